From an optimization exercise on the open Yosys and OpenROAD flow, aimed at small area; shortcuts taken in it are not production practice.
At most, simulation tests tie the RTL to the original design; equivalence was not proved.
Runs are listed by start time; runs that overlapped did not see each other's results, and the first one shown may already differ from the original design.
Not every run is shown, and edits may drop behaviour that the tests do not exercise.
Only the layout flow was run in run 9; the RTL was not checked for function there.
Power is estimated from default activity; no workload was simulated.

File: design/flow/design.v
package spwm_pkg;
    localparam int CNT_W   = 16;
    localparam int ANGLE_W = 8;
    localparam int NIB_W   = 4;
    localparam int PWM_W   = 3;
    localparam int CLAW_W  = 2;
    localparam int DB_W    = 7;
    localparam int STEP_W  = 7;
    localparam int DIV_W   = 4;
    localparam int REG_IDX_W = 3;
    localparam int PHASE_W = 2;
    localparam logic [REG_IDX_W-1:0] REG_PERIOD_TOP    = 3'd0;
    localparam logic [REG_IDX_W-1:0] REG_PULSE_OFFSET  = 3'd1;
    localparam logic [REG_IDX_W-1:0] REG_PULSE_LIMIT   = 3'd2;
    localparam logic [REG_IDX_W-1:0] REG_DEADBAND      = 3'd3;
    localparam logic [REG_IDX_W-1:0] REG_SLEW_STEP     = 3'd4;
    localparam logic [REG_IDX_W-1:0] REG_SLEW_INTERVAL = 3'd5;
    localparam logic [REG_IDX_W-1:0] REG_QUIET_LOW     = 3'd6;
    localparam logic [REG_IDX_W-1:0] REG_QUIET_HIGH    = 3'd7;
    localparam logic [CNT_W-1:0]  RST_PERIOD_TOP    = 16'd19999;
    localparam logic [CNT_W-1:0]  RST_PULSE_OFFSET  = 16'd400;
    localparam logic [CNT_W-1:0]  RST_PULSE_LIMIT   = 16'd2200;
    localparam logic [DB_W-1:0]   RST_DEADBAND      = 7'd7;
    localparam logic [STEP_W-1:0] RST_SLEW_STEP     = 7'd10;
    localparam logic [DIV_W-1:0]  RST_SLEW_INTERVAL = 4'd10;
    localparam logic [CNT_W-1:0]  RST_QUIET_LOW     = 16'd300;
    localparam logic [CNT_W-1:0]  RST_QUIET_HIGH    = 16'd2300;
    localparam logic [ANGLE_W-1:0] ANGLE_CENTER = 8'd90;
    localparam logic [ANGLE_W-1:0] ANGLE_ZERO   = 8'd0;
    localparam logic [ANGLE_W-1:0] TARGET_MAX   = 8'd180;
    localparam int                 PULSE_SCALE  = 10;
    localparam logic [NIB_W-1:0] NIB_STROBE  = 4'b1100;
    localparam logic [NIB_W-1:0] NIB_LOW     = 4'b0011;
    localparam logic [NIB_W-1:0] CAPTURE_RST = 4'b1111;
    localparam logic [PHASE_W-1:0] PH_YAW    = 2'd0;
    localparam logic [PHASE_W-1:0] PH_ROLL   = 2'd1;
    localparam logic [PHASE_W-1:0] PH_CLAW   = 2'd2;
    localparam logic [PHASE_W-1:0] PH_UNUSED = 2'd3;
    localparam logic [CLAW_W-1:0] CLAW_NONE  = 2'd0;
    localparam logic [CLAW_W-1:0] CLAW_OPEN  = 2'd1;
    localparam logic [CLAW_W-1:0] CLAW_CLOSE = 2'd2;
    localparam logic [CLAW_W-1:0] CLAW_EMPTY = 2'd3;
    typedef struct packed {
        logic [PWM_W-1:0]  pwm_levels;
        logic [CLAW_W-1:0] claw_event;
        logic              frame_error;
    } res_t;
endpackage
import spwm_pkg::*;
module servo_pwm_with_nibble_command_link_top #(
    parameter int SERVO_COUNT = 3
) (
    input  logic                              clk,
    input  logic                              rst_n,
    input  logic                              in_valid,
    output logic                              in_stall,
    input  logic [spwm_pkg::NIB_W-1:0]        port_nibble,
    output logic                              out_valid,
    input  logic                              out_stall,
    output logic [spwm_pkg::PWM_W-1:0]        pwm_levels,
    output logic [spwm_pkg::CLAW_W-1:0]       claw_event,
    output logic                              frame_error,
    input  logic                              cfg_valid,
    output logic                              cfg_ready,
    input  logic [spwm_pkg::REG_IDX_W-1:0]    cfg_index,
    input  logic [spwm_pkg::CNT_W-1:0]        cfg_data
);
    localparam int LANE_W = (SERVO_COUNT > PWM_W) ? SERVO_COUNT : PWM_W;
    localparam int WIDE_W = CNT_W + 1;
    localparam int SL_W   = ANGLE_W + 3;
    logic [CNT_W-1:0]  period_top_reg, pulse_offset_reg, pulse_limit_reg;
    logic [CNT_W-1:0]  quiet_low_reg, quiet_high_reg;
    logic [DB_W-1:0]   deadband_reg;
    logic [STEP_W-1:0] slew_step_reg;
    logic [DIV_W-1:0]  slew_interval_reg;
    logic [CNT_W-1:0]       count_reg, count_next;
    logic [DIV_W-1:0]       div_reg, div_next;
    logic [ANGLE_W-1:0]     angle_reg [SERVO_COUNT];
    logic [ANGLE_W-1:0]     angle_next [SERVO_COUNT];
    logic [ANGLE_W-1:0]     target_reg [SERVO_COUNT];
    logic [ANGLE_W-1:0]     target_next [SERVO_COUNT];
    logic [PHASE_W-1:0]     phase_reg, phase_next;
    logic [NIB_W-1:0]       capture_reg, capture_next;
    logic [SERVO_COUNT-1:0] pin_reg, pin_next;
    spwm_pkg::res_t out_reg;
    spwm_pkg::res_t skid_reg;
    spwm_pkg::res_t res_next;
    logic out_valid_reg, skid_valid_reg;
    logic              accept, take;
    logic              strobe, in_window, period_end, do_slew;
    logic [DIV_W-1:0]  div_inc;
    logic [LANE_W-1:0] nudge_up, nudge_dn, pin_pad;
    logic              err;
    logic [CLAW_W-1:0] claw;
    function automatic logic [ANGLE_W-1:0] slew_one(
        input logic [ANGLE_W-1:0] a,
        input logic [ANGLE_W-1:0] t,
        input logic [DB_W-1:0]    db,
        input logic [STEP_W-1:0]  st
    );
        logic signed [SL_W-1:0] a_s, t_lo, t_hi, st_s, a1, a2;
        logic [ANGLE_W-1:0]     r;
        a_s  = signed'(SL_W'(a));
        st_s = signed'(SL_W'(st));
        t_lo = signed'(SL_W'(t)) - signed'(SL_W'(db));
        t_hi = signed'(SL_W'(t)) + signed'(SL_W'(db));
        a1 = (a_s < t_lo) ? a_s + st_s : a_s;
        a2 = (a1 > t_hi) ? a1 - st_s : a1;
        if (a2 < 0)
        begin
            r = '0;
        end
        else if (a2 > signed'(SL_W'({ANGLE_W{1'b1}})))
        begin
            r = '1;
        end
        else
        begin
            r = a2[ANGLE_W-1:0];
        end
        slew_one = r;
    endfunction
    function automatic logic [ANGLE_W-1:0] nudge(
        input logic [ANGLE_W-1:0] t,
        input logic               up,
        input logic               dn
    );
        logic [ANGLE_W-1:0] r;
        r = t;
        if (up)
        begin
            r = (t >= TARGET_MAX) ? TARGET_MAX : t + 1'b1;
        end
        else if (dn)
        begin
            r = (t == ANGLE_ZERO) ? ANGLE_ZERO : t - 1'b1;
        end
        nudge = r;
    endfunction
    assign take      = out_valid_reg && !out_stall;
    assign accept    = in_valid && !in_stall;
    assign in_stall  = skid_valid_reg;
    assign cfg_ready = 1'b1;
    assign strobe     = (port_nibble & NIB_STROBE) == NIB_STROBE;
    assign in_window  = (count_reg >= quiet_low_reg) && (count_reg <= quiet_high_reg);
    assign period_end = count_reg >= period_top_reg;
    assign div_inc    = div_reg + 1'b1;
    assign do_slew    = period_end && (div_inc >= slew_interval_reg);
    always_comb
    begin
        phase_next   = phase_reg;
        capture_next = capture_reg;
        err          = 1'b0;
        claw         = CLAW_NONE;
        nudge_up     = '0;
        nudge_dn     = '0;
        if (!in_window)
        begin
            case (phase_reg)
                PH_YAW:
                begin
                    if (strobe)
                    begin
                        if ((port_nibble & NIB_LOW) == NIB_LOW)
                        begin
                            err = 1'b1;
                        end
                        else
                        begin
                            phase_next  = PH_ROLL;
                            nudge_up[0] = port_nibble[1];
                            nudge_dn[0] = !port_nibble[1] && port_nibble[0];
                        end
                    end
                end
                PH_ROLL:
                begin
                    if (!strobe)
                    begin
                        if ((port_nibble & NIB_LOW) == NIB_LOW)
                        begin
                            err          = 1'b1;
                            capture_next = CAPTURE_RST;
                            phase_next   = PH_YAW;
                        end
                        else
                        begin
                            capture_next = port_nibble;
                            phase_next   = PH_CLAW;
                            nudge_up[1]  = port_nibble[3];
                            nudge_dn[1]  = !port_nibble[3] && port_nibble[2];
                            nudge_up[2]  = port_nibble[1];
                            nudge_dn[2]  = !port_nibble[1] && port_nibble[0];
                        end
                    end
                end
                PH_CLAW:
                begin
                    if (strobe || ((port_nibble & NIB_LOW) != NIB_LOW))
                    begin
                        err        = 1'b1;
                        phase_next = PH_YAW;
                    end
                    else if (port_nibble != capture_reg)
                    begin
                        capture_next = CAPTURE_RST;
                        phase_next   = PH_YAW;
                        if (port_nibble[3])
                        begin
                            claw = CLAW_OPEN;
                        end
                        else if (port_nibble[2])
                        begin
                            claw = CLAW_CLOSE;
                        end
                        else
                        begin
                            claw = CLAW_EMPTY;
                        end
                    end
                end
                default:
                begin
                    phase_next = PH_YAW;
                end
            endcase
        end
    end
    always_comb
    begin
        logic [WIDE_W-1:0] w_raw;
        logic [CNT_W-1:0]  w_clip;
        pin_next = (count_reg == '0) ? '1 : pin_reg;
        for (int i = 0; i < SERVO_COUNT; i++)
        begin
            w_raw  = WIDE_W'(pulse_offset_reg) + WIDE_W'(angle_reg[i]) * WIDE_W'(PULSE_SCALE);
            w_clip = (w_raw > WIDE_W'(pulse_limit_reg)) ? pulse_limit_reg : w_raw[CNT_W-1:0];
            if (in_window && (count_reg >= w_clip))
            begin
                pin_next[i] = 1'b0;
            end
            target_next[i] = nudge(target_reg[i], nudge_up[i], nudge_dn[i]);
            angle_next[i]  = do_slew ?
                slew_one(angle_reg[i], target_next[i], deadband_reg, slew_step_reg) :
                angle_reg[i];
        end
        if (period_end)
        begin
            count_next = '0;
            div_next   = do_slew ? '0 : div_inc;
        end
        else
        begin
            count_next = count_reg + 1'b1;
            div_next   = div_reg;
        end
    end
    assign pin_pad              = LANE_W'(pin_next);
    assign res_next.pwm_levels  = pin_pad[PWM_W-1:0];
    assign res_next.claw_event  = claw;
    assign res_next.frame_error = err;
    always_ff @(posedge clk or negedge rst_n)
    begin
        if (!rst_n)
        begin
            period_top_reg    <= RST_PERIOD_TOP;
            pulse_offset_reg  <= RST_PULSE_OFFSET;
            pulse_limit_reg   <= RST_PULSE_LIMIT;
            deadband_reg      <= RST_DEADBAND;
            slew_step_reg     <= RST_SLEW_STEP;
            slew_interval_reg <= RST_SLEW_INTERVAL;
            quiet_low_reg     <= RST_QUIET_LOW;
            quiet_high_reg    <= RST_QUIET_HIGH;
        end
        else if (cfg_valid && cfg_ready)
        begin
            case (cfg_index)
                REG_PERIOD_TOP:    period_top_reg    <= cfg_data;
                REG_PULSE_OFFSET:  pulse_offset_reg  <= cfg_data;
                REG_PULSE_LIMIT:   pulse_limit_reg   <= cfg_data;
                REG_DEADBAND:      deadband_reg      <= cfg_data[DB_W-1:0];
                REG_SLEW_STEP:     slew_step_reg     <= cfg_data[STEP_W-1:0];
                REG_SLEW_INTERVAL: slew_interval_reg <= cfg_data[DIV_W-1:0];
                REG_QUIET_LOW:     quiet_low_reg     <= cfg_data;
                REG_QUIET_HIGH:    quiet_high_reg    <= cfg_data;
                default:           ;
            endcase
        end
    end
    always_ff @(posedge clk or negedge rst_n)
    begin
        if (!rst_n)
        begin
            count_reg   <= '0;
            div_reg     <= '0;
            phase_reg   <= PH_YAW;
            capture_reg <= CAPTURE_RST;
            pin_reg     <= '0;
            for (int i = 0; i < SERVO_COUNT; i++)
            begin
                angle_reg[i]  <= (i == 0) ? ANGLE_ZERO : ANGLE_CENTER;
                target_reg[i] <= ANGLE_CENTER;
            end
        end
        else if (accept)
        begin
            count_reg   <= count_next;
            div_reg     <= div_next;
            phase_reg   <= phase_next;
            capture_reg <= capture_next;
            pin_reg     <= pin_next;
            for (int i = 0; i < SERVO_COUNT; i++)
            begin
                angle_reg[i]  <= angle_next[i];
                target_reg[i] <= target_next[i];
            end
        end
    end
    always_ff @(posedge clk or negedge rst_n)
    begin
        if (!rst_n)
        begin
            out_valid_reg  <= 1'b0;
            skid_valid_reg <= 1'b0;
        end
        else if (skid_valid_reg)
        begin
            if (take)
            begin
                skid_valid_reg <= 1'b0;
            end
        end
        else if (accept)
        begin
            if (out_valid_reg && !take)
            begin
                skid_valid_reg <= 1'b1;
            end
            else
            begin
                out_valid_reg <= 1'b1;
            end
        end
        else if (take)
        begin
            out_valid_reg <= 1'b0;
        end
    end
    always_ff @(posedge clk)
    begin
        if (skid_valid_reg)
        begin
            if (take)
            begin
                out_reg <= skid_reg;
            end
        end
        else if (accept)
        begin
            if (out_valid_reg && !take)
            begin
                skid_reg <= res_next;
            end
            else
            begin
                out_reg <= res_next;
            end
        end
    end
    assign out_valid   = out_valid_reg;
    assign pwm_levels  = out_reg.pwm_levels;
    assign claw_event  = out_reg.claw_event;
    assign frame_error = out_reg.frame_error;
endmodule
File: design/flow/run.sh
#!/bin/bash
# synth_recipe.tcl (not shown) runs the flow's synth.tcl, then flattens the netlist and writes it again
# the make line also repeats each setting of config.mk as NAME=value (left out here)
make -C /OpenROAD-flow-scripts/flow DESIGN_CONFIG=/design/flow/config.mk WORK_HOME=/design/flow/orfs CLKGATE_MAP_FILE= SYNTH_SCRIPT=/design/flow/synth_recipe.tcl finish
File: design/flow/config.mk
export PLATFORM = sky130hd
export DESIGN_NAME = servo_pwm_with_nibble_command_link_top
export DESIGN_NICKNAME = servo_pwm_with_nibble_command_link_top
export VERILOG_FILES = /design/flow/design.v
export SDC_FILE = /design/flow/constraint.sdc
export NUM_CORES = 4
export LEC_CHECK = 0
export CAP_MARGIN = 20
export CORE_MARGIN = 2
export CORE_UTILIZATION = 40
export SLEW_MARGIN = 20
File: design/flow/constraint.sdc
create_clock -name core_clock -period 12.0 [get_ports {clk}]
set_input_delay 2.4000 -clock core_clock [delete_from_list [all_inputs] [get_ports {clk}]]
set_output_delay 2.4000 -clock core_clock [all_outputs]
set_load 0.01 [all_outputs]
==> run_results.csv, run 1 <==
group,metric,value,unit
global_route,grt_max_degree,108,
die,start_util,40.28,%
synthesis,ys.flop_type,"dfrtp_1",
sta,finalCritPeriodShare,84.66,%
critical_path,reg2reg_depth,36,
placement,place_hpwl,47.12,mm
cts,ctsHoldBuffers,0,
global_route,antenna_found_initial,0,
synthesis,ys_seq_elements,189,
critical_path,critPathRequiredTime,12.35,ns
synthesis,avgSynthCellArea,8.660,um^2
cts,cts_tree,"built",
sta,fin_skew,0.02381,ns
layout,area_delta_synth_final,8.558,%
die,fp.dieW,230.6,um
synthesis,post-synth-top-count-cell,"ha_1",
synthesis,synth_commonest_cells,"ha_1, nand2_1, inv_1, a21oi_1",
global_route,overflow,0,
sta,fmax,98.43,MHz
critical_path,worstSetupPathType,"primary input to flop",
synthesis,synth_cells,2372,
global_route,grt_pass1_vias,16877,
cts,clock_path_buffers,2,
cts,postCtsSetupBuffers,0,
sta,slew_headroom,30.43,%
sta,setup_viol,0,
synthesis,synth-async-reset-ratio,93.65,%
layout,final_nets,2775,
sta,tightest_slew,1.043,ns
die,die_area,0.05318,mm^2
detailed_routing,drt_first_pass_iters,6,
detailed_routing,routed_wl,60.39,mm
critical_path,cpPeakStageDelay,0.71,ns
synthesis,synth_top_cell_by_area,"ha_1",
global_route,track_usage,23.18,%
synthesis,synth_edf_count,12,
critical_path,cp-start-kind,"primary input",
die,io_pins,37,
die,chipHeight,230.6,um
cts,clk_latency,0.52,ns
sta,hold_violations,0,
layout,diodes,0,
critical_path,endpoint_kind,"flop",
layout,register_area,0.004862,mm^2
sta,drv_slew,0,
cts,clockRootBuffer,"clkbuf_16",
cts,clk_pin_slew,0.08,ns
job,maxCapViolCount,0,
die,rows,83,
layout,drive_above_1_share,9.698,%
min_path,hp-class,"flop to flop",
min_path,hold_path_depth,2,
detailed_routing,drtIter0Drc,1430,
detailed_routing,avgViaCountPerCell,5.718,
critical_path,r2r_slack,2.82,ns
detailed_routing,drc_errors,0,
critical_path,arrival,10.51,ns
layout,fill_cells,4940,
cts,numCtsBuffers,17,
synthesis,yosys-top-cells-area,"ha_1, dfrtp_1, dfstp_2, mux2_2, xnor2_1",
placement,port_buffers,35,
sta,fin_setup_tns,0,ns
outcome,status,"finished clean",
sta,rsz0062_at_grt,"false",
synthesis,seq_area_frac_synth,23.67,%
detailed_routing,vias,17509,
detailed_routing,wl_per_cell,19.72,um
layout,multiInputGateArea,0.01473,mm^2
cts,postCtsResizedCells,0,
critical_path,crit_top_cell,"o21ai_0",
critical_path,cpMaxStageDelayCell,"o31ai_1",
synthesis,ys_types,89,
sta,post-route-min-period,10.16,ns
detailed_routing,final_antenna_net_count,0,
synthesis,yosys_warnings,5,
synthesis,synthesis.nets,2778,
placement,gp_congestion,0.9413,
global_route,grt_pass1_wl,96.45,mm
die,core_area,0.05099,mm^2
cts,htree_levels,4,
synthesis,netlist.area_leader.share,21.93,%
critical_path,path_max_fanout,11,
synthesis,syn_area,0.02054,mm^2
cts,cts.sinks,189,
-- cell type report --
type                    instances  share of cell area (%)
flip-flops and latches        189                   21.80
multi-input cells            1920                   66.04
clock buffers                  17                   1.908
clock inverters                15                  0.9819
well taps                     680                   3.816
repair buffers                 54                   2.301
inverters                     187                   3.148
-- metal layers --
layer | share of wire, % | vias up | GRT usage (%)
li1 | - | 8588 | -
met5 | 0 | - | 0
met1 | 50 | 8409 | 33.46
met3 | 4.6 | 85 | 3.533
met4 | 2.6 | 0 | 7.480
met2 | 43 | 427 | 35.30
-- cells by family (layout without fill, tap and decap cells) --
kind of cell    after synthesis  in the layout  share of synthesized area, %
compound gates              626            626                         19.85
xor+xnor                    124            124                         5.287
fa+ha+maj                   378            378                         23.68
buf+inv                     263            273                         4.861
flops                       189            189                         23.67
mux                         128            128                         6.755
other cells                   1              1                       0.01826
simple gates                663            663                         15.88
-- critical path: cells and delay by family --
family | cells | cell delay (ns)
buf+inv | 3 | 0.85
xor+xnor | 1 | 0.13
fa+ha+maj | 4 | 1.11
mux | 1 | 0.42
simple gates | 7 | 1.35
compound gates | 17 | 4.28
-- placed cells by master, fill, tap and decap left out, drive strengths merged, types with 69 or more instances in the layout --
cell type / n
a21oi: 154
inv: 193
ha: 360
o21ai: 157
nand2: 188
xnor2: 91
mux2: 82
nor2: 151
a21o: 69
dfrtp: 119
-- stage by stage --
stage / area (um^2) / utilization (%) / hold WS, ns / setup slack, ns / std cells
after floorplan: 20540 / - / 0.4598 / 3.230 / 2372
after global placement: 21620 / 42.41 / 0.4817 / 1.729 / 3028
after detailed placement: 21620 / 42.41 / 0.4877 / 1.480 / 3028
after CTS: 22270 / 43.67 / 0.5070 / 2.006 / 3060
after global routing: 22300 / 43.73 / 0.5177 / 1.109 / 3062
final: 22300 / 43.73 / 0.5040 / 1.841 / 3062
-- path summary, 6_finish.rpt --
check / from / to
min in group asynchronous: rst_n / slew_interval_reg[2]
max: port_nibble[0] / angle_reg[0][0]
min reg2reg: div_reg[3] / div_reg[3]
max reg2reg: count_reg[14] / angle_reg[0][0]
min: div_reg[3] / div_reg[3]
max in group asynchronous: rst_n / capture_reg[0]
Power of run 1 is not shown: the default activity estimate is doubtful for this run.
==> inputs of run 2 (changes only) <==
==> design/flow/design.v (replaced) <==
package spwm_pkg;
    localparam int CNT_W   = 16;
    localparam int ANGLE_W = 8;
    localparam int NIB_W   = 4;
    localparam int PWM_W   = 3;
    localparam int CLAW_W  = 2;
    localparam int DB_W    = 7;
    localparam int STEP_W  = 7;
    localparam int DIV_W   = 4;
    localparam int REG_IDX_W = 3;
    localparam int PHASE_W = 2;
    localparam logic [REG_IDX_W-1:0] REG_PERIOD_TOP    = 3'd0;
    localparam logic [REG_IDX_W-1:0] REG_PULSE_OFFSET  = 3'd1;
    localparam logic [REG_IDX_W-1:0] REG_PULSE_LIMIT   = 3'd2;
    localparam logic [REG_IDX_W-1:0] REG_DEADBAND      = 3'd3;
    localparam logic [REG_IDX_W-1:0] REG_SLEW_STEP     = 3'd4;
    localparam logic [REG_IDX_W-1:0] REG_SLEW_INTERVAL = 3'd5;
    localparam logic [REG_IDX_W-1:0] REG_QUIET_LOW     = 3'd6;
    localparam logic [REG_IDX_W-1:0] REG_QUIET_HIGH    = 3'd7;
    localparam logic [CNT_W-1:0]  RST_PERIOD_TOP    = 16'd19999;
    localparam logic [CNT_W-1:0]  RST_PULSE_OFFSET  = 16'd400;
    localparam logic [CNT_W-1:0]  RST_PULSE_LIMIT   = 16'd2200;
    localparam logic [DB_W-1:0]   RST_DEADBAND      = 7'd7;
    localparam logic [STEP_W-1:0] RST_SLEW_STEP     = 7'd10;
    localparam logic [DIV_W-1:0]  RST_SLEW_INTERVAL = 4'd10;
    localparam logic [CNT_W-1:0]  RST_QUIET_LOW     = 16'd300;
    localparam logic [CNT_W-1:0]  RST_QUIET_HIGH    = 16'd2300;
    localparam logic [ANGLE_W-1:0] ANGLE_CENTER = 8'd90;
    localparam logic [ANGLE_W-1:0] ANGLE_ZERO   = 8'd0;
    localparam logic [ANGLE_W-1:0] TARGET_MAX   = 8'd180;
    localparam int                 PULSE_SCALE  = 10;
    localparam logic [NIB_W-1:0] NIB_STROBE  = 4'b1100;
    localparam logic [NIB_W-1:0] NIB_LOW     = 4'b0011;
    localparam logic [NIB_W-1:0] CAPTURE_RST = 4'b1111;
    localparam logic [PHASE_W-1:0] PH_YAW    = 2'd0;
    localparam logic [PHASE_W-1:0] PH_ROLL   = 2'd1;
    localparam logic [PHASE_W-1:0] PH_CLAW   = 2'd2;
    localparam logic [PHASE_W-1:0] PH_UNUSED = 2'd3;
    localparam logic [CLAW_W-1:0] CLAW_NONE  = 2'd0;
    localparam logic [CLAW_W-1:0] CLAW_OPEN  = 2'd1;
    localparam logic [CLAW_W-1:0] CLAW_CLOSE = 2'd2;
    localparam logic [CLAW_W-1:0] CLAW_EMPTY = 2'd3;
    typedef struct packed {
        logic [PWM_W-1:0]  pwm_levels;
        logic [CLAW_W-1:0] claw_event;
        logic              frame_error;
    } res_t;
endpackage
import spwm_pkg::*;
module servo_pwm_with_nibble_command_link_top #(
    parameter int SERVO_COUNT = 3
) (
    input  logic                              clk,
    input  logic                              rst_n,
    input  logic                              in_valid,
    output logic                              in_stall,
    input  logic [spwm_pkg::NIB_W-1:0]        port_nibble,
    output logic                              out_valid,
    input  logic                              out_stall,
    output logic [spwm_pkg::PWM_W-1:0]        pwm_levels,
    output logic [spwm_pkg::CLAW_W-1:0]       claw_event,
    output logic                              frame_error,
    input  logic                              cfg_valid,
    output logic                              cfg_ready,
    input  logic [spwm_pkg::REG_IDX_W-1:0]    cfg_index,
    input  logic [spwm_pkg::CNT_W-1:0]        cfg_data
);
    function automatic logic ge16(input logic [15:0] x, input logic [15:0] y);
        logic c;
        c = 1'b1;
        for (int i = 0; i < 16; i++)
            c = (x[i] & ~y[i]) | (x[i] & c) | (~y[i] & c);
        ge16 = c;
    endfunction
    function automatic logic ge9(input logic [8:0] x, input logic [8:0] y);
        logic c;
        c = 1'b1;
        for (int i = 0; i < 9; i++)
            c = (x[i] & ~y[i]) | (x[i] & c) | (~y[i] & c);
        ge9 = c;
    endfunction
    function automatic logic ges10(input logic [9:0] x, input logic [9:0] y);
        logic c;
        logic [9:0] xs, ys;
        xs = {~x[9], x[8:0]};
        ys = {~y[9], y[8:0]};
        c = 1'b1;
        for (int i = 0; i < 10; i++)
            c = (xs[i] & ~ys[i]) | (xs[i] & c) | (~ys[i] & c);
        ges10 = c;
    endfunction
    function automatic logic [3:0] div5_step(input logic [2:0] r, input logic b);
        logic q;
        logic [2:0] n;
        q    = r[2] | (r[1] & (r[0] | b));
        n[2] = (r[1] & ~r[0] & ~b) | (r[2] & b);
        n[1] = (~r[1] & r[0]) | (r[1] & r[0] & b) | (r[2] & ~b);
        n[0] = (~r[2] & ~r[1] & b) | (r[1] & r[0] & ~b) | (r[2] & ~b);
        div5_step = {q, n};
    endfunction
    logic [15:0] period_top_reg, pulse_offset_reg, pulse_limit_reg;
    logic [15:0] quiet_low_reg, quiet_high_reg;
    logic [6:0]  deadband_reg;
    logic [6:0]  slew_step_reg;
    logic [3:0]  slew_interval_reg;
    logic [15:0] count_reg;
    logic [3:0]  div_reg;
    logic [7:0]  angle_reg  [3];
    logic [7:0]  target_reg [3];
    logic [1:0]  phase_reg;
    logic [3:0]  capture_reg;
    logic [2:0]  pin_reg;
    logic [2:0]  ev_reg;           
    logic        out_valid_reg, full_reg;
    logic [5:0]  old_reg;
    logic        accept, take;
    logic        strobe, full_n, in_window, period_end, do_slew, cnt_zero;
    logic [3:0]  div_inc;
    logic [2:0]  nudge_up, nudge_dn;
    logic        err;
    logic [1:0]  claw;
    logic [1:0]  phase_next;
    logic [3:0]  capture_next;
    logic [2:0]  pin_next;
    logic [7:0]  target_next [3];
    logic [7:0]  angle_next  [3];
    logic [15:0] count_next;
    logic [3:0]  div_next;
    assign take      = out_valid_reg & ~out_stall;
    assign accept    = in_valid & ~full_reg;
    assign in_stall  = full_reg;
    assign cfg_ready = 1'b1;
    assign strobe     = port_nibble[3] & port_nibble[2];
    assign full_n     = port_nibble[1] & port_nibble[0];
    assign in_window  = ge16(count_reg, quiet_low_reg) & ge16(quiet_high_reg, count_reg);
    assign period_end = ge16(count_reg, period_top_reg);
    assign cnt_zero   = ~|count_reg;
    assign div_inc[0] = ~div_reg[0];
    assign div_inc[1] = div_reg[1] ^ div_reg[0];
    assign div_inc[2] = div_reg[2] ^ (div_reg[1] & div_reg[0]);
    assign div_inc[3] = div_reg[3] ^ (div_reg[2] & div_reg[1] & div_reg[0]);
    assign do_slew    = period_end & ge9({5'd0, div_inc}, {5'd0, slew_interval_reg});
    always_comb
    begin
        phase_next   = phase_reg;
        capture_next = capture_reg;
        err          = 1'b0;
        claw         = 2'd0;
        nudge_up     = '0;
        nudge_dn     = '0;
        if (!in_window)
        begin
            case (phase_reg)
                2'd0:
                begin
                    if (strobe)
                    begin
                        if (full_n)
                            err = 1'b1;
                        else
                        begin
                            phase_next  = 2'd1;
                            nudge_up[0] = port_nibble[1];
                            nudge_dn[0] = !port_nibble[1] && port_nibble[0];
                        end
                    end
                end
                2'd1:
                begin
                    if (!strobe)
                    begin
                        if (full_n)
                        begin
                            err          = 1'b1;
                            capture_next = 4'b1111;
                            phase_next   = 2'd0;
                        end
                        else
                        begin
                            capture_next = port_nibble;
                            phase_next   = 2'd2;
                            nudge_up[1]  = port_nibble[3];
                            nudge_dn[1]  = !port_nibble[3] && port_nibble[2];
                            nudge_up[2]  = port_nibble[1];
                            nudge_dn[2]  = !port_nibble[1] && port_nibble[0];
                        end
                    end
                end
                2'd2:
                begin
                    if (strobe || !full_n)
                    begin
                        err        = 1'b1;
                        phase_next = 2'd0;
                    end
                    else if (port_nibble != capture_reg)
                    begin
                        capture_next = 4'b1111;
                        phase_next   = 2'd0;
                        if (port_nibble[3])
                            claw = 2'd1;
                        else if (port_nibble[2])
                            claw = 2'd2;
                        else
                            claw = 2'd3;
                    end
                end
                default:
                begin
                    phase_next = 2'd0;
                end
            endcase
        end
    end
    logic [16:0] dif;           
    logic        dif_big;       
    logic [8:0]  quo;           
    logic        ge_lim;
    always_comb
    begin
        logic c;
        logic [2:0] r;
        logic [3:0] s;
        c = 1'b1;
        for (int i = 0; i < 16; i++)
        begin
            dif[i] = count_reg[i] ^ ~pulse_offset_reg[i] ^ c;
            c = (count_reg[i] & ~pulse_offset_reg[i]) | (count_reg[i] & c) | (~pulse_offset_reg[i] & c);
        end
        dif[16] = c;
        dif_big = |dif[15:12];
        r = dif[11:9];
        quo[8] = r[2] & (r[1] | r[0]);
        r = quo[8] ? (r - 3'd5) : r;
        for (int i = 7; i >= 0; i--)
        begin
            s = div5_step(r, dif[i+1]);
            quo[i] = s[3];
            r = s[2:0];
        end
        ge_lim = ge16(count_reg, pulse_limit_reg);
    end
    always_comb
    begin
        pin_next = cnt_zero ? 3'b111 : pin_reg;
        for (int i = 0; i < 3; i++)
        begin
            if (in_window && (ge_lim || (dif[16] && (dif_big || ge9(quo, {1'b0, angle_reg[i]})))))
                pin_next[i] = 1'b0;
        end
    end
    logic [9:0] kst;      
    always_comb
    begin
        logic c;
        c = 1'b1;
        for (int j = 0; j < 10; j++)
        begin
            logic x, y;
            x = (j < 7) ? slew_step_reg[j] : 1'b0;
            y = (j < 7) ? ~deadband_reg[j] : 1'b1;
            kst[j] = x ^ y ^ c;
            c = (x & y) | (x & c) | (y & c);
        end
    end
    always_comb
    begin
        for (int i = 0; i < 3; i++)
        begin
            logic [7:0] t, a, tn, msk, nv;
            logic       ge180, tz, en, dn;
            logic [9:0] e, dbx, ndb;
            logic       c, up, down, over, chg;
            logic [8:0] r;
            t  = target_reg[i];
            a  = angle_reg[i];
            ge180 = t[7] & (t[6] | (t[5] & t[4] & (t[3] | t[2])));
            tz    = ~|t;
            dn    = ~nudge_up[i];
            en    = (nudge_up[i] & ~ge180) | (nudge_dn[i] & ~tz);
            c = en;
            for (int j = 0; j < 8; j++)
            begin
                msk[j] = c;
                c = c & (t[j] ^ dn);
            end
            tn = t ^ msk;
            if (nudge_up[i] && ge180)
                tn = 8'd180;
            target_next[i] = tn;
            c = 1'b1;
            for (int j = 0; j < 10; j++)
            begin
                logic x, y;
                x = (j < 8) ? tn[j] : 1'b0;
                y = (j < 8) ? ~a[j] : 1'b1;
                e[j] = x ^ y ^ c;
                c = (x & y) | (x & c) | (y & c);
            end
            dbx  = {3'b000, deadband_reg};
            up   = ~ges10(dbx, e);                
            c = 1'b0;
            for (int j = 0; j < 9; j++)
                c = (e[j] & dbx[j]) | (e[j] & c) | (dbx[j] & c);
            down = e[9] ^ c;                      
            over = ~ges10(e, kst);                
            c = ~up;
            for (int j = 0; j < 8; j++)
            begin
                logic x, y;
                x = a[j];
                y = ((j < 7) ? slew_step_reg[j] : 1'b0) ^ ~up;
                r[j] = x ^ y ^ c;
                c = (x & y) | (x & c) | (y & c);
            end
            r[8] = c;
            if (up)
                nv = r[8] ? 8'hFF : r[7:0];
            else
                nv = r[8] ? r[7:0] : 8'h00;
            chg = up ? ~over : down;
            angle_next[i] = (do_slew && chg) ? nv : a;
        end
    end
    always_comb
    begin
        logic c;
        c = 1'b1;
        for (int j = 0; j < 16; j++)
        begin
            count_next[j] = (count_reg[j] ^ c) & ~period_end;
            c = c & count_reg[j];
        end
        if (period_end)
            div_next = do_slew ? 4'd0 : div_inc;
        else
            div_next = div_reg;
    end
    always_ff @(posedge clk or negedge rst_n)
    begin
        if (!rst_n)
        begin
            period_top_reg    <= RST_PERIOD_TOP;
            pulse_offset_reg  <= RST_PULSE_OFFSET;
            pulse_limit_reg   <= RST_PULSE_LIMIT;
            deadband_reg      <= RST_DEADBAND;
            slew_step_reg     <= RST_SLEW_STEP;
            slew_interval_reg <= RST_SLEW_INTERVAL;
            quiet_low_reg     <= RST_QUIET_LOW;
            quiet_high_reg    <= RST_QUIET_HIGH;
        end
        else if (cfg_valid)
        begin
            case (cfg_index)
                3'd0: period_top_reg    <= cfg_data;
                3'd1: pulse_offset_reg  <= cfg_data;
                3'd2: pulse_limit_reg   <= cfg_data;
                3'd3: deadband_reg      <= cfg_data[6:0];
                3'd4: slew_step_reg     <= cfg_data[6:0];
                3'd5: slew_interval_reg <= cfg_data[3:0];
                3'd6: quiet_low_reg     <= cfg_data;
                default: quiet_high_reg <= cfg_data;
            endcase
        end
    end
    always_ff @(posedge clk or negedge rst_n)
    begin
        if (!rst_n)
        begin
            count_reg   <= '0;
            div_reg     <= '0;
            phase_reg   <= 2'd0;
            capture_reg <= 4'b1111;
            pin_reg     <= '0;
            angle_reg[0]  <= 8'd0;
            angle_reg[1]  <= 8'd90;
            angle_reg[2]  <= 8'd90;
            target_reg[0] <= 8'd90;
            target_reg[1] <= 8'd90;
            target_reg[2] <= 8'd90;
        end
        else if (accept)
        begin
            count_reg   <= count_next;
            div_reg     <= div_next;
            phase_reg   <= phase_next;
            capture_reg <= capture_next;
            pin_reg     <= pin_next;
            for (int i = 0; i < 3; i++)
            begin
                angle_reg[i]  <= angle_next[i];
                target_reg[i] <= target_next[i];
            end
        end
    end
    always_ff @(posedge clk or negedge rst_n)
    begin
        if (!rst_n)
        begin
            out_valid_reg <= 1'b0;
            full_reg      <= 1'b0;
        end
        else
        begin
            if (full_reg)
            begin
                if (take)
                    full_reg <= 1'b0;
            end
            else if (accept)
            begin
                if (out_valid_reg && !take)
                    full_reg <= 1'b1;
                else
                    out_valid_reg <= 1'b1;
            end
            else if (take)
                out_valid_reg <= 1'b0;
        end
    end
    always_ff @(posedge clk)
    begin
        if (accept)
        begin
            ev_reg <= {claw, err};
            if (out_valid_reg && !take)
                old_reg <= {pin_reg, ev_reg};
        end
    end
    assign out_valid   = out_valid_reg;
    assign pwm_levels  = full_reg ? old_reg[5:3] : pin_reg;
    assign claw_event  = full_reg ? old_reg[2:1] : ev_reg[2:1];
    assign frame_error = full_reg ? old_reg[0]   : ev_reg[0];
endmodule
--- a/design/flow/config.mk
+++ b/design/flow/config.mk
@@ -5,6 +5,7 @@
 export SDC_FILE = /design/flow/constraint.sdc
 export NUM_CORES = 4
 export LEC_CHECK = 0
+export ABC_AREA = 1
 export CAP_MARGIN = 20
 export CORE_MARGIN = 2
 export CORE_UTILIZATION = 40
==> run 2 against run 1 <==
Compared with the run above:
- synthesized area down 36%
- cell count is 30% lower
- register-to-register slack worse by 0.70 ns
- core utilization increased by 1.1 points
- critical path depth grew 8
- still clean
- synthesized cell count down 29%
- final area decreased by 35%
- clock skew fell by 0.0032 ns
==> run_results.csv, run 2 <==
group,metric,value,unit
outcome,status,"finished clean",
layout,final_common_cell,"nand2_1",
critical_path,endpoint_kind,"flop",
sta,rsz0062_at_grt,"false",
layout,area_delta_synth_final,10.57,%
critical_path,crit_top_cell,"fa_1",
critical_path,r2r_slack,2.12,ns
sta,fin_setup_tns,0,ns
synthesis,synth-async-reset-ratio,95.16,%
min_path,hold_path_depth,0,
detailed_routing,drtIter0Drc,816,
placement,place_hpwl,25.11,mm
sta,fin_ws,1.043,ns
cts,postCtsSetupBuffers,0,
layout,fill_cells,3283,
synthesis,yosys_warnings,5,
critical_path,cpPeakStageDelay,0.55,ns
cts,clockRootBuffer,"clkbuf_16",
sta,tightest_slew,0.9863,ns
layout,finish.instance_area,0.01454,mm^2
die,fp.dieW,185.3,um
synthesis,synth_commonest_cells,"nand2_1, inv_1, o21ai_0, dfrtp_1, nand3_1",
synthesis,netlist.area_leader.share,22.65,%
sta,drv_slew,0,
layout,final_nets,1822,
cts,clk_latency,0.45,ns
critical_path,worstSetupStartpoint,"port_nibble[2]",
min_path,min_to,"old_reg[0]",
critical_path,r2r_end,"angle_reg[2][0]",
sta,fin_skew,0.02057,ns
detailed_routing,routed_wl,33.51,mm
cts,htree_levels,4,
synthesis,synth_cells,1687,
placement,dp_slack,0.6822,ns
detailed_routing,vias,11353,
die,rows,66,
synthesis,avgSynthCellArea,7.795,um^2
synthesis,ys_types,53,
synthesis,synth_edf_count,9,
cts,cts_tree,"built",
sta,setup_viol,0,
die,die_area,0.03434,mm^2
placement,dpl_cell_area,0.01392,mm^2
layout,diodes,0,
layout,drive_above_1_share,8.868,%
detailed_routing,wl_per_cell,15.54,um
global_route,antenna_found_initial,0,
detailed_routing,drc_errors,0,
synthesis,synth_top_cell_by_area,"dfrtp_1",
critical_path,cp-start-kind,"primary input",
min_path,holdCritStartpoint,"ev_reg[0]",
placement,port_buffers,35,
die,start_util,40.52,%
layout,layout_common_cells,"nand2_1, inv_1, o21ai_0",
min_path,hp-class,"flop to flop",
cts,clock_path_buffers,2,
job,maxCapViolCount,0,
synthesis,seq_area_frac_synth,36.29,%
synthesis,synthesis.nets,1808,
synthesis,syn_area,0.01315,mm^2
cts,clk_pin_slew,0.08,ns
critical_path,cpMaxStageDelayCell,"nor4_1",
synthesis,ys_seq_elements,186,
cts,ctsHoldBuffers,0,
global_route,track_usage,20.90,%
cts,cts.sinks,186,
detailed_routing,drt_first_pass_iters,5,
critical_path,critPathRequiredTime,12.32,ns
sta,slew_headroom,34.08,%
critical_path,path_max_fanout,9,
placement,gp_congestion,0.9357,
critical_path,worstSetupPathType,"primary input to flop",
synthesis,post-synth-top-count-cell,"nand2_1",
global_route,grt_max_degree,68,
synthesis,ys.flop_type,"dfrtp_1",
global_route,grt_pass1_vias,11124,
synthesis,yosys-top-cells-area,"dfrtp_1, nand2_1, dfstp_2, fa_1, inv_1",
sta,post-route-min-period,10.96,ns
sta,worst_hold_slack,0.4747,ns
die,chipHeight,185.3,um
sta,hold_violations,0,
detailed_routing,avgViaCountPerCell,5.266,
global_route,grt_pass1_wl,56.77,mm
detailed_routing,final_antenna_net_count,0,
cts,numCtsBuffers,17,
global_route,overflow,0,
cts,postCtsResizedCells,0,
die,core_area,0.03245,mm^2
sta,finalCritPeriodShare,91.31,%
critical_path,reg2reg_depth,55,
critical_path,reg2reg_from,"count_reg[0]",
critical_path,arrival,11.28,ns
die,io_pins,37,
sta,fmax,91.27,MHz
-- run 2: cell count changes after synthesis, sizes merged, moves of 45 or more --
cell,previous run,this run
ha,360,27
nand2,188,501
a21oi,154,41
nor2,151,61
xnor2,91,5
mux2,82,0
a21o,69,0
inv,187,247
fa,18,66
o22ai,10,58
mux2i,46,0
nor2b,45,0
-- run 2: metal layers --
metal,wire length [um],GRT usage (%)
met5,0,0
met4,844,7.556
met3,1261,3.225
met2,15940,34.60
met1,15460,27.74
-- run 2: cells by family after synthesis --
logic type / synth area share [%]
buf+inv: 8.601
compound gates: 16.14
fa+ha+maj: 12.62
xor+xnor: 2.198
other cells: 0.02852
flops: 36.29
simple gates: 24.13
-- run 2: final cells by class --
class | count | area [um^2] | share of cell area, %
inverter | 253 | 950.9 | 6.540
timing repair buffer | 41 | 396.6 | 2.728
clock inverter | 14 | 186.4 | 1.282
tap | 442 | 553.0 | 3.803
clock buffer | 18 | 429.2 | 2.952
sequential | 186 | 4772 | 32.82
multi-input combinational | 1202 | 7252 | 49.88
-- run 2: worst max path at each step --
stage,end,slack (ns),cells after the start
3_5_place_dp,angle_reg[0][6],0.68,39
2_1_floorplan,angle_reg[0][5],2.18,38
3_3_place_gp,angle_reg[2][0],0.84,41
6_report,angle_reg[2][0],1.04,41
4_1_cts,angle_reg[2][0],1.12,41
5_1_grt,angle_reg[0][5],0.39,39
-- run 2: critical path, delay by kind of cell --
family | cells | cell delay (ns)
AOI/OAI and AO/OA | 3 | 0.28
adders and majority gates | 15 | 4.79
and+or+nand+nor | 11 | 2.21
buffers and inverters | 12 | 1.60
-- run 2: metrics by stage --
stage                     util, %  cells
after floorplan                 -   1687
after global placement      42.91   2124
after detailed placement    42.91   2124
after CTS                   44.80   2156
after global routing        44.80   2156
final                       44.80   2156
Power of run 2 is not shown: default switching activity piles up to over one toggle a cycle in this logic, so the estimate is an artifact.
==> inputs of run 3 (changes only) <==
--- a/design/flow/design.v
+++ b/design/flow/design.v
@@ -69,14 +69,14 @@
         logic c;
         c = 1'b1;
         for (int i = 0; i < 16; i++)
-            c = (x[i] & ~y[i]) | (x[i] & c) | (~y[i] & c);
+            c = (x[i] & ~y[i]) | ((x[i] | ~y[i]) & c);
         ge16 = c;
     endfunction
     function automatic logic ge9(input logic [8:0] x, input logic [8:0] y);
         logic c;
         c = 1'b1;
         for (int i = 0; i < 9; i++)
-            c = (x[i] & ~y[i]) | (x[i] & c) | (~y[i] & c);
+            c = (x[i] & ~y[i]) | ((x[i] | ~y[i]) & c);
         ge9 = c;
     endfunction
     function automatic logic ges10(input logic [9:0] x, input logic [9:0] y);
@@ -86,7 +86,7 @@
         ys = {~y[9], y[8:0]};
         c = 1'b1;
         for (int i = 0; i < 10; i++)
-            c = (xs[i] & ~ys[i]) | (xs[i] & c) | (~ys[i] & c);
+            c = (xs[i] & ~ys[i]) | ((xs[i] | ~ys[i]) & c);
         ges10 = c;
     endfunction
     function automatic logic [3:0] div5_step(input logic [2:0] r, input logic b);
@@ -108,19 +108,16 @@
     logic [7:0]  angle_reg  [3];
     logic [7:0]  target_reg [3];
     logic [1:0]  phase_reg;
-    logic [3:0]  capture_reg;
     logic [2:0]  pin_reg;
     logic [2:0]  ev_reg;           
     logic        out_valid_reg, full_reg;
     logic [5:0]  old_reg;
-    logic        accept, take;
-    logic        strobe, full_n, in_window, period_end, do_slew, cnt_zero;
-    logic [3:0]  div_inc;
+    logic        accept, take, act;
+    logic        strobe, full_n, in_window, period_end, do_slew, cnt_zero, clr;
     logic [2:0]  nudge_up, nudge_dn;
     logic        err;
     logic [1:0]  claw;
     logic [1:0]  phase_next;
-    logic [3:0]  capture_next;
     logic [2:0]  pin_next;
     logic [7:0]  target_next [3];
     logic [7:0]  angle_next  [3];
@@ -135,19 +132,24 @@
     assign in_window  = ge16(count_reg, quiet_low_reg) & ge16(quiet_high_reg, count_reg);
     assign period_end = ge16(count_reg, period_top_reg);
     assign cnt_zero   = ~|count_reg;
-    assign div_inc[0] = ~div_reg[0];
-    assign div_inc[1] = div_reg[1] ^ div_reg[0];
-    assign div_inc[2] = div_reg[2] ^ (div_reg[1] & div_reg[0]);
-    assign div_inc[3] = div_reg[3] ^ (div_reg[2] & div_reg[1] & div_reg[0]);
-    assign do_slew    = period_end & ge9({5'd0, div_inc}, {5'd0, slew_interval_reg});
+    assign act        = accept & ~in_window;
+    assign clr        = accept & period_end;
     always_comb
     begin
-        phase_next   = phase_reg;
-        capture_next = capture_reg;
-        err          = 1'b0;
-        claw         = 2'd0;
-        nudge_up     = '0;
-        nudge_dn     = '0;
+        logic [3:0] d;
+        d[0] = ~div_reg[0];
+        d[1] = div_reg[1] ^ div_reg[0];
+        d[2] = div_reg[2] ^ (div_reg[1] & div_reg[0]);
+        d[3] = div_reg[3] ^ (div_reg[2] & div_reg[1] & div_reg[0]);
+        do_slew = clr & ge9({5'd0, d}, {5'd0, slew_interval_reg});
+    end
+    always_comb
+    begin
+        phase_next = phase_reg;
+        err        = 1'b0;
+        claw       = 2'd0;
+        nudge_up   = '0;
+        nudge_dn   = '0;
         if (!in_window)
         begin
             case (phase_reg)
@@ -171,43 +173,30 @@
                     begin
                         if (full_n)
                         begin
-                            err          = 1'b1;
-                            capture_next = 4'b1111;
-                            phase_next   = 2'd0;
+                            err        = 1'b1;
+                            phase_next = 2'd0;
                         end
                         else
                         begin
-                            capture_next = port_nibble;
-                            phase_next   = 2'd2;
-                            nudge_up[1]  = port_nibble[3];
-                            nudge_dn[1]  = !port_nibble[3] && port_nibble[2];
-                            nudge_up[2]  = port_nibble[1];
-                            nudge_dn[2]  = !port_nibble[1] && port_nibble[0];
+                            phase_next  = 2'd2;
+                            nudge_up[1] = port_nibble[3];
+                            nudge_dn[1] = !port_nibble[3] && port_nibble[2];
+                            nudge_up[2] = port_nibble[1];
+                            nudge_dn[2] = !port_nibble[1] && port_nibble[0];
                         end
                     end
                 end
-                2'd2:
-                begin
-                    if (strobe || !full_n)
-                    begin
-                        err        = 1'b1;
-                        phase_next = 2'd0;
-                    end
-                    else if (port_nibble != capture_reg)
-                    begin
-                        capture_next = 4'b1111;
-                        phase_next   = 2'd0;
-                        if (port_nibble[3])
-                            claw = 2'd1;
-                        else if (port_nibble[2])
-                            claw = 2'd2;
-                        else
-                            claw = 2'd3;
-                    end
-                end
                 default:
                 begin
                     phase_next = 2'd0;
+                    if (strobe || !full_n)
+                        err = 1'b1;
+                    else if (port_nibble[3])
+                        claw = 2'd1;
+                    else if (port_nibble[2])
+                        claw = 2'd2;
+                    else
+                        claw = 2'd3;
                 end
             endcase
         end
@@ -225,7 +214,7 @@
         for (int i = 0; i < 16; i++)
         begin
             dif[i] = count_reg[i] ^ ~pulse_offset_reg[i] ^ c;
-            c = (count_reg[i] & ~pulse_offset_reg[i]) | (count_reg[i] & c) | (~pulse_offset_reg[i] & c);
+            c = (count_reg[i] & ~pulse_offset_reg[i]) | ((count_reg[i] | ~pulse_offset_reg[i]) & c);
         end
         dif[16] = c;
         dif_big = |dif[15:12];
@@ -242,11 +231,11 @@
     end
     always_comb
     begin
-        pin_next = cnt_zero ? 3'b111 : pin_reg;
         for (int i = 0; i < 3; i++)
         begin
-            if (in_window && (ge_lim || (dif[16] && (dif_big || ge9(quo, {1'b0, angle_reg[i]})))))
-                pin_next[i] = 1'b0;
+            logic clr_pin;
+            clr_pin = in_window & (ge_lim | (dif[16] & (dif_big | ge9(quo, {1'b0, angle_reg[i]}))));
+            pin_next[i] = accept ? ((cnt_zero | pin_reg[i]) & ~clr_pin) : pin_reg[i];
         end
     end
     logic [9:0] kst;      
@@ -260,81 +249,90 @@
             x = (j < 7) ? slew_step_reg[j] : 1'b0;
             y = (j < 7) ? ~deadband_reg[j] : 1'b1;
             kst[j] = x ^ y ^ c;
-            c = (x & y) | (x & c) | (y & c);
+            c = (x & y) | ((x | y) & c);
         end
     end
-    always_comb
-    begin
-        for (int i = 0; i < 3; i++)
-        begin
-            logic [7:0] t, a, tn, msk, nv;
-            logic       ge180, tz, en, dn;
-            logic [9:0] e, dbx, ndb;
-            logic       c, up, down, over, chg;
-            logic [8:0] r;
-            t  = target_reg[i];
-            a  = angle_reg[i];
-            ge180 = t[7] & (t[6] | (t[5] & t[4] & (t[3] | t[2])));
-            tz    = ~|t;
-            dn    = ~nudge_up[i];
-            en    = (nudge_up[i] & ~ge180) | (nudge_dn[i] & ~tz);
+    for (genvar i = 0; i < 3; i++)
+    begin : g_servo
+        logic [7:0] tn, r;
+        logic [9:0] e;
+        logic       up, down, over, add, sub, bor;
+        always_comb
+        begin
+            logic [7:0] t;
+            logic       at_max, tz, en, dn, c;
+            t      = target_reg[i];
+            at_max = t[7] & t[5] & t[4] & t[2];
+            tz     = ~|t;
+            dn     = ~nudge_up[i];
+            en     = act & ((nudge_up[i] & ~at_max) | (nudge_dn[i] & ~tz));
             c = en;
             for (int j = 0; j < 8; j++)
             begin
-                msk[j] = c;
+                tn[j] = t[j] ^ c;
                 c = c & (t[j] ^ dn);
             end
-            tn = t ^ msk;
-            if (nudge_up[i] && ge180)
-                tn = 8'd180;
-            target_next[i] = tn;
+        end
+        always_comb
+        begin
+            logic c;
             c = 1'b1;
             for (int j = 0; j < 10; j++)
             begin
-                logic x, y;
+                logic x, z;
                 x = (j < 8) ? tn[j] : 1'b0;
-                y = (j < 8) ? ~a[j] : 1'b1;
-                e[j] = x ^ y ^ c;
-                c = (x & y) | (x & c) | (y & c);
+                z = (j < 8) ? ~angle_reg[i][j] : 1'b1;
+                e[j] = x ^ z ^ c;
+                c = (x & z) | ((x | z) & c);
             end
+        end
+        always_comb
+        begin
+            logic c;
+            logic [9:0] dbx;
             dbx  = {3'b000, deadband_reg};
             up   = ~ges10(dbx, e);                
             c = 1'b0;
             for (int j = 0; j < 9; j++)
-                c = (e[j] & dbx[j]) | (e[j] & c) | (dbx[j] & c);
+                c = (e[j] & dbx[j]) | ((e[j] | dbx[j]) & c);
             down = e[9] ^ c;                      
             over = ~ges10(e, kst);                
-            c = ~up;
+        end
+        assign add = do_slew & up & ~over;
+        assign sub = do_slew & ~up & down;
+        always_comb
+        begin
+            logic c;
+            logic [7:0] a, y;
+            a = angle_reg[i];
+            for (int j = 0; j < 8; j++)
+                y[j] = ((j < 7) ? (slew_step_reg[j] & (add | sub)) : 1'b0) ^ sub;
+            c = sub;
             for (int j = 0; j < 8; j++)
             begin
-                logic x, y;
-                x = a[j];
-                y = ((j < 7) ? slew_step_reg[j] : 1'b0) ^ ~up;
-                r[j] = x ^ y ^ c;
-                c = (x & y) | (x & c) | (y & c);
+                r[j] = a[j] ^ y[j] ^ c;
+                c = (a[j] & y[j]) | ((a[j] | y[j]) & c);
             end
-            r[8] = c;
-            if (up)
-                nv = r[8] ? 8'hFF : r[7:0];
-            else
-                nv = r[8] ? r[7:0] : 8'h00;
-            chg = up ? ~over : down;
-            angle_next[i] = (do_slew && chg) ? nv : a;
+            bor = sub & ~c;
         end
+        assign target_next[i] = tn;
+        assign angle_next[i]  = bor ? 8'd0 : r;
     end
     always_comb
     begin
         logic c;
-        c = 1'b1;
+        c = accept;
         for (int j = 0; j < 16; j++)
         begin
-            count_next[j] = (count_reg[j] ^ c) & ~period_end;
+            count_next[j] = (count_reg[j] ^ c) & ~clr;
             c = c & count_reg[j];
         end
-        if (period_end)
-            div_next = do_slew ? 4'd0 : div_inc;
-        else
-            div_next = div_reg;
+        c = clr;
+        for (int j = 0; j < 4; j++)
+        begin
+            div_next[j] = (div_reg[j] ^ c) & ~do_slew;
+            c = c & div_reg[j];
+        end
     end
     always_ff @(posedge clk or negedge rst_n)
     begin
@@ -367,11 +365,10 @@
     begin
         if (!rst_n)
         begin
-            count_reg   <= '0;
-            div_reg     <= '0;
-            phase_reg   <= 2'd0;
-            capture_reg <= 4'b1111;
-            pin_reg     <= '0;
+            count_reg     <= '0;
+            div_reg       <= '0;
+            phase_reg     <= 2'd0;
+            pin_reg       <= '0;
             angle_reg[0]  <= 8'd0;
             angle_reg[1]  <= 8'd90;
             angle_reg[2]  <= 8'd90;
@@ -379,13 +376,13 @@
             target_reg[1] <= 8'd90;
             target_reg[2] <= 8'd90;
         end
-        else if (accept)
+        else
         begin
-            count_reg   <= count_next;
-            div_reg     <= div_next;
-            phase_reg   <= phase_next;
-            capture_reg <= capture_next;
-            pin_reg     <= pin_next;
+            count_reg <= count_next;
+            div_reg   <= div_next;
+            pin_reg   <= pin_next;
+            if (accept)
+                phase_reg <= phase_next;
             for (int i = 0; i < 3; i++)
             begin
                 angle_reg[i]  <= angle_next[i];
==> run 3 against run 2 <==
Compared with the run above:
- still clean on timing, DRC and antenna
- global-route usage decreased by 1.5 points
- cell count fell by 4.7%
- core utilization up 0.20 points
- final area is 5.6% lower
- count of clock-buffer cells in the layout fell by 1
- clock skew down 0.0042 ns
- worst hold slack worse by 0.021 ns
- wire length decreased by 9.3%
- worst setup slack better by 0.81 ns
- non-clock buffer count stayed put
- synthesized area down 6.2%
- critical path type unchanged
==> run_results.csv, run 3 <==
group,metric,value,unit
synthesis,seq_area_frac_synth,37.83,%
cts,clk_latency,0.44,ns
synthesis,ys_seq_elements,182,
synthesis,yosys_warnings,5,
synthesis,ys_types,53,
synthesis,synthesis.nets,1727,
layout,finish.instance_area,0.01373,mm^2
cts,postCtsSetupBuffers,0,
sta,fmax,98.58,MHz
layout,area_delta_synth_final,11.30,%
global_route,overflow,0,
critical_path,cpMaxStageDelayCell,"fa_1",
die,io_pins,37,
sta,fin_skew,0.01635,ns
sta,drv_slew,0,
min_path,hold_path_depth,0,
cts,cts.sinks,182,
synthesis,avgSynthCellArea,7.657,um^2
synthesis,netlist.area_leader.share,24.14,%
critical_path,endpoint_kind,"flop",
die,chipHeight,179.6,um
outcome,status,"finished clean",
layout,drive_above_1_share,10.74,%
cts,postCtsResizedCells,0,
detailed_routing,routed_wl,30.38,mm
min_path,holdCritStartpoint,"ev_reg[1]",
placement,gp_congestion,0.8853,
cts,clockRootBuffer,"clkbuf_16",
placement,dpl_cell_area,0.01311,mm^2
critical_path,path_max_fanout,7,
global_route,antenna_found_initial,0,
critical_path,r2r_slack,2.90,ns
synthesis,synth_top_cell_by_area,"dfrtp_1",
die,die_area,0.03226,mm^2
critical_path,cp-start-kind,"primary input",
layout,final_common_cell,"nand2_1",
cts,clk_pin_slew,0.07,ns
layout,layout_common_cells,"nand2_1, inv_1, o21ai_0",
synthesis,synth_commonest_cells,"nand2_1, inv_1, o21ai_0, dfrtp_1, nand3_1",
sta,finalCritPeriodShare,84.53,%
sta,post-route-min-period,10.14,ns
global_route,track_usage,19.45,%
sta,rsz0062_at_grt,"false",
sta,setup_viol,0,
critical_path,critPathRequiredTime,12.33,ns
critical_path,reg2reg_from,"count_reg[2]",
global_route,grt_pass1_wl,50.72,mm
critical_path,crit_family,"adder cells",
sta,tightest_slew,1.026,ns
detailed_routing,drtIter0Drc,715,
placement,dp_slack,1.442,ns
cts,numCtsBuffers,17,
sta,hold_violations,0,
detailed_routing,drc_errors,0,
global_route,grt_max_degree,67,
sta,fin_ws,1.856,ns
detailed_routing,wl_per_cell,14.79,um
layout,final_nets,1761,
synthesis,ys.flop_type,"dfrtp_1",
die,fp.dieW,179.6,um
global_route,grt_pass1_vias,9986,
sta,fin_setup_tns,0,ns
critical_path,crit_top_cell,"fa_1",
die,core_area,0.03051,mm^2
critical_path,cp_num_buf_inv,11,
min_path,hp-class,"flop to flop",
cts,clock_path_buffers,2,
detailed_routing,drt_first_pass_iters,5,
min_path,min_to,"old_reg[1]",
cts,htree_levels,4,
synthesis,synth-async-reset-ratio,95.05,%
layout,diodes,0,
placement,place_hpwl,23.40,mm
synthesis,synth_cells,1611,
placement,port_buffers,35,
synthesis,syn_area,0.01234,mm^2
critical_path,r2r_end,"angle_reg[2][2]",
critical_path,cpPeakStageDelay,0.59,ns
die,start_util,40.43,%
synthesis,synth_edf_count,9,
synthesis,post-synth-top-count-cell,"nand2_1",
detailed_routing,vias,10247,
critical_path,worstSetupPathType,"primary input to flop",
sta,slew_headroom,31.44,%
die,rows,64,
cts,cts_tree,"built",
critical_path,arrival,10.48,ns
job,maxCapViolCount,0,
detailed_routing,avgViaCountPerCell,4.989,
synthesis,yosys-top-cells-area,"dfrtp_1, nand2_1, dfstp_2, fa_1, inv_1",
cts,ctsHoldBuffers,0,
critical_path,reg2reg_depth,60,
detailed_routing,final_antenna_net_count,0,
[run 3: cell count changes in the layout (fill, tap and decap cells not counted), sizes merged, moves of 7 or more]
cell    previous run  this run
o221ai            43         3
nand2            501       472
or2                5        15
nor2              61        82
a22oi             17         3
maj3               0         7
a21oi             41        48
fa                66        57
nand4             47        15
o22ai             58        43
inv              251       310
[run 3: worst max-delay path by stage]
stage / start / cells past startpoint / to / slack, ns
floorplan: port_nibble[3] / 40 / angle_reg[2][2] / 2.78
global placement: port_nibble[2] / 44 / angle_reg[2][2] / 1.54
detailed placement: port_nibble[2] / 44 / angle_reg[2][2] / 1.44
CTS: port_nibble[2] / 44 / angle_reg[2][2] / 1.88
global route: port_nibble[2] / 44 / angle_reg[2][2] / 1.21
finish: port_nibble[2] / 44 / angle_reg[2][2] / 1.86
[run 3: cell type report]
type / count / area [um^2]
repair buffers: 41 / 404.1
inverters: 308 / 1156
clock inverters: 15 / 182.7
fillers: 3084 / 16780
well taps: 396 / 495.5
clock buffers: 17 / 425.4
flip-flops and latches: 182 / 4667
multi-input cells: 1095 / 6399
[run 3: cells by family after synthesis]
kind of cell	count (synthesis)	synth area share, %
compound gates	282	13.01
fa+ha+maj	95	12.96
buf+inv	334	10.34
flops	182	37.83
other cells	1	0.03040
xor+xnor	29	2.059
simple gates	688	23.77
[run 3: worst register-to-register path, delay by kind of cell (launching register included)]
kind	cells	cell delay (ns)
xor+xnor	1	0.20
buf+inv	11	0.87
simple gates	34	2.93
fa+ha+maj	12	4.27
flops	1	0.46
compound gates	2	0.25
[run 3: through the flow]
step,utilization [%],hold WS (ns),instances
3_5_place_dp,42.96,0.4384,2021
3_3_place_gp,42.96,0.4346,2021
5_1_grt,45.00,0.4568,2054
2_1_floorplan,-,0.4268,1611
4_1_cts,44.95,0.4555,2053
6_report,45.00,0.4539,2054
[run 3: layer usage]
metal / part of all wire (%) / GRT usage, % / routed length, um / vias to the layer above
met5: 0 / 0 / 0 / -
met2: 46 / 31.54 / 13890 / 199
met3: 3.9 / 3.485 / 1171 / 24
met4: 2.3 / 5.398 / 687 / 0
met1: 48 / 26.79 / 14630 / 4840
li1: - / - / - / 5184
Power of run 3 is not shown: the default activity estimate is doubtful for this run.
==> inputs of run 4 (changes only) <==
==> design/flow/flow/run.sh (new file) <==
#!/bin/bash
set -euo pipefail
W=$(pwd)
RES=orfs/results/${FLOW_PLATFORM}/servo_pwm_with_nibble_command_link_top/base
export AREA_ABC_SCRIPT=$W/flow/abc_area.script

# reference: the standard synthesis, in a folder of its own
sed "s|WORK_HOME=[^ ]*|WORK_HOME=$W/ref|" standard.sh > ref_standard.sh
bash ref_standard.sh synth > synth_ref.log 2>&1

# the area synthesis and the rest of the layout
sed "s|SYNTH_SCRIPT=[^ ]*|SYNTH_SCRIPT=$W/flow/synth_area.tcl|" standard.sh > area_standard.sh
bash area_standard.sh synth > synth_area.log 2>&1

python3 flow/flops.py ref/results/${FLOW_PLATFORM}/servo_pwm_with_nibble_command_link_top/base/1_2_yosys.v > flops_ref.txt
python3 flow/flops.py $RES/1_2_yosys.v > flops_area.txt
if ! cmp -s flops_ref.txt flops_area.txt || [ ! -s flops_ref.txt ]; then
  echo "flip-flops differ from the standard synthesis; using the standard netlist" | tee fallback.txt
  rm -f $RES/1_synth.odb $RES/1_synth.sdc
  cp ref/results/${FLOW_PLATFORM}/servo_pwm_with_nibble_command_link_top/base/1_2_yosys.v $RES/1_2_yosys.v
  bash area_standard.sh synth > synth_fallback.log 2>&1
fi

bash area_standard.sh "BUFFER_PORTS_ARGS=-buffer_cell sky130_fd_sc_hd__buf_1" finish > layout.log 2>&1
==> design/flow/flow/abc_area.script (new file) <==
strash
&get -n
&fraig -x
&put
strash
balance
rewrite
refactor
balance
rewrite -z
rewrite -z
balance
refactor -z
rewrite -z
balance
dch -f
map -a
topo
==> design/flow/flow/flops.py (new file) <==
# Lists a netlist's flip-flops as "name celltype" (drive strength removed), sorted.
import re, sys
cells = []
for line in open(sys.argv[1]):
    m = re.match(r'\s*(sky130_fd_sc_hd__(?:df|edf|sdf|dl)\w*?)(?:_\d+)?\s+(\S+)\s*\(', line)
    if m:
        cells.append(f"{m.group(2)} {m.group(1)}")
print("\n".join(sorted(cells)))
==> design/flow/flow/synth_area.tcl (new file) <==
# The standard synthesis script (synth_recipe.tcl), with one change: the final ABC
# technology mapping runs an area-oriented script (flow/abc_area.script) in place of
# ORFS's timing-driven one. Registers and their names are untouched by this step.
proc synth {args} { yosys synth -nofsm -noshare {*}$args }
proc abc {args} {
  set i [lsearch -exact $args -script]
  if { $i >= 0 } { lset args [expr {$i + 1}] $::env(AREA_ABC_SCRIPT) }
  yosys abc {*}$args
}
source $::env(SCRIPTS_DIR)/synth.tcl
# left out here: clear keep_hierarchy, flatten, clean up, hide names made inside functions, write 1_2_yosys.v
==> design/flow/standard.sh (new file) <==
#!/bin/bash
# synth_recipe.tcl (not shown) runs the flow's synth.tcl, then flattens the netlist and writes it again
# the make line also repeats each setting of config.mk as NAME=value (left out here)
make -C /OpenROAD-flow-scripts/flow DESIGN_CONFIG=/design/flow/config.mk WORK_HOME=/design/flow/orfs CLKGATE_MAP_FILE= SYNTH_SCRIPT=/design/flow/synth_recipe.tcl "${@:-finish}"
removed: design/flow/run.sh
==> run 4 against run 3 <==
Compared with the run above:
- fmax down 8.7%
- worst hold slack better by 0.0031 ns
- synthesized area down 7.9%
- count of clock-buffer cells in the layout up 1
- die area down 7.7%
- global-route usage down 0.19 points
- register-to-register slack worse by 2.0 ns
- largest cell class unchanged
- highest routed layer unchanged
==> run_results.csv, run 4 <==
group,metric,value,unit
outcome,status,"finished clean",
job,maxCapViolCount,0,
layout,diodes,0,
cts,ctsHoldBuffers,0,
sta,fmax,89.97,MHz
placement,port_buffers,35,
sta,finalCritPeriodShare,92.63,%
critical_path,critPathRequiredTime,12.31,ns
layout,final_cells,1805,
global_route,grt_max_degree,76,
critical_path,reg2reg_depth,53,
synthesis,synth-async-reset-ratio,95.05,%
placement,place_hpwl,21.11,mm
critical_path,r2r_slack,0.88,ns
detailed_routing,final_antenna_net_count,0,
sta,drv_slew,0,
critical_path,reg2reg_from,"count_reg[1]",
cts,cts.sinks,182,
sta,fin_setup_tns,0,ns
synthesis,yosys-top-cells-area,"dfrtp_1, dfstp_2, fa_1, nand2_1, clkinv_1",
cts,numCtsBuffers,17,
detailed_routing,wl_per_cell,15.17,um
detailed_routing,routed_wl,27.37,mm
synthesis,ys_types,36,
cts,clockRootBuffer,"clkbuf_16",
global_route,overflow,0,
placement,dp_cells,1773,
detailed_routing,drt_first_pass_iters,5,
sta,tightest_slew,1.028,ns
synthesis,avgSynthCellArea,8.370,um^2
cts,htree_levels,4,
global_route,grt_pass1_vias,9136,
cts,clock_path_buffers,2,
critical_path,arrival,11.43,ns
critical_path,worstSetupPathType,"flop to flop",
synthesis,synth_commonest_cells,"nand2_1, clkinv_1, o21ai_0, nor2_1, dfrtp_1",
critical_path,worstSetupStartpoint,"count_reg[1]",
sta,fin_skew,0.01636,ns
cts,clk_latency,0.45,ns
layout,drive_above_1_share,7.428,%
sta,post-route-min-period,11.12,ns
die,start_util,40.80,%
critical_path,cp_num_buf_inv,7,
global_route,antenna_found_initial,0,
sta,hold_violations,0,
sta,rsz0062_at_grt,"false",
layout,finish.instance_area,0.01263,mm^2
min_path,hp-class,"flop to flop",
synthesis,ys_seq_elements,182,
synthesis,yosys_warnings,5,
layout,layout_common_cells,"nand2_1, clkinv_1, o21ai_0",
critical_path,cpPeakStageDelay,0.46,ns
synthesis,seq_area_frac_synth,41.06,%
cts,cts_tree,"built",
critical_path,endpoint_kind,"flop",
synthesis,post-synth-top-count-cell,"nand2_1",
cts,clk_pin_slew,0.08,ns
placement,gp_congestion,0.9157,
placement,dpl_cell_area,0.01201,mm^2
die,die_area,0.02978,mm^2
power,leakage,5.234,nW
detailed_routing,drc_errors,0,
synthesis,synth_top_cell_by_area,"dfrtp_1",
critical_path,crit_top_cell,"fa_1",
layout,fin_util,45.33,%
detailed_routing,drtIter0Drc,576,
sta,slew_headroom,31.33,%
synthesis,syn_area,0.01137,mm^2
global_route,grt_pass1_wl,46.26,mm
synthesis,ys.flop_type,"dfrtp_1",
layout,fill_cells,2763,
sta,worst_hold_slack,0.4570,ns
critical_path,r2r_end,"angle_reg[2][7]",
critical_path,path_max_fanout,10,
global_route,track_usage,19.25,%
die,fp.dieW,172.6,um
synthesis,synth_cells,1358,
synthesis,synthesis.nets,1474,
critical_path,crit_family,"adder cells",
critical_path,cp-endpoint,"angle_reg[2][7]",
detailed_routing,vias,9308,
critical_path,cp.depth,53,
die,chipHeight,172.6,um
detailed_routing,avgViaCountPerCell,5.157,
die,rows,61,
layout,final_common_cell,"nand2_1",
die,core_area,0.02786,mm^2
critical_path,cp-start-kind,"flop",
die,io_pins,37,
layout,area_delta_synth_final,11.11,%
synthesis,netlist.area_leader.share,26.20,%
critical_path,cpMaxStageDelayCell,"fa_1",
synthesis,synth_edf_count,9,
power,p_per_area,187.6,mW/mm^2
power,ir_worst_vdd,115.6,uV
layout,final_nets,1530,
sta,setup_viol,0,
-- run 4: routing by layer --
layer | share of wire (%) | global-route usage, % | vias to the layer above | routed length (um)
li1 | - | - | 4655 | -
met1 | 48 | 26.02 | 4457 | 13060
met2 | 47 | 31.69 | 154 | 12760
met3 | 2.9 | 2.946 | 42 | 794
met4 | 2.8 | 6.588 | 0 | 754
met5 | 0 | 0 | - | 0
-- run 4: final cells by class --
class	instances	area [um^2]	area share (%)
well taps	378	473.0	3.745
multi-input cells	935	5818	46.07
clock buffers	18	429.2	3.398
clock inverters	14	160.2	1.268
repair buffers	44	202.7	1.605
flip-flops and latches	182	4667	36.96
inverters	234	878.3	6.955
-- run 4: where the power goes --
group | internal [mW] | leakage (nW) | switching [mW]
logic | 0.356 | 2.84 | 0.612
registers | 0.730 | 2.12 | 0.112
clock network | 0.280 | 0.280 | 0.279
-- run 4: cells by family after synthesis --
| group | Yosys count | share of synthesized area, % |
|---|---|---|
| buffers and inverters | 241 | 7.992 |
| and+or+nand+nor | 444 | 15.50 |
| xor gates and xnor gates | 37 | 2.851 |
| other | 1 | 0.03299 |
| DFF | 182 | 41.06 |
| AOI/OAI and AO/OA | 360 | 18.67 |
| adders and majority gates | 93 | 13.89 |
-- run 4: stage by stage --
step                power, mW  setup slack [ns]
floorplan               1.535             2.035
global placement        1.787            0.6879
detailed placement      1.800            0.5755
CTS                     2.376            0.5351
global route            2.560          0.005143
finish                  2.369            0.8849
-- run 4: worst min path at each step --
stage	slack, ns	depth (start not counted)	start	end
floorplan	0.43	0	ev_reg[0]	old_reg[0]
global placement	0.43	0	ev_reg[1]	old_reg[1]
detailed placement	0.44	0	pin_reg[1]	old_reg[4]
CTS	0.46	0	pin_reg[1]	old_reg[4]
global route	0.47	0	pin_reg[1]	old_reg[4]
finish	0.46	0	pin_reg[1]	old_reg[4]
-- run 4: what timing repair did --
action                                  in CTS  in global routing
endpoints found under the setup margin       0                 16
setup buffers                                0                  0
gates resized for setup                      0                  7
==> inputs of run 5 (changes only) <==
==> design/flow/flow/synth_area.tcl (replaced) <==
# The standard synthesis script (synth_recipe.tcl), with one change: the final ABC
# technology mapping runs an area-oriented script (flow/abc_area.script) in place of
# ORFS's timing-driven one, and only full adders (not half adders) are extracted as adder
# cells. Registers and their names are untouched by these steps.
proc synth {args} { yosys synth -nofsm -noshare {*}$args }
proc abc {args} {
  set i [lsearch -exact $args -script]
  if { $i >= 0 } { lset args [expr {$i + 1}] $::env(AREA_ABC_SCRIPT) }
  yosys abc {*}$args
}
proc extract_fa {args} { yosys extract_fa -fa }
source $::env(SCRIPTS_DIR)/synth.tcl
# left out here: clear keep_hierarchy, flatten, clean up, hide names made inside functions, write 1_2_yosys.v
--- a/design/flow/config.mk
+++ b/design/flow/config.mk
@@ -9,4 +9,5 @@
 export CAP_MARGIN = 20
 export CORE_MARGIN = 2
 export CORE_UTILIZATION = 40
+export CTS_BUF_LIST = sky130_fd_sc_hd__clkbuf_8
 export SLEW_MARGIN = 20
==> run 5 against run 4 <==
Compared with the run above:
- sequential share of layout area grew 0.99 points
- highest routed layer unchanged
- still clean
- clock skew grew 0.0040 ns
- fmax grew 2.3%
- sequential power grew 4.4%
- synthesized cell count grew 1.2%
- core utilization shrank 0.94 points
- combinational power grew 19%
- worst setup slack gained 0.25 ns
- cell count grew 1.1%
- clock power shrank 23%
- register-to-register slack gained 0.25 ns
- count of clock-buffer cells in the layout is the same
==> run_results.csv, run 5 <==
group,metric,value,unit
layout,final_nets,1519,
cts,numCtsBuffers,17,
critical_path,cpMaxStageDelayCell,"fa_1",
critical_path,path_max_fanout,11,
layout,finish.instance_area,0.01230,mm^2
synthesis,ys.flop_type,"dfrtp_1",
critical_path,crit_top_cell,"fa_1",
detailed_routing,drtIter0Drc,573,
cts,postCtsSetupBuffers,0,
die,chipHeight,171.3,um
power,ir_worst_vdd,85.26,uV
critical_path,worstSetupPathType,"flop to flop",
placement,port_buffers,35,
layout,final_cells,1825,
global_route,grt_pass1_wl,47.10,mm
synthesis,ys_seq_elements,182,
sta,hold_violations,0,
placement,dpl_cell_area,0.01183,mm^2
global_route,grt_max_degree,78,
cts,clk_latency,0.48,ns
detailed_routing,drt_first_pass_iters,5,
synthesis,avgSynthCellArea,8.147,um^2
sta,tightest_slew,0.9561,ns
synthesis,syn_area,0.01119,mm^2
placement,gp_congestion,0.8956,
sta,rsz0062_at_grt,"false",
outcome,status,"finished clean",
cts,cts_tree,"built",
power,leakage,4.948,nW
sta,setup_viol,0,
synthesis,seq_area_frac_synth,41.69,%
sta,drv_slew,0,
detailed_routing,final_antenna_net_count,0,
critical_path,critPathRequiredTime,12.34,ns
job,maxCapViolCount,0,
global_route,antenna_found_initial,0,
detailed_routing,drc_errors,0,
cts,ctsHoldBuffers,0,
sta,slew_headroom,36.10,%
synthesis,synth-adder-area-share,10.64,%
synthesis,synth_cells,1374,
cts,htree_levels,4,
die,core_area,0.02771,mm^2
power,p_per_area,200.0,mW/mm^2
min_path,hp-class,"flop to flop",
synthesis,synthesis.nets,1459,
layout,final_common_cell,"clkinv_1",
sta,fin_setup_tns,0,ns
critical_path,endpoint_kind,"flop",
global_route,overflow,0,
placement,place_hpwl,21.34,mm
global_route,track_usage,20.51,%
synthesis,synth_top_cell_by_area,"dfrtp_1",
die,io_pins,37,
detailed_routing,top_layer_used,"met4",
layout,diodes,0,
detailed_routing,avgViaCountPerCell,5.204,
sta,fmax,92.02,MHz
layout,area_delta_synth_final,9.858,%
detailed_routing,vias,9498,
sta,fin_skew,0.02031,ns
detailed_routing,wl_per_cell,15.48,um
placement,dp_cells,1791,
detailed_routing,dr_wl_met2,13.69,mm
layout,drive_above_1_share,7.464,%
synthesis,synth_commonest_cells,"clkinv_1, nand2_1, nor2_1, o21ai_0, dfrtp_1",
critical_path,arrival,11.21,ns
die,die_area,0.02934,mm^2
synthesis,yosys.area_share.simple,16.54,%
synthesis,yosys-top-cells-area,"dfrtp_1, dfstp_2, fa_1, clkinv_1, nand2_1",
critical_path,cpPeakStageDelay,0.56,ns
synthesis,yosys_warnings,5,
sta,finalCritPeriodShare,90.56,%
synthesis,post-synth-top-count-cell,"clkinv_1",
synthesis,synth_comb_area_leader,"compound AO/OA/AOI/OAI gates",
critical_path,cp-start-kind,"flop",
global_route,grt_pass1_vias,9219,
cts,clock_path_buffers,2,
cts,postCtsResizedCells,0,
sta,post-route-min-period,10.87,ns
synthesis,ys_types,33,
layout,layout_common_cells,"clkinv_1, nand2_1, nor2_1",
cts,clk_pin_slew,0.10,ns
synthesis,synth_edf_count,9,
cts,cts.sinks,182,
detailed_routing,wl_met3,971,um
die,start_util,40.41,%
sta,worst_hold_slack,0.4600,ns
synthesis,synth-async-reset-ratio,95.05,%
synthesis,synthMuxAreaShare,0.1006,%
synthesis,synth_xor_area_share,3.051,%
detailed_routing,wl_met1,12.78,mm
die,rows,61,
die,fp.dieW,171.3,um
cts,clockRootBuffer,"clkbuf_8",
detailed_routing,routed_wl,28.24,mm
synthesis,synth_compound_area_share,19.59,%
synthesis,netlist.area_leader.share,26.60,%
-- run 5: changes by cell type after synthesis, sizes merged, moves of 4 or more --
cell    change
a21oi       +8
a31oi       +6
buf         -6
clkinv     +13
ha         -31
nand2      -26
nand4       -5
nor2       +43
nor3       +11
o221ai      -4
o22ai       +6
xnor2       -7
xor2        +9
-- run 5: power by group --
group	internal, mW	switching, mW	leakage, nW	total (mW)
sequential	0.748	0.131	2.07	0.879
clock	0.193	0.240	0.211	0.433
combinational	0.447	0.700	2.66	1.15
-- run 5: critical path, delay by kind of cell, from the launching register on --
kind,cells,cell delay (ns)
xor gates and xnor gates,1,0.23
buffers and inverters,6,0.72
and+or+nand+nor,13,1.76
AOI/OAI and AO/OA,18,3.05
adders and majority gates,13,4.62
DFF,1,0.36
-- run 5: routing by layer --
metal	GRT usage [%]	vias to the layer above
li1	-	4703
met1	27.01	4569
met2	34.59	182
met3	2.692	44
met4	7.664	0
met5	0	-
-- run 5: worst paths after layout --
| kind | from | endpoint | slack [ns] | cells past startpoint |
|---|---|---|---|---|
| worst max-delay path | count_reg[1] | angle_reg[2][0] | 1.13 | 51 |
| worst min-delay path | ev_reg[2] | old_reg[2] | 0.46 | 0 |
| worst max register to register | count_reg[1] | angle_reg[2][0] | 1.13 | 51 |
| worst min register to register | ev_reg[2] | old_reg[2] | 0.46 | 0 |
| max in group asynchronous | rst_n | period_top_reg[2] | 8.33 | 5 |
| min in group asynchronous | rst_n | phase_reg[0] | 1.82 | 1 |
-- run 5: cell type report --
type	count	area, um^2
Clock buffer	18	247.7
Inverter	247	927.1
Tap cell	378	473.0
Multi-Input combinational cell	944	5615
Sequential cell	182	4667
Fill cell	2820	15410
Timing Repair Buffer	42	220.2
Clock inverter	14	147.6
-- run 5: metrics by stage --
step / utilization, % / power (mW) / setup slack (ns)
after floorplan: - / 1.730 / 2.165
after global placement: 42.71 / 1.992 / 1.262
after global routing: 44.39 / 2.684 / 0.1223
after CTS: 44.14 / 2.464 / 1.013
final: 44.39 / 2.459 / 1.133
after detailed placement: 42.71 / 2.021 / 1.043
-- run 5: cell families (layout without fill, tap and decap cells) --
| family | Yosys count | count (layout) |
|---|---|---|
| AO/OA/AOI/OAI | 374 | 374 |
| flip-flops | 182 | 182 |
| buffers and inverters | 248 | 321 |
| adder cells (fa/ha/maj) | 62 | 62 |
| XOR/XNOR | 39 | 39 |
| multiplexers | 1 | 1 |
| other | 1 | 1 |
| AND/OR/NAND/NOR | 467 | 467 |
==> inputs of run 6 (changes only) <==
--- a/design/flow/config.mk
+++ b/design/flow/config.mk
@@ -9,5 +9,5 @@
 export CAP_MARGIN = 20
 export CORE_MARGIN = 2
 export CORE_UTILIZATION = 40
-export CTS_BUF_LIST = sky130_fd_sc_hd__clkbuf_8
+export CTS_BUF_LIST = sky130_fd_sc_hd__clkbuf_4 sky130_fd_sc_hd__clkbuf_8 sky130_fd_sc_hd__clkbuf_16
 export SLEW_MARGIN = 20
==> run 6 against run 5 <==
Compared with the run above:
- core utilization rose by 0.70 points
- non-clock buffer count did not move
- worst setup slack improved by 0.013 ns
==> run_results.csv, run 6 <==
group,metric,value,unit
die,fp.dieW,171.3,um
sta,setup_viol,0,
sta,finalCritPeriodShare,90.45,%
synthesis,yosys-top-cells-area,"dfrtp_1, dfstp_2, fa_1, clkinv_1, nand2_1",
critical_path,critPathRequiredTime,12.31,ns
synthesis,synth_edf_count,9,
synthesis,ys.flop_type,"dfrtp_1",
detailed_routing,drtIter0Drc,629,
synthesis,seq_area_frac_synth,41.69,%
cts,htree_levels,4,
synthesis,yosys_warnings,5,
cts,clk_pin_slew,0.07,ns
cts,clock_path_buffers,2,
cts,clockRootBuffer,"clkbuf_16",
critical_path,arrival,11.16,ns
power,ir_worst_vdd,120.1,uV
global_route,track_usage,20.51,%
placement,gp_congestion,0.8956,
detailed_routing,drt_first_pass_iters,5,
detailed_routing,wl_per_cell,15.44,um
die,rows,61,
sta,fin_ws,1.146,ns
detailed_routing,avgViaCountPerCell,5.212,
synthesis,netlist.area_leader.share,26.60,%
synthesis,avgSynthCellArea,8.147,um^2
synthesis,synth_top_cell_by_area,"dfrtp_1",
synthesis,ys_types,33,
sta,rsz0062_at_grt,"false",
power,p_sw_share,41.74,%
power,p_seq_share,33.9,%
die,die_area,0.02934,mm^2
power,p_int,1.513,mW
detailed_routing,drc_errors,0,
power,netSwitchingPower,1.084,mW
cts,cts_tree,"built",
critical_path,cpPeakStageDelay,0.56,ns
global_route,grt_pass1_wl,47.11,mm
cts,numCtsBuffers,17,
sta,drv_slew,0,
die,start_util,40.41,%
synthesis,ys_seq_elements,182,
critical_path,crit_top_cell,"fa_1",
power,p_per_area,207.9,mW/mm^2
job,maxCapViolCount,0,
synthesis,synth_commonest_cells,"clkinv_1, nand2_1, nor2_1, o21ai_0, dfrtp_1",
sta,tightest_slew,0.9618,ns
cts,postCtsResizedCells,0,
sta,slew_headroom,35.73,%
sta,hold_violations,0,
placement,dp_slack,1.043,ns
layout,fin_util,45.09,%
layout,drive_above_1_share,7.533,%
die,chipHeight,171.3,um
detailed_routing,routed_wl,28.17,mm
global_route,overflow,0,
placement,dpl_cell_area,0.01183,mm^2
die,core_area,0.02771,mm^2
global_route,grt_pass1_vias,9220,
die,io_pins,37,
min_path,hp-class,"flop to flop",
synthesis,synthesis.nets,1459,
layout,final_common_cell,"clkinv_1",
placement,port_buffers,35,
sta,fin_setup_tns,0,ns
critical_path,endpoint_kind,"flop",
cts,cts.sinks,182,
synthesis,syn_area,0.01119,mm^2
sta,fin_skew,0.01094,ns
sta,fmax,92.13,MHz
critical_path,path_max_fanout,11,
layout,layout_common_cells,"clkinv_1, nand2_1, nor2_1",
outcome,status,"finished clean",
detailed_routing,final_antenna_net_count,0,
layout,finish.instance_area,0.01249,mm^2
sta,post-route-min-period,10.85,ns
synthesis,synth-async-reset-ratio,95.05,%
cts,ctsHoldBuffers,0,
power,share_comb_of_total_power,44.0,%
layout,final_nets,1519,
critical_path,cp-start-kind,"flop",
synthesis,post-synth-top-count-cell,"clkinv_1",
power,clock_power_share,22.1,%
critical_path,r2r_slack,1.15,ns
layout,diodes,0,
critical_path,cpMaxStageDelayCell,"fa_1",
global_route,antenna_found_initial,0,
cts,postCtsSetupBuffers,0,
placement,place_hpwl,21.34,mm
layout,area_delta_synth_final,11.60,%
power,leakage,5.035,nW
critical_path,worstSetupPathType,"flop to flop",
global_route,grt_max_degree,78,
detailed_routing,vias,9511,
cts,clk_latency,0.44,ns
synthesis,synth_cells,1374,
sta,worst_hold_slack,0.4521,ns
run 6: cell counts after synthesis:
Identical to the previous run, type by type.
run 6: kinds of logic (layout without fill, tap and decap cells):
kind of cell | after synthesis | after routing | share of synthesized area [%]
and+or+nand+nor | 467 | 467 | 16.54
AOI/OAI and AO/OA | 374 | 374 | 19.59
buffers and inverters | 248 | 321 | 8.349
DFF | 182 | 182 | 41.69
adders and majority gates | 62 | 62 | 10.64
xor gates and xnor gates | 39 | 39 | 3.051
other | 1 | 1 | 0.03350
muxes | 1 | 1 | 0.1006
run 6: stage by stage:
step                      total power, mW  cells
after floorplan                     1.730   1374
final                               2.597   1825
after global routing                2.827   1825
after CTS                           2.607   1823
after detailed placement            2.021   1791
after global placement              1.992   1791
run 6: routing by layer:
| layer | part of all wire, % | global-route usage (%) |
|---|---|---|
| met1 | 45 | 26.90 |
| met2 | 49 | 34.55 |
| met3 | 3.5 | 3.267 |
| met4 | 2.6 | 7.074 |
| met5 | 0 | 0 |
run 6: layout make-up:
| cell class | count | area (um^2) |
|---|---|---|
| fill | 2797 | 15210 |
| inverter | 247 | 927.1 |
| tap | 378 | 473.0 |
| clock inverter | 13 | 143.9 |
| timing repair buffer | 42 | 220.2 |
| multi-input combinational | 944 | 5615 |
| clock buffer | 19 | 446.7 |
| sequential | 182 | 4667 |
run 6: critical path, delay by kind of cell (launching register included):
family	cells	cell delay (ns)
AOI/OAI and AO/OA	18	3.03
DFF	1	0.35
buffers and inverters	6	0.74
adders and majority gates	13	4.62
and+or+nand+nor	13	1.76
xor gates and xnor gates	1	0.23
run 6: final timing paths:
kind,startpoint,end,cells after the start
setup reg to reg,count_reg[2],angle_reg[2][0],51
hold / removal,ev_reg[2],old_reg[2],0
setup / recovery,count_reg[2],angle_reg[2][0],51
min in group asynchronous,rst_n,phase_reg[0],1
hold reg to reg,ev_reg[2],old_reg[2],0
max in group asynchronous,rst_n,pulse_limit_reg[4],5
run 6: power by group through the flow:
stage               Clock, mW  Sequential (mW)  Combinational (mW)
finish                  0.574            0.880                1.14
global route            0.614            0.898                1.32
CTS                     0.589            0.880                1.14
detailed placement          0            0.891                1.13
global placement            0            0.890                1.10
floorplan                   0            0.843               0.887
==> inputs of run 7 (changes only) <==
--- a/design/flow/config.mk
+++ b/design/flow/config.mk
@@ -9,5 +9,7 @@
 export CAP_MARGIN = 20
 export CORE_MARGIN = 2
 export CORE_UTILIZATION = 40
-export CTS_BUF_LIST = sky130_fd_sc_hd__clkbuf_4 sky130_fd_sc_hd__clkbuf_8 sky130_fd_sc_hd__clkbuf_16
+export CTS_BUF_LIST = sky130_fd_sc_hd__clkbuf_8
+export CTS_CLUSTER_DIAMETER = 40
+export CTS_CLUSTER_SIZE = 12
 export SLEW_MARGIN = 20
==> run 7 against run 6 <==
Compared with the run above:
- still clean on timing, DRC and antenna
- non-clock buffer count unchanged
- worst hold slack gained 0.0079 ns
- fmax fell by 0.12%
- sequential power hardly changed
- core utilization shrank 0.70 points
- clock power fell by 25%
- clock skew is 0.0094 ns higher
- first-iteration DRC count is 8.9% lower
- final area shrank 1.6%
==> run_results.csv, run 7 <==
group,metric,value,unit
outcome,status,"finished clean",
sta,drv_slew,0,
placement,gp_congestion,0.8956,
cts,clock_path_buffers,2,
power,p_per_area,200.0,mW/mm^2
placement,dp_cells,1791,
critical_path,cp_num_buf_inv,6,
die,die_area,0.02934,mm^2
synthesis,ys.flop_type,"dfrtp_1",
synthesis,synth-async-reset-ratio,95.05,%
layout,diodes,0,
synthesis,seq_area_frac_synth,41.69,%
cts,clk_latency,0.48,ns
layout,final_common_cell,"clkinv_1",
die,io_pins,37,
sta,fmax,92.02,MHz
power,ir_worst_vdd,85.26,uV
layout,drive_above_1_share,7.464,%
synthesis,syn_area,0.01119,mm^2
sta,fin_skew,0.02031,ns
synthesis,synth_top_cell_by_area,"dfrtp_1",
detailed_routing,drt_first_pass_iters,5,
die,start_util,40.41,%
detailed_routing,drc_errors,0,
critical_path,crit_family,"adder cells",
global_route,grt_max_degree,78,
placement,place_hpwl,21.34,mm
critical_path,critPathRequiredTime,12.34,ns
placement,port_buffers,35,
power,fin_total_pwr,2.459,mW
synthesis,ys_seq_elements,182,
synthesis,yosys_warnings,5,
layout,final_nets,1519,
layout,layout_common_cells,"clkinv_1, nand2_1, nor2_1",
cts,postCtsSetupBuffers,0,
synthesis,yosys-top-cells-area,"dfrtp_1, dfstp_2, fa_1, clkinv_1, nand2_1",
synthesis,synth_cells,1374,
min_path,hold_path_depth,0,
cts,cts_tree,"built",
cts,clk_pin_slew,0.10,ns
global_route,antenna_found_initial,0,
critical_path,r2r_end,"angle_reg[2][0]",
detailed_routing,wl_per_cell,15.48,um
cts,clockRootBuffer,"clkbuf_8",
synthesis,avgSynthCellArea,8.147,um^2
critical_path,path_max_fanout,11,
power,leakage,4.948,nW
global_route,track_usage,20.51,%
min_path,hp-class,"flop to flop",
critical_path,cpMaxStageDelayCell,"fa_1",
sta,tightest_slew,0.9561,ns
layout,final_cells,1825,
critical_path,reg2reg_depth,51,
critical_path,endpoint_kind,"flop",
detailed_routing,drtIter0Drc,573,
job,maxCapViolCount,0,
critical_path,worstSetupPathType,"flop to flop",
sta,rsz0062_at_grt,"false",
cts,htree_levels,4,
cts,numCtsBuffers,17,
die,rows,61,
critical_path,crit_top_cell,"fa_1",
sta,post-route-min-period,10.87,ns
synthesis,netlist.area_leader.share,26.60,%
sta,fin_setup_tns,0,ns
critical_path,reg2reg_from,"count_reg[1]",
detailed_routing,vias,9498,
global_route,grt_pass1_vias,9219,
synthesis,synthesis.nets,1459,
sta,hold_violations,0,
cts,cts.sinks,182,
critical_path,cpPeakStageDelay,0.56,ns
die,core_area,0.02771,mm^2
layout,area_delta_synth_final,9.858,%
synthesis,synth_commonest_cells,"clkinv_1, nand2_1, nor2_1, o21ai_0, dfrtp_1",
synthesis,synth_edf_count,9,
critical_path,r2r_slack,1.13,ns
critical_path,arrival,11.21,ns
global_route,grt_pass1_wl,47.10,mm
synthesis,post-synth-top-count-cell,"clkinv_1",
critical_path,cp-start-kind,"flop",
synthesis,ys_types,33,
detailed_routing,avgViaCountPerCell,5.204,
die,fp.dieW,171.3,um
min_path,holdCritStartpoint,"ev_reg[2]",
global_route,overflow,0,
sta,setup_viol,0,
detailed_routing,routed_wl,28.24,mm
min_path,min_to,"old_reg[2]",
sta,slew_headroom,36.10,%
die,chipHeight,171.3,um
sta,finalCritPeriodShare,90.56,%
detailed_routing,final_antenna_net_count,0,
==> run 7: cell counts after synthesis <==
Identical to the previous run, type by type.
==> run 7: metrics by stage <==
stage / setup WS (ns) / hold slack, ns / utilization [%] / area [um^2]
after global routing: 0.1223 / 0.4685 / 44.39 / 12300
after CTS: 1.013 / 0.4613 / 44.14 / 12230
after detailed placement: 1.043 / 0.4372 / 42.71 / 11830
final: 1.133 / 0.4600 / 44.39 / 12300
after floorplan: 2.165 / 0.4268 / - / 11190
after global placement: 1.262 / 0.4310 / 42.71 / 11830
==> run 7: cell families (layout without fill, tap and decap cells) <==
| family | after synthesis | in the layout | share of synthesized area, % |
|---|---|---|---|
| simple gates | 467 | 467 | 16.54 |
| buf+inv | 248 | 321 | 8.349 |
| xor+xnor | 39 | 39 | 3.051 |
| other cells | 1 | 1 | 0.03350 |
| fa+ha+maj | 62 | 62 | 10.64 |
| flops | 182 | 182 | 41.69 |
| compound gates | 374 | 374 | 19.59 |
| mux | 1 | 1 | 0.1006 |
==> run 7: metal layers <==
layer | global-route usage, % | part of all wire [%] | up-vias
met5 | 0 | 0 | -
met3 | 2.692 | 3.4 | 44
met1 | 27.01 | 45 | 4569
li1 | - | - | 4703
met4 | 7.664 | 2.9 | 0
met2 | 34.59 | 48 | 182
==> run 7: worst max-delay path by stage <==
stage / to / start / cells past startpoint / slack (ns)
detailed placement: angle_reg[2][0] / count_reg[2] / 51 / 1.04
floorplan: angle_reg[2][0] / port_nibble[3] / 36 / 2.16
CTS: angle_reg[2][0] / count_reg[2] / 51 / 1.01
global placement: angle_reg[2][0] / count_reg[1] / 51 / 1.26
global route: angle_reg[2][0] / count_reg[2] / 51 / 0.12
finish: angle_reg[2][0] / count_reg[1] / 51 / 1.13
==> run 7: report_power, final <==
group	total (mW)	internal, mW	switching (mW)	leakage, nW
sequential	0.879	0.748	0.131	2.07
combinational	1.15	0.447	0.700	2.66
clock	0.433	0.193	0.240	0.211
==> run 7: cell type report <==
cell class	count	area (um^2)
Timing Repair Buffer	42	220.2
Inverter	247	927.1
Sequential cell	182	4667
Tap cell	378	473.0
Multi-Input combinational cell	944	5615
Clock buffer	18	247.7
Clock inverter	14	147.6
Fill cell	2820	15410
==> run 7: timing repair <==
action                     4_1_cts  5_1_grt
hold buffers                     0        0
resized for setup                0        1
setup endpoints to repair        0        2
==> inputs of run 8 (changes only) <==
--- a/design/flow/design.v
+++ b/design/flow/design.v
@@ -103,13 +103,23 @@
     logic [6:0]  deadband_reg;
     logic [6:0]  slew_step_reg;
     logic [3:0]  slew_interval_reg;
+    logic [15:0] period_top, pulse_offset, pulse_limit, quiet_low, quiet_high;
+    logic [6:0]  deadband, slew_step;
+    logic [3:0]  slew_interval;
+    assign period_top    = period_top_reg    ^ RST_PERIOD_TOP;
+    assign pulse_offset  = pulse_offset_reg  ^ RST_PULSE_OFFSET;
+    assign pulse_limit   = pulse_limit_reg   ^ RST_PULSE_LIMIT;
+    assign deadband      = deadband_reg      ^ RST_DEADBAND;
+    assign slew_step     = slew_step_reg     ^ RST_SLEW_STEP;
+    assign slew_interval = slew_interval_reg ^ RST_SLEW_INTERVAL;
+    assign quiet_low     = quiet_low_reg     ^ RST_QUIET_LOW;
+    assign quiet_high    = quiet_high_reg    ^ RST_QUIET_HIGH;
     logic [15:0] count_reg;
     logic [3:0]  div_reg;
     logic [7:0]  angle_reg  [3];
     logic [7:0]  target_reg [3];
-    logic [1:0]  phase_reg;
+    logic [2:0]  phase_reg;        
     logic [2:0]  pin_reg;
-    logic [2:0]  ev_reg;           
     logic        out_valid_reg, full_reg;
     logic [5:0]  old_reg;
     logic        accept, take, act;
@@ -117,7 +127,7 @@
     logic [2:0]  nudge_up, nudge_dn;
     logic        err;
     logic [1:0]  claw;
-    logic [1:0]  phase_next;
+    logic [2:0]  phase_next;
     logic [2:0]  pin_next;
     logic [7:0]  target_next [3];
     logic [7:0]  angle_next  [3];
@@ -129,8 +139,8 @@
     assign cfg_ready = 1'b1;
     assign strobe     = port_nibble[3] & port_nibble[2];
     assign full_n     = port_nibble[1] & port_nibble[0];
-    assign in_window  = ge16(count_reg, quiet_low_reg) & ge16(quiet_high_reg, count_reg);
-    assign period_end = ge16(count_reg, period_top_reg);
+    assign in_window  = ge16(count_reg, quiet_low) & ge16(quiet_high, count_reg);
+    assign period_end = ge16(count_reg, period_top);
     assign cnt_zero   = ~|count_reg;
     assign act        = accept & ~in_window;
     assign clr        = accept & period_end;
@@ -141,64 +151,67 @@
         d[1] = div_reg[1] ^ div_reg[0];
         d[2] = div_reg[2] ^ (div_reg[1] & div_reg[0]);
         d[3] = div_reg[3] ^ (div_reg[2] & div_reg[1] & div_reg[0]);
-        do_slew = clr & ge9({5'd0, d}, {5'd0, slew_interval_reg});
+        do_slew = clr & ge9({5'd0, d}, {5'd0, slew_interval});
     end
+    localparam logic [2:0] ST_YAW   = 3'b000;    
+    localparam logic [2:0] ST_ERR   = 3'b001;    
+    localparam logic [2:0] ST_OPEN  = 3'b010;    
+    localparam logic [2:0] ST_CLOSE = 3'b100;    
+    localparam logic [2:0] ST_EMPTY = 3'b110;    
+    localparam logic [2:0] ST_ROLL  = 3'b011;
+    localparam logic [2:0] ST_CLAW  = 3'b101;
+    logic in_yaw;
+    assign in_yaw = ~phase_reg[0] | ~(phase_reg[1] | phase_reg[2]);
+    assign err    = phase_reg[0] & ~phase_reg[1] & ~phase_reg[2];
+    assign claw   = phase_reg[2:1] & {2{~phase_reg[0]}};
     always_comb
     begin
-        phase_next = phase_reg;
-        err        = 1'b0;
-        claw       = 2'd0;
+        phase_next = in_yaw ? ST_YAW : phase_reg;
         nudge_up   = '0;
         nudge_dn   = '0;
         if (!in_window)
         begin
-            case (phase_reg)
-                2'd0:
+            if (in_yaw)
+            begin
+                if (strobe)
                 begin
-                    if (strobe)
+                    if (full_n)
+                        phase_next = ST_ERR;
+                    else
                     begin
-                        if (full_n)
-                            err = 1'b1;
-                        else
-                        begin
-                            phase_next  = 2'd1;
-                            nudge_up[0] = port_nibble[1];
-                            nudge_dn[0] = !port_nibble[1] && port_nibble[0];
-                        end
+                        phase_next  = ST_ROLL;
+                        nudge_up[0] = port_nibble[1];
+                        nudge_dn[0] = !port_nibble[1] && port_nibble[0];
                     end
                 end
-                2'd1:
+            end
+            else if (!phase_reg[2])
+            begin
+                if (!strobe)
                 begin
-                    if (!strobe)
+                    if (full_n)
+                        phase_next = ST_ERR;
+                    else
                     begin
-                        if (full_n)
-                        begin
-                            err        = 1'b1;
-                            phase_next = 2'd0;
-                        end
-                        else
-                        begin
-                            phase_next  = 2'd2;
-                            nudge_up[1] = port_nibble[3];
-                            nudge_dn[1] = !port_nibble[3] && port_nibble[2];
-                            nudge_up[2] = port_nibble[1];
-                            nudge_dn[2] = !port_nibble[1] && port_nibble[0];
-                        end
+                        phase_next  = ST_CLAW;
+                        nudge_up[1] = port_nibble[3];
+                        nudge_dn[1] = !port_nibble[3] && port_nibble[2];
+                        nudge_up[2] = port_nibble[1];
+                        nudge_dn[2] = !port_nibble[1] && port_nibble[0];
                     end
                 end
-                default:
-                begin
-                    phase_next = 2'd0;
-                    if (strobe || !full_n)
-                        err = 1'b1;
-                    else if (port_nibble[3])
-                        claw = 2'd1;
-                    else if (port_nibble[2])
-                        claw = 2'd2;
-                    else
-                        claw = 2'd3;
-                end
-            endcase
+            end
+            else
+            begin
+                if (strobe || !full_n)
+                    phase_next = ST_ERR;
+                else if (port_nibble[3])
+                    phase_next = ST_OPEN;
+                else if (port_nibble[2])
+                    phase_next = ST_CLOSE;
+                else
+                    phase_next = ST_EMPTY;
+            end
         end
     end
     logic [16:0] dif;           
@@ -213,8 +226,8 @@
         c = 1'b1;
         for (int i = 0; i < 16; i++)
         begin
-            dif[i] = count_reg[i] ^ ~pulse_offset_reg[i] ^ c;
-            c = (count_reg[i] & ~pulse_offset_reg[i]) | ((count_reg[i] | ~pulse_offset_reg[i]) & c);
+            dif[i] = count_reg[i] ^ ~pulse_offset[i] ^ c;
+            c = (count_reg[i] & ~pulse_offset[i]) | ((count_reg[i] | ~pulse_offset[i]) & c);
         end
         dif[16] = c;
         dif_big = |dif[15:12];
@@ -227,7 +240,7 @@
             quo[i] = s[3];
             r = s[2:0];
         end
-        ge_lim = ge16(count_reg, pulse_limit_reg);
+        ge_lim = ge16(count_reg, pulse_limit);
     end
     always_comb
     begin
@@ -246,15 +259,15 @@
         for (int j = 0; j < 10; j++)
         begin
             logic x, y;
-            x = (j < 7) ? slew_step_reg[j] : 1'b0;
-            y = (j < 7) ? ~deadband_reg[j] : 1'b1;
+            x = (j < 7) ? slew_step[j] : 1'b0;
+            y = (j < 7) ? ~deadband[j] : 1'b1;
             kst[j] = x ^ y ^ c;
             c = (x & y) | ((x | y) & c);
         end
     end
     for (genvar i = 0; i < 3; i++)
     begin : g_servo
-        logic [7:0] tn, r;
+        logic [7:0] tn, tnb, r;
         logic [9:0] e;
         logic       up, down, over, add, sub, bor;
         always_comb
@@ -269,20 +282,21 @@
             c = en;
             for (int j = 0; j < 8; j++)
             begin
-                tn[j] = t[j] ^ c;
+                tn[j]  = t[j] ^ c;
+                tnb[j] = t[j] ~^ c;
                 c = c & (t[j] ^ dn);
             end
         end
         always_comb
         begin
             logic c;
-            c = 1'b1;
+            c = 1'b0;
             for (int j = 0; j < 10; j++)
             begin
                 logic x, z;
-                x = (j < 8) ? tn[j] : 1'b0;
-                z = (j < 8) ? ~angle_reg[i][j] : 1'b1;
-                e[j] = x ^ z ^ c;
+                x = (j < 8) ? tnb[j] : 1'b1;
+                z = (j < 8) ? angle_reg[i][j] : 1'b0;
+                e[j] = ~(x ^ z ^ c);
                 c = (x & z) | ((x | z) & c);
             end
         end
@@ -290,7 +304,7 @@
         begin
             logic c;
             logic [9:0] dbx;
-            dbx  = {3'b000, deadband_reg};
+            dbx  = {3'b000, deadband};
             up   = ~ges10(dbx, e);                
             c = 1'b0;
             for (int j = 0; j < 9; j++)
@@ -306,7 +320,7 @@
             logic [7:0] a, y;
             a = angle_reg[i];
             for (int j = 0; j < 8; j++)
-                y[j] = ((j < 7) ? (slew_step_reg[j] & (add | sub)) : 1'b0) ^ sub;
+                y[j] = ((j < 7) ? (slew_step[j] & (add | sub)) : 1'b0) ^ sub;
             c = sub;
             for (int j = 0; j < 8; j++)
             begin
@@ -338,26 +352,26 @@
     begin
         if (!rst_n)
         begin
-            period_top_reg    <= RST_PERIOD_TOP;
-            pulse_offset_reg  <= RST_PULSE_OFFSET;
-            pulse_limit_reg   <= RST_PULSE_LIMIT;
-            deadband_reg      <= RST_DEADBAND;
-            slew_step_reg     <= RST_SLEW_STEP;
-            slew_interval_reg <= RST_SLEW_INTERVAL;
-            quiet_low_reg     <= RST_QUIET_LOW;
-            quiet_high_reg    <= RST_QUIET_HIGH;
+            period_top_reg    <= '0;
+            pulse_offset_reg  <= '0;
+            pulse_limit_reg   <= '0;
+            deadband_reg      <= '0;
+            slew_step_reg     <= '0;
+            slew_interval_reg <= '0;
+            quiet_low_reg     <= '0;
+            quiet_high_reg    <= '0;
         end
         else if (cfg_valid)
         begin
             case (cfg_index)
-                3'd0: period_top_reg    <= cfg_data;
-                3'd1: pulse_offset_reg  <= cfg_data;
-                3'd2: pulse_limit_reg   <= cfg_data;
-                3'd3: deadband_reg      <= cfg_data[6:0];
-                3'd4: slew_step_reg     <= cfg_data[6:0];
-                3'd5: slew_interval_reg <= cfg_data[3:0];
-                3'd6: quiet_low_reg     <= cfg_data;
-                default: quiet_high_reg <= cfg_data;
+                3'd0: period_top_reg    <= cfg_data ^ RST_PERIOD_TOP;
+                3'd1: pulse_offset_reg  <= cfg_data ^ RST_PULSE_OFFSET;
+                3'd2: pulse_limit_reg   <= cfg_data ^ RST_PULSE_LIMIT;
+                3'd3: deadband_reg      <= cfg_data[6:0] ^ RST_DEADBAND;
+                3'd4: slew_step_reg     <= cfg_data[6:0] ^ RST_SLEW_STEP;
+                3'd5: slew_interval_reg <= cfg_data[3:0] ^ RST_SLEW_INTERVAL;
+                3'd6: quiet_low_reg     <= cfg_data ^ RST_QUIET_LOW;
+                default: quiet_high_reg <= cfg_data ^ RST_QUIET_HIGH;
             endcase
         end
     end
@@ -367,7 +381,7 @@
         begin
             count_reg     <= '0;
             div_reg       <= '0;
-            phase_reg     <= 2'd0;
+            phase_reg     <= 3'b000;
             pin_reg       <= '0;
             angle_reg[0]  <= 8'd0;
             angle_reg[1]  <= 8'd90;
@@ -417,15 +431,11 @@
     end
     always_ff @(posedge clk)
     begin
-        if (accept)
-        begin
-            ev_reg <= {claw, err};
-            if (out_valid_reg && !take)
-                old_reg <= {pin_reg, ev_reg};
-        end
+        if (accept && out_valid_reg && !take)
+            old_reg <= {pin_reg, claw, err};
     end
     assign out_valid   = out_valid_reg;
     assign pwm_levels  = full_reg ? old_reg[5:3] : pin_reg;
-    assign claw_event  = full_reg ? old_reg[2:1] : ev_reg[2:1];
-    assign frame_error = full_reg ? old_reg[0]   : ev_reg[0];
+    assign claw_event  = full_reg ? old_reg[2:1] : claw;
+    assign frame_error = full_reg ? old_reg[0]   : err;
 endmodule
==> design/flow/flow/abc_area.script (replaced) <==
strash
&get -n
&deepsyn -T 90
&put
strash
dch -f
map -a
strash
dch -f
amap
topo
--- a/design/flow/flow/synth_area.tcl
+++ b/design/flow/flow/synth_area.tcl
@@ -1,4 +1,4 @@
-# The standard synthesis script (synth_recipe.tcl), with one change: the final ABC
+# The standard synthesis script (synth_recipe.tcl), with two changes: the final ABC
 # technology mapping runs an area-oriented script (flow/abc_area.script) in place of
 # ORFS's timing-driven one, and only full adders (not half adders) are extracted as adder
 # cells. Registers and their names are untouched by these steps.
--- a/design/flow/config.mk
+++ b/design/flow/config.mk
@@ -10,6 +10,4 @@
 export CORE_MARGIN = 2
 export CORE_UTILIZATION = 40
 export CTS_BUF_LIST = sky130_fd_sc_hd__clkbuf_8
-export CTS_CLUSTER_DIAMETER = 40
-export CTS_CLUSTER_SIZE = 12
 export SLEW_MARGIN = 20
==> run 8 against run 7 <==
Compared with the run above:
- clock skew about the same
- fmax decreased by 3.4%
- sequential cell count decreased by 2
- via count decreased by 3.0%
- worst setup slack got worse by 0.39 ns
- sequential share of layout area increased by 0.25 points
- non-clock buffer count increased by 9
- final area decreased by 2.9%
- synthesized area decreased by 3.9%
- first-iteration DRC count increased by 6.5%
- count of clock-buffer cells in the layout decreased by 1
- largest cell class unchanged
- core utilization increased by 0.41 points
==> run_results.csv, run 8 <==
group,metric,value,unit
die,io_pins,37,
global_route,grt_pass1_vias,8902,
placement,gp_congestion,0.9052,
detailed_routing,drc_errors,0,
sta,fin_skew,0.02048,ns
synthesis,synth_edf_count,6,
job,maxCapViolCount,0,
detailed_routing,drtIter0Drc,610,
layout,final_common_cell,"clkinv_1",
global_route,track_usage,21.48,%
sta,finalCritPeriodShare,93.78,%
synthesis,post-synth-top-count-cell,"clkinv_1",
layout,area_delta_synth_final,10.95,%
sta,fin_setup_tns,0,ns
critical_path,worstSetupPathType,"flop to flop",
critical_path,crit_top_cell,"fa_1",
placement,port_buffers,35,
global_route,overflow,0,
cts,htree_levels,4,
synthesis,avgSynthCellArea,8.828,um^2
detailed_routing,vias,9212,
die,rows,60,
synthesis,ys.flop_type,"dfrtp_1",
placement,place_hpwl,22.18,mm
cts,cts_tree,"built",
critical_path,crit_family,"adder cells",
critical_path,cpPeakStageDelay,0.53,ns
layout,drive_above_1_share,6.303,%
global_route,grt_max_degree,144,
sta,tightest_slew,0.8534,ns
cts,clockRootBuffer,"clkbuf_8",
die,chipHeight,168.0,um
global_route,antenna_found_initial,0,
die,start_util,40.38,%
cts,clock_path_buffers,2,
layout,fin_util,44.80,%
cts,cts.sinks,180,
critical_path,cpMaxStageDelayCell,"fa_1",
synthesis,synth_commonest_cells,"clkinv_1, nor2_1, dfrtp_1, a21oi_1, nand2_1",
sta,post-route-min-period,11.25,ns
synthesis,ys_types,47,
critical_path,arrival,11.62,ns
synthesis,synth-async-reset-ratio,96.67,%
synthesis,synthesis.nets,1310,
layout,diodes,0,
detailed_routing,routed_wl,29.39,mm
critical_path,path_max_fanout,8,
detailed_routing,wl_per_cell,17.90,um
critical_path,cp_num_buf_inv,6,
layout,layout_common_cells,"clkinv_1, nor2_1, dfrtp_1",
detailed_routing,final_antenna_net_count,0,
critical_path,cp-start-kind,"flop",
sta,hold_violations,0,
detailed_routing,drt_first_pass_iters,8,
synthesis,netlist.area_leader.share,35.81,%
cts,numCtsBuffers,17,
critical_path,endpoint_kind,"flop",
synthesis,syn_area,0.01076,mm^2
sta,setup_viol,0,
synthesis,seq_area_frac_synth,42.37,%
synthesis,yosys-top-cells-area,"dfrtp_1, fa_1, clkinv_1, nor2_1, a21oi_1",
cts,clk_pin_slew,0.11,ns
die,core_area,0.02665,mm^2
synthesis,yosys_warnings,5,
die,fp.dieW,168.0,um
detailed_routing,avgViaCountPerCell,5.610,
cts,clk_latency,0.49,ns
sta,worst_hold_slack,0.5108,ns
sta,fmax,88.86,MHz
critical_path,critPathRequiredTime,12.37,ns
outcome,status,"finished clean",
sta,drv_slew,0,
synthesis,ys_seq_elements,180,
die,die_area,0.02823,mm^2
sta,slew_headroom,42.76,%
synthesis,synth_cells,1219,
layout,final_nets,1379,
global_route,grt_pass1_wl,47.60,mm
synthesis,synth_top_cell_by_area,"dfrtp_1",
min_path,hp-class,"flop to flop",
run 8: changes by cell type after synthesis, sizes merged, moves of 18 or more:
cell	change
a22oi	-25
clkinv	-38
dfrtp	+35
dfstp	-34
nand2	-145
nand3	-18
nor2	+26
nor2b	+24
o21ai	-84
o22ai	+45
xor2	-36
run 8: final timing paths:
path / start / to / slack (ns) / depth (start not counted)
max reg2reg: count_reg[0] / angle_reg[1][7] / 0.75 / 53
max in group asynchronous: rst_n / count_reg[1] / 8.93 / 2
min reg2reg: pin_reg[2] / old_reg[5] / 0.51 / 0
max: count_reg[0] / angle_reg[1][7] / 0.75 / 53
min in group asynchronous: rst_n / target_reg[0][0] / 1.88 / 1
min: pin_reg[2] / old_reg[5] / 0.51 / 0
run 8: worst register-to-register path: cells and delay by family (launching register included):
family,cells,cell delay [ns]
fa+ha+maj,13,4.90
simple gates,13,1.55
compound gates,21,3.67
buf+inv,6,0.62
flops,1,0.40
run 8: area by class of cell:
cell class,instances,area (um^2)
fill,2578,14710
multi-input combinational,829,5479
sequential,180,4561
inverter,209,784.5
tap,341,426.7
timing repair buffer,51,267.8
clock buffer,17,234.0
clock inverter,15,187.7
run 8: cell families after synthesis:
group,share of synthesized area [%]
fa+ha+maj,11.72
other cells,0.03485
buf+inv,7.360
xor+xnor,0.08140
simple gates,13.39
compound gates,25.04
flops,42.37
run 8: per-layer routing:
layer	track usage (%)	vias to the layer above	wire [um]
met4	5.104	0	522
met3	3.056	42	1206
met1	29.18	4483	13430
met5	0	-	0
met2	36.56	243	14230
li1	-	4444	-
run 8: timing repair:
item,CTS,global route
hold buffers,0,0
setup buffers,0,1
endpoints found under the setup margin,4,24
pin swaps,0,1
gates resized for setup,1,17
gates cloned,0,0
run 8: through the flow:
stage | setup slack (ns) | cell area [um^2] | cells
final | 0.7460 | 11940 | 1642
after global routing | -0.01327 | 11940 | 1642
after CTS | 0.08120 | 11870 | 1641
after detailed placement | 0.02473 | 11450 | 1609
after global placement | 0.3365 | 11450 | 1609
after floorplan | 1.259 | 10760 | 1219
Power of run 8 is not shown: the default activity estimate is doubtful for this run.
==> inputs of run 9 (changes only) <==
--- a/design/flow/design.v
+++ b/design/flow/design.v
@@ -107,7 +107,7 @@
     logic [6:0]  deadband, slew_step;
     logic [3:0]  slew_interval;
     assign period_top    = period_top_reg    ^ RST_PERIOD_TOP;
-    assign pulse_offset  = pulse_offset_reg  ^ RST_PULSE_OFFSET;
+    assign pulse_offset  = ~pulse_offset_reg;
     assign pulse_limit   = pulse_limit_reg   ^ RST_PULSE_LIMIT;
     assign deadband      = deadband_reg      ^ RST_DEADBAND;
     assign slew_step     = slew_step_reg     ^ RST_SLEW_STEP;
@@ -226,8 +226,8 @@
         c = 1'b1;
         for (int i = 0; i < 16; i++)
         begin
-            dif[i] = count_reg[i] ^ ~pulse_offset[i] ^ c;
-            c = (count_reg[i] & ~pulse_offset[i]) | ((count_reg[i] | ~pulse_offset[i]) & c);
+            dif[i] = count_reg[i] ^ pulse_offset_reg[i] ^ c;
+            c = (count_reg[i] & pulse_offset_reg[i]) | ((count_reg[i] | pulse_offset_reg[i]) & c);
         end
         dif[16] = c;
         dif_big = |dif[15:12];
@@ -353,7 +353,7 @@
         if (!rst_n)
         begin
             period_top_reg    <= '0;
-            pulse_offset_reg  <= '0;
+            pulse_offset_reg  <= ~RST_PULSE_OFFSET;
             pulse_limit_reg   <= '0;
             deadband_reg      <= '0;
             slew_step_reg     <= '0;
@@ -365,7 +365,7 @@
         begin
             case (cfg_index)
                 3'd0: period_top_reg    <= cfg_data ^ RST_PERIOD_TOP;
-                3'd1: pulse_offset_reg  <= cfg_data ^ RST_PULSE_OFFSET;
+                3'd1: pulse_offset_reg  <= ~cfg_data;
                 3'd2: pulse_limit_reg   <= cfg_data ^ RST_PULSE_LIMIT;
                 3'd3: deadband_reg      <= cfg_data[6:0] ^ RST_DEADBAND;
                 3'd4: slew_step_reg     <= cfg_data[6:0] ^ RST_SLEW_STEP;
--- a/design/flow/config.mk
+++ b/design/flow/config.mk
@@ -8,6 +8,6 @@
 export ABC_AREA = 1
 export CAP_MARGIN = 20
 export CORE_MARGIN = 2
-export CORE_UTILIZATION = 40
+export CORE_UTILIZATION = 65
 export CTS_BUF_LIST = sky130_fd_sc_hd__clkbuf_8
 export SLEW_MARGIN = 20
==> run 9 against run 8 <==
Compared with the run above:
- highest routed layer unchanged
- synthesized area fell by 0.38%
- clock skew fell by 0.0023 ns
- largest cell class unchanged
- via count rose by 2.0%
==> run_results.csv, run 9 <==
group,metric,value,unit
synthesis,post-synth-top-count-cell,"clkinv_1",
critical_path,reg2reg_from,"count_reg[0]",
cts,clockRootBuffer,"clkbuf_8",
job,maxCapViolCount,0,
sta,fin_setup_tns,0,ns
synthesis,ys_seq_elements,180,
detailed_routing,drt_first_pass_iters,8,
synthesis,yosys_warnings,5,
synthesis,synth-async-reset-ratio,96.67,%
synthesis,synthesis.nets,1302,
die,fp.dieW,132.4,um
critical_path,reg2reg_depth,51,
synthesis,ys.flop_type,"dfrtp_1",
critical_path,worstSetupStartpoint,"count_reg[0]",
sta,rsz0062_at_grt,"false",
die,rows,46,
synthesis,ys_types,43,
sta,fmax,89.47,MHz
critical_path,crit_top_cell,"fa_1",
sta,slew_headroom,34.89,%
placement,dp_slack,0.4826,ns
layout,fin_util,72.79,%
cts,ctsHoldBuffers,0,
layout,register_area,0.004576,mm^2
detailed_routing,avgViaCountPerCell,6.259,
critical_path,r2r_slack,0.82,ns
layout,final_common_cell,"clkinv_1",
cts,cts.sinks,180,
die,io_pins,37,
critical_path,endpoint_kind,"flop",
cts,clk_pin_slew,0.09,ns
synthesis,synth_cells,1211,
die,start_util,67.00,%
synthesis,yosys-top-cells-area,"dfrtp_1, fa_1, dfstp_2, clkinv_1, nor2_1",
detailed_routing,vias,9395,
layout,multiInputGateArea,0.005418,mm^2
sta,post-route-min-period,11.18,ns
cts,postCtsSetupBuffers,0,
placement,gp_congestion,0.9380,
cts,postCtsResizedCells,0,
synthesis,synth_top_cell_by_area,"dfrtp_1",
sta,drv_slew,0,
min_path,min_to,"pulse_offset_reg[11]",
sta,tightest_slew,0.9692,ns
global_route,grt_pass1_wl,45.86,mm
critical_path,cpPeakStageDelay,0.54,ns
synthesis,seq_area_frac_synth,42.68,%
detailed_routing,drc_errors,0,
min_path,hold_path_depth,2,
synthesis,avgSynthCellArea,8.852,um^2
detailed_routing,final_antenna_net_count,0,
cts,numCtsBuffers,17,
layout,fill_cells,1247,
layout,layout_common_cells,"clkinv_1, nor2_1, dfrtp_1",
cts,clock_path_buffers,2,
min_path,holdCritStartpoint,"pulse_offset_reg[11]",
sta,setup_viol,0,
global_route,track_usage,33.26,%
layout,drive_above_1_share,6.770,%
critical_path,path_max_fanout,8,
min_path,hp-class,"flop to flop",
critical_path,r2r_end,"angle_reg[2][5]",
sta,fin_skew,0.01817,ns
detailed_routing,routed_wl,28.02,mm
synthesis,synth_edf_count,6,
global_route,antenna_found_initial,0,
die,chipHeight,132.4,um
synthesis,netlist.area_leader.share,32.91,%
critical_path,arrival,11.52,ns
critical_path,critPathRequiredTime,12.34,ns
critical_path,cp-start-kind,"flop",
cts,clk_latency,0.47,ns
placement,port_buffers,35,
layout,final_nets,1363,
global_route,grt_max_degree,77,
critical_path,worstSetupPathType,"flop to flop",
outcome,status,"finished clean",
critical_path,cpMaxStageDelayCell,"fa_1",
cts,cts_tree,"built",
global_route,overflow,0,
layout,area_delta_synth_final,8.648,%
sta,fin_ws,0.8233,ns
die,core_area,0.01600,mm^2
layout,final_cells,1501,
detailed_routing,wl_per_cell,18.67,um
synthesis,synth_commonest_cells,"clkinv_1, nor2_1, dfrtp_1, a21oi_1, o22ai_1",
global_route,grt_pass1_vias,8969,
die,die_area,0.01754,mm^2
layout,diodes,0,
cts,htree_levels,4,
sta,hold_violations,0,
placement,place_hpwl,21.23,mm
placement,dp_cells,1469,
detailed_routing,drtIter0Drc,758,
sta,finalCritPeriodShare,93.14,%
synthesis,syn_area,0.01072,mm^2
-- run 9: cell types whose count changed in the layout (fill, tap and decap cells not counted), sizes merged, moves of 6 or more --
cell,previous run,this run
dfstp,20,33
buf,50,42
nor3,10,24
o22a,15,7
o221ai,25,36
o21ai,71,79
nor2,205,193
dfrtp,154,141
clkinv,215,209
-- run 9: per-layer routing --
| metal | global-route usage, % | share of wire [%] |
|---|---|---|
| met2 | 53.17 | 49 |
| met5 | 0 | 0 |
| met4 | 13.14 | 3.2 |
| met3 | 6.054 | 6.0 |
| met1 | 45.73 | 42 |
-- run 9: worst max path at each step --
stage                                 end  slack, ns
after floorplan           angle_reg[1][0]       1.57
after global placement    angle_reg[2][5]       0.67
after detailed placement  angle_reg[1][0]       0.48
after CTS                 angle_reg[2][0]       0.45
after global routing      angle_reg[2][0]       0.03
final                     angle_reg[2][5]       0.82
-- run 9: critical path, delay by kind of cell (launching register included) --
family / cells / cell delay, ns
adder cells (fa/ha/maj): 13 / 4.79
AO/OA/AOI/OAI: 21 / 3.31
AND/OR/NAND/NOR: 12 / 1.98
buffers and inverters: 5 / 0.60
flip-flops: 1 / 0.38
-- run 9: stage by stage --
step                hold WS (ns)  cell area (um^2)
finish                    0.5156             11650
global route              0.5333             11650
CTS                       0.5159             11610
detailed placement        0.4954             11200
global placement          0.4845             11200
floorplan                 0.4490             10720
-- run 9: kinds of logic after synthesis --
logic type               synth area share, %
adder cells (fa/ha/maj)                11.76
buffers and inverters                  7.318
AO/OA/AOI/OAI                          24.93
other                                0.03498
flip-flops                             42.68
AND/OR/NAND/NOR                        13.27
-- run 9: layout make-up --
type	count	area share [%]
Multi-Input combinational cell	823	46.51
Inverter	207	6.671
Clock inverter	13	1.289
Tap cell	216	2.320
Sequential cell	180	39.28
Timing Repair Buffer	43	1.676
Clock buffer	19	2.245
Power of run 9 is not shown: the default activity estimate is doubtful for this run.
==> inputs of run 10 (changes only) <==
--- a/design/flow/design.v
+++ b/design/flow/design.v
@@ -252,9 +252,11 @@
         end
     end
     logic [9:0] kst;      
+    logic [9:0] kmin;
     always_comb
     begin
         logic c;
+        logic [9:0] dp1;
         c = 1'b1;
         for (int j = 0; j < 10; j++)
         begin
@@ -264,12 +266,19 @@
             kst[j] = x ^ y ^ c;
             c = (x & y) | ((x | y) & c);
         end
+        c = 1'b1;
+        for (int j = 0; j < 10; j++)
+        begin
+            dp1[j] = ((j < 7) ? deadband[j] : 1'b0) ^ c;
+            c = c & ((j < 7) ? deadband[j] : 1'b0);
+        end
+        kmin = ges10(kst, dp1) ? kst : dp1;
     end
     for (genvar i = 0; i < 3; i++)
     begin : g_servo
         logic [7:0] tn, tnb, r;
         logic [9:0] e;
-        logic       up, down, over, add, sub, bor;
+        logic       add, sub, bor;
         always_comb
         begin
             logic [7:0] t;
@@ -304,16 +313,13 @@
         begin
             logic c;
             logic [9:0] dbx;
-            dbx  = {3'b000, deadband};
-            up   = ~ges10(dbx, e);                
+            dbx = {3'b000, deadband};
             c = 1'b0;
             for (int j = 0; j < 9; j++)
                 c = (e[j] & dbx[j]) | ((e[j] | dbx[j]) & c);
-            down = e[9] ^ c;                      
-            over = ~ges10(e, kst);                
+            sub = do_slew & (e[9] ^ c);           
+            add = do_slew & ges10(e, kmin);       
         end
-        assign add = do_slew & up & ~over;
-        assign sub = do_slew & ~up & down;
         always_comb
         begin
             logic c;
--- a/design/flow/flow/run.sh
+++ b/design/flow/flow/run.sh
@@ -21,4 +21,6 @@
   bash area_standard.sh synth > synth_fallback.log 2>&1
 fi
 
-bash area_standard.sh "BUFFER_PORTS_ARGS=-buffer_cell sky130_fd_sc_hd__buf_1" finish > layout.log 2>&1
+bash area_standard.sh "BUFFER_PORTS_ARGS=-buffer_cell sky130_fd_sc_hd__buf_1" \
+  "CTS_ARGS=-sink_clustering_enable -repair_clock_nets -buf_list sky130_fd_sc_hd__clkbuf_8 -dont_use_dummy_load" \
+  finish > layout.log 2>&1
--- a/design/flow/config.mk
+++ b/design/flow/config.mk
@@ -8,6 +8,6 @@
 export ABC_AREA = 1
 export CAP_MARGIN = 20
 export CORE_MARGIN = 2
-export CORE_UTILIZATION = 65
+export CORE_UTILIZATION = 40
 export CTS_BUF_LIST = sky130_fd_sc_hd__clkbuf_8
 export SLEW_MARGIN = 20
==> run 10 against run 9 <==
Compared with the run above:
- worst setup slack improved by 0.17 ns
- register-to-register slack better by 0.17 ns
- wire length rose by 0.30%
- global-route usage is 12 points lower
- sequential share of layout area shrank 0.23 points
- non-clock buffer count increased by 10
- fmax rose by 1.6%
- count of clock-buffer cells in the layout shrank 2
- clock skew rose by 0.022 ns
- still clean on timing, DRC and antenna
==> run_results.csv, run 10 <==
group,metric,value,unit
sta,setup_viol,0,
critical_path,critPathRequiredTime,12.33,ns
critical_path,cp-start-kind,"flop",
synthesis,yosys_warnings,5,
synthesis,netlist.area_leader.share,33.03,%
synthesis,synth_commonest_cells,"clkinv_1, nor2_1, dfrtp_1, a21oi_1, o21ai_0",
detailed_routing,avgViaCountPerCell,5.576,
global_route,track_usage,21.13,%
critical_path,crit_top_cell,"fa_1",
placement,gp_congestion,0.8830,
synthesis,syn_area,0.01068,mm^2
synthesis,post-synth-top-count-cell,"clkinv_1",
power,ir_worst_vdd,169.3,uV
global_route,grt_pass1_vias,8933,
detailed_routing,drtIter0Drc,573,
sta,slew_headroom,34.93,%
detailed_routing,wl_per_cell,17.53,um
sta,fin_skew,0.04047,ns
job,maxCapViolCount,0,
min_path,hp-class,"flop to flop",
placement,dp_cells,1582,
power,p_per_area,281.1,mW/mm^2
layout,area_delta_synth_final,9.663,%
detailed_routing,final_antenna_net_count,0,
global_route,antenna_found_initial,0,
cts,clk_latency,0.47,ns
critical_path,path_max_fanout,8,
power,p_seq_share,29.7,%
critical_path,cpPeakStageDelay,0.53,ns
cts,htree_levels,4,
global_route,overflow,0,
power,p_sw_share,48.87,%
placement,dpl_cell_area,0.01135,mm^2
layout,final_common_cell,"clkinv_1",
die,die_area,0.02803,mm^2
global_route,grt_max_degree,78,
power,netSwitchingPower,1.609,mW
power,clock_power_share,9.8,%
synthesis,synth_cells,1199,
cts,clockRootBuffer,"clkbuf_8",
detailed_routing,routed_wl,28.11,mm
critical_path,arrival,11.33,ns
sta,tightest_slew,0.9658,ns
synthesis,synth_edf_count,6,
critical_path,r2r_slack,1.0,ns
layout,final_cells,1603,
synthesis,ys_types,46,
sta,drv_slew,0,
synthesis,avgSynthCellArea,8.910,um^2
placement,port_buffers,35,
sta,post-route-min-period,11.00,ns
cts,clock_path_buffers,2,
critical_path,reg2reg_depth,51,
die,start_util,40.88,%
cts,cts.sinks,180,
cts,clk_pin_slew,0.09,ns
synthesis,synth-async-reset-ratio,96.67,%
outcome,status,"finished clean",
sta,fmax,90.89,MHz
power,leakage,4.427,nW
detailed_routing,drt_first_pass_iters,16,
critical_path,cp-endpoint,"angle_reg[1][2]",
global_route,grt_pass1_wl,47.21,mm
die,io_pins,37,
placement,place_hpwl,21.92,mm
critical_path,r2r_end,"angle_reg[1][2]",
synthesis,synthesis.nets,1290,
die,core_area,0.02613,mm^2
synthesis,yosys-top-cells-area,"dfrtp_1, fa_1, dfstp_2, clkinv_1, nor2_1",
cts,numCtsBuffers,17,
layout,final_nets,1361,
sta,hold_violations,0,
critical_path,reg2reg_from,"count_reg[1]",
power,share_comb_of_total_power,60.5,%
cts,cts_tree,"built",
synthesis,ys_seq_elements,180,
layout,drive_above_1_share,6.703,%
synthesis,ys.flop_type,"dfrtp_1",
die,chipHeight,167.4,um
sta,finalCritPeriodShare,91.69,%
power,fin_total_pwr,3.293,mW
layout,diodes,0,
die,fp.dieW,167.4,um
layout,finish.instance_area,0.01172,mm^2
die,rows,59,
layout,layout_common_cells,"clkinv_1, nor2_1, dfrtp_1",
power,p_int,1.683,mW
detailed_routing,vias,8938,
synthesis,synth_top_cell_by_area,"dfrtp_1",
synthesis,seq_area_frac_synth,42.83,%
critical_path,endpoint_kind,"flop",
min_path,holdCritStartpoint,"div_reg[0]",
critical_path,worstSetupPathType,"flop to flop",
detailed_routing,drc_errors,0,
critical_path,worstSetupStartpoint,"count_reg[1]",
critical_path,cpMaxStageDelayCell,"or4_4",
==> run 10: changes by cell type in the layout (fill, tap and decap cells not counted), sizes merged, moves of 9 or more <==
cell and change:
o22a +9, nor2 -11, clkinv -11, buf +10, o21ai +15, a221oi -9, o221ai -11
==> run 10: kinds of logic (layout without fill, tap and decap cells) <==
kind of cell,after synthesis,after routing,share of synthesized area (%)
DFF,180,180,42.83
and+or+nand+nor,328,328,12.73
AOI/OAI and AO/OA,426,426,25.50
other,1,1,0.03510
adders and majority gates,63,63,11.81
buffers and inverters,201,270,7.098
==> run 10: worst min-delay path by stage <==
stage / cells past startpoint / end / slack, ns
6_report: 1 / div_reg[2] / 0.49
5_1_grt: 1 / div_reg[2] / 0.52
4_1_cts: 1 / div_reg[2] / 0.50
3_5_place_dp: 1 / div_reg[2] / 0.46
3_3_place_gp: 1 / div_reg[2] / 0.45
2_1_floorplan: 1 / div_reg[2] / 0.43
==> run 10: per-layer routing <==
layer  GRT usage (%)  part of all wire (%)
met1           28.86                    45
met2           34.71                    48
met3           3.687                   4.0
met4           6.238                   2.8
met5               0                     0
==> run 10: power groups by stage <==
stage	sequential [mW]	clock (mW)	combinational (mW)
after global routing	1.01	0.358	2.26
final	0.977	0.323	1.99
after floorplan	0.935	0	1.44
after global placement	0.984	0	1.93
after CTS	0.975	0.334	1.96
after detailed placement	0.987	0	1.94
==> run 10: worst max-delay path, delay by kind of cell, from the launching register on <==
| kind | cells | cell delay [ns] |
|---|---|---|
| DFF | 1 | 0.46 |
| and+or+nand+nor | 9 | 1.54 |
| buffers and inverters | 5 | 0.58 |
| adders and majority gates | 14 | 5.23 |
| AOI/OAI and AO/OA | 23 | 3.08 |
==> run 10: per-stage QoR <==
stage | utilization, % | worst slack, ns | hold WS (ns) | setup TNS [ns]
2_1_floorplan | - | 0.7774 | 0.4254 | 0
3_3_place_gp | 43.45 | 0.2980 | 0.4541 | 0
3_5_place_dp | 43.45 | 0.1139 | 0.4595 | 0
4_1_cts | 44.35 | 0.2162 | 0.5001 | 0
5_1_grt | 44.83 | -0.003898 | 0.5199 | -0.003898
6_report | 44.83 | 0.9977 | 0.4926 | 0
==> run 10: repair_timing <==
action | 4_1_cts | 5_1_grt
hold buffers | 0 | 0
hold endpoints to repair | 0 | 0
setup buffers | 0 | 3
setup endpoints to repair | 0 | 24
resized for setup | 0 | 21
==> run 10: area by class of cell <==
type / count / area, um^2
clock buffers: 17 / 234.0
fillers: 2636 / 14420
inverters: 200 / 750.7
multi-input cells: 818 / 5445
flip-flops and latches: 180 / 4576
well taps: 335 / 419.2
repair buffers: 53 / 290.3
==> inputs of run 11 (changes only) <==
--- a/design/flow/config.mk
+++ b/design/flow/config.mk
@@ -8,6 +8,6 @@
 export ABC_AREA = 1
 export CAP_MARGIN = 20
 export CORE_MARGIN = 2
-export CORE_UTILIZATION = 40
+export CORE_UTILIZATION = 65
 export CTS_BUF_LIST = sky130_fd_sc_hd__clkbuf_8
 export SLEW_MARGIN = 20
==> run 11 against run 10 <==
Compared with the run above:
- still clean
- clock power down 2%
- wire length is 2.9% lower
- combinational power shrank 2%
- worst hold slack got worse by 0.038 ns
- via count increased by 3.4%
- synthesized cell count is the same
- global-route usage grew 12 points
- final area shrank 1.9%
- critical path type unchanged
- largest power group unchanged
==> run_results.csv, run 11 <==
group,metric,value,unit
sta,slew_headroom,38.84,%
cts,htree_levels,4,
synthesis,synth_cells,1199,
critical_path,reg2reg_depth,54,
critical_path,cpMaxStageDelayCell,"or4_4",
power,clock_power_share,9.8,%
critical_path,worstSetupPathType,"flop to flop",
sta,setup_viol,0,
layout,area_delta_synth_final,7.555,%
layout,final_common_cell,"clkinv_1",
cts,cts_tree,"built",
sta,rsz0062_at_grt,"false",
detailed_routing,routed_wl,27.30,mm
global_route,track_usage,32.73,%
min_path,hp-class,"flop to flop",
cts,ctsHoldBuffers,0,
power,netSwitchingPower,1.582,mW
cts,clk_pin_slew,0.09,ns
detailed_routing,drtIter0Drc,679,
placement,place_hpwl,20.88,mm
outcome,status,"finished clean",
synthesis,ys_seq_elements,180,
die,chipHeight,132.2,um
synthesis,yosys_warnings,5,
cts,clk_latency,0.47,ns
critical_path,endpoint_kind,"flop",
synthesis,synth-adder-area-share,11.81,%
global_route,grt_pass1_wl,45.06,mm
die,core_area,0.01600,mm^2
critical_path,reg2reg_from,"count_reg[1]",
synthesis,synthMuxAreaShare,0,%
critical_path,r2r_slack,0.75,ns
detailed_routing,drt_first_pass_iters,6,
synthesis,ys_types,46,
synthesis,syn_area,0.01068,mm^2
cts,cts.sinks,180,
power,p_per_area,282.5,mW/mm^2
critical_path,arrival,11.57,ns
synthesis,yosys.area_share.simple,12.73,%
job,maxCapViolCount,0,
power,share_comb_of_total_power,60.1,%
die,fp.dieW,132.2,um
layout,final_nets,1357,
sta,fin_ws,0.7478,ns
synthesis,synth-async-reset-ratio,96.67,%
cts,clock_path_buffers,2,
min_path,min_to,"div_reg[2]",
synthesis,yosys-top-cells-area,"dfrtp_1, fa_1, dfstp_2, clkinv_1, nor2_1",
sta,fin_skew,0.04057,ns
detailed_routing,drc_errors,0,
critical_path,crit_top_cell,"fa_1",
synthesis,synth_edf_count,6,
placement,dp_slack,0.4298,ns
sta,finalCritPeriodShare,93.77,%
synthesis,synth_compound_area_share,25.50,%
placement,gp_congestion,0.9802,
synthesis,synth_xor_area_share,0,%
layout,drive_above_1_share,6.250,%
critical_path,r2r_end,"angle_reg[2][7]",
synthesis,post-synth-top-count-cell,"clkinv_1",
power,p_seq_share,30.2,%
min_path,holdCritStartpoint,"div_reg[0]",
power,leakage,4.386,nW
detailed_routing,avgViaCountPerCell,6.247,
synthesis,synth_comb_area_leader,"compound AO/OA/AOI/OAI gates",
sta,fmax,88.87,MHz
detailed_routing,vias,9245,
detailed_routing,wl_per_cell,18.44,um
synthesis,ys.flop_type,"dfrtp_1",
global_route,grt_max_degree,76,
synthesis,synth_top_cell_by_area,"dfrtp_1",
global_route,overflow,0,
sta,fin_setup_tns,0,ns
layout,diodes,0,
power,p_sw_share,48.75,%
critical_path,critPathRequiredTime,12.32,ns
sta,drv_slew,0,
critical_path,crit_family,"adder cells",
synthesis,netlist.area_leader.share,33.03,%
min_path,hold_path_depth,1,
synthesis,synth_commonest_cells,"clkinv_1, nor2_1, dfrtp_1, a21oi_1, o21ai_0",
global_route,grt_pass1_vias,8821,
power,p_int,1.664,mW
sta,post-route-min-period,11.25,ns
die,start_util,66.77,%
layout,layout_common_cells,"clkinv_1, nor2_1, dfrtp_1",
critical_path,cpPeakStageDelay,0.54,ns
die,rows,46,
critical_path,cp_num_buf_inv,7,
critical_path,cp-start-kind,"flop",
die,die_area,0.01748,mm^2
synthesis,seq_area_frac_synth,42.83,%
critical_path,path_max_fanout,8,
detailed_routing,final_antenna_net_count,0,
power,ir_worst_vdd,197.5,uV
cts,clockRootBuffer,"clkbuf_8",
global_route,antenna_found_initial,1,
sta,tightest_slew,0.9175,ns
cts,numCtsBuffers,17,
synthesis,synthesis.nets,1290,
die,io_pins,37,
synthesis,avgSynthCellArea,8.910,um^2
sta,hold_violations,0,
placement,port_buffers,35,
-- run 11: cell counts after synthesis --
No cell type changed its count.
-- run 11: how the worst max path moves through the flow --
stage	startpoint	endpoint	slack (ns)	cells past startpoint
2_1_floorplan	in_valid	angle_reg[2][0]	0.78	35
3_3_place_gp	in_valid	angle_reg[0][7]	0.54	33
3_5_place_dp	in_valid	angle_reg[2][7]	0.43	37
4_1_cts	count_reg[1]	angle_reg[2][7]	0.37	54
5_1_grt	count_reg[1]	angle_reg[2][0]	0.02	54
6_report	count_reg[1]	angle_reg[2][7]	0.75	54
-- run 11: cell families after synthesis --
logic type,count (synthesis)
compound gates,426
simple gates,328
buf+inv,201
flops,180
fa+ha+maj,63
other cells,1
-- run 11: power groups by stage --
stage	sequential [mW]	clock [mW]	combinational, mW
after detailed placement	0.986	0	1.89
after global routing	1.00	0.343	2.20
after floorplan	0.935	0	1.44
after global placement	0.981	0	1.87
after CTS	0.975	0.323	1.91
final	0.979	0.317	1.95
-- run 11: layout make-up --
cell class,count,area [um^2]
fillers,1302,4511
flip-flops and latches,180,4577
multi-input cells,818,5414
clock buffers,17,234.0
well taps,216,270.3
inverters,200,754.5
repair buffers,49,240.2
-- run 11: timing repair --
action | 4_1_cts | 5_1_grt
setup endpoints to repair | 0 | 24
setup buffers | 0 | 1
endpoints found under the hold margin | 0 | 0
gates resized for setup | 0 | 15
-- run 11: worst register-to-register path: cells and delay by family (launching register included) --
kind / cells / cell delay, ns
adders and majority gates: 14 / 5.14
AOI/OAI and AO/OA: 25 / 3.36
and+or+nand+nor: 8 / 1.34
buffers and inverters: 7 / 0.80
DFF: 1 / 0.46
-- run 11: layer usage --
layer,up-vias,track usage [%],part of all wire [%]
met5,-,0,0.048
met4,2,12.96,3.8
met3,86,6.767,6.8
met2,335,53.15,48
met1,4452,43.66,42
li1,4370,-,-
-- run 11: stage by stage --
step                total power, mW  hold slack, ns  cells  area [um^2]  util, %
floorplan                     2.371          0.4254   1199        10680        -
global placement              2.852          0.4341   1462        11200    69.99
detailed placement            2.880          0.4480   1462        11200    69.99
CTS                           3.213          0.4511   1479        11430    71.45
global route                  3.545          0.4956   1480        11490    71.81
finish                        3.246          0.4546   1480        11490    71.81
==> inputs of run 12 (changes only) <==
--- a/design/flow/design.v
+++ b/design/flow/design.v
@@ -65,12 +65,12 @@
     input  logic [spwm_pkg::REG_IDX_W-1:0]    cfg_index,
     input  logic [spwm_pkg::CNT_W-1:0]        cfg_data
 );
-    function automatic logic ge16(input logic [15:0] x, input logic [15:0] y);
+    function automatic logic cmp16(input logic [15:0] x, input logic [15:0] yn, input logic ci);
         logic c;
-        c = 1'b1;
+        c = ci;
         for (int i = 0; i < 16; i++)
-            c = (x[i] & ~y[i]) | ((x[i] | ~y[i]) & c);
-        ge16 = c;
+            c = (x[i] & yn[i]) | ((x[i] | yn[i]) & c);
+        cmp16 = c;
     endfunction
     function automatic logic ge9(input logic [8:0] x, input logic [8:0] y);
         logic c;
@@ -103,17 +103,11 @@
     logic [6:0]  deadband_reg;
     logic [6:0]  slew_step_reg;
     logic [3:0]  slew_interval_reg;
-    logic [15:0] period_top, pulse_offset, pulse_limit, quiet_low, quiet_high;
     logic [6:0]  deadband, slew_step;
     logic [3:0]  slew_interval;
-    assign period_top    = period_top_reg    ^ RST_PERIOD_TOP;
-    assign pulse_offset  = ~pulse_offset_reg;
-    assign pulse_limit   = pulse_limit_reg   ^ RST_PULSE_LIMIT;
     assign deadband      = deadband_reg      ^ RST_DEADBAND;
     assign slew_step     = slew_step_reg     ^ RST_SLEW_STEP;
     assign slew_interval = slew_interval_reg ^ RST_SLEW_INTERVAL;
-    assign quiet_low     = quiet_low_reg     ^ RST_QUIET_LOW;
-    assign quiet_high    = quiet_high_reg    ^ RST_QUIET_HIGH;
     logic [15:0] count_reg;
     logic [3:0]  div_reg;
     logic [7:0]  angle_reg  [3];
@@ -139,8 +133,8 @@
     assign cfg_ready = 1'b1;
     assign strobe     = port_nibble[3] & port_nibble[2];
     assign full_n     = port_nibble[1] & port_nibble[0];
-    assign in_window  = ge16(count_reg, quiet_low) & ge16(quiet_high, count_reg);
-    assign period_end = ge16(count_reg, period_top);
+    assign in_window  = cmp16(count_reg, quiet_low_reg, 1'b1) & ~cmp16(count_reg, quiet_high_reg, 1'b0);
+    assign period_end = cmp16(count_reg, period_top_reg, 1'b1);
     assign cnt_zero   = ~|count_reg;
     assign act        = accept & ~in_window;
     assign clr        = accept & period_end;
@@ -240,7 +234,7 @@
             quo[i] = s[3];
             r = s[2:0];
         end
-        ge_lim = ge16(count_reg, pulse_limit);
+        ge_lim = cmp16(count_reg, pulse_limit_reg, 1'b1);
     end
     always_comb
     begin
@@ -358,26 +352,26 @@
     begin
         if (!rst_n)
         begin
-            period_top_reg    <= '0;
+            period_top_reg    <= ~RST_PERIOD_TOP;
             pulse_offset_reg  <= ~RST_PULSE_OFFSET;
-            pulse_limit_reg   <= '0;
+            pulse_limit_reg   <= ~RST_PULSE_LIMIT;
             deadband_reg      <= '0;
             slew_step_reg     <= '0;
             slew_interval_reg <= '0;
-            quiet_low_reg     <= '0;
-            quiet_high_reg    <= '0;
+            quiet_low_reg     <= ~RST_QUIET_LOW;
+            quiet_high_reg    <= ~RST_QUIET_HIGH;
         end
         else if (cfg_valid)
         begin
             case (cfg_index)
-                3'd0: period_top_reg    <= cfg_data ^ RST_PERIOD_TOP;
+                3'd0: period_top_reg    <= ~cfg_data;
                 3'd1: pulse_offset_reg  <= ~cfg_data;
-                3'd2: pulse_limit_reg   <= cfg_data ^ RST_PULSE_LIMIT;
+                3'd2: pulse_limit_reg   <= ~cfg_data;
                 3'd3: deadband_reg      <= cfg_data[6:0] ^ RST_DEADBAND;
                 3'd4: slew_step_reg     <= cfg_data[6:0] ^ RST_SLEW_STEP;
                 3'd5: slew_interval_reg <= cfg_data[3:0] ^ RST_SLEW_INTERVAL;
-                3'd6: quiet_low_reg     <= cfg_data ^ RST_QUIET_LOW;
-                default: quiet_high_reg <= cfg_data ^ RST_QUIET_HIGH;
+                3'd6: quiet_low_reg     <= ~cfg_data;
+                default: quiet_high_reg <= ~cfg_data;
             endcase
         end
     end
==> run 12 against run 11 <==
Compared with the run above:
- still clean
- synthesized cell count is 0.83% lower
- first-iteration DRC count grew 11%
- core utilization down 0.27 points
- critical path depth is 7 lower
- wire length decreased by 1.7%
- worst setup slack better by 0.19 ns
- sequential share of layout area up 0.72 points
- non-clock buffer count fell by 1
- fmax increased by 1.8%
- die area shrank 0.36%
- final area is 0.73% lower
- critical path type unchanged
- critical endpoint is now angle_reg[0][5]
- highest routed layer is now met4
==> run_results.csv, run 12 <==
group,metric,value,unit
outcome,status,"finished clean",
detailed_routing,routed_wl,26.82,mm
cts,numCtsBuffers,17,
detailed_routing,final_antenna_net_count,0,
synthesis,yosys-top-cells-area,"dfrtp_1, dfstp_2, fa_1, nor2_1, clkinv_1",
min_path,hold_path_depth,2,
sta,fin_setup_tns,0,ns
global_route,overflow,0,
die,chipHeight,132.0,um
cts,htree_levels,4,
placement,dp_cells,1451,
layout,fill_cells,1286,
placement,port_buffers,35,
sta,drv_slew,0,
placement,gp_congestion,0.9556,
detailed_routing,avgViaCountPerCell,6.156,
min_path,hp-class,"flop to flop",
critical_path,path_max_fanout,10,
placement,place_hpwl,20.49,mm
layout,diodes,0,
layout,register_area,0.004626,mm^2
layout,finish.instance_area,0.01141,mm^2
die,io_pins,37,
die,start_util,66.76,%
critical_path,arrival,11.37,ns
die,rows,46,
cts,cts_tree,"built",
synthesis,ys_seq_elements,180,
synthesis,syn_area,0.01064,mm^2
critical_path,cpPeakStageDelay,0.51,ns
cts,clk_pin_slew,0.08,ns
sta,worst_hold_slack,0.4985,ns
critical_path,endpoint_kind,"flop",
critical_path,cpMaxStageDelayCell,"fa_1",
critical_path,reg2reg_depth,47,
synthesis,seq_area_frac_synth,43.46,%
cts,clk_latency,0.48,ns
placement,dpl_cell_area,0.01114,mm^2
cts,cts.sinks,180,
die,fp.dieW,132.0,um
cts,clockRootBuffer,"clkbuf_8",
detailed_routing,drc_errors,0,
sta,tightest_slew,0.9716,ns
synthesis,ys.flop_type,"dfrtp_1",
sta,rsz0062_at_grt,"false",
sta,fin_skew,0.04055,ns
layout,final_nets,1346,
sta,setup_viol,0,
detailed_routing,vias,9043,
layout,final_common_cell,"nor2_1",
sta,slew_headroom,35.23,%
critical_path,cp-start-kind,"flop",
die,die_area,0.01741,mm^2
job,maxCapViolCount,0,
layout,multiInputGateArea,0.005371,mm^2
sta,hold_violations,0,
synthesis,ys_types,46,
global_route,grt_max_degree,80,
layout,area_delta_synth_final,7.171,%
synthesis,synth_top_cell_by_area,"dfrtp_1",
synthesis,netlist.area_leader.share,23.75,%
cts,ctsHoldBuffers,0,
synthesis,synth_cells,1189,
detailed_routing,drt_first_pass_iters,8,
die,core_area,0.01594,mm^2
critical_path,crit_top_cell,"fa_1",
synthesis,yosys_warnings,5,
layout,drive_above_1_share,8.939,%
layout,layout_common_cells,"nor2_1, clkinv_1, a21oi_1",
layout,final_cells,1469,
synthesis,synth_edf_count,6,
synthesis,synth-async-reset-ratio,96.67,%
cts,clock_path_buffers,2,
sta,post-route-min-period,11.06,ns
synthesis,avgSynthCellArea,8.951,um^2
detailed_routing,drtIter0Drc,755,
synthesis,synthesis.nets,1280,
global_route,grt_pass1_wl,44.22,mm
global_route,grt_pass1_vias,8781,
synthesis,post-synth-top-count-cell,"nor2_1",
sta,fmax,90.43,MHz
critical_path,worstSetupPathType,"flop to flop",
global_route,antenna_found_initial,0,
global_route,track_usage,32.18,%
detailed_routing,wl_per_cell,18.26,um
synthesis,synth_commonest_cells,"nor2_1, clkinv_1, a21oi_1, dfrtp_1, o21ai_0",
critical_path,critPathRequiredTime,12.31,ns
sta,finalCritPeriodShare,92.15,%
run 12: timing repair:
item                                    4_1_cts  5_1_grt
endpoints found under the setup margin        0       16
resized for setup                             0        7
setup buffers                                 0        1
run 12: per-layer routing:
metal  up-vias  part of all wire, %  wire length [um]  GRT usage [%]
met4         0                  2.1               553          9.420
met1      4382                   42             11180          41.85
met2       279                   50             13500          54.72
li1       4335                    -                 -              -
met5         -                    0                 0              0
met3        47                  6.0              1600          7.036
run 12: per-stage QoR:
stage                     setup slack [ns]  utilization (%)
after floorplan                      1.209                -
after detailed placement            0.4806            69.88
final                               0.9419            71.54
after global routing               0.07799            71.54
after global placement              0.7116            69.88
after CTS                           0.4705            71.35
run 12: path summary, 6_finish.rpt:
path | from | endpoint | slack, ns
setup / recovery | count_reg[1] | angle_reg[0][5] | 0.94
hold / removal | pulse_limit_reg[9] | pulse_limit_reg[9] | 0.50
setup reg to reg | count_reg[1] | angle_reg[0][5] | 0.94
hold reg to reg | pulse_limit_reg[9] | pulse_limit_reg[9] | 0.50
max in group asynchronous | rst_n | phase_reg[1] | 7.94
min in group asynchronous | rst_n | target_reg[0][2] | 1.97
run 12: worst max-delay path: cells and delay by family (launching register included):
| family | cells | cell delay [ns] |
|---|---|---|
| simple gates | 7 | 1.19 |
| flops | 1 | 0.49 |
| compound gates | 21 | 3.39 |
| fa+ha+maj | 14 | 5.23 |
| buf+inv | 5 | 0.60 |
run 12: logic make-up (layout without fill, tap and decap cells):
family | count (synthesis) | count (layout) | share of synthesized area [%]
flip-flops | 180 | 180 | 43.46
buffers and inverters | 180 | 244 | 6.384
AND/OR/NAND/NOR | 353 | 353 | 13.68
AO/OA/AOI/OAI | 412 | 412 | 24.58
other | 1 | 1 | 0.03524
adder cells (fa/ha/maj) | 63 | 63 | 11.85
run 12: cell type report:
cell class | instances | share of cell area [%]
inverters | 179 | 5.891
repair buffers | 48 | 2.040
clock buffers | 17 | 2.051
well taps | 216 | 2.369
multi-input cells | 829 | 47.09
flip-flops and latches | 180 | 40.56
Power of run 12 is not shown: the default activity estimate is doubtful for this run.
==> inputs of run 13 (changes only) <==
--- a/design/flow/flow/run.sh
+++ b/design/flow/flow/run.sh
@@ -22,5 +22,5 @@
 fi
 
 bash area_standard.sh "BUFFER_PORTS_ARGS=-buffer_cell sky130_fd_sc_hd__buf_1" \
-  "CTS_ARGS=-sink_clustering_enable -repair_clock_nets -buf_list sky130_fd_sc_hd__clkbuf_8 -dont_use_dummy_load" \
+  "CTS_ARGS=-sink_clustering_enable -sink_clustering_size 30 -sink_clustering_max_diameter 120 -repair_clock_nets -buf_list sky130_fd_sc_hd__clkbuf_16 -dont_use_dummy_load" \
   finish > layout.log 2>&1
==> run 13 against run 12 <==
Compared with the run above:
- worst setup slack lost 0.25 ns
- fmax shrank 2.2%
- non-clock buffer count shrank 1
- global-route usage grew 0.15 points
- sequential cell count is the same
- wire length grew 0.62%
- critical path depth grew 1
- cell count grew 0.41%
- largest cell class unchanged
==> run_results.csv, run 13 <==
group,metric,value,unit
detailed_routing,avgViaCountPerCell,6.220,
die,start_util,66.89,%
cts,clock_path_buffers,2,
synthesis,synthesis.nets,1287,
detailed_routing,wl_met3,1.456,mm
global_route,grt_max_degree,75,
cts,postCtsResizedCells,0,
sta,fin_setup_tns,0,ns
detailed_routing,vias,9175,
detailed_routing,final_antenna_net_count,0,
detailed_routing,drt_first_pass_iters,7,
critical_path,worstSetupPathType,"flop to flop",
synthesis,synth_edf_count,6,
global_route,grt_pass1_wl,44.83,mm
sta,worst_hold_slack,0.4897,ns
layout,diodes,0,
detailed_routing,routed_wl,26.99,mm
layout,fin_util,73.06,%
synthesis,post-synth-top-count-cell,"nor2_1",
die,chipHeight,132.3,um
layout,drive_above_1_share,9.055,%
detailed_routing,drc_errors,0,
synthesis,synth_top_cell_by_area,"dfrtp_1",
global_route,overflow,0,
sta,finalCritPeriodShare,94.25,%
critical_path,endpoint_kind,"flop",
cts,htree_levels,4,
placement,gp_congestion,0.9852,
layout,final_nets,1352,
die,die_area,0.01751,mm^2
sta,setup_viol,0,
synthesis,ys_types,48,
synthesis,synth_commonest_cells,"nor2_1, clkinv_1, a21oi_1, dfrtp_1, o21ai_0",
sta,tightest_slew,0.9668,ns
sta,drv_slew,0,
placement,port_buffers,35,
layout,layout_common_cells,"nor2_1, clkinv_1, a21oi_1",
die,fp.dieW,132.3,um
synthesis,synth-async-reset-ratio,96.67,%
critical_path,crit_top_cell,"fa_1",
min_path,hp-class,"flop to flop",
synthesis,ys.flop_type,"dfrtp_1",
sta,hold_violations,0,
cts,cts_tree,"built",
cts,clockRootBuffer,"clkbuf_16",
sta,post-route-min-period,11.31,ns
detailed_routing,dr_wl_met2,13.21,mm
die,rows,46,
cts,cts.sinks,180,
detailed_routing,drtIter0Drc,757,
die,core_area,0.01600,mm^2
die,io_pins,37,
sta,rsz0062_at_grt,"true",
cts,clk_pin_slew,0.07,ns
synthesis,seq_area_frac_synth,43.22,%
global_route,grt_pass1_vias,8852,
synthesis,yosys_warnings,5,
critical_path,path_max_fanout,9,
placement,dp_slack,0.2004,ns
critical_path,cpMaxStageDelayCell,"fa_1",
synthesis,syn_area,0.01070,mm^2
detailed_routing,wl_per_cell,18.30,um
layout,area_delta_synth_final,9.224,%
critical_path,cpPeakStageDelay,0.50,ns
sta,slew_headroom,34.95,%
critical_path,critPathRequiredTime,12.29,ns
detailed_routing,top_layer_used,"met4",
synthesis,yosys-top-cells-area,"dfrtp_1, dfstp_2, fa_1, nor2_1, clkinv_1",
synthesis,synth_cells,1196,
critical_path,arrival,11.60,ns
critical_path,cp-start-kind,"flop",
global_route,track_usage,32.34,%
cts,clk_latency,0.44,ns
cts,numCtsBuffers,17,
sta,fin_ws,0.6897,ns
job,maxCapViolCount,0,
sta,fin_skew,0.02883,ns
global_route,antenna_found_initial,0,
synthesis,netlist.area_leader.share,23.61,%
synthesis,ys_seq_elements,180,
detailed_routing,wl_met1,11.45,mm
cts,ctsHoldBuffers,0,
layout,final_common_cell,"nor2_1",
synthesis,avgSynthCellArea,8.949,um^2
outcome,status,"finished clean",
sta,fmax,88.41,MHz
placement,place_hpwl,20.55,mm
cts,postCtsSetupBuffers,0,
critical_path,cp_num_buf_inv,5,
critical_path,crit_family,"adder cells",
==> run 13: cell count changes in the layout (fill, tap and decap cells not counted), sizes merged, moves of 6 or more <==
cell	change
o221ai	-8
a22oi	-7
a21oi	-11
a2111oi	+6
nand2	-9
clkinv	+11
==> run 13: worst reg2reg max path: cells and delay by family (launching register included) <==
| kind | cells | cell delay [ns] |
|---|---|---|
| AOI/OAI and AO/OA | 22 | 4.03 |
| buffers and inverters | 5 | 0.57 |
| adders and majority gates | 13 | 4.87 |
| and+or+nand+nor | 8 | 1.18 |
| DFF | 1 | 0.48 |
==> run 13: final timing paths <==
check,startpoint,end,slack (ns),cells after the start
setup / recovery,count_reg[1],angle_reg[0][0],0.69,48
hold / removal,pin_reg[0],old_reg[3],0.49,0
setup reg to reg,count_reg[1],angle_reg[0][0],0.69,48
hold reg to reg,pin_reg[0],old_reg[3],0.49,0
max in group asynchronous,rst_n,count_reg[10],7.94,3
min in group asynchronous,rst_n,target_reg[0][5],1.96,1
==> run 13: final cells by class <==
| class | count | area, um^2 |
|---|---|---|
| Clock buffer | 17 | 425.4 |
| Multi-Input combinational cell | 825 | 5430 |
| Inverter | 190 | 713.2 |
| Fill cell | 1264 | 4310 |
| Timing Repair Buffer | 47 | 225.2 |
| Tap cell | 216 | 270.3 |
| Sequential cell | 180 | 4626 |
==> run 13: kinds of logic (layout without fill, tap and decap cells) <==
group	count (synthesis)	in the layout	share of synthesized area [%]
compound gates	413	413	24.82
fa+ha+maj	63	63	11.78
buf+inv	191	254	6.734
flops	180	180	43.22
other cells	1	1	0.03504
simple gates	348	348	13.41
==> run 13: metrics by stage <==
stage                     instances  instance area, um^2
after floorplan                1196                10700
after global placement         1458                11200
final                          1475                11690
after CTS                      1475                11630
after global routing           1475                11690
after detailed placement       1458                11200
==> run 13: routing by layer <==
layer | global-route usage, % | vias up
met2 | 53.66 | 278
met3 | 5.729 | 64
li1 | - | 4371
met4 | 10.69 | 0
met5 | 0 | -
met1 | 43.61 | 4462
Power of run 13 is not shown: the default activity estimate is doubtful for this run.
==> inputs of run 14 (changes only) <==
==> design/flow/flow/run.sh (replaced) <==
#!/bin/bash
set -euo pipefail
W=$(pwd)
RES=orfs/results/${FLOW_PLATFORM}/servo_pwm_with_nibble_command_link_top/base
export AREA_ABC_SCRIPT=$W/flow/abc_area.script
export FAPOL_SCRIPT=$W/flow/fapol.py

# reference: the standard synthesis, in a folder of its own
sed "s|WORK_HOME=[^ ]*|WORK_HOME=$W/ref|" standard.sh > ref_standard.sh
bash ref_standard.sh synth > synth_ref.log 2>&1

# the area synthesis and the rest of the layout
sed "s|SYNTH_SCRIPT=[^ ]*|SYNTH_SCRIPT=$W/flow/synth_area.tcl|" standard.sh > area_standard.sh
bash area_standard.sh synth > synth_area.log 2>&1 || echo "area synthesis failed" > fallback.txt

python3 flow/flops.py ref/results/${FLOW_PLATFORM}/servo_pwm_with_nibble_command_link_top/base/1_2_yosys.v > flops_ref.txt
python3 flow/flops.py $RES/1_2_yosys.v > flops_area.txt 2>/dev/null || true
if [ -f fallback.txt ] || ! cmp -s flops_ref.txt flops_area.txt || [ ! -s flops_ref.txt ]; then
  echo "using the standard netlist" | tee -a fallback.txt
  rm -f $RES/1_synth.odb $RES/1_synth.sdc
  cp ref/results/${FLOW_PLATFORM}/servo_pwm_with_nibble_command_link_top/base/1_2_yosys.v $RES/1_2_yosys.v
  cp ref/results/${FLOW_PLATFORM}/servo_pwm_with_nibble_command_link_top/base/1_2_yosys.sdc $RES/1_2_yosys.sdc
  bash area_standard.sh synth > synth_fallback.log 2>&1
fi

bash area_standard.sh "BUFFER_PORTS_ARGS=-buffer_cell sky130_fd_sc_hd__buf_1" \
  "CTS_ARGS=-sink_clustering_enable -repair_clock_nets -buf_list sky130_fd_sc_hd__clkbuf_8 -dont_use_dummy_load" \
  finish > layout.log 2>&1
==> design/flow/flow/fapol.py (new file) <==
# Full-adder polarity pass for a Yosys JSON netlist (after extract_fa, before mapping).
# A full adder with all three inputs and both outputs inverted computes the same
# function: FA(~a, ~b, ~c) = (~sum, ~carry). For each 1-bit $fa cell this pass applies
# that identity where it lowers the number of $_NOT_ cells next to adders, and repeats
# until nothing improves. Only $fa and $_NOT_ cells are touched.
import json, sys
from collections import defaultdict

src, dst = sys.argv[1], sys.argv[2]
d = json.load(open(src))
(mname, m), = [(k, v) for k, v in d['modules'].items() if v.get('cells') is not None and
               any(c['type'] == '$fa' for c in v['cells'].values())] or [(None, None)]
if m is None:
    json.dump(d, open(dst, 'w'))
    sys.exit(0)

cells = m['cells']
maxbit = 1
for n in m['netnames'].values():
    for b in n['bits']:
        if isinstance(b, int): maxbit = max(maxbit, b)
for c in cells.values():
    for bits in c['connections'].values():
        for b in bits:
            if isinstance(b, int): maxbit = max(maxbit, b)
portbits = set()
for p in m['ports'].values():
    for b in p['bits']:
        if isinstance(b, int): portbits.add(b)

OUTP = {'Y', 'X', 'Q'}
def outpins(c):
    pd = c.get('port_directions', {})
    return [p for p in c['connections'] if pd.get(p) == 'output' or (not pd and p in OUTP)]

drv = {}
sinks = defaultdict(list)
def rebuild():
    drv.clear(); sinks.clear()
    for name, c in cells.items():
        outs = set(outpins(c))
        for p, bits in c['connections'].items():
            for i, b in enumerate(bits):
                if not isinstance(b, int): continue
                if p in outs: drv[b] = (name, p)
                else: sinks[b].append((name, p, i))
rebuild()

newid = [maxbit]
def nb():
    newid[0] += 1
    return newid[0]
ncount = [0]
def add_not(a, y):
    ncount[0] += 1
    name = f'$fapol$not${ncount[0]}'
    cells[name] = {'hide_name': 1, 'type': '$_NOT_', 'parameters': {}, 'attributes': {},
                   'port_directions': {'A': 'input', 'Y': 'output'},
                   'connections': {'A': [a], 'Y': [y]}}
    drv[y] = (name, 'Y'); sinks[a].append((name, 'A', 0))
    return name

def is_not(name):
    return cells[name]['type'] == '$_NOT_'
def not_of(b):
    """an existing NOT cell whose input is b"""
    for (cn, p, i) in sinks.get(b, []):
        if cells.get(cn) and is_not(cn): return cn
    return None

def benefit(f):
    c = cells[f]; gain = 0
    for p in ('A', 'B', 'C'):
        b = c['connections'][p][0]
        if not isinstance(b, int): return -99
        dv = drv.get(b)
        if dv and is_not(dv[0]):
            if len(sinks[b]) == 1 and b not in portbits: gain += 1
        else:
            if not_of(b) is None: gain -= 1
    for p in ('X', 'Y'):
        o = c['connections'][p][0]
        ss = sinks.get(o, [])
        if not ss and o not in portbits: continue
        nots = [s for s in ss if is_not(s[0])]
        for s in nots:
            y = cells[s[0]]['connections']['Y'][0]
            if y in portbits: return -99
        gain += len(nots)
        if len(nots) < len(ss) or o in portbits: gain -= 1
    return gain

def flip(f):
    c = cells[f]
    for p in ('A', 'B', 'C'):
        b = c['connections'][p][0]
        sinks[b] = [s for s in sinks[b] if not (s[0] == f and s[1] == p)]
        dv = drv.get(b)
        if dv and is_not(dv[0]):
            x = cells[dv[0]]['connections']['A'][0]
            c['connections'][p] = [x]; sinks[x].append((f, p, 0))
            if not sinks[b] and b not in portbits:
                g = dv[0]
                sinks[x] = [s for s in sinks[x] if s[0] != g]
                del cells[g]; del drv[b]
        else:
            g = not_of(b)
            if g is None:
                y = nb(); add_not(b, y)
            else:
                y = cells[g]['connections']['Y'][0]
            c['connections'][p] = [y]; sinks[y].append((f, p, 0))
    for p in ('X', 'Y'):
        o = c['connections'][p][0]
        ss = list(sinks.get(o, []))
        if not ss and o not in portbits:
            w = nb(); c['connections'][p] = [w]; drv[w] = (f, p); drv.pop(o, None); continue
        w = nb(); c['connections'][p] = [w]; drv[w] = (f, p)
        rest = []
        for s in ss:
            if is_not(s[0]):
                g = s[0]; y = cells[g]['connections']['Y'][0]
                # every use of y now uses w
                for (cn, pp, i) in sinks.get(y, []):
                    cells[cn]['connections'][pp][i] = w; sinks[w].append((cn, pp, i))
                sinks.pop(y, None); drv.pop(y, None); del cells[g]
            else:
                rest.append(s)
        sinks[o] = []
        drv.pop(o, None)
        if rest or o in portbits:
            add_not(w, o)
            sinks[o] = rest

def notcount():
    return sum(1 for c in cells.values() if c['type'] == '$_NOT_')

before = notcount()
for it in range(20):
    changed = 0
    for f in [n for n, c in cells.items() if c['type'] == '$fa']:
        if f in cells and cells[f]['parameters'].get('WIDTH', '1').lstrip('0') == '1' and benefit(f) > 0:
            flip(f); changed += 1
    if not changed: break
print(f'fapol: $_NOT_ cells {before} -> {notcount()}', file=sys.stderr)
# nets: add names for new bits is not needed; yosys creates wires for unnamed bits
json.dump(d, open(dst, 'w'))
==> design/flow/flow/synth_area.tcl (replaced) <==
# The standard synthesis script (synth_recipe.tcl), with three changes: the final ABC
# technology mapping runs an area-oriented script (flow/abc_area.script) in place of
# ORFS's timing-driven one; only full adders (not half adders) are extracted as adder
# cells; and each full adder's polarity is then chosen to need fewer inverters
# (flow/fapol.py, which rewrites only adder and inverter cells). Registers and their
# names are untouched by these steps.
proc synth {args} { yosys synth -nofsm -noshare {*}$args }
proc abc {args} {
  set i [lsearch -exact $args -script]
  if { $i >= 0 } { lset args [expr {$i + 1}] $::env(AREA_ABC_SCRIPT) }
  yosys abc {*}$args
}
proc extract_fa {args} {
  yosys extract_fa -fa
  # choose each full adder's polarity so that fewer inverters sit next to adders
  yosys opt_clean
  yosys write_json $::env(RESULTS_DIR)/fa_pre.json
  exec python3 $::env(FAPOL_SCRIPT) $::env(RESULTS_DIR)/fa_pre.json $::env(RESULTS_DIR)/fa_post.json 2>@ stderr
  yosys design -reset
  yosys read_json $::env(RESULTS_DIR)/fa_post.json
  yosys hierarchy -top $::env(DESIGN_NAME)
}
source $::env(SCRIPTS_DIR)/synth.tcl
# left out here: clear keep_hierarchy, flatten, clean up, hide names made inside functions, write 1_2_yosys.v
==> run 14 against run 13 <==
Compared with the run above:
- critical path depth fell by 5
- worst setup slack improved by 0.22 ns
- global-route usage fell by 0.89 points
- non-clock buffer count rose by 2
- synthesized area fell by 1.3%
- die area fell by 1.2%
- sequential share of layout area rose by 1.2 points
- fmax rose by 2.0%
- highest routed layer unchanged
- count of clock-buffer cells in the layout did not move
==> run_results.csv, run 14 <==
group,metric,value,unit
global_route,busiest_layer,"met2",
layout,drive_above_1_share,9.017,%
cts,htree_levels,4,
critical_path,worstSetupStartpoint,"count_reg[1]",
synthesis,avgSynthCellArea,9.064,um^2
detailed_routing,vias,8936,
sta,finalCritPeriodShare,92.38,%
cts,clk_pin_slew,0.09,ns
global_route,overflow,0,
sta,setup_viol,0,
global_route,use_met2,50.23,%
cts,cts_tree,"built",
critical_path,arrival,11.40,ns
synthesis,post-synth-top-count-cell,"nor2_1",
sta,fin_ws,0.9144,ns
global_route,grt_pass1_wl,43.12,mm
sta,worst_hold_slack,0.4981,ns
sta,fin_skew,0.04430,ns
detailed_routing,final_antenna_net_count,0,
die,fp.dieW,131.5,um
layout,register_area,0.004626,mm^2
die,start_util,66.53,%
placement,gp_congestion,0.9338,
critical_path,worstSetupPathType,"flop to flop",
layout,final_common_cell,"nor2_1",
critical_path,reg2reg_depth,43,
cts,clk_latency,0.47,ns
synthesis,synth_commonest_cells,"nor2_1, clkinv_1, a21oi_1, dfrtp_1, dfstp_2",
synthesis,yosys_warnings,5,
critical_path,critPathRequiredTime,12.31,ns
critical_path,path_max_fanout,10,
global_route,grtUsageMet3,5.285,%
synthesis,yosys-top-cells-area,"dfrtp_1, dfstp_2, fa_1, nor2_1, clkinv_1",
die,io_pins,37,
sta,slew_headroom,41.78,%
critical_path,reg2reg_from,"count_reg[1]",
detailed_routing,routed_wl,25.91,mm
min_path,hp-class,"flop to flop",
layout,multiInputGateArea,0.005329,mm^2
detailed_routing,wl_per_cell,17.91,um
layout,layout_common_cells,"nor2_1, clkinv_1, a21oi_1",
sta,rsz0062_at_grt,"false",
critical_path,cp-start-kind,"flop",
synthesis,synth-async-reset-ratio,96.67,%
sta,tightest_slew,0.8673,ns
layout,area_delta_synth_final,7.305,%
critical_path,r2r_end,"angle_reg[2][7]",
cts,clockRootBuffer,"clkbuf_8",
detailed_routing,drc_errors,0,
cts,ctsHoldBuffers,0,
synthesis,synth_edf_count,6,
critical_path,cp-endpoint,"angle_reg[2][7]",
cts,clock_path_buffers,2,
sta,post-route-min-period,11.09,ns
synthesis,ys_seq_elements,180,
layout,diodes,0,
global_route,use_met1,42.57,%
synthesis,ys_types,47,
synthesis,synthesis.nets,1257,
placement,port_buffers,35,
synthesis,netlist.area_leader.share,23.91,%
critical_path,cpMaxStageDelayCell,"dfrtp_1",
cts,numCtsBuffers,17,
layout,fill_cells,1293,
outcome,status,"finished clean",
detailed_routing,drt_first_pass_iters,5,
sta,drv_slew,0,
synthesis,synth_top_cell_by_area,"dfrtp_1",
detailed_routing,drtIter0Drc,703,
placement,place_hpwl,19.70,mm
placement,dp_slack,0.2188,ns
global_route,grt_max_degree,84,
cts,cts.sinks,180,
critical_path,cpPeakStageDelay,0.60,ns
layout,fin_util,71.39,%
job,maxCapViolCount,0,
synthesis,syn_area,0.01057,mm^2
die,core_area,0.01589,mm^2
global_route,track_usage,31.45,%
synthesis,synth_cells,1166,
global_route,grt_pass1_vias,8628,
sta,fmax,90.21,MHz
critical_path,endpoint_kind,"flop",
synthesis,ys.flop_type,"dfrtp_1",
die,rows,46,
synthesis,seq_area_frac_synth,43.77,%
detailed_routing,avgViaCountPerCell,6.176,
critical_path,r2r_slack,0.91,ns
die,die_area,0.01730,mm^2
sta,hold_violations,0,
global_route,antenna_found_initial,0,
critical_path,crit_top_cell,"fa_1",
die,chipHeight,131.5,um
layout,final_nets,1324,
sta,fin_setup_tns,0,ns
-- run 14: cell types whose count changed in the layout (fill, tap and decap cells not counted), moves of 6 or more --
cell | before | now
nor2_1 | 210 | 222
clkbuf_8 | 0 | 17
nor4_1 | 3 | 10
clkbuf_16 | 17 | 0
or2_0 | 5 | 11
nor2b_1 | 19 | 10
o21ai_0 | 86 | 60
clkinv_1 | 190 | 170
o221ai_1 | 18 | 30
-- run 14: repair_timing --
item / CTS / global route
endpoints found under the setup margin: 0 / 8
setup buffers: 0 / 0
gates resized for setup: 0 / 2
-- run 14: how the worst min path moves through the flow --
| stage | start | to | slack, ns | depth (start not counted) |
|---|---|---|---|---|
| after global routing | pin_reg[0] | old_reg[3] | 0.52 | 0 |
| after CTS | period_top_reg[13] | period_top_reg[13] | 0.50 | 2 |
| after global placement | pulse_limit_reg[1] | pulse_limit_reg[1] | 0.48 | 2 |
| after floorplan | pin_reg[0] | old_reg[3] | 0.45 | 0 |
| after detailed placement | period_top_reg[13] | period_top_reg[13] | 0.49 | 2 |
| final | period_top_reg[13] | period_top_reg[13] | 0.50 | 2 |
-- run 14: logic make-up after synthesis --
kind of cell | Yosys count | synth area share [%]
buf+inv | 171 | 6.109
compound gates | 390 | 23.97
simple gates | 361 | 14.18
flops | 180 | 43.77
other cells | 1 | 0.03548
fa+ha+maj | 63 | 11.93
-- run 14: area by class of cell --
| type | instances | share of cell area [%] |
|---|---|---|
| Inverter | 170 | 5.627 |
| Timing Repair Buffer | 49 | 2.151 |
| Sequential cell | 180 | 40.79 |
| Clock buffer | 17 | 2.063 |
| Tap cell | 216 | 2.383 |
| Multi-Input combinational cell | 815 | 46.99 |
-- run 14: metrics by stage --
step,std cells,cell area [um^2]
floorplan,1166,10570
global placement,1430,11100
detailed placement,1430,11100
CTS,1447,11330
global route,1447,11340
finish,1447,11340
-- run 14: worst max-delay path, delay by kind of cell, from the launching register on --
family | cells | cell delay [ns]
AO/OA/AOI/OAI | 17 | 2.70
buffers and inverters | 5 | 0.65
AND/OR/NAND/NOR | 7 | 1.61
adder cells (fa/ha/maj) | 14 | 5.33
flip-flops | 1 | 0.60
-- run 14: per-layer routing --
metal / up-vias / wire, um / share of wire [%]
met5: - / 0 / 0
met2: 241 / 12480 / 48
met4: 0 / 1069 / 4.1
li1: 4308 / - / -
met3: 59 / 1200 / 4.6
met1: 4328 / 11170 / 43
Power of run 14 is not shown: the default activity estimate is doubtful for this run.
==> inputs of run 15 (changes only) <==
--- a/design/flow/flow/fapol.py
+++ b/design/flow/flow/fapol.py
@@ -1,8 +1,10 @@
 # Full-adder polarity pass for a Yosys JSON netlist (after extract_fa, before mapping).
 # A full adder with all three inputs and both outputs inverted computes the same
 # function: FA(~a, ~b, ~c) = (~sum, ~carry). For each 1-bit $fa cell this pass applies
-# that identity where it lowers the number of $_NOT_ cells next to adders, and repeats
-# until nothing improves. Only $fa and $_NOT_ cells are touched.
+# that identity where it lowers the weighted number of $_NOT_ cells next to adders (an
+# inverter between an adder and other logic counts 0.3, as the mapper can often absorb
+# it; one that feeds an adder counts 1), and repeats until nothing improves. Only $fa and
+# $_NOT_ cells are touched.
 import json, sys
 from collections import defaultdict
 
@@ -68,6 +70,8 @@
         if cells.get(cn) and is_not(cn): return cn
     return None
 
+W = 1.0
+LW = float(__import__('os').environ.get('FAPOL_LW', '0.3'))
 def benefit(f):
     c = cells[f]; gain = 0
     for p in ('A', 'B', 'C'):
@@ -86,8 +90,10 @@
         for s in nots:
             y = cells[s[0]]['connections']['Y'][0]
             if y in portbits: return -99
-        gain += len(nots)
-        if len(nots) < len(ss) or o in portbits: gain -= 1
+            gain += W if any(cells[t[0]]['type'] == '$fa' for t in sinks.get(y, [])) else LW
+        rest = [s for s in ss if not is_not(s[0])]
+        if rest or o in portbits:
+            gain -= W if (o in portbits or any(cells[t[0]]['type'] == '$fa' for t in rest)) else LW
     return gain
 
 def flip(f):
@@ -139,7 +145,7 @@
 for it in range(20):
     changed = 0
     for f in [n for n, c in cells.items() if c['type'] == '$fa']:
-        if f in cells and cells[f]['parameters'].get('WIDTH', '1').lstrip('0') == '1' and benefit(f) > 0:
+        if f in cells and cells[f]['parameters'].get('WIDTH', '1').lstrip('0') == '1' and benefit(f) > 1e-9:
             flip(f); changed += 1
     if not changed: break
 print(f'fapol: $_NOT_ cells {before} -> {notcount()}', file=sys.stderr)
==> run 15 against run 14 <==
Compared with the run above:
- register-to-register slack got worse by 0.21 ns
- synthesized area fell by 0.45%
- final area fell by 0.93%
- still clean on timing, DRC and antenna
- worst hold slack got worse by 0.0075 ns
- worst setup slack got worse by 0.21 ns
- via count fell by 0.37%
==> run_results.csv, run 15 <==
group,metric,value,unit
placement,place_hpwl,20.01,mm
die,core_area,0.01583,mm^2
die,fp.dieW,131.2,um
cts,postCtsSetupBuffers,0,
detailed_routing,drt_first_pass_iters,9,
critical_path,endpoint_kind,"flop",
sta,setup_viol,0,
synthesis,synth_top_cell_by_area,"dfrtp_1",
synthesis,avgSynthCellArea,9.157,um^2
critical_path,cp-start-kind,"flop",
critical_path,path_max_fanout,10,
sta,post-route-min-period,11.30,ns
layout,area_delta_synth_final,6.791,%
synthesis,post-synth-top-count-cell,"nor2_1",
synthesis,syn_area,0.01052,mm^2
layout,diodes,0,
die,rows,46,
detailed_routing,wl_per_cell,18.24,um
cts,clk_pin_slew,0.11,ns
min_path,min_to,"old_reg[5]",
detailed_routing,drc_errors,0,
critical_path,cpPeakStageDelay,0.54,ns
global_route,antenna_found_initial,0,
min_path,hp-class,"flop to flop",
job,maxCapViolCount,0,
sta,slew_headroom,35.54,%
synthesis,synth_commonest_cells,"nor2_1, clkinv_1, dfrtp_1, a21oi_1, o21ai_0",
detailed_routing,final_antenna_net_count,0,
layout,final_nets,1302,
global_route,track_usage,31.13,%
synthesis,synth_cells,1149,
global_route,overflow,0,
critical_path,critPathRequiredTime,12.37,ns
die,die_area,0.01722,mm^2
layout,fill_cells,1239,
layout,layout_common_cells,"nor2_1, clkinv_1, dfrtp_1",
die,chipHeight,131.2,um
sta,drv_slew,0,
synthesis,seq_area_frac_synth,43.96,%
synthesis,ys_seq_elements,180,
min_path,holdCritStartpoint,"pin_reg[2]",
global_route,grt_pass1_wl,42.02,mm
sta,fmax,88.53,MHz
synthesis,yosys_warnings,5,
min_path,hold_path_depth,0,
layout,final_common_cell,"nor2_1",
critical_path,arrival,11.67,ns
synthesis,synth_edf_count,6,
cts,cts.sinks,180,
placement,port_buffers,35,
critical_path,worstSetupPathType,"flop to flop",
die,start_util,66.47,%
synthesis,ys.flop_type,"dfrtp_1",
outcome,status,"finished clean",
sta,tightest_slew,0.9581,ns
sta,rsz0062_at_grt,"false",
sta,hold_violations,0,
critical_path,r2r_end,"angle_reg[0][1]",
detailed_routing,vias,8903,
critical_path,reg2reg_from,"count_reg[1]",
critical_path,cpMaxStageDelayCell,"dfrtp_1",
critical_path,crit_top_cell,"fa_1",
detailed_routing,drtIter0Drc,771,
cts,clk_latency,0.49,ns
sta,fin_skew,0.04419,ns
global_route,grt_max_degree,68,
synthesis,netlist.area_leader.share,24.02,%
placement,gp_congestion,0.9839,
detailed_routing,routed_wl,26.00,mm
cts,clockRootBuffer,"clkbuf_8",
critical_path,reg2reg_depth,42,
detailed_routing,avgViaCountPerCell,6.248,
synthesis,synthesis.nets,1240,
cts,htree_levels,4,
cts,clock_path_buffers,2,
sta,fin_setup_tns,0,ns
cts,numCtsBuffers,17,
die,io_pins,37,
sta,finalCritPeriodShare,94.13,%
synthesis,yosys-top-cells-area,"dfrtp_1, dfstp_2, fa_1, nor2_1, clkinv_1",
layout,drive_above_1_share,8.602,%
critical_path,r2r_slack,0.70,ns
synthesis,synth-async-reset-ratio,96.67,%
cts,cts_tree,"built",
synthesis,ys_types,45,
global_route,grt_pass1_vias,8339,
==> run 15: cell types whose count changed after synthesis, sizes merged, moves of 8 or more <==
cell and delta:
o21a +9, o21ai +20, a21oi -12, o22ai +8
nor3 -9, nor2 -20
==> run 15: timing repair <==
action                     4_1_cts  5_1_grt
hold buffers                     0        0
gates resized for setup          0        1
setup endpoints to repair        0        8
==> run 15: worst max path at each step <==
stage	start	to	slack, ns	cells past startpoint
6_report	count_reg[1]	angle_reg[0][1]	0.70	42
5_1_grt	count_reg[1]	angle_reg[0][1]	0.03	43
4_1_cts	count_reg[1]	angle_reg[0][7]	0.58	43
3_5_place_dp	port_nibble[1]	angle_reg[0][1]	0.53	27
3_3_place_gp	port_nibble[1]	angle_reg[0][0]	0.89	27
2_1_floorplan	in_valid	angle_reg[0][0]	1.44	28
==> run 15: layout make-up <==
cell class	count	area [um^2]	share of cell area, %
inverter	173	649.4	5.779
multi-input combinational	795	5254	46.76
timing repair buffer	44	202.7	1.804
clock buffer	17	234.0	2.082
tap	216	270.3	2.405
sequential	180	4626	41.17
==> run 15: per-layer routing <==
| metal | part of all wire, % | routed length, um | vias up | track usage (%) |
|---|---|---|---|---|
| li1 | - | - | 4256 | - |
| met1 | 42 | 10900 | 4258 | 42.04 |
| met2 | 48 | 12610 | 325 | 50.50 |
| met3 | 5.7 | 1472 | 64 | 5.633 |
| met4 | 3.9 | 1018 | 0 | 12.62 |
| met5 | 0 | 0 | - | 0 |
==> run 15: critical path: cells and delay by family, from the launching register on <==
kind	cells	cell delay [ns]
fa+ha+maj	14	5.69
compound gates	18	3.13
simple gates	7	1.17
buf+inv	3	0.64
flops	1	0.54
==> run 15: cells by family (layout without fill, tap and decap cells) <==
group	Yosys count	count (layout)	share of synthesized area, %
other	1	1	0.03564
adders and majority gates	63	63	11.99
DFF	180	180	43.96
buffers and inverters	174	234	6.243
and+or+nand+nor	318	318	12.30
AOI/OAI and AO/OA	413	413	25.47
==> run 15: stage by stage <==
stage / utilization [%] / instance area [um^2] / hold slack, ns / setup WS (ns) / std cells
finish: 70.99 / 11240 / 0.4906 / 0.7048 / 1425
CTS: 70.96 / 11230 / 0.4934 / 0.5780 / 1425
global placement: 69.48 / 11000 / 0.4727 / 0.8900 / 1408
floorplan: - / 10520 / 0.4479 / 1.439 / 1149
global route: 70.99 / 11240 / 0.5149 / 0.03139 / 1425
detailed placement: 69.48 / 11000 / 0.4735 / 0.5331 / 1408
Power of run 15 is not shown: the default activity estimate is doubtful for this run.
==> inputs of run 16 (changes only) <==
--- a/design/flow/config.mk
+++ b/design/flow/config.mk
@@ -8,6 +8,6 @@
 export ABC_AREA = 1
 export CAP_MARGIN = 20
 export CORE_MARGIN = 2
-export CORE_UTILIZATION = 65
+export CORE_UTILIZATION = 80
 export CTS_BUF_LIST = sky130_fd_sc_hd__clkbuf_8
 export SLEW_MARGIN = 20
==> run 16 against run 15 <==
Compared with the run above:
- still clean on timing, DRC and antenna
- fmax decreased by 1.6%
- wire length is 9.1% higher
- critical path depth decreased by 1
- via count grew 7.8%
- first-iteration DRC count is 48% higher
- global-route usage grew 11 points
- cell count decreased by 3.1%
- synthesized area unchanged
- critical path type unchanged
==> run_results.csv, run 16 <==
group,metric,value,unit
synthesis,synth-async-reset-ratio,96.67,%
cts,htree_levels,4,
synthesis,post-synth-top-count-cell,"nor2_1",
critical_path,cp-endpoint,"angle_reg[1][3]",
layout,register_area,0.004626,mm^2
detailed_routing,dr_wl_met2,13.91,mm
global_route,grt_pass1_vias,9367,
synthesis,synth_top_cell_by_area,"dfrtp_1",
layout,fill_cells,646,
sta,tightest_slew,1.057,ns
synthesis,ys.flop_type,"dfrtp_1",
min_path,hp-class,"flop to flop",
critical_path,worstSetupStartpoint,"count_reg[1]",
detailed_routing,wl_met1,10.32,mm
synthesis,syn_area,0.01052,mm^2
die,die_area,0.01408,mm^2
detailed_routing,drt_first_pass_iters,7,
layout,final_cells,1381,
critical_path,crit_top_cell,"fa_1",
placement,place_hpwl,21.02,mm
sta,drv_slew,0,
critical_path,r2r_slack,0.52,ns
placement,gp_congestion,1.005,
die,io_pins,37,
placement,port_buffers,35,
critical_path,path_max_fanout,10,
synthesis,synth_edf_count,6,
synthesis,netlist.area_leader.share,24.02,%
cts,numCtsBuffers,17,
synthesis,yosys-top-cells-area,"dfrtp_1, dfstp_2, fa_1, nor2_1, clkinv_1",
detailed_routing,vias,9597,
detailed_routing,wl_met3,2.451,mm
sta,finalCritPeriodShare,95.67,%
layout,fin_util,88.01,%
cts,clock_path_buffers,2,
detailed_routing,top_layer_used,"met4",
placement,dp_cells,1364,
sta,fmax,87.11,MHz
sta,slew_headroom,28.80,%
detailed_routing,drtIter0Drc,1141,
detailed_routing,drc_errors,0,
die,core_area,0.01272,mm^2
sta,setup_viol,0,
sta,hold_violations,0,
layout,final_nets,1302,
global_route,track_usage,42.36,%
die,start_util,82.70,%
synthesis,seq_area_frac_synth,43.96,%
synthesis,synth_commonest_cells,"nor2_1, clkinv_1, dfrtp_1, a21oi_1, o21ai_0",
layout,final_common_cell,"nor2_1",
layout,diodes,0,
critical_path,endpoint_kind,"flop",
cts,cts.sinks,180,
sta,fin_ws,0.5199,ns
layout,area_delta_synth_final,6.422,%
cts,cts_tree,"built",
cts,postCtsResizedCells,0,
synthesis,ys_seq_elements,180,
detailed_routing,final_antenna_net_count,0,
layout,multiInputGateArea,0.005270,mm^2
synthesis,synthesis.nets,1240,
die,fp.dieW,118.7,um
critical_path,reg2reg_depth,41,
critical_path,r2r_end,"angle_reg[1][3]",
critical_path,reg2reg_from,"count_reg[1]",
cts,clk_pin_slew,0.08,ns
critical_path,worstSetupPathType,"flop to flop",
layout,layout_common_cells,"nor2_1, clkinv_1, dfrtp_1",
die,rows,41,
placement,dp_slack,0.3077,ns
sta,worst_hold_slack,0.4926,ns
critical_path,arrival,11.87,ns
cts,clk_latency,0.48,ns
sta,fin_skew,0.02221,ns
global_route,grt_pass1_wl,46.31,mm
synthesis,yosys_warnings,5,
detailed_routing,routed_wl,28.36,mm
global_route,antenna_found_initial,0,
global_route,grt_max_degree,68,
detailed_routing,wl_per_cell,20.54,um
critical_path,cpMaxStageDelayCell,"fa_1",
synthesis,ys_types,45,
synthesis,avgSynthCellArea,9.157,um^2
cts,clockRootBuffer,"clkbuf_8",
detailed_routing,avgViaCountPerCell,6.949,
die,chipHeight,118.7,um
sta,post-route-min-period,11.48,ns
critical_path,critPathRequiredTime,12.39,ns
job,maxCapViolCount,0,
global_route,overflow,0,
cts,ctsHoldBuffers,0,
critical_path,cpPeakStageDelay,0.52,ns
outcome,status,"finished clean",
critical_path,cp-start-kind,"flop",
layout,drive_above_1_share,9.016,%
cts,postCtsSetupBuffers,0,
synthesis,synth_cells,1149,
[run 16: cell counts after synthesis]
Identical to the previous run, type by type.
[run 16: worst min path at each step]
stage	from	depth (start not counted)	slack (ns)	to
after floorplan	pin_reg[0]	0	0.45	old_reg[3]
after detailed placement	pin_reg[2]	0	0.48	old_reg[5]
final	pulse_limit_reg[0]	2	0.49	pulse_limit_reg[0]
after global routing	pulse_limit_reg[0]	2	0.51	pulse_limit_reg[0]
after CTS	pulse_limit_reg[0]	2	0.49	pulse_limit_reg[0]
after global placement	pulse_limit_reg[0]	2	0.47	pulse_limit_reg[0]
[run 16: kinds of logic (layout without fill, tap and decap cells)]
group | after synthesis | count (layout) | synth area share, %
other cells | 1 | 1 | 0.03564
buf+inv | 174 | 234 | 6.243
flops | 180 | 180 | 43.96
fa+ha+maj | 63 | 63 | 11.99
simple gates | 318 | 318 | 12.30
compound gates | 413 | 413 | 25.47
[run 16: critical path, delay by kind of cell (launching register included)]
kind / cells / cell delay, ns
and+or+nand+nor: 8 / 1.23
AOI/OAI and AO/OA: 16 / 3.59
buffers and inverters: 3 / 0.40
adders and majority gates: 14 / 5.69
DFF: 1 / 0.50
[run 16: layout make-up]
| type | count | share of cell area (%) |
|---|---|---|
| timing repair buffer | 44 | 1.810 |
| tap | 172 | 1.922 |
| multi-input combinational | 795 | 47.07 |
| inverter | 173 | 5.800 |
| clock buffer | 17 | 2.090 |
| sequential | 180 | 41.31 |
[run 16: stage by stage]
step	TNS, ns	instance area [um^2]
final	0	11200
after detailed placement	0	10940
after global placement	0	10940
after floorplan	0	10520
after CTS	0	11180
after global routing	-0.002363	11200
[run 16: layer usage]
metal | global-route usage (%) | up-vias
li1 | - | 4241
met1 | 53.12 | 4588
met2 | 69.61 | 616
met3 | 9.073 | 152
met4 | 22.32 | 0
met5 | 0 | -
Power of run 16 is not shown: the default activity estimate is doubtful for this run.
==> inputs of run 17 (changes only) <==
--- a/design/flow/config.mk
+++ b/design/flow/config.mk
@@ -6,8 +6,9 @@
 export NUM_CORES = 4
 export LEC_CHECK = 0
 export ABC_AREA = 1
-export CAP_MARGIN = 20
+export CAP_MARGIN = 0
 export CORE_MARGIN = 2
-export CORE_UTILIZATION = 80
+export CORE_UTILIZATION = 65
 export CTS_BUF_LIST = sky130_fd_sc_hd__clkbuf_8
-export SLEW_MARGIN = 20
+export GPL_TIMING_DRIVEN = 0
+export SLEW_MARGIN = 0
==> run 17 against run 16 <==
Compared with the run above:
- fmax rose by 1.3%
- sequential cell count did not move
- count of clock-buffer cells in the layout did not move
- final area rose by 1.4%
- via count fell by 8.1%
- cell count rose by 3.2%
- register-to-register slack improved by 0.15 ns
- global-route usage fell by 11 points
- wire length fell by 8.9%
- worst setup slack improved by 0.15 ns
- synthesized area did not move
- largest cell class unchanged
==> run_results.csv, run 17 <==
group,metric,value,unit
critical_path,critPathRequiredTime,12.38,ns
global_route,overflow,0,
layout,final_nets,1302,
cts,clk_pin_slew,0.08,ns
synthesis,avgSynthCellArea,9.157,um^2
critical_path,r2r_end,"angle_reg[2][2]",
die,chipHeight,131.2,um
global_route,grt_max_degree,43,
synthesis,synth_xor_area_share,0,%
synthesis,synth-adder-area-share,11.99,%
sta,tightest_slew,1.059,ns
placement,port_buffers,35,
sta,fmax,88.22,MHz
synthesis,yosys-top-cells-area,"dfrtp_1, dfstp_2, fa_1, nor2_1, clkinv_1",
synthesis,yosys_warnings,5,
cts,htree_levels,4,
placement,gp_congestion,0.9416,
synthesis,synth_edf_count,6,
detailed_routing,avgViaCountPerCell,6.187,
outcome,status,"finished clean",
critical_path,crit_family,"adder cells",
critical_path,reg2reg_from,"count_reg[1]",
cts,ctsHoldBuffers,0,
critical_path,cp_num_buf_inv,2,
cts,cts.sinks,180,
global_route,grt_pass1_vias,8531,
detailed_routing,drc_errors,0,
synthesis,synth_commonest_cells,"nor2_1, clkinv_1, dfrtp_1, a21oi_1, o21ai_0",
die,io_pins,37,
cts,postCtsSetupBuffers,0,
sta,post-route-min-period,11.33,ns
die,core_area,0.01583,mm^2
cts,clockRootBuffer,"clkbuf_8",
die,start_util,66.47,%
detailed_routing,drtIter0Drc,584,
min_path,hp-class,"flop to flop",
critical_path,arrival,11.72,ns
critical_path,cpMaxStageDelayCell,"dfrtp_1",
detailed_routing,drt_first_pass_iters,6,
sta,slew_headroom,29.14,%
synthesis,netlist.area_leader.share,24.02,%
die,rows,46,
detailed_routing,routed_wl,25.83,mm
layout,layout_common_cells,"nor2_1, clkinv_1, dfrtp_1",
cts,clock_path_buffers,2,
sta,setup_viol,0,
critical_path,cpPeakStageDelay,0.51,ns
layout,fill_cells,1237,
placement,dp_slack,0.03877,ns
layout,drive_above_1_share,9.016,%
global_route,track_usage,31.25,%
placement,dp_cells,1408,
synthesis,synth-async-reset-ratio,96.67,%
detailed_routing,vias,8816,
sta,hold_violations,0,
layout,final_cells,1425,
job,maxCapViolCount,0,
cts,numCtsBuffers,17,
critical_path,worstSetupPathType,"flop to flop",
synthesis,synth_cells,1149,
synthesis,seq_area_frac_synth,43.96,%
critical_path,path_max_fanout,10,
critical_path,cp-start-kind,"flop",
layout,diodes,0,
global_route,grt_pass1_wl,42.80,mm
layout,final_common_cell,"nor2_1",
critical_path,endpoint_kind,"flop",
critical_path,r2r_slack,0.67,ns
layout,area_delta_synth_final,7.861,%
critical_path,worstSetupStartpoint,"count_reg[1]",
critical_path,reg2reg_depth,42,
synthesis,post-synth-top-count-cell,"nor2_1",
sta,fin_skew,0.03370,ns
synthesis,synthMuxAreaShare,0,%
cts,cts_tree,"built",
sta,finalCritPeriodShare,94.46,%
cts,clk_latency,0.47,ns
synthesis,ys.flop_type,"dfrtp_1",
synthesis,ys_seq_elements,180,
synthesis,yosys.area_share.simple,12.30,%
sta,drv_slew,0,
synthesis,synth_compound_area_share,25.47,%
synthesis,synth_top_cell_by_area,"dfrtp_1",
critical_path,cp.depth,42,
detailed_routing,wl_per_cell,18.12,um
critical_path,crit_top_cell,"fa_1",
synthesis,syn_area,0.01052,mm^2
critical_path,cp-endpoint,"angle_reg[2][2]",
global_route,antenna_found_initial,0,
die,die_area,0.01722,mm^2
sta,fin_ws,0.6652,ns
detailed_routing,final_antenna_net_count,0,
die,fp.dieW,131.2,um
synthesis,synthesis.nets,1240,
synthesis,synth_comb_area_leader,"compound AO/OA/AOI/OAI gates",
placement,place_hpwl,19.98,mm
synthesis,ys_types,45,
run 17: cell types whose count changed in the layout (fill, tap and decap cells not counted), sizes merged:
cell	previous run	this run
inv	1	0
clkbuf	18	17
clkinv	172	173
buf	43	44
run 17: worst min path at each step:
stage	start	end	slack, ns	depth (start not counted)
finish	pulse_limit_reg[0]	pulse_limit_reg[0]	0.49	2
global route	pulse_limit_reg[6]	pulse_limit_reg[6]	0.51	2
CTS	pulse_limit_reg[6]	pulse_limit_reg[6]	0.49	2
detailed placement	pin_reg[0]	old_reg[3]	0.47	0
global placement	pin_reg[0]	old_reg[3]	0.47	0
floorplan	pin_reg[0]	old_reg[3]	0.45	0
run 17: worst reg2reg max path: cells and delay by family (launching register included):
kind / cells / cell delay [ns]
AOI/OAI and AO/OA: 17 / 3.63
adders and majority gates: 14 / 5.53
buffers and inverters: 2 / 0.26
DFF: 1 / 0.51
and+or+nand+nor: 9 / 1.32
run 17: metrics by stage:
stage	cell area [um^2]	hold slack (ns)	util, %	setup TNS, ns
after floorplan	10520	0.4479	-	0
after global placement	10920	0.4693	69.01	0
after detailed placement	11070	0.4744	69.97	0
after CTS	11310	0.4925	71.45	0
after global routing	11350	0.5101	71.70	-0.06524
final	11350	0.4889	71.70	0
run 17: timing repair:
item,CTS,global route
gates resized for setup,0,9
endpoints found under the setup margin,0,24
hold endpoints to repair,0,0
run 17: cells by family after synthesis:
logic type               Yosys count
buffers and inverters            174
adder cells (fa/ha/maj)           63
AO/OA/AOI/OAI                    413
other                              1
flip-flops                       180
AND/OR/NAND/NOR                  318
run 17: cell type report:
type / count / area [um^2] / area share, %
buffer: 1 / 7.507 / 0.06615
clock buffer: 17 / 234.0 / 2.062
inverter: 173 / 649.4 / 5.722
multi-input combinational: 795 / 5289 / 46.60
sequential: 180 / 4626 / 40.76
tap: 216 / 270.3 / 2.381
timing repair buffer: 43 / 272.8 / 2.404
run 17: layer usage:
| metal | track usage (%) | vias to the layer above | part of all wire, % |
|---|---|---|---|
| met1 | 42.11 | 4281 | 42 |
| met3 | 4.167 | 52 | 4.5 |
| met4 | 12.56 | 0 | 3.1 |
| li1 | - | 4239 | - |
| met5 | 0 | - | 0 |
| met2 | 51.99 | 244 | 50 |
Power of run 17 is not shown: the default activity estimate is doubtful for this run.

-- separate check: timing with driven ports --
In the flow no input, the clock included, has a driving cell. The finished layouts below were timed again as built, in two steps.
Step 1 assumes that a clkbuf_16 drives the clock port and a buf_2 every other input.
Step 2 times the ports against the registers' clock, not the clock port: input delays grow and output delays shrink by t, the midpoint of the rising clock arrivals with the driver on.
Slacks: ideal / step 1 / step 2; pairs: ideal / step 1.
run | t (ns) | setup slack, ns | worst data-port slew with drivers (ns) | cell pins on the clock port's net
run 1 | 0.562 | 1.841 / 1.874 / 1.312 | 0.04 | 1
run 2 | 0.492 | 1.043 / 1.070 / 0.578 | 0.05 | 1
run 3 | 0.483 | 1.856 / 1.880 / 1.397 | 0.04 | 1
run 4 | 0.489 | 0.885 / 0.885 / 0.885 | 0.04 | 1
run 5 | 0.514 | 1.133 / 1.133 / 1.133 | 0.03 | 1
run 6 | 0.478 | 1.146 / 1.146 / 1.146 | 0.03 | 1
run 7 | 0.514 | 1.133 / 1.133 / 1.133 | 0.03 | 1
run 8 | 0.524 | 0.746 / 0.746 / 0.548 | 0.04 | 1
run 9 | 0.500 | 0.823 / 0.823 / 0.778 | 0.03 | 1
run 10 | 0.492 | 0.998 / 0.998 / 0.804 | 0.04 | 1
run 11 | 0.496 | 0.748 / 0.748 / 0.712 | 0.04 | 1
run 12 | 0.495 | 0.942 / 0.942 / 0.901 | 0.05 | 1
run 13 | 0.466 | 0.690 / 0.690 / 0.690 | 0.03 | 1
run 14 | 0.492 | 0.914 / 0.914 / 0.557 | 0.03 | 1
run 15 | 0.507 | 0.705 / 0.705 / 0.636 | 0.03 | 1
run 16 | 0.514 | 0.520 / 0.520 / 0.520 | 0.03 | 1
run 17 | 0.488 | 0.665 / 0.665 / 0.265 | 0.03 | 1
After both steps setup and hold are still met in every run listed. The setup slack of run 1, which loses most, moves by +0.033 ns with the drivers and by -0.529 ns with both steps.
